Context: an optimization exercise on an open-source flow, tuned for small area. The choices shown serve that exercise and are no tape-out recipe.
RTL that was checked went through simulation tests only; none was proved equivalent to the original.
Runs are listed by start time; runs that overlapped did not see each other's results, and the first one shown may already differ from the original design.
Some runs may be left out. An edit can pass the tests and still lose a function that they never use.
No functional check of the RTL was part of runs 5 to 7, 9 to 11, 14, 16 and 19.
Power is estimated from default activity; no workload was simulated.

==> flow/design.v <==
package paid_pkg;
  localparam int unsigned MODE_W = 2;
  localparam int unsigned POS_W  = 6;
  localparam int unsigned VAL_W  = 32;
  localparam int unsigned ST_W   = 2;
  localparam int unsigned CNT_W  = 6;
  localparam int unsigned IDX_W  = 7;
  localparam logic [MODE_W-1:0] MODE_INSERT = 2'd0;
  localparam logic [MODE_W-1:0] MODE_DELETE = 2'd1;
  localparam logic [MODE_W-1:0] MODE_READ   = 2'd2;
  localparam logic [ST_W-1:0] ST_DONE   = 2'd0;
  localparam logic [ST_W-1:0] ST_FULL   = 2'd1;
  localparam logic [ST_W-1:0] ST_EMPTY  = 2'd2;
  localparam logic [ST_W-1:0] ST_BADPOS = 2'd3;
  typedef enum logic [1:0] {
    OP_HOLD,
    OP_INSERT,
    OP_DELETE,
    OP_ROTATE
  } paid_op_e;
  typedef struct packed {
    paid_op_e                op;
    logic [IDX_W-1:0]        pos;
    logic signed [VAL_W-1:0] value;
  } paid_cmd_t;
  typedef enum logic {
    S_IDLE,
    S_READ
  } paid_state_e;
endpackage
module paid_cell
#(
  parameter int IDX = 0
) (
  input  logic                    clk_i,
  input  paid_pkg::paid_cmd_t               cmd_i,
  input  logic signed [paid_pkg::VAL_W-1:0] left_i,
  input  logic signed [paid_pkg::VAL_W-1:0] right_i,
  input  logic signed [paid_pkg::VAL_W-1:0] head_i,
  output logic signed [paid_pkg::VAL_W-1:0] entry_o
);
  localparam logic [paid_pkg::IDX_W-1:0] MyIdx = paid_pkg::IDX_W'(IDX);
  logic signed [paid_pkg::VAL_W-1:0] entry_q, entry_d;
  always_comb begin
    entry_d = entry_q;
    case (cmd_i.op)
      paid_pkg::OP_INSERT: begin
        if (MyIdx > cmd_i.pos) begin
          entry_d = left_i;
        end else if (MyIdx == cmd_i.pos) begin
          entry_d = cmd_i.value;
        end
      end
      paid_pkg::OP_DELETE: begin
        if (MyIdx >= cmd_i.pos) begin
          entry_d = right_i;
        end
      end
      paid_pkg::OP_ROTATE: begin
        if (MyIdx < cmd_i.pos) begin
          entry_d = right_i;
        end else if (MyIdx == cmd_i.pos) begin
          entry_d = head_i;
        end
      end
      default: entry_d = entry_q;
    endcase
  end
  always_ff @(posedge clk_i) begin
    entry_q <= entry_d;
  end
  assign entry_o = entry_q;
endmodule
module positional_array_insert_delete
#(
  parameter int CAPACITY = 32
) (
  input  logic                    clk_i,
  input  logic                    rst_ni,
  input  logic                    in_valid_i,
  output logic                    in_stall_o,
  input  logic [paid_pkg::MODE_W-1:0]       mode_i,
  input  logic [paid_pkg::POS_W-1:0]        position_i,
  input  logic signed [paid_pkg::VAL_W-1:0] value_i,
  output logic                    out_valid_o,
  input  logic                    out_stall_i,
  output logic [paid_pkg::ST_W-1:0]         status_o,
  output logic signed [paid_pkg::VAL_W-1:0] entry_value_o,
  output logic [paid_pkg::CNT_W-1:0]        entry_count_o,
  output logic                    last_o
);
  localparam int CW   = $clog2(CAPACITY + 1);
  localparam int IW   = $clog2(CAPACITY);
  localparam int CMPW = (CW > paid_pkg::POS_W) ? CW : paid_pkg::POS_W;
  localparam logic [CW-1:0] Cap = CW'(CAPACITY);
  paid_pkg::paid_state_e state_q, state_d;
  logic [CW-1:0] count_q, count_d;
  logic [IW-1:0] rd_idx_q, rd_idx_d;
  logic                    out_valid_q, out_valid_d;
  logic [paid_pkg::ST_W-1:0]         status_q, status_d;
  logic signed [paid_pkg::VAL_W-1:0] value_q, value_d;
  logic [CW-1:0]           ocount_q, ocount_d;
  logic                    last_q, last_d;
  logic                    load;
  paid_pkg::paid_cmd_t cmd;
  logic signed [paid_pkg::VAL_W-1:0] entry_w [CAPACITY];
  logic out_free, in_acc, rd_last;
  logic [CMPW-1:0] pos_ext, cnt_ext;
  assign out_free   = !out_valid_q || !out_stall_i;
  assign in_stall_o = (state_q != paid_pkg::S_IDLE) || !out_free;
  assign in_acc     = in_valid_i && !in_stall_o;
  assign pos_ext    = CMPW'(position_i);
  assign cnt_ext    = CMPW'(count_q);
  assign rd_last    = (CW'(rd_idx_q) == count_q - CW'(1));
  always_comb begin
    state_d   = state_q;
    count_d   = count_q;
    rd_idx_d  = rd_idx_q;
    cmd.op    = paid_pkg::OP_HOLD;
    cmd.pos   = paid_pkg::IDX_W'(position_i);
    cmd.value = value_i;
    load      = 1'b0;
    status_d  = paid_pkg::ST_DONE;
    value_d   = '0;
    last_d    = 1'b1;
    case (state_q)
      paid_pkg::S_IDLE: begin
        if (in_acc) begin
          case (mode_i)
            paid_pkg::MODE_INSERT: begin
              load = 1'b1;
              if (count_q == Cap) begin
                status_d = paid_pkg::ST_FULL;
              end else if (pos_ext > cnt_ext) begin
                status_d = paid_pkg::ST_BADPOS;
              end else begin
                cmd.op  = paid_pkg::OP_INSERT;
                count_d = count_q + CW'(1);
              end
            end
            paid_pkg::MODE_DELETE: begin
              load = 1'b1;
              if (count_q == '0) begin
                status_d = paid_pkg::ST_EMPTY;
              end else if (pos_ext >= cnt_ext) begin
                status_d = paid_pkg::ST_BADPOS;
              end else begin
                cmd.op  = paid_pkg::OP_DELETE;
                count_d = count_q - CW'(1);
              end
            end
            paid_pkg::MODE_READ: begin
              if (count_q == '0) begin
                load     = 1'b1;
                status_d = paid_pkg::ST_EMPTY;
              end else begin
                state_d  = paid_pkg::S_READ;
                rd_idx_d = '0;
              end
            end
            default: ;
          endcase
        end
      end
      paid_pkg::S_READ: begin
        if (out_free) begin
          load     = 1'b1;
          value_d  = entry_w[0];
          last_d   = rd_last;
          cmd.op   = paid_pkg::OP_ROTATE;
          cmd.pos  = paid_pkg::IDX_W'(count_q - CW'(1));
          rd_idx_d = rd_idx_q + IW'(1);
          if (rd_last) begin
            state_d = paid_pkg::S_IDLE;
          end
        end
      end
      default: state_d = paid_pkg::S_IDLE;
    endcase
    ocount_d = count_d;
  end
  always_comb begin
    if (load) begin
      out_valid_d = 1'b1;
    end else if (!out_stall_i) begin
      out_valid_d = 1'b0;
    end else begin
      out_valid_d = out_valid_q;
    end
  end
  always_ff @(posedge clk_i or negedge rst_ni) begin
    if (!rst_ni) begin
      state_q     <= paid_pkg::S_IDLE;
      count_q     <= '0;
      rd_idx_q    <= '0;
      out_valid_q <= 1'b0;
    end else begin
      state_q     <= state_d;
      count_q     <= count_d;
      rd_idx_q    <= rd_idx_d;
      out_valid_q <= out_valid_d;
    end
  end
  always_ff @(posedge clk_i) begin
    if (load) begin
      status_q <= status_d;
      value_q  <= value_d;
      ocount_q <= ocount_d;
      last_q   <= last_d;
    end
  end
  for (genvar i = 0; i < CAPACITY; i++) begin : g_cell
    logic signed [paid_pkg::VAL_W-1:0] left_w, right_w;
    if (i == 0) begin : g_first
      assign left_w = entry_w[i];
    end else begin : g_mid_l
      assign left_w = entry_w[i-1];
    end
    if (i == CAPACITY - 1) begin : g_last
      assign right_w = entry_w[i];
    end else begin : g_mid_r
      assign right_w = entry_w[i+1];
    end
    paid_cell #(
      .IDX(i)
    ) u_cell (
      .clk_i  (clk_i),
      .cmd_i  (cmd),
      .left_i (left_w),
      .right_i(right_w),
      .head_i (entry_w[0]),
      .entry_o(entry_w[i])
    );
  end
  assign out_valid_o   = out_valid_q;
  assign status_o      = status_q;
  assign entry_value_o = value_q;
  assign entry_count_o = paid_pkg::CNT_W'(ocount_q);
  assign last_o        = last_q;
endmodule
==> flow/run.sh <==
#!/bin/bash
# synth_recipe.tcl (not shown) runs the flow's synth.tcl, then flattens the netlist and writes it again
# the make line also repeats each setting of config.mk as NAME=value (left out here)
make -C /OpenROAD-flow-scripts/flow DESIGN_CONFIG=/design/flow/config.mk WORK_HOME=/design/flow/orfs CLKGATE_MAP_FILE= SYNTH_SCRIPT=/design/flow/synth_recipe.tcl finish
==> flow/config.mk <==
export PLATFORM = sky130hd
export DESIGN_NAME = positional_array_insert_delete
export DESIGN_NICKNAME = positional_array_insert_delete
export VERILOG_FILES = /design/flow/design.v
export SDC_FILE = /design/flow/constraint.sdc
export NUM_CORES = 4
export LEC_CHECK = 0
export CAP_MARGIN = 20
export CORE_MARGIN = 2
export CORE_UTILIZATION = 40
export SLEW_MARGIN = 20
==> flow/constraint.sdc <==
create_clock -name core_clock -period 5.0 [get_ports {clk_i}]
set_input_delay 1.0000 -clock core_clock [delete_from_list [all_inputs] [get_ports {clk_i}]]
set_output_delay 1.0000 -clock core_clock [all_outputs]
set_load 0.01 [all_outputs]
==> flow_summary.yaml, run 1 <==
critical_path:
  cp.depth: 8
  cp.required_ns: 5.49
  cp-end-kind: "flop"
  cp-start-kind: "primary input"
  worstPathMaxFanout: 44
  crit_type: "in2reg"
  slowest_stage: "o21ba_2"
  reg2regPathDepth: 7
  cp_cell_sequence: "clkdlybuf4s50_1, a21boi_4, buf_4, o21ai_0, or3_1, a21oi_4, o21ba_2, o211ai_1"
  arrival_ns: 4.65
  crit_family: "compound AO/OA/AOI/OAI gates"
  cp_num_buf_inv: 2
  max_stage_delay_ns: 0.67
floorplanning:
  fp.coreArea_um2: 158000
  die_w_um: 402
  initial_core_util_pct: 40.2
  ios: 87
  rows: 146
  die_area_um2: 162000
  die_h_um: 402
outcome:
  outcome: "finished clean"
clocking:
  root_buffer: "clkbuf_16"
  cts_setup_buffers: 0
  cts_num_sinks: 1078
  post_cts_resized: 0
  clk_pin_slew_ns: 0.06
  clockBufferDepth: 3
  clk-insertion-delay-late_ns: 0.79
  numCtsBuffers: 120
  cts_tree: "built"
  hold_buffers: 0
  cts_max_level: 3
synthesis:
  synth_ff_type: "edfxtp_1"
  synth_compound_area_share_pct: 23.7
  ys_types: 103
  ys_seq_elements: 1078
  synth_edf_count: 1065
  syn_inst: 5993
  synthesis.area_um2: 63500
  synth_fa_ha_area_share_pct: 0.213
  syn_area_per_cell_um2: 10.6
  synth_comb_area_leader: "compound AO/OA/AOI/OAI gates"
  async_flop_share_pct: 1.21
  ys_seq_area_share_pct: 50.9
  synthXorXnorAreaFrac_pct: 0.235
  synth_simple_gate_area_share_pct: 9.01
  yosys_warnings: 34
  synthMuxAreaShare_pct: 9.27
layout:
  layout_commonest_cell: "edfxtp_1"
  nets: 5905
  layout_common_cells: "edfxtp_1, o21ai_0, mux2i_1, o211ai_1, nand2_1"
  nFillCells: 14398
  regArea_um2: 32300
  areaGrowthSynthToFinish_pct: 13.9
  multiInputGateArea_um2: 27700
  drive_above_1_share_pct: 12.6
  final_util_pct: 45.7
timing:
  slew_headroom_pct: 19.0
  hold_viol_final: 0
  period_share_pct: 83.2
  worstMarginPinSlew_ns: 1.21
  rsz0062_at_grt: "false"
  fmaxAchievable_mhz: 240
  fin_crit_ns: 4.16
  finalSetupViolations: 0
  clock_skew_ns: 0.0534
  drv_slew: 0
hold_path:
  hp-class: "reg2reg"
  holdPathStages: 2
power:
  peakVddDrop_mv: 0.538
  total_power_w: 0.0602
  power_density_nw_per_um2: 833
  p_leak_nw: 24.6
global_route:
  grt_pass1_vias: 51903
  top_usage_layer: "met1"
  grt_pass1_wl_um: 366000
  gr-total-overflow: 0
  grt.met1_usage_pct: 45.1
  grt_max_degree: 130
  antenna_found_initial: 2
  use_met2_pct: 41.6
  grtUsageTotal_pct: 29.9
  use_met3_pct: 7.84
routing:
  via_per_inst: 6.84
  wire_per_inst_um: 31.3
  dr.pass1.iters: 8
  remaining_drc_errors: 0
  drt-total-wl_um: 251000
  num_vias: 54833
  final_antenna_net_count: 0
  dr.first_iter.drc_count: 9138
placed_design:
  io_buffer_count: 86
  gp_congestion: 0.934
  dp_hpwl_um: 168000
job:
  max-cap-violations: 0
==> state kept, by name, indices dropped and copies added (netlist names) <==
name and cells:
g_cell.u_cell.entry_q 1024, value_q 32, status_q 2, rd_idx_q 5, last_q 1, out_valid_q 1, count_q 6, state_q 1
ocount_q 6
==> through the flow <==
step / std cells / hold slack [ns] / TNS [ns] / setup slack, ns / instance area, um^2
after global routing: 8019 / 0.539 / 0 / 0.759 / 72300
after detailed placement: 7799 / 0.525 / 0 / 0.138 / 68500
final: 8020 / 0.507 / 0 / 0.838 / 72300
after floorplan: 5993 / 0.503 / -171.43 / -0.624 / 63500
after global placement: 7799 / 0.513 / 0 / 0.222 / 68500
after CTS: 8016 / 0.532 / 0 / 0.967 / 72200
==> cells in the mapped netlist (8+ instances only) <==
| cell | number | area (um^2) |
|---|---|---|
| nand3_1 | 314 | 1570 |
| o221ai_1 | 190 | 1660 |
| nor3_1 | 145 | 726 |
| dfrtp_1 | 13 | 325 |
| nand2_1 | 430 | 1610 |
| buf_4 | 35 | 263 |
| o2111ai_1 | 32 | 280 |
| nand4_1 | 8 | 50.1 |
| o22ai_1 | 42 | 263 |
| buf_1 | 36 | 135 |
| inv_1 | 233 | 875 |
| ha_1 | 10 | 125 |
| buf_2 | 198 | 991 |
| and2_1 | 11 | 68.8 |
| a211oi_1 | 36 | 270 |
| buf_6 | 19 | 214 |
| clkbuf_1 | 458 | 1720 |
| mux2_2 | 52 | 586 |
| nor2_1 | 192 | 721 |
| nand2b_1 | 8 | 50.1 |
| edfxtp_1 | 1065 | 32000 |
| a32oi_1 | 36 | 315 |
| o211ai_1 | 491 | 3690 |
| mux2_1 | 15 | 169 |
| a2bb2oi_1 | 33 | 289 |
| a311o_1 | 32 | 320 |
| a22oi_1 | 129 | 968 |
| a21oi_1 | 200 | 1000 |
| o21ai_0 | 533 | 2670 |
| a221o_1 | 226 | 2260 |
| o21ai_1 | 10 | 50.1 |
| and3_1 | 69 | 432 |
| a21boi_0 | 35 | 263 |
| o31ai_1 | 8 | 60.1 |
| mux2i_1 | 511 | 5110 |
==> final cells by class <==
class                      instances  share of cell area [%]
sequential                      1078                    44.7
multi-input combinational       3934                    38.4
timing repair buffer             484                    6.92
tap                             2072                    3.59
clock inverter                    69                   0.890
antenna                            2                 0.00692
inverter                         233                    1.21
clock buffer                     148                    4.33
==> cell families (layout without fill, tap and decap cells) <==
group | after synthesis | count (layout)
XOR/XNOR | 14 | 14
adder cells (fa/ha/maj) | 11 | 11
other | 0 | 2
multiplexers | 579 | 579
AND/OR/NAND/NOR | 1229 | 1229
flip-flops | 1078 | 1078
buffers and inverters | 981 | 934
AO/OA/AOI/OAI | 2101 | 2101
==> power by group <==
part | switching (W) | internal (W) | leakage, nW | total (W)
clock network | 0.00396 | 0.00489 | 1.84 | 0.00884
registers | 0.00359 | 0.0180 | 10.6 | 0.0216
logic | 0.0195 | 0.0103 | 12.1 | 0.0298
total | 0.0271 | 0.0332 | 24.6 | 0.0602
==> worst reg2reg max path, cell delays in order (launching register included) <==
cell	delay, ns
dfrtp_1	0.65
or3_1	0.60
o21ai_2	0.51
a31oi_4	0.18
nor2_4	0.90
buf_4	0.37
mux2_2	0.36
a221o_1	0.29
==> final timing paths <==
check,start,to,slack (ns)
worst max register to register,count_q[2]$_DFF_PN0_,g_cell[28].u_cell.entry_q[28]$_DFFE_PP_,0.90
max in group asynchronous,rst_ni,count_q[5]$_DFF_PN0_,3.89
min in group asynchronous,rst_ni,count_q[1]$_DFF_PN0_,0.67
worst min-delay path,g_cell[31].u_cell.entry_q[6]$_DFFE_PP_,g_cell[30].u_cell.entry_q[6]$_DFFE_PP_,0.51
worst max-delay path,out_stall_i,g_cell[8].u_cell.entry_q[15]$_DFFE_PP_,0.84
worst min register to register,g_cell[31].u_cell.entry_q[6]$_DFFE_PP_,g_cell[30].u_cell.entry_q[6]$_DFFE_PP_,0.51
==> routing by layer <==
metal,share of wire [%],vias to the layer above
met1,42,26844
met3,14,478
li1,-,23218
met2,41,4293
met5,0,-
met4,2.8,0
==> inputs of run 2 (changes only) <==
==> flow/design.v (replaced) <==
package paid_pkg;
  localparam int unsigned MODE_W = 2;
  localparam int unsigned POS_W  = 6;
  localparam int unsigned VAL_W  = 32;
  localparam int unsigned ST_W   = 2;
  localparam int unsigned CNT_W  = 6;
  localparam logic [MODE_W-1:0] MODE_INSERT = 2'd0;
  localparam logic [MODE_W-1:0] MODE_DELETE = 2'd1;
  localparam logic [MODE_W-1:0] MODE_READ   = 2'd2;
  localparam logic [ST_W-1:0] ST_DONE   = 2'd0;
  localparam logic [ST_W-1:0] ST_FULL   = 2'd1;
  localparam logic [ST_W-1:0] ST_EMPTY  = 2'd2;
  localparam logic [ST_W-1:0] ST_BADPOS = 2'd3;
endpackage
module paid_cell (
  input  logic                        clk_i,
  input  logic                        hold_ni,
  input  logic                        left_ni,
  input  logic                        right_ni,
  input  logic                        bcast_ni,
  input  logic [paid_pkg::VAL_W-1:0]  left_n_i,
  input  logic [paid_pkg::VAL_W-1:0]  right_n_i,
  input  logic [paid_pkg::VAL_W-1:0]  bcast_n_i,
  output logic [paid_pkg::VAL_W-1:0]  entry_n_o
);
  logic [paid_pkg::VAL_W-1:0] entry_nq;
  always_ff @(posedge clk_i) begin
    entry_nq <= ({paid_pkg::VAL_W{hold_ni}}  | entry_nq)
              & ({paid_pkg::VAL_W{left_ni}}  | left_n_i)
              & ({paid_pkg::VAL_W{right_ni}} | right_n_i)
              & ({paid_pkg::VAL_W{bcast_ni}} | bcast_n_i);
  end
  assign entry_n_o = entry_nq;
endmodule
module positional_array_insert_delete
#(
  parameter int CAPACITY = 32
) (
  input  logic                    clk_i,
  input  logic                    rst_ni,
  input  logic                    in_valid_i,
  output logic                    in_stall_o,
  input  logic [paid_pkg::MODE_W-1:0]       mode_i,
  input  logic [paid_pkg::POS_W-1:0]        position_i,
  input  logic signed [paid_pkg::VAL_W-1:0] value_i,
  output logic                    out_valid_o,
  input  logic                    out_stall_i,
  output logic [paid_pkg::ST_W-1:0]         status_o,
  output logic signed [paid_pkg::VAL_W-1:0] entry_value_o,
  output logic [paid_pkg::CNT_W-1:0]        entry_count_o,
  output logic                    last_o
);
  localparam int VW = paid_pkg::VAL_W;
  localparam int CW = paid_pkg::CNT_W;
  localparam int IW = $clog2(CAPACITY);
  localparam logic [CW-1:0] Cap = CW'(CAPACITY);
  logic          reading_q;
  logic [CW-1:0] count_q, count_d;
  logic [IW-1:0] rem_q;
  logic                    out_valid_q;
  logic [paid_pkg::ST_W-1:0] status_q, status_d;
  logic [VW-1:0]           value_q;
  logic                    last_q, last_d;
  logic out_free, in_acc, load, rd_last, rd_start;
  logic ins, del, rot;
  logic full, empty, ins_bad, del_bad;
  logic [CW-1:0] pos;
  logic [VW-1:0] bcast_n, head;
  logic [VW-1:0] entry_n [CAPACITY];
  logic [CAPACITY:0] ge;
  assign out_free   = !out_valid_q || !out_stall_i;
  assign in_stall_o = reading_q || !out_free;
  assign in_acc     = in_valid_i && !in_stall_o;
  assign rot        = reading_q && out_free;
  assign rd_last    = (rem_q == '0);
  assign full    = (count_q == Cap);
  assign empty   = (count_q == '0);
  assign ins_bad = (position_i > count_q);
  assign del_bad = (position_i >= count_q);
  assign ins      = in_acc && (mode_i == paid_pkg::MODE_INSERT) && !full && !ins_bad;
  assign del      = in_acc && (mode_i == paid_pkg::MODE_DELETE) && !empty && !del_bad;
  assign rd_start = in_acc && (mode_i == paid_pkg::MODE_READ) && !empty;
  assign load     = rot || (in_acc && ((mode_i == paid_pkg::MODE_INSERT) ||
                                       (mode_i == paid_pkg::MODE_DELETE) ||
                                       ((mode_i == paid_pkg::MODE_READ) && empty)));
  always_comb begin
    count_d = count_q;
    if (ins) count_d = count_q + CW'(1);
    if (del) count_d = count_q - CW'(1);
  end
  always_comb begin
    status_d = paid_pkg::ST_DONE;
    last_d   = 1'b1;
    if (rot) begin
      last_d = rd_last;
    end else if (mode_i == paid_pkg::MODE_INSERT) begin
      if (full)         status_d = paid_pkg::ST_FULL;
      else if (ins_bad) status_d = paid_pkg::ST_BADPOS;
    end else if (mode_i == paid_pkg::MODE_DELETE) begin
      if (empty)        status_d = paid_pkg::ST_EMPTY;
      else if (del_bad) status_d = paid_pkg::ST_BADPOS;
    end else begin
      status_d = paid_pkg::ST_EMPTY;
    end
  end
  always_ff @(posedge clk_i or negedge rst_ni) begin
    if (!rst_ni) begin
      reading_q   <= 1'b0;
      count_q     <= '0;
      out_valid_q <= 1'b0;
    end else begin
      if (rd_start) begin
        reading_q <= 1'b1;
      end else if (rot && rd_last) begin
        reading_q <= 1'b0;
      end
      count_q     <= count_d;
      out_valid_q <= load || (out_valid_q && out_stall_i);
    end
  end
  assign head = ~entry_n[0];
  always_ff @(posedge clk_i) begin
    if (rd_start) begin
      rem_q <= IW'(count_q - CW'(1));
    end else if (rot) begin
      rem_q <= rem_q - IW'(1);
    end
    if (load) begin
      status_q <= status_d;
      last_q   <= last_d;
    end
    value_q <= ({VW{rot}} & head) | ({VW{!load}} & value_q);
  end
  assign bcast_n = reading_q ? entry_n[0] : ~value_i;
  assign pos     = reading_q ? (count_q - CW'(1)) : position_i;
  assign ge[CAPACITY] = 1'b1;
  for (genvar i = 0; i < CAPACITY; i++) begin : g_ge
    assign ge[i] = (CW'(i) >= pos);
  end
  for (genvar i = 0; i < CAPACITY; i++) begin : g_cell
    logic s_left, s_right, s_bcast, s_hold;
    logic [VW-1:0] left_n, right_n;
    if (i == 0) begin : g_first
      assign left_n = '1;
      assign s_left = 1'b0;
      assign s_bcast = (ins || rot) && ge[0];
    end else begin : g_mid_l
      assign left_n = entry_n[i-1];
      assign s_left = ins && ge[i-1];
      assign s_bcast = (ins || rot) && ge[i] && !ge[i-1];
    end
    if (i == CAPACITY - 1) begin : g_last
      assign right_n = '1;
      assign s_right = 1'b0;
    end else begin : g_mid_r
      assign right_n = entry_n[i+1];
      assign s_right = (del && ge[i]) || (rot && !ge[i]);
    end
    assign s_hold = !(s_left || s_right || s_bcast);
    paid_cell u_cell (
      .clk_i    (clk_i),
      .hold_ni  (!s_hold),
      .left_ni  (!s_left),
      .right_ni (!s_right),
      .bcast_ni (!s_bcast),
      .left_n_i (left_n),
      .right_n_i(right_n),
      .bcast_n_i(bcast_n),
      .entry_n_o(entry_n[i])
    );
  end
  assign out_valid_o   = out_valid_q;
  assign status_o      = status_q;
  assign entry_value_o = value_q;
  assign entry_count_o = count_q;
  assign last_o        = last_q;
endmodule
--- a/flow/config.mk
+++ b/flow/config.mk
@@ -7,5 +7,6 @@
 export LEC_CHECK = 0
 export CAP_MARGIN = 20
 export CORE_MARGIN = 2
-export CORE_UTILIZATION = 40
+export CORE_UTILIZATION = 60
 export SLEW_MARGIN = 20
+export SYNTH_HIERARCHICAL = 1
==> flow_summary.yaml, run 2 <==
placed_design:
  gp_congestion: 0.995
  io_buffer_count: 86
  dp_hpwl_um: 98700
  dp_cells: 5943
clocking:
  cts_setup_buffers: 0
  cts_num_sinks: 1072
  post_cts_resized: 0
  cts_max_level: 3
  cts_tree: "built"
  clk-insertion-delay-late_ns: 0.68
  clockBufferDepth: 3
  numCtsBuffers: 107
  hold_buffers: 0
  clk_pin_slew_ns: 0.06
  root_buffer: "clkbuf_16"
layout:
  biggestRegsByFlops: "g_cell.u_cell.entry_nq (1024), value_q (32), count_q (6)"
  nets: 5150
  drive_above_1_share_pct: 8.67
  layout_commonest_cell: "o22ai_1"
  areaGrowthSynthToFinish_pct: 10.2
  diodes: 0
  layout_common_cells: "o22ai_1, nor2_1, dfxtp_1, buf_4, nand2_1"
  largest_reg_flops: 1024
  instances_no_fill: 6147
  top_register: "g_cell.u_cell.entry_nq"
critical_path:
  slowest_stage: "mux2i_1"
  cp-end-kind: "flop"
  crit_family: "simple AND/OR/NAND/NOR gates"
  cp_cell_sequence: "inv_1, ha_1, nor3b_4, mux2i_1, o211ai_2, nor2_1, nand2_1, o22ai_2, buf_4, o22ai_1, nor2_1"
  cp.required_ns: 5.60
  crit_type: "reg2reg"
  arrival_ns: 4.64
  worstPathMaxFanout: 32
  cp-start-kind: "flop"
  cp_num_buf_inv: 2
  worst_path_most_repeated_cell: "nor2_1"
  max_stage_delay_ns: 0.55
timing:
  clock_skew_ns: 0.0243
  period_share_pct: 80.8
  fmaxAchievable_mhz: 248
  rsz0062_at_grt: "false"
  fin_crit_ns: 4.04
  setup_tns_ns: 0
  finalSetupViolations: 0
  slew_headroom_pct: 25.6
  hold_viol_final: 0
  worstMarginPinSlew_ns: 1.11
  drv_slew: 0
synthesis:
  ys_types: 70
  syn_area_per_cell_um2: 8.79
  ys_seq_area_share_pct: 48.4
  yosysMostFrequentCell: "o22ai_1"
  synth_top_area_cell: "dfxtp_1"
  synth_ff_type: "dfxtp_1"
  ys_seq_elements: 1072
  synthesis.area_um2: 44600
  yosys-top-cells-count: "o22ai_1, nor2_1, dfxtp_1, buf_6, nand2_1"
  synth_area_leaders: "dfxtp_1, o22ai_1, nor2_1, buf_6, buf_4"
  syn_inst: 5071
  yosys_warnings: 9
  synth_edf_count: 8
  async_flop_share_pct: 0.746
  synth_top_area_share_pct: 47.4
routing:
  num_vias: 42884
  drt-total-wl_um: 156000
  final_antenna_net_count: 0
  dr.pass1.iters: 6
  wire_per_inst_um: 25.4
  via_per_inst: 6.98
  dr.first_iter.drc_count: 5467
  remaining_drc_errors: 0
hold_path:
  hp-class: "reg2reg"
power:
  p_leak_nw: 17.0
  clkPwrFrac_pct: 20.9
  combPwrFrac_pct: 40.6
  internal_power_w: 0.0228
  sw_frac_of_total_pct: 43.2
  peakVddDrop_mv: 0.919
  seq_power_share_pct: 38.5
  total_power_w: 0.0402
  p_switching_w: 0.0174
  power_density_nw_per_um2: 819
floorplanning:
  initial_core_util_pct: 60.9
  die_area_um2: 76500
  die_w_um: 277
  ios: 87
  fp.coreArea_um2: 73200
  rows: 99
  die_h_um: 277
global_route:
  grtUsageTotal_pct: 39.2
  grt_max_degree: 47
  grt_pass1_wl_um: 240000
  gr-total-overflow: 0
  grt_pass1_vias: 39040
  antenna_found_initial: 0
job:
  max-cap-violations: 0
outcome:
  outcome: "finished clean"
run 2: cell types whose count changed after synthesis, moves of 441 or more:
cell / change
nor2_1: +878
o22ai_1: +2008
dfxtp_1: +1056
clkbuf_1: -441
mux2i_1: -501
edfxtp_1: -1057
o21ai_0: -460
o211ai_1: -485
run 2: stage by stage:
step / setup slack (ns) / utilization (%) / area [um^2] / hold slack (ns)
floorplan: 1.36 / - / 44800 / 0.468
global placement: 0.666 / 61.9 / 45300 / 0.439
detailed placement: 0.666 / 61.9 / 45300 / 0.446
CTS: 1.09 / 67.0 / 49100 / 0.460
global route: 0.693 / 67.1 / 49100 / 0.482
finish: 0.960 / 67.1 / 49100 / 0.457
run 2: path summary, 6_finish.rpt:
| check | from | to | cells past startpoint | slack [ns] |
|---|---|---|---|---|
| worst max-delay path | count_q[1]$_DFFE_PN0P_ | g_cell[1].u_cell.entry_nq[9]$_DFF_P_ | 11 | 0.96 |
| worst min-delay path | value_q[28]$_DFF_P_ | value_q[28]$_DFF_P_ | 2 | 0.46 |
| worst max register to register | count_q[1]$_DFFE_PN0P_ | g_cell[1].u_cell.entry_nq[9]$_DFF_P_ | 11 | 0.96 |
| worst min register to register | value_q[28]$_DFF_P_ | value_q[28]$_DFF_P_ | 2 | 0.46 |
| max in group asynchronous | rst_ni | reading_q$_DFFE_PN0P_ | 1 | 4.03 |
| min in group asynchronous | rst_ni | out_valid_q$_DFF_PN0_ | 1 | 0.64 |
run 2: cell type report:
class / instances / area [um^2]
Inverter: 14 / 52.6
Tap cell: 959 / 1200
Fill cell: 6319 / 24100
Timing Repair Buffer: 265 / 2270
Clock buffer: 174 / 3350
Multi-Input combinational cell: 3635 / 20300
Clock inverter: 28 / 383
Sequential cell: 1072 / 21600
run 2: cells by family after synthesis:
family,after synthesis,share of synthesized area (%)
AOI/OAI and AO/OA,2248,31.4
and+or+nand+nor,1282,11.3
DFF,1072,48.4
buffers and inverters,437,8.10
adders and majority gates,11,0.309
xor gates and xnor gates,10,0.239
muxes,10,0.225
other,1,0.00841
run 2: worst register-to-register path: cells and delay by family (launching register included):
family,cells,cell delay [ns]
simple gates,4,1.22
fa+ha+maj,1,0.40
flops,1,0.46
mux,1,0.55
compound gates,3,0.73
buf+inv,2,0.62
run 2: power groups by stage:
stage	registers (W)	logic, W	clock network [W]
finish	0.0155	0.0163	0.00841
global route	0.0158	0.0174	0.00880
CTS	0.0153	0.0158	0.00845
detailed placement	0.0154	0.0157	0
global placement	0.0154	0.0154	0
floorplan	0.0142	0.0118	0
run 2: modules after synthesis (local to each module, per instance):
module                          times used  cell area (um^2)  flops+latches  cells
positional_array_insert_delete           1              4050             48    591
paid_cell                               32              1270             32    140
run 2: layer usage:
layer  global-route usage [%]  wire [um]  vias to the layer above
li1                         -          -                    19606
met1                     57.5      66900                    20191
met2                     56.2      64300                     2752
met3                     8.25      18400                      335
met4                     15.2       6470                        0
met5                        0          0                        -
==> inputs of run 3 (changes only) <==
--- a/flow/config.mk
+++ b/flow/config.mk
@@ -7,6 +7,6 @@
 export LEC_CHECK = 0
 export CAP_MARGIN = 20
 export CORE_MARGIN = 2
-export CORE_UTILIZATION = 60
+export CORE_UTILIZATION = 75
 export SLEW_MARGIN = 20
 export SYNTH_HIERARCHICAL = 1
==> flow_summary.yaml, run 3 <==
outcome:
  outcome: "finished clean"
clocking:
  clk_pin_slew_ns: 0.06
  cts_tree: "built"
  root_buffer: "clkbuf_16"
  hold_buffers: 0
  numCtsBuffers: 102
  cts_setup_buffers: 0
  cts_num_sinks: 1072
  clk-insertion-delay-late_ns: 0.68
  clockBufferDepth: 3
  post_cts_resized: 0
  cts_max_level: 3
timing:
  clock_skew_ns: 0.0314
  setup_tns_ns: 0
  slew_headroom_pct: 16.7
  fin_crit_ns: 4.71
  hold-worst-slack_ns: 0.455
  worstMarginPinSlew_ns: 1.25
  hold_viol_final: 0
  period_share_pct: 94.1
  fmaxAchievable_mhz: 212
  finalSetupViolations: 0
  drv_slew: 0
  rsz0062_at_grt: "false"
synthesis:
  synth_top_area_share_pct: 47.4
  ys_seq_area_share_pct: 48.4
  synth_edf_count: 8
  async_flop_share_pct: 0.746
  synth_ff_type: "dfxtp_1"
  syn_area_per_cell_um2: 8.79
  synth_area_leaders: "dfxtp_1, o22ai_1, nor2_1, buf_6, buf_4"
  ys_types: 70
  synthesis.area_um2: 44600
  synth_top_area_cell: "dfxtp_1"
  ys_seq_elements: 1072
  yosys_warnings: 9
  syn_inst: 5071
  yosys-top-cells-count: "o22ai_1, nor2_1, dfxtp_1, buf_6, nand2_1"
  yosysMostFrequentCell: "o22ai_1"
floorplanning:
  die_area_um2: 61400
  die_w_um: 248
  initial_core_util_pct: 75.7
  fp.coreArea_um2: 58900
  ios: 87
  rows: 89
  die_h_um: 248
layout:
  layout_commonest_cell: "o22ai_1"
  regArea_um2: 21600
  biggestRegsByFlops: "g_cell.u_cell.entry_nq (1024), value_q (32), count_q (6)"
  layout_common_cells: "o22ai_1, nor2_1, dfxtp_1, buf_4, nand2_1"
  areaGrowthSynthToFinish_pct: 8.74
  top_register: "g_cell.u_cell.entry_nq"
  nFillCells: 3836
  multiInputGateArea_um2: 20300
  nets: 5142
  largest_reg_flops: 1024
  drive_above_1_share_pct: 8.47
routing:
  dr.first_iter.drc_count: 7736
  dr.pass1.iters: 10
  drt-total-wl_um: 161000
  wire_per_inst_um: 27.1
  remaining_drc_errors: 0
  via_per_inst: 7.66
  num_vias: 45552
  final_antenna_net_count: 0
global_route:
  grt_pass1_wl_um: 245000
  grtUsageTotal_pct: 51.0
  grt_max_degree: 42
  gr-total-overflow: 0
  antenna_found_initial: 4
  grt_pass1_vias: 41009
critical_path:
  cp.required_ns: 5.61
  cp-end-kind: "flop"
  cp-start-kind: "flop"
  arrival_ns: 5.32
  worstPathMaxFanout: 32
  crit_type: "reg2reg"
placed_design:
  gp_congestion: 0.993
  io_buffer_count: 86
  dp_hpwl_um: 98600
power:
  power_density_nw_per_um2: 831
  peakVddDrop_mv: 1.00
  total_power_w: 0.0403
  p_leak_nw: 16.8
hold_path:
  hp-class: "reg2reg"
job:
  max-cap-violations: 0
## run 3: cell families (layout without fill, tap and decap cells)
kind of cell | after synthesis | after routing | share of synthesized area (%)
flip-flops | 1072 | 1072 | 48.4
multiplexers | 10 | 10 | 0.225
buffers and inverters | 437 | 462 | 8.10
XOR/XNOR | 10 | 10 | 0.239
adder cells (fa/ha/maj) | 11 | 11 | 0.309
other | 1 | 78 | 0.00841
AND/OR/NAND/NOR | 1282 | 1282 | 11.3
AO/OA/AOI/OAI | 2248 | 2248 | 31.4
## run 3: area by class of cell
type                            instances  share of cell area, %
Clock buffer                          143                   5.96
Multi-Input combinational cell       3635                   41.8
Sequential cell                      1072                   44.5
Antenna cell                            4                 0.0207
Tap cell                              773                   2.00
Clock inverter                         43                  0.937
Inverter                               14                  0.108
Timing Repair Buffer                  262                   4.61
## run 3: metrics by stage
stage                     instance area (um^2)  setup WS, ns  std cells  utilization (%)
after floorplan                          44800          1.36       5144                -
after global placement                   45100         0.535       5756             76.6
after detailed placement                 45100         0.434       5756             76.6
after CTS                                48500         0.516       5942             82.2
after global routing                     48500         0.191       5942             82.3
final                                    48500         0.293       5946             82.3
## run 3: worst paths after layout
kind                                              from                                     end  slack [ns]  cells after the start
worst min-delay path               value_q[27]$_DFF_P_                     value_q[27]$_DFF_P_        0.46                      2
worst min register to register     value_q[27]$_DFF_P_                     value_q[27]$_DFF_P_        0.46                      2
worst max-delay path            count_q[0]$_DFFE_PN0P_  g_cell[29].u_cell.entry_nq[22]$_DFF_P_        0.29                     10
worst max register to register  count_q[0]$_DFFE_PN0P_  g_cell[29].u_cell.entry_nq[22]$_DFF_P_        0.29                     10
max in group asynchronous                       rst_ni                   reading_q$_DFFE_PN0P_        4.02                      1
min in group asynchronous                       rst_ni                   out_valid_q$_DFF_PN0_        0.63                      1
## run 3: power breakdown
part           internal, W  switching [W]
clock network      0.00440        0.00339
registers           0.0121        0.00358
logic              0.00571         0.0111
total               0.0222         0.0180
## run 3: per-module statistics from Yosys, one instance, submodules excluded
module / copies in the design / cells / area, um^2
positional_array_insert_delete: 1 / 591 / 4050
paid_cell: 32 / 140 / 1270
## run 3: critical path: stages, from the launching register on
cell,delay [ns]
dfrtp_1,0.51
inv_1,0.29
ha_1,0.44
nor3b_4,0.34
mux2i_1,0.50
nor3_1,0.18
a21oi_1,0.95
nor2_1,0.21
a21oi_4,0.87
o22ai_1,0.22
nor2_1,0.12
## run 3: layer usage
metal  vias up  global-route usage (%)  wire length (um)
met2      4337                    68.8             63400
met3       886                    18.0             26800
met1     20751                    68.7             58700
met4         6                    32.9             12400
li1      19572                       -                 -
met5         -                       0                97
==> inputs of run 4 (changes only) <==
--- a/flow/design.v
+++ b/flow/design.v
@@ -12,7 +12,10 @@
   localparam logic [ST_W-1:0] ST_EMPTY  = 2'd2;
   localparam logic [ST_W-1:0] ST_BADPOS = 2'd3;
 endpackage
-module paid_cell (
+module paid_cell #(
+  parameter bit HAS_LEFT  = 1'b1,
+  parameter bit HAS_RIGHT = 1'b1
+) (
   input  logic                        clk_i,
   input  logic                        hold_ni,
   input  logic                        left_ni,
@@ -23,12 +26,21 @@
   input  logic [paid_pkg::VAL_W-1:0]  bcast_n_i,
   output logic [paid_pkg::VAL_W-1:0]  entry_n_o
 );
-  logic [paid_pkg::VAL_W-1:0] entry_nq;
+  logic [paid_pkg::VAL_W-1:0] entry_nq, from_left, from_right;
+  if (HAS_LEFT) begin : g_left
+    assign from_left = {paid_pkg::VAL_W{left_ni}} | left_n_i;
+  end else begin : g_no_left
+    assign from_left = '1;
+  end
+  if (HAS_RIGHT) begin : g_right
+    assign from_right = {paid_pkg::VAL_W{right_ni}} | right_n_i;
+  end else begin : g_no_right
+    assign from_right = '1;
+  end
   always_ff @(posedge clk_i) begin
     entry_nq <= ({paid_pkg::VAL_W{hold_ni}}  | entry_nq)
-              & ({paid_pkg::VAL_W{left_ni}}  | left_n_i)
-              & ({paid_pkg::VAL_W{right_ni}} | right_n_i)
-              & ({paid_pkg::VAL_W{bcast_ni}} | bcast_n_i);
+              & ({paid_pkg::VAL_W{bcast_ni}} | bcast_n_i)
+              & from_left & from_right;
   end
   assign entry_n_o = entry_nq;
 endmodule
@@ -60,7 +72,6 @@
   logic                    out_valid_q;
   logic [paid_pkg::ST_W-1:0] status_q, status_d;
   logic [VW-1:0]           value_q;
-  logic                    last_q, last_d;
   logic out_free, in_acc, load, rd_last, rd_start;
   logic ins, del, rot;
   logic full, empty, ins_bad, del_bad;
@@ -90,9 +101,8 @@
   end
   always_comb begin
     status_d = paid_pkg::ST_DONE;
-    last_d   = 1'b1;
     if (rot) begin
-      last_d = rd_last;
+      status_d = paid_pkg::ST_DONE;
     end else if (mode_i == paid_pkg::MODE_INSERT) begin
       if (full)         status_d = paid_pkg::ST_FULL;
       else if (ins_bad) status_d = paid_pkg::ST_BADPOS;
@@ -127,7 +137,6 @@
     end
     if (load) begin
       status_q <= status_d;
-      last_q   <= last_d;
     end
     value_q <= ({VW{rot}} & head) | ({VW{!load}} & value_q);
   end
@@ -141,23 +150,26 @@
     logic s_left, s_right, s_bcast, s_hold;
     logic [VW-1:0] left_n, right_n;
     if (i == 0) begin : g_first
-      assign left_n = '1;
-      assign s_left = 1'b0;
+      assign left_n  = entry_n[i];
+      assign s_left  = 1'b0;
       assign s_bcast = (ins || rot) && ge[0];
     end else begin : g_mid_l
-      assign left_n = entry_n[i-1];
-      assign s_left = ins && ge[i-1];
+      assign left_n  = entry_n[i-1];
+      assign s_left  = ins && ge[i-1];
       assign s_bcast = (ins || rot) && ge[i] && !ge[i-1];
     end
     if (i == CAPACITY - 1) begin : g_last
-      assign right_n = '1;
+      assign right_n = entry_n[i];
       assign s_right = 1'b0;
     end else begin : g_mid_r
       assign right_n = entry_n[i+1];
       assign s_right = (del && ge[i]) || (rot && !ge[i]);
     end
     assign s_hold = !(s_left || s_right || s_bcast);
-    paid_cell u_cell (
+    paid_cell #(
+      .HAS_LEFT (i != 0),
+      .HAS_RIGHT(i != CAPACITY - 1)
+    ) u_cell (
       .clk_i    (clk_i),
       .hold_ni  (!s_hold),
       .left_ni  (!s_left),
@@ -173,5 +185,5 @@
   assign status_o      = status_q;
   assign entry_value_o = value_q;
   assign entry_count_o = count_q;
-  assign last_o        = last_q;
+  assign last_o        = !reading_q;
 endmodule
--- a/flow/config.mk
+++ b/flow/config.mk
@@ -7,6 +7,9 @@
 export LEC_CHECK = 0
 export CAP_MARGIN = 20
 export CORE_MARGIN = 2
-export CORE_UTILIZATION = 75
+export CORE_UTILIZATION = 60
+export CTS_BUF_LIST = sky130_fd_sc_hd__clkbuf_16
+export CTS_CLUSTER_DIAMETER = 100
+export CTS_CLUSTER_SIZE = 25
 export SLEW_MARGIN = 20
 export SYNTH_HIERARCHICAL = 1
==> flow_summary.yaml, run 4 <==
power:
  p_leak_nw: 15.4
  peakVddDrop_mv: 0.428
  power_density_nw_per_um2: 763
floorplanning:
  fp.coreArea_um2: 73200
  die_area_um2: 76300
  rows: 99
  ios: 87
  initial_core_util_pct: 60.8
  die_h_um: 276
  die_w_um: 276
synthesis:
  yosys_warnings: 11
  syn_inst: 5045
  syn_area_per_cell_um2: 8.82
  synthesis.area_um2: 44500
routing:
  dr.pass1.iters: 6
  wire_per_inst_um: 22.1
  final_antenna_net_count: 0
  drt-total-wl_um: 130000
  remaining_drc_errors: 0
  met1_length_um: 58300
  via_per_inst: 6.92
  num_vias: 40657
  met2_length_um: 59200
  dr.first_iter.drc_count: 3577
  dr_wl_met3_um: 9390
  dr.max_layer_used: "met5"
layout:
  layout_commonest_cell: "o22ai_1"
  diodes: 0
  instances_no_fill: 5878
  largest_reg_flops: 1024
  biggestRegsByFlops: "g_cell.u_cell.entry_nq (1024), value_q (32), count_q (6)"
  top_register: "g_cell.u_cell.entry_nq"
  drive_above_1_share_pct: 6.81
  nets: 4969
  layout_common_cells: "o22ai_1, nor2_1, dfxtp_1, buf_4, clkdlybuf4s50_1"
  areaGrowthSynthToFinish_pct: 3.61
timing:
  period_share_pct: 87.1
  worstMarginPinSlew_ns: 1.13
  fmaxAchievable_mhz: 230
  rsz0062_at_grt: "false"
  slew_headroom_pct: 24.2
  finalSetupViolations: 0
  hold_viol_final: 0
  clock_skew_ns: 0.0266
  fin_crit_ns: 4.36
  drv_slew: 0
  setup_tns_ns: 0
clocking:
  cts_max_level: 2
  numCtsBuffers: 49
  clk_pin_slew_ns: 0.10
  cts_tree: "built"
  clk-insertion-delay-late_ns: 0.65
  root_buffer: "clkbuf_16"
  cts_num_sinks: 1071
  cts_setup_buffers: 0
  hold_buffers: 0
  clockBufferDepth: 3
  post_cts_resized: 0
placed_design:
  io_buffer_count: 86
  dp_hpwl_um: 88100
  gp_congestion: 0.976
  dp_cells: 5822
job:
  max-cap-violations: 0
critical_path:
  arrival_ns: 4.93
  cp.required_ns: 5.57
  crit_end: "g_cell[9].u_cell.entry_nq[4]$_DFF_P_"
  cp-end-kind: "flop"
  crit_path_start: "count_q[1]$_DFFE_PN0P_"
  worstPathMaxFanout: 33
  crit_type: "reg2reg"
  cp_cell_sequence: "inv_1, ha_1, xnor2_2, a32oi_1, nor2_1, o21ai_1, or2_2, nand3_1, buf_4, o22ai_1, nor2_1"
  r2r-end: "g_cell[9].u_cell.entry_nq[4]$_DFF_P_"
  cp-start-kind: "flop"
  max_stage_delay_ns: 0.78
  reg2reg_slack_ns: 0.64
  worst_path_most_repeated_cell: "nor2_1"
  reg2reg_from: "count_q[1]$_DFFE_PN0P_"
  reg2regPathDepth: 11
  slowest_stage: "nor2_1"
global_route:
  grt_pass1_wl_um: 213000
  grtUsageTotal_pct: 32.8
  grt_max_degree: 42
  grt_pass1_vias: 38730
  antenna_found_initial: 0
  gr-total-overflow: 0
hold_path:
  hp-class: "reg2reg"
outcome:
  outcome: "finished clean"
## run 4: power by group
group          switching [W]  internal, W  total (W)
clock                0.00274      0.00185    0.00459
sequential           0.00300       0.0123     0.0153
combinational        0.00949      0.00585     0.0153
## run 4: metal layers
| metal | up-vias | track usage (%) |
|---|---|---|
| met2 | 1659 | 54.1 |
| met3 | 237 | 4.98 |
| met1 | 19606 | 44.8 |
| met4 | 2 | 9.30 |
| met5 | - | 0.500 |
| li1 | 19153 | - |
## run 4: area by class of cell
cell class              count  area, um^2
clock buffers              51        1280
clock inverters             5        52.6
fillers                  6287       27100
inverters                  18        67.6
multi-input cells        3529       19800
flip-flops and latches   1071       21600
well taps                 959        1200
repair buffers            245        2090
## run 4: worst min path at each step
stage	startpoint	endpoint	slack [ns]	cells past startpoint
after floorplan	g_cell[0].u_cell.entry_nq[0]$_DFF_P_	value_q[0]$_DFF_P_	0.44	1
after global placement	value_q[21]$_DFF_P_	value_q[21]$_DFF_P_	0.44	1
after detailed placement	value_q[28]$_DFF_P_	value_q[28]$_DFF_P_	0.45	1
after global routing	value_q[16]$_DFF_P_	value_q[16]$_DFF_P_	0.48	1
final	value_q[28]$_DFF_P_	value_q[28]$_DFF_P_	0.47	1
after CTS	value_q[28]$_DFF_P_	value_q[28]$_DFF_P_	0.47	1
## run 4: through the flow
| step | hold slack, ns | instance area, um^2 | utilization, % | setup WS (ns) | power (W) |
|---|---|---|---|---|---|
| floorplan | 0.441 | 44500 | - | 1.49 | 0.0263 |
| global placement | 0.443 | 44800 | 61.1 | 0.589 | 0.0299 |
| detailed placement | 0.446 | 44800 | 61.1 | 0.528 | 0.0304 |
| CTS | 0.474 | 46100 | 63.0 | 0.913 | 0.0349 |
| global route | 0.485 | 46100 | 63.0 | 0.448 | 0.0374 |
| finish | 0.467 | 46100 | 63.0 | 0.645 | 0.0352 |
## run 4: critical path: cells and delay by family (launching register included)
kind | cells | cell delay (ns)
buf+inv | 2 | 0.52
flops | 1 | 0.53
xor+xnor | 1 | 0.39
compound gates | 3 | 0.77
simple gates | 4 | 1.68
fa+ha+maj | 1 | 0.37
==> inputs of run 5 (changes only) <==
--- a/flow/design.v
+++ b/flow/design.v
@@ -65,7 +65,6 @@
   localparam int VW = paid_pkg::VAL_W;
   localparam int CW = paid_pkg::CNT_W;
   localparam int IW = $clog2(CAPACITY);
-  localparam logic [CW-1:0] Cap = CW'(CAPACITY);
   logic          reading_q;
   logic [CW-1:0] count_q, count_d;
   logic [IW-1:0] rem_q;
@@ -73,27 +72,32 @@
   logic [paid_pkg::ST_W-1:0] status_q, status_d;
   logic [VW-1:0]           value_q;
   logic out_free, in_acc, load, rd_last, rd_start;
-  logic ins, del, rot;
+  logic m_ins, m_del, m_rd;
+  logic ins, del, rot, ins_mv, del_mv, ins_rot;
   logic full, empty, ins_bad, del_bad;
   logic [CW-1:0] pos;
   logic [VW-1:0] bcast_n, head;
   logic [VW-1:0] entry_n [CAPACITY];
-  logic [CAPACITY:0] ge;
-  assign out_free   = !out_valid_q || !out_stall_i;
+  logic [CAPACITY-1:0] ge;
+  assign out_free   = !(out_valid_q && out_stall_i);
   assign in_stall_o = reading_q || !out_free;
   assign in_acc     = in_valid_i && !in_stall_o;
   assign rot        = reading_q && out_free;
   assign rd_last    = (rem_q == '0);
-  assign full    = (count_q == Cap);
+  assign full    = count_q[CW-1];
   assign empty   = (count_q == '0);
   assign ins_bad = (position_i > count_q);
   assign del_bad = (position_i >= count_q);
-  assign ins      = in_acc && (mode_i == paid_pkg::MODE_INSERT) && !full && !ins_bad;
-  assign del      = in_acc && (mode_i == paid_pkg::MODE_DELETE) && !empty && !del_bad;
-  assign rd_start = in_acc && (mode_i == paid_pkg::MODE_READ) && !empty;
-  assign load     = rot || (in_acc && ((mode_i == paid_pkg::MODE_INSERT) ||
-                                       (mode_i == paid_pkg::MODE_DELETE) ||
-                                       ((mode_i == paid_pkg::MODE_READ) && empty)));
+  assign m_ins = (mode_i == paid_pkg::MODE_INSERT);
+  assign m_del = (mode_i == paid_pkg::MODE_DELETE);
+  assign m_rd  = (mode_i == paid_pkg::MODE_READ);
+  assign ins      = in_acc && m_ins && !full && !ins_bad;
+  assign del      = in_acc && m_del && !empty && !del_bad;
+  assign rd_start = in_acc && m_rd && !empty;
+  assign load     = rot || (in_acc && (m_ins || m_del || (m_rd && empty)));
+  assign ins_mv  = in_acc && m_ins && !full;
+  assign del_mv  = in_acc && m_del;
+  assign ins_rot = ins_mv || rot;
   always_comb begin
     count_d = count_q;
     if (ins) count_d = count_q + CW'(1);
@@ -103,10 +107,10 @@
     status_d = paid_pkg::ST_DONE;
     if (rot) begin
       status_d = paid_pkg::ST_DONE;
-    end else if (mode_i == paid_pkg::MODE_INSERT) begin
+    end else if (m_ins) begin
       if (full)         status_d = paid_pkg::ST_FULL;
       else if (ins_bad) status_d = paid_pkg::ST_BADPOS;
-    end else if (mode_i == paid_pkg::MODE_DELETE) begin
+    end else if (m_del) begin
       if (empty)        status_d = paid_pkg::ST_EMPTY;
       else if (del_bad) status_d = paid_pkg::ST_BADPOS;
     end else begin
@@ -125,7 +129,7 @@
         reading_q <= 1'b0;
       end
       count_q     <= count_d;
-      out_valid_q <= load || (out_valid_q && out_stall_i);
+      out_valid_q <= load || !out_free;
     end
   end
   assign head = ~entry_n[0];
@@ -142,39 +146,38 @@
   end
   assign bcast_n = reading_q ? entry_n[0] : ~value_i;
   assign pos     = reading_q ? (count_q - CW'(1)) : position_i;
-  assign ge[CAPACITY] = 1'b1;
   for (genvar i = 0; i < CAPACITY; i++) begin : g_ge
     assign ge[i] = (CW'(i) >= pos);
   end
   for (genvar i = 0; i < CAPACITY; i++) begin : g_cell
-    logic s_left, s_right, s_bcast, s_hold;
+    logic s_left_n, s_right_n, s_bcast_n, s_hold_n;
     logic [VW-1:0] left_n, right_n;
     if (i == 0) begin : g_first
-      assign left_n  = entry_n[i];
-      assign s_left  = 1'b0;
-      assign s_bcast = (ins || rot) && ge[0];
+      assign left_n    = entry_n[i];
+      assign s_left_n  = 1'b1;
+      assign s_bcast_n = !(ins_rot && ge[i]);
     end else begin : g_mid_l
-      assign left_n  = entry_n[i-1];
-      assign s_left  = ins && ge[i-1];
-      assign s_bcast = (ins || rot) && ge[i] && !ge[i-1];
+      assign left_n    = entry_n[i-1];
+      assign s_left_n  = !(ins_mv && ge[i-1]);
+      assign s_bcast_n = !(ins_rot && ge[i] && !ge[i-1]);
     end
     if (i == CAPACITY - 1) begin : g_last
-      assign right_n = entry_n[i];
-      assign s_right = 1'b0;
+      assign right_n   = entry_n[i];
+      assign s_right_n = 1'b1;
     end else begin : g_mid_r
-      assign right_n = entry_n[i+1];
-      assign s_right = (del && ge[i]) || (rot && !ge[i]);
+      assign right_n   = entry_n[i+1];
+      assign s_right_n = !((del_mv && ge[i]) || (rot && !ge[i]));
     end
-    assign s_hold = !(s_left || s_right || s_bcast);
+    assign s_hold_n = !(s_left_n && s_right_n && s_bcast_n);
     paid_cell #(
       .HAS_LEFT (i != 0),
       .HAS_RIGHT(i != CAPACITY - 1)
     ) u_cell (
       .clk_i    (clk_i),
-      .hold_ni  (!s_hold),
-      .left_ni  (!s_left),
-      .right_ni (!s_right),
-      .bcast_ni (!s_bcast),
+      .hold_ni  (s_hold_n),
+      .left_ni  (s_left_n),
+      .right_ni (s_right_n),
+      .bcast_ni (s_bcast_n),
       .left_n_i (left_n),
       .right_n_i(right_n),
       .bcast_n_i(bcast_n),
==> flow_summary.yaml, run 5 <==
placed_design:
  place_ws_ns: 0.653
  dp_hpwl_um: 96500
  dp_cells: 5806
  io_buffer_count: 86
  gp_congestion: 0.898
timing:
  hold_viol_final: 0
  fin_crit_ns: 4.36
  period_share_pct: 87.2
  fmaxAchievable_mhz: 229
  worstMarginPinSlew_ns: 1.15
  clock_skew_ns: 0.0296
  slew_headroom_pct: 23.3
  rsz0062_at_grt: "false"
  finalSetupViolations: 0
  setup_tns_ns: 0
  drv_slew: 0
  final.setup.worst_slack_ns: 0.642
floorplanning:
  ios: 87
  fp.coreArea_um2: 73100
  rows: 99
  initial_core_util_pct: 60.6
  die_h_um: 276
  die_w_um: 276
  die_area_um2: 76000
critical_path:
  cp-end-kind: "flop"
  cp.required_ns: 5.59
  worstPathMaxFanout: 32
  crit_type: "reg2reg"
  reg2reg_slack_ns: 0.64
  arrival_ns: 4.95
  cp-start-kind: "flop"
clocking:
  post_cts_resized: 0
  root_buffer: "clkbuf_16"
  cts_max_level: 2
  cts_num_sinks: 1071
  clk_pin_slew_ns: 0.10
  clockBufferDepth: 3
  numCtsBuffers: 49
  clk-insertion-delay-late_ns: 0.66
  hold_buffers: 0
  cts_tree: "built"
  cts_setup_buffers: 0
routing:
  remaining_drc_errors: 0
  dr.first_iter.drc_count: 4022
  final_antenna_net_count: 0
  dr.pass1.iters: 17
  wire_per_inst_um: 23.9
  drt-total-wl_um: 140000
  num_vias: 41363
  via_per_inst: 7.05
global_route:
  antenna_found_initial: 0
  grt_pass1_vias: 39546
  grtUsageTotal_pct: 36.0
  grt.met1_usage_pct: 47.9
  top_usage_layer: "met2"
  use_met2_pct: 58.9
  grt_max_degree: 37
  grt_pass1_wl_um: 223000
  use_met3_pct: 5.29
  gr-total-overflow: 0
layout:
  layout_commonest_cell: "o22ai_1"
  regArea_um2: 21600
  instances_no_fill: 5871
  largest_reg_flops: 1024
  final_util_pct: 63.2
  multiInputGateArea_um2: 19800
  drive_above_1_share_pct: 6.54
  layout_common_cells: "o22ai_1, nor2_1, dfxtp_1, buf_4, clkdlybuf4s50_1"
  top_register: "g_cell.u_cell.entry_nq"
  areaGrowthSynthToFinish_pct: 4.16
  biggestRegsByFlops: "g_cell.u_cell.entry_nq (1024), value_q (32), count_q (6)"
  nets: 4962
  nFillCells: 6358
synthesis:
  synthesis.area_um2: 44300
  syn_area_per_cell_um2: 8.80
  yosys_warnings: 11
  syn_inst: 5036
power:
  p_leak_nw: 15.3
  power_density_nw_per_um2: 786
  peakVddDrop_mv: 0.500
job:
  max-cap-violations: 0
outcome:
  outcome: "finished clean"
hold_path:
  hp-class: "reg2reg"
-- run 5: cell type report --
class | count | share of cell area, %
clock inverters | 5 | 0.127
flip-flops and latches | 1071 | 46.7
repair buffers | 247 | 4.87
well taps | 959 | 2.60
multi-input cells | 3521 | 42.8
diodes | 1 | 0.00542
inverters | 17 | 0.138
clock buffers | 50 | 2.71
-- run 5: critical path: stages, from the launching register on --
cell and delay, ns:
dfrtp_1 0.50, inv_1 0.15, ha_1 0.30, nor3b_1 0.54, mux2i_1 0.49, or2_2 0.48
nand2_1 0.30, o21ai_0 0.36, a21boi_4 0.86, o22ai_1 0.14, nor2_1 0.13
-- run 5: report_power, final --
| group | total [W] | switching, W | internal [W] | leakage [nW] |
|---|---|---|---|---|
| logic | 0.0163 | 0.0103 | 0.00595 | 5.68 |
| clock network | 0.00456 | 0.00274 | 0.00182 | 0.647 |
| registers | 0.0155 | 0.00326 | 0.0122 | 8.95 |
-- run 5: final timing paths --
check	start	end	depth (start not counted)
setup / recovery	count_q[1]$_DFFE_PN0P_	g_cell[10].u_cell.entry_nq[15]$_DFF_P_	10
hold / removal	value_q[28]$_DFF_P_	value_q[28]$_DFF_P_	1
setup reg to reg	count_q[1]$_DFFE_PN0P_	g_cell[10].u_cell.entry_nq[15]$_DFF_P_	10
hold reg to reg	value_q[28]$_DFF_P_	value_q[28]$_DFF_P_	1
max in group asynchronous	rst_ni	reading_q$_DFFE_PN0P_	1
min in group asynchronous	rst_ni	count_q[4]$_DFFE_PN0P_	1
-- run 5: per-layer routing --
layer	share of wire, %	vias to the layer above
li1	-	19074
met1	43	19961
met2	46	1979
met3	7.6	349
met4	3.7	0
met5	0	-
-- run 5: metrics by stage --
step | power, W | hold slack (ns) | cell area (um^2)
after floorplan | 0.0264 | 0.441 | 44300
after global placement | 0.0308 | 0.444 | 44600
after detailed placement | 0.0312 | 0.446 | 44600
after CTS | 0.0356 | 0.474 | 45900
after global routing | 0.0384 | 0.487 | 46200
final | 0.0363 | 0.469 | 46200
==> inputs of run 6 (changes only) <==
==> flow/flow/run.sh (new file) <==
#!/bin/bash
# The standard layout, with the port buffers made from the smallest
# buffer cell instead of a delay buffer.
export BUFFER_PORTS_ARGS="-buffer_cell sky130_fd_sc_hd__buf_1"
bash standard.sh > standard.log 2>&1
==> flow/standard.sh (new file) <==
#!/bin/bash
# synth_recipe.tcl (not shown) runs the flow's synth.tcl, then flattens the netlist and writes it again
# the make line also repeats each setting of config.mk as NAME=value (left out here)
make -C /OpenROAD-flow-scripts/flow DESIGN_CONFIG=/design/flow/config.mk WORK_HOME=/design/flow/orfs CLKGATE_MAP_FILE= SYNTH_SCRIPT=/design/flow/synth_recipe.tcl "${@:-finish}"
--- a/flow/config.mk
+++ b/flow/config.mk
@@ -11,5 +11,6 @@
 export CTS_BUF_LIST = sky130_fd_sc_hd__clkbuf_16
 export CTS_CLUSTER_DIAMETER = 100
 export CTS_CLUSTER_SIZE = 25
+export PLACE_DENSITY = 0.85
 export SLEW_MARGIN = 20
 export SYNTH_HIERARCHICAL = 1
removed: flow/run.sh
==> flow_summary.yaml, run 6 <==
floorplanning:
  fp.coreArea_um2: 73100
  die_area_um2: 76000
  ios: 87
  rows: 99
  die_h_um: 276
  initial_core_util_pct: 60.6
  die_w_um: 276
placed_design:
  place_ws_ns: 0.884
  dp_hpwl_um: 90300
  io_buffer_count: 86
  dp_cells: 5792
  gp_congestion: 0.946
critical_path:
  cp-end-kind: "flop"
  reg2regPathDepth: 10
  crit_type: "reg2reg"
  reg2reg_slack_ns: 0.87
  r2r-end: "g_cell[9].u_cell.entry_nq[5]$_DFF_P_"
  crit_end: "g_cell[9].u_cell.entry_nq[5]$_DFF_P_"
  cp-start-kind: "flop"
  worstPathMaxFanout: 32
  arrival_ns: 4.68
  reg2reg_from: "count_q[1]$_DFFE_PN0P_"
  crit_path_start: "count_q[1]$_DFFE_PN0P_"
  cp.required_ns: 5.56
synthesis:
  synthesis.area_um2: 44300
  syn_inst: 5036
  syn_area_per_cell_um2: 8.80
  yosys_warnings: 11
global_route:
  grt_pass1_vias: 40043
  grt.met1_usage_pct: 44.6
  use_met2_pct: 54.1
  gr-total-overflow: 0
  antenna_found_initial: 0
  top_usage_layer: "met2"
  grtUsageTotal_pct: 33.5
  grt_pass1_wl_um: 213000
  grt_max_degree: 39
  use_met3_pct: 5.12
routing:
  via_per_inst: 7.26
  num_vias: 42551
  wire_per_inst_um: 22.6
  dr.pass1.iters: 26
  final_antenna_net_count: 0
  remaining_drc_errors: 0
  dr.first_iter.drc_count: 5607
  drt-total-wl_um: 132000
timing:
  drv_slew: 0
  clock_skew_ns: 0.0298
  period_share_pct: 82.5
  finalSetupViolations: 0
  fin_crit_ns: 4.13
  hold_viol_final: 0
  worstMarginPinSlew_ns: 1.18
  final.setup.worst_slack_ns: 0.874
  fmaxAchievable_mhz: 242
  setup_tns_ns: 0
  slew_headroom_pct: 21.5
  rsz0062_at_grt: "false"
clocking:
  clockBufferDepth: 3
  clk-insertion-delay-late_ns: 0.64
  cts_setup_buffers: 0
  root_buffer: "clkbuf_16"
  clk_pin_slew_ns: 0.10
  post_cts_resized: 0
  cts_max_level: 2
  hold_buffers: 0
  cts_num_sinks: 1071
  numCtsBuffers: 49
  cts_tree: "built"
layout:
  nFillCells: 5978
  instances_no_fill: 5860
  multiInputGateArea_um2: 19800
  final_util_pct: 62.3
  layout_common_cells: "o22ai_1, nor2_1, dfxtp_1, buf_4, buf_1"
  layout_commonest_cell: "o22ai_1"
  top_register: "g_cell.u_cell.entry_nq"
  biggestRegsByFlops: "g_cell.u_cell.entry_nq (1024), value_q (32), count_q (6)"
  drive_above_1_share_pct: 6.35
  largest_reg_flops: 1024
  regArea_um2: 21600
  nets: 4949
  areaGrowthSynthToFinish_pct: 2.78
power:
  sw_frac_of_total_pct: 44.9
  power_density_nw_per_um2: 788
  internal_power_w: 0.0197
  p_leak_nw: 15.0
  clkPwrFrac_pct: 12.5
  total_power_w: 0.0359
  peakVddDrop_mv: 0.447
  p_switching_w: 0.0161
  seq_power_share_pct: 43.2
  combPwrFrac_pct: 44.3
job:
  max-cap-violations: 0
hold_path:
  hp-class: "in2async"
outcome:
  outcome: "finished clean"
-- run 6: worst min path at each step --
stage                                                startpoint                     to  slack, ns  depth (start not counted)
after detailed placement                     value_q[7]$_DFF_P_     value_q[7]$_DFF_P_       0.44                          1
after floorplan           g_cell[0].u_cell.entry_nq[13]$_DFF_P_    value_q[13]$_DFF_P_       0.44                          1
after CTS                                                rst_ni  reading_q$_DFFE_PN0P_       0.36                          1
after global placement                      value_q[27]$_DFF_P_    value_q[27]$_DFF_P_       0.44                          1
final                                                    rst_ni  reading_q$_DFFE_PN0P_       0.35                          1
after global routing                                     rst_ni  reading_q$_DFFE_PN0P_       0.39                          1
-- run 6: area by class of cell --
cell class,count,area share (%)
flip-flops and latches,1071,47.3
multi-input cells,3521,43.4
repair buffers,234,3.59
clock buffers,50,2.75
well taps,959,2.63
inverters,17,0.140
clock inverters,6,0.132
diodes,2,0.0110
-- run 6: power by group through the flow --
| stage | sequential (W) | clock, W | combinational [W] |
|---|---|---|---|
| floorplan | 0.0144 | 0 | 0.0120 |
| finish | 0.0155 | 0.00448 | 0.0159 |
| global placement | 0.0154 | 0 | 0.0145 |
| detailed placement | 0.0155 | 0 | 0.0150 |
| CTS | 0.0153 | 0.00449 | 0.0151 |
| global route | 0.0158 | 0.00478 | 0.0172 |
-- run 6: metal layers --
metal | wire, um | share of wire [%] | vias to the layer above
met3 | 13600 | 10 | 462
met5 | 0 | 0 | -
met1 | 53500 | 40 | 20169
li1 | - | - | 19052
met2 | 60300 | 46 | 2868
met4 | 5080 | 3.8 | 0
-- run 6: critical path, stage by stage (launching register included) --
cell	delay [ns]
dfrtp_1	0.48
inv_1	0.14
ha_1	0.30
nor3b_1	0.46
mux2i_1	0.25
nor2_1	0.59
nor2_2	0.31
a21oi_1	0.28
a21o_1	0.84
o22ai_1	0.24
nor2_1	0.15
-- run 6: through the flow --
step	hold slack [ns]	instance area, um^2
after floorplan	0.441	44300
after global placement	0.443	43900
after detailed placement	0.444	43900
after CTS	0.358	45200
after global routing	0.386	45500
final	0.351	45500
==> inputs of run 7 (changes only) <==
--- a/flow/config.mk
+++ b/flow/config.mk
@@ -7,10 +7,9 @@
 export LEC_CHECK = 0
 export CAP_MARGIN = 20
 export CORE_MARGIN = 2
-export CORE_UTILIZATION = 60
+export CORE_UTILIZATION = 75
 export CTS_BUF_LIST = sky130_fd_sc_hd__clkbuf_16
 export CTS_CLUSTER_DIAMETER = 100
 export CTS_CLUSTER_SIZE = 25
-export PLACE_DENSITY = 0.85
 export SLEW_MARGIN = 20
 export SYNTH_HIERARCHICAL = 1
==> flow_summary.yaml, run 7 <==
layout:
  largest_reg_flops: 1024
  drive_above_1_share_pct: 6.48
  top_register: "g_cell.u_cell.entry_nq"
  layout_common_cells: "o22ai_1, nor2_1, dfxtp_1, buf_4, buf_1"
  nets: 4959
  instances_no_fill: 5679
  areaGrowthSynthToFinish_pct: 2.82
  layout_commonest_cell: "o22ai_1"
  nFillCells: 4208
  biggestRegsByFlops: "g_cell.u_cell.entry_nq (1024), value_q (32), count_q (6)"
  diodes: 0
power:
  p_leak_nw: 15.1
  power_density_nw_per_um2: 800
  peakVddDrop_mv: 0.624
floorplanning:
  die_h_um: 247
  fp.coreArea_um2: 58700
  die_w_um: 247
  ios: 87
  rows: 89
  initial_core_util_pct: 75.5
  die_area_um2: 61000
placed_design:
  gp_congestion: 0.969
  io_buffer_count: 86
  dp_cells: 5606
  dp_hpwl_um: 92700
clocking:
  clk_pin_slew_ns: 0.10
  hold_buffers: 0
  numCtsBuffers: 49
  clockBufferDepth: 3
  root_buffer: "clkbuf_16"
  cts_tree: "built"
  cts_setup_buffers: 0
  clk-insertion-delay-late_ns: 0.65
  cts_max_level: 2
  post_cts_resized: 0
  cts_num_sinks: 1071
global_route:
  gr-total-overflow: 0
  grtUsageTotal_pct: 44.3
  grt_max_degree: 39
  grt_pass1_vias: 40675
  antenna_found_initial: 1
  grt_pass1_wl_um: 220000
outcome:
  outcome: "finished clean"
routing:
  via_per_inst: 7.56
  dr.pass1.iters: 7
  num_vias: 42948
  remaining_drc_errors: 0
  dr.first_iter.drc_count: 5336
  final_antenna_net_count: 0
  drt-total-wl_um: 140000
  wire_per_inst_um: 24.6
critical_path:
  reg2reg_from: "count_q[1]$_DFFE_PN0P_"
  cp-start-kind: "flop"
  cp.required_ns: 5.58
  arrival_ns: 4.91
  cp-end-kind: "flop"
  reg2reg_slack_ns: 0.67
  crit_end: "g_cell[9].u_cell.entry_nq[19]$_DFF_P_"
  crit_type: "reg2reg"
  worstPathMaxFanout: 32
  reg2regPathDepth: 10
  r2r-end: "g_cell[9].u_cell.entry_nq[19]$_DFF_P_"
  crit_path_start: "count_q[1]$_DFFE_PN0P_"
timing:
  setup_tns_ns: 0
  clock_skew_ns: 0.0317
  rsz0062_at_grt: "false"
  fmaxAchievable_mhz: 231
  finalSetupViolations: 0
  slew_headroom_pct: 17.6
  worstMarginPinSlew_ns: 1.24
  drv_slew: 0
  hold_viol_final: 0
  fin_crit_ns: 4.33
  period_share_pct: 86.5
synthesis:
  yosys_warnings: 11
  syn_inst: 5036
  synthesis.area_um2: 44300
  syn_area_per_cell_um2: 8.80
job:
  max-cap-violations: 0
hold_path:
  hp-class: "in2async"
[run 7: cell type report]
type                    instances  area, um^2  area share (%)
clock buffers                  49        1230            2.69
multi-input cells            3521       19800            43.4
clock inverters                 4        62.6           0.137
repair buffers                244        1900            4.16
flip-flops and latches       1071       21600            47.3
inverters                      17        63.8           0.140
well taps                     773         967            2.12
[run 7: how the worst min path moves through the flow]
stage / end / slack, ns / cells past startpoint
finish: count_q[1]$_DFFE_PN0P_ / 0.33 / 1
floorplan: value_q[13]$_DFF_P_ / 0.44 / 1
detailed placement: value_q[14]$_DFF_P_ / 0.44 / 1
global route: count_q[1]$_DFFE_PN0P_ / 0.33 / 1
global placement: value_q[1]$_DFF_P_ / 0.44 / 1
CTS: count_q[1]$_DFFE_PN0P_ / 0.31 / 1
[run 7: worst max-delay path, cell delays in order (launching register included)]
cell and delay [ns]:
dfrtp_1 0.51, inv_1 0.15, ha_1 0.30, nor3b_1 0.48, mux2i_1 0.46, or2_2 0.45, nand2_1 0.28, nor2_1 0.26
a21o_1 0.90, o22ai_1 0.26, nor2_1 0.20
[run 7: metrics by stage]
step	instance area (um^2)	setup WS [ns]	hold WS (ns)	total power [W]	util, %
after floorplan	44300	1.21	0.441	0.0264	-
after global placement	43700	0.999	0.445	0.0302	74.5
after detailed placement	43700	0.861	0.444	0.0308	74.5
after CTS	45000	0.838	0.310	0.0351	76.7
after global routing	45600	0.421	0.326	0.0382	77.6
final	45600	0.675	0.325	0.0364	77.6
[run 7: power breakdown]
part	internal (W)	switching [W]	leakage, nW
sequential	0.0122	0.00339	8.95
clock	0.00179	0.00268	0.635
combinational	0.00590	0.0105	5.53
[run 7: metal layers]
layer | up-vias | global-route usage [%] | part of all wire, %
li1 | 19080 | - | -
met1 | 20278 | 56.7 | 38
met2 | 3042 | 71.1 | 47
met3 | 546 | 7.67 | 11
met4 | 2 | 24.6 | 4.8
met5 | - | 0 | 0.0093
==> inputs of run 8 (changes only) <==
==> flow/design.v: back to that of run 4 <==
--- a/flow/config.mk
+++ b/flow/config.mk
@@ -7,7 +7,7 @@
 export LEC_CHECK = 0
 export CAP_MARGIN = 20
 export CORE_MARGIN = 2
-export CORE_UTILIZATION = 75
+export CORE_UTILIZATION = 60
 export CTS_BUF_LIST = sky130_fd_sc_hd__clkbuf_16
 export CTS_CLUSTER_DIAMETER = 100
 export CTS_CLUSTER_SIZE = 25
==> flow_summary.yaml, run 8 <==
outcome:
  outcome: "finished clean"
power:
  power_density_nw_per_um2: 774
  combPwrFrac_pct: 43.1
  p_leak_nw: 15.1
  p_switching_w: 0.0155
  clkPwrFrac_pct: 13.0
  peakVddDrop_mv: 0.518
  seq_power_share_pct: 43.8
  sw_frac_of_total_pct: 44.0
  internal_power_w: 0.0197
timing:
  rsz0062_at_grt: "false"
  fin_crit_ns: 4.17
  fmaxAchievable_mhz: 240
  hold-worst-slack_ns: 0.369
  period_share_pct: 83.4
  setup_tns_ns: 0
  clock_skew_ns: 0.0343
  finalSetupViolations: 0
  slew_headroom_pct: 23.3
  worstMarginPinSlew_ns: 1.15
  drv_slew: 0
  hold_viol_final: 0
critical_path:
  worstPathMaxFanout: 32
  slowest_stage: "a21oi_1"
  crit_family: "compound AO/OA/AOI/OAI gates"
  cp-start-kind: "flop"
  arrival_ns: 4.75
  reg2reg_from: "count_q[0]$_DFFE_PN0P_"
  cp-end-kind: "flop"
  r2r-end: "g_cell[30].u_cell.entry_nq[11]$_DFF_P_"
  max_stage_delay_ns: 0.75
  reg2regPathDepth: 12
  cp.depth: 12
  cp.required_ns: 5.59
  reg2reg_slack_ns: 0.83
  cp_cell_sequence: "buf_4, inv_1, ha_1, xnor2_2, a21oi_1, nand2_1, nor2_1, a21oi_1, mux2i_2, buf_4, o22ai_1, nor2_1"
  crit_type: "reg2reg"
  cp_num_buf_inv: 3
hold_path:
  hp-class: "in2async"
global_route:
  gr-total-overflow: 0
  antenna_found_initial: 0
  grt.met1_usage_pct: 45.2
  grtUsageTotal_pct: 33.8
  top_usage_layer: "met2"
  grt_pass1_vias: 38858
  grt_max_degree: 42
  use_met2_pct: 56.8
  use_met3_pct: 4.28
  grt_pass1_wl_um: 218000
routing:
  wire_per_inst_um: 22.8
  num_vias: 40878
  drt-total-wl_um: 134000
  final_antenna_net_count: 0
  dr.pass1.iters: 6
  remaining_drc_errors: 0
  dr.first_iter.drc_count: 3457
  via_per_inst: 6.96
floorplanning:
  die_h_um: 276
  fp.coreArea_um2: 73200
  die_area_um2: 76300
  rows: 99
  die_w_um: 276
  initial_core_util_pct: 60.8
  ios: 87
layout:
  nets: 4967
  diodes: 0
  drive_above_1_share_pct: 6.75
  biggestRegsByFlops: "g_cell.u_cell.entry_nq (1024), value_q (32), count_q (6)"
  nFillCells: 6399
  areaGrowthSynthToFinish_pct: 2.33
  layout_commonest_cell: "o22ai_1"
  layout_common_cells: "o22ai_1, nor2_1, dfxtp_1, buf_4, buf_1"
  top_register: "g_cell.u_cell.entry_nq"
  stdcell_area_um2: 45500
  largest_reg_flops: 1024
clocking:
  cts_setup_buffers: 0
  clockBufferDepth: 3
  clk-insertion-delay-late_ns: 0.65
  hold_buffers: 0
  cts_tree: "built"
  cts_max_level: 2
  cts_num_sinks: 1071
  numCtsBuffers: 49
  clk_pin_slew_ns: 0.10
  root_buffer: "clkbuf_16"
  post_cts_resized: 0
placed_design:
  gp_congestion: 1.00
  placed_area_um2: 44200
  dp_hpwl_um: 92700
  io_buffer_count: 86
synthesis:
  yosys_warnings: 11
  syn_inst: 5045
  syn_area_per_cell_um2: 8.82
  synthesis.area_um2: 44500
job:
  max-cap-violations: 0
## run 8: worst max path at each step
stage / start / slack [ns] / endpoint
3_3_place_gp: position_i[0] / 0.88 / g_cell[4].u_cell.entry_nq[5]$_DFF_P_
2_1_floorplan: position_i[0] / 1.49 / g_cell[19].u_cell.entry_nq[30]$_DFF_P_
6_report: count_q[0]$_DFFE_PN0P_ / 0.83 / g_cell[30].u_cell.entry_nq[11]$_DFF_P_
5_1_grt: count_q[0]$_DFFE_PN0P_ / 0.75 / g_cell[30].u_cell.entry_nq[14]$_DFF_P_
3_5_place_dp: position_i[0] / 0.80 / g_cell[4].u_cell.entry_nq[7]$_DFF_P_
4_1_cts: count_q[0]$_DFFE_PN0P_ / 1.14 / g_cell[30].u_cell.entry_nq[11]$_DFF_P_
## run 8: stage by stage
stage	power, W	setup slack, ns	util (%)	std cells
6_report	0.0352	0.831	62.2	5875
5_1_grt	0.0374	0.754	62.2	5875
4_1_cts	0.0349	1.14	62.2	5875
3_5_place_dp	0.0304	0.800	60.4	5820
3_3_place_gp	0.0299	0.875	60.4	5820
2_1_floorplan	0.0263	1.49	-	5045
## run 8: power groups by stage
stage,Clock (W),Sequential (W),Combinational [W]
2_1_floorplan,0,0.0144,0.0118
3_3_place_gp,0,0.0155,0.0144
3_5_place_dp,0,0.0156,0.0149
4_1_cts,0.00464,0.0153,0.0149
5_1_grt,0.00493,0.0158,0.0166
6_report,0.00459,0.0154,0.0152
## run 8: cell type report
class | instances | area [um^2] | area share, %
timing repair buffer | 243 | 1500 | 3.30
clock inverter | 4 | 43.8 | 0.0962
sequential | 1071 | 21600 | 47.4
inverter | 18 | 67.6 | 0.148
tap | 959 | 1200 | 2.64
clock buffer | 51 | 1280 | 2.80
multi-input combinational | 3529 | 19900 | 43.7
## run 8: worst register-to-register path: stages, from the launching register on
cell	delay, ns
dfrtp_1	0.38
buf_4	0.20
inv_1	0.16
ha_1	0.45
xnor2_2	0.22
a21oi_1	0.75
nand2_1	0.32
nor2_1	0.45
a21oi_1	0.27
mux2i_2	0.23
buf_4	0.41
o22ai_1	0.18
nor2_1	0.11
## run 8: per-layer routing
metal	routed length (um)	up-vias
met3	9220	249
li1	-	19145
met5	0	-
met1	58600	19823
met2	62400	1661
met4	3970	0
==> inputs of run 9 (changes only) <==
==> flow/design.v: back to that of run 5 <==
--- a/flow/config.mk
+++ b/flow/config.mk
@@ -7,9 +7,10 @@
 export LEC_CHECK = 0
 export CAP_MARGIN = 20
 export CORE_MARGIN = 2
-export CORE_UTILIZATION = 60
+export CORE_UTILIZATION = 68
 export CTS_BUF_LIST = sky130_fd_sc_hd__clkbuf_16
-export CTS_CLUSTER_DIAMETER = 100
-export CTS_CLUSTER_SIZE = 25
+export CTS_CLUSTER_DIAMETER = 110
+export CTS_CLUSTER_SIZE = 28
+export PLACE_DENSITY = 0.75
 export SLEW_MARGIN = 20
 export SYNTH_HIERARCHICAL = 1
==> flow_summary.yaml, run 9 <==
routing:
  via_per_inst: 7.37
  num_vias: 42414
  drt-total-wl_um: 142000
  remaining_drc_errors: 0
  dr.first_iter.drc_count: 5409
  final_antenna_net_count: 0
  dr.pass1.iters: 6
  wire_per_inst_um: 24.8
critical_path:
  arrival_ns: 4.91
  cp-start-kind: "flop"
  slowest_stage: "a21o_1"
  crit_family: "simple AND/OR/NAND/NOR gates"
  cp-end-kind: "flop"
  reg2reg_from: "count_q[1]$_DFFE_PN0P_"
  cp.required_ns: 5.59
  reg2reg_slack_ns: 0.68
  max_stage_delay_ns: 0.95
  r2r-end: "g_cell[9].u_cell.entry_nq[12]$_DFF_P_"
  worstPathMaxFanout: 32
  worst_path_most_repeated_cell: "nor2_1"
  cp_cell_sequence: "inv_1, ha_1, nor3b_1, mux2i_1, or2_2, nand2_1, nor2_1, a21o_1, o22ai_1, nor2_1"
  crit_type: "reg2reg"
  reg2regPathDepth: 10
  cp_num_buf_inv: 1
clocking:
  cts_setup_buffers: 0
  clk_pin_slew_ns: 0.11
  numCtsBuffers: 44
  root_buffer: "clkbuf_16"
  cts_tree: "built"
  cts_num_sinks: 1071
  hold_buffers: 0
  cts_max_level: 2
  clk-insertion-delay-late_ns: 0.66
  clockBufferDepth: 3
  post_cts_resized: 0
floorplanning:
  ios: 87
  die_h_um: 259
  die_w_um: 259
  initial_core_util_pct: 68.7
  rows: 93
  die_area_um2: 67200
  fp.coreArea_um2: 64500
power:
  seq_power_share_pct: 43.1
  sw_frac_of_total_pct: 45.7
  power_density_nw_per_um2: 796
  p_leak_nw: 15.0
  clkPwrFrac_pct: 11.9
  combPwrFrac_pct: 45.0
  p_switching_w: 0.0165
  internal_power_w: 0.0197
  peakVddDrop_mv: 0.479
timing:
  hold-worst-slack_ns: 0.322
  setup_tns_ns: 0
  fmaxAchievable_mhz: 231
  slew_headroom_pct: 21.2
  rsz0062_at_grt: "false"
  clock_skew_ns: 0.0295
  fin_crit_ns: 4.32
  hold_viol_final: 0
  worstMarginPinSlew_ns: 1.18
  drv_slew: 0
  finalSetupViolations: 0
  period_share_pct: 86.4
placed_design:
  placed_area_um2: 43900
  dp_hpwl_um: 94000
  io_buffer_count: 86
  gp_congestion: 0.936
  dp_cells: 5690
global_route:
  grt_max_degree: 39
  grtUsageTotal_pct: 40.9
  grt_pass1_vias: 40058
  antenna_found_initial: 0
  gr-total-overflow: 0
  grt_pass1_wl_um: 225000
synthesis:
  yosys_warnings: 11
  syn_area_per_cell_um2: 8.80
  synthesis.area_um2: 44300
  syn_inst: 5036
layout:
  drive_above_1_share_pct: 6.31
  biggestRegsByFlops: "g_cell.u_cell.entry_nq (1024), value_q (32), count_q (6)"
  instances_no_fill: 5754
  nets: 4951
  layout_common_cells: "o22ai_1, nor2_1, dfxtp_1, buf_4, buf_1"
  final_util_pct: 70.5
  nFillCells: 5231
  diodes: 0
  top_register: "g_cell.u_cell.entry_nq"
  stdcell_area_um2: 45500
  areaGrowthSynthToFinish_pct: 2.57
  largest_reg_flops: 1024
  layout_commonest_cell: "o22ai_1"
hold_path:
  hp-class: "in2async"
job:
  max-cap-violations: 0
outcome:
  outcome: "finished clean"
[run 9: how the worst max path moves through the flow]
stage          cells after the start                   start                                      to  slack [ns]
3_3_place_gp                      10  count_q[1]$_DFFE_PN0P_   g_cell[9].u_cell.entry_nq[15]$_DFF_P_        0.89
5_1_grt                           10  count_q[1]$_DFFE_PN0P_   g_cell[9].u_cell.entry_nq[21]$_DFF_P_        0.41
6_report                          10  count_q[1]$_DFFE_PN0P_   g_cell[9].u_cell.entry_nq[12]$_DFF_P_        0.68
3_5_place_dp                      10  count_q[1]$_DFFE_PN0P_    g_cell[9].u_cell.entry_nq[6]$_DFF_P_        0.86
4_1_cts                           10  count_q[1]$_DFFE_PN0P_   g_cell[9].u_cell.entry_nq[12]$_DFF_P_        0.83
2_1_floorplan                     13  count_q[0]$_DFFE_PN0P_  g_cell[21].u_cell.entry_nq[10]$_DFF_P_        1.21
[run 9: routing by layer]
metal	global-route usage [%]	up-vias	wire length, um
met1	54.4	20269	56500
met4	18.9	0	6330
met5	0	-	0
met3	6.20	485	13800
met2	66.0	2636	65800
li1	-	19024	-
[run 9: metrics by stage]
stage / setup slack, ns / total power (W)
after floorplan: 1.21 / 0.0264
after global placement: 0.893 / 0.0305
after detailed placement: 0.862 / 0.0310
after CTS: 0.831 / 0.0351
after global routing: 0.413 / 0.0380
final: 0.680 / 0.0362
[run 9: final cells by class]
cell class	instances	area [um^2]	area share, %
tap	855	1070	2.35
sequential	1071	21600	47.4
clock buffer	45	1130	2.48
clock inverter	4	48.8	0.107
multi-input combinational	3521	19800	43.6
timing repair buffer	241	1790	3.93
inverter	17	63.8	0.140
[run 9: power groups by stage]
| stage | Clock, W | Sequential [W] | Combinational [W] |
|---|---|---|---|
| 2_1_floorplan | 0 | 0.0144 | 0.0120 |
| 3_3_place_gp | 0 | 0.0156 | 0.0149 |
| 3_5_place_dp | 0 | 0.0156 | 0.0153 |
| 4_1_cts | 0.00433 | 0.0154 | 0.0154 |
| 5_1_grt | 0.00460 | 0.0159 | 0.0175 |
| 6_report | 0.00432 | 0.0156 | 0.0163 |
==> inputs of run 10 (changes only) <==
--- a/flow/config.mk
+++ b/flow/config.mk
@@ -7,10 +7,9 @@
 export LEC_CHECK = 0
 export CAP_MARGIN = 20
 export CORE_MARGIN = 2
-export CORE_UTILIZATION = 68
+export CORE_UTILIZATION = 60
 export CTS_BUF_LIST = sky130_fd_sc_hd__clkbuf_16
 export CTS_CLUSTER_DIAMETER = 110
 export CTS_CLUSTER_SIZE = 28
-export PLACE_DENSITY = 0.75
 export SLEW_MARGIN = 20
 export SYNTH_HIERARCHICAL = 1
==> flow_summary.yaml, run 10 <==
routing:
  num_vias: 41560
  dr.first_iter.drc_count: 4323
  drt-total-wl_um: 144000
  met1_length_um: 60400
  met2_length_um: 67100
  wire_per_inst_um: 24.5
  dr_wl_met3_um: 11300
  final_antenna_net_count: 0
  remaining_drc_errors: 0
  via_per_inst: 7.09
  dr.pass1.iters: 17
  dr.max_layer_used: "met5"
outcome:
  outcome: "finished clean"
timing:
  clock_skew_ns: 0.0281
  final.setup.worst_slack_ns: 0.781
  fin_crit_ns: 4.22
  worstMarginPinSlew_ns: 1.17
  hold_viol_final: 0
  setup_tns_ns: 0
  drv_slew: 0
  slew_headroom_pct: 22.1
  finalSetupViolations: 0
  fmaxAchievable_mhz: 237
  period_share_pct: 84.4
  rsz0062_at_grt: "false"
floorplanning:
  initial_core_util_pct: 60.6
  die_h_um: 276
  ios: 87
  die_area_um2: 76000
  die_w_um: 276
  rows: 99
  fp.coreArea_um2: 73100
power:
  peakVddDrop_mv: 0.468
  p_leak_nw: 15.1
  power_density_nw_per_um2: 793
clocking:
  cts_max_level: 2
  cts_tree: "built"
  numCtsBuffers: 45
  post_cts_resized: 0
  hold_buffers: 0
  clockBufferDepth: 3
  clk_pin_slew_ns: 0.11
  cts_setup_buffers: 0
  root_buffer: "clkbuf_16"
  cts_num_sinks: 1071
  clk-insertion-delay-late_ns: 0.65
critical_path:
  reg2reg_from: "count_q[1]$_DFFE_PN0P_"
  crit_type: "reg2reg"
  cp-end-kind: "flop"
  cp-start-kind: "flop"
  max_stage_delay_ns: 0.63
  crit_path_start: "count_q[1]$_DFFE_PN0P_"
  crit_end: "g_cell[1].u_cell.entry_nq[5]$_DFF_P_"
  cp.depth: 12
  cp_num_buf_inv: 3
  arrival_ns: 4.79
  cp.required_ns: 5.57
  slowest_stage: "nor3_1"
  worstPathMaxFanout: 33
  cp_cell_sequence: "inv_1, ha_1, nor3b_1, mux2i_1, nor2_1, nor3_1, nand2_1, buf_4, nand3_1, buf_4, o22ai_1, nor2_1"
  reg2reg_slack_ns: 0.78
  crit_family: "simple AND/OR/NAND/NOR gates"
  r2r-end: "g_cell[1].u_cell.entry_nq[5]$_DFF_P_"
  reg2regPathDepth: 12
global_route:
  grt_max_degree: 39
  gr-total-overflow: 0
  antenna_found_initial: 1
  grt_pass1_vias: 39437
  grtUsageTotal_pct: 36.6
  grt_pass1_wl_um: 226000
layout:
  top_register: "g_cell.u_cell.entry_nq"
  drive_above_1_share_pct: 6.42
  instances_no_fill: 5863
  layout_common_cells: "o22ai_1, nor2_1, dfxtp_1, buf_4, buf_1"
  layout_commonest_cell: "o22ai_1"
  biggestRegsByFlops: "g_cell.u_cell.entry_nq (1024), value_q (32), count_q (6)"
  nets: 4955
  largest_reg_flops: 1024
  areaGrowthSynthToFinish_pct: 3.28
  diodes: 0
  stdcell_area_um2: 45800
synthesis:
  synthesis.area_um2: 44300
  yosys_warnings: 11
  syn_area_per_cell_um2: 8.80
  syn_inst: 5036
placed_design:
  gp_congestion: 0.916
  dp_cells: 5791
  placed_area_um2: 44000
  place_ws_ns: 0.816
  io_buffer_count: 86
  dp_hpwl_um: 96900
hold_path:
  hp-class: "in2async"
job:
  max-cap-violations: 0
run 10: where the power goes:
| part | internal [W] | switching, W |
|---|---|---|
| combinational | 0.00591 | 0.0104 |
| sequential | 0.0122 | 0.00333 |
| clock | 0.00169 | 0.00274 |
| total | 0.0198 | 0.0165 |
run 10: worst min path at each step:
stage	from	to	slack, ns	cells after the start
after global placement	value_q[1]$_DFF_P_	value_q[1]$_DFF_P_	0.44	1
final	rst_ni	count_q[0]$_DFFE_PN0P_	0.29	1
after detailed placement	value_q[0]$_DFF_P_	value_q[0]$_DFF_P_	0.44	1
after CTS	rst_ni	count_q[0]$_DFFE_PN0P_	0.27	1
after floorplan	g_cell[0].u_cell.entry_nq[13]$_DFF_P_	value_q[13]$_DFF_P_	0.44	1
after global routing	rst_ni	count_q[0]$_DFFE_PN0P_	0.30	1
run 10: final cells by class:
type / count / area [um^2]
clock buffers: 46 / 1150
clock inverters: 5 / 76.3
fillers: 6381 / 27300
inverters: 17 / 63.8
multi-input cells: 3521 / 19800
flip-flops and latches: 1071 / 21600
well taps: 959 / 1200
repair buffers: 244 / 1910
run 10: per-stage QoR:
step | hold slack, ns | power (W) | utilization, %
detailed placement | 0.445 | 0.0310 | 60.2
finish | 0.286 | 0.0363 | 62.6
CTS | 0.272 | 0.0353 | 61.8
global route | 0.296 | 0.0383 | 62.6
floorplan | 0.441 | 0.0264 | -
global placement | 0.444 | 0.0306 | 60.2
run 10: layer usage:
metal / up-vias / global-route usage [%]
met5: - / 0
met4: 2 / 14.2
met3: 324 / 4.78
met2: 2099 / 60.1
met1: 20115 / 49.3
li1: 19020 / -
==> inputs of run 11 (changes only) <==
--- a/flow/design.v
+++ b/flow/design.v
@@ -12,37 +12,153 @@
   localparam logic [ST_W-1:0] ST_EMPTY  = 2'd2;
   localparam logic [ST_W-1:0] ST_BADPOS = 2'd3;
 endpackage
+module paid_sel #(
+  parameter bit HAS_LEFT  = 1'b1,
+  parameter bit HAS_RIGHT = 1'b1
+) (
+  input  logic ge_i,
+  input  logic ge_prev_i,
+  input  logic ins_i,       
+  input  logic del_i,       
+  input  logic rot_i,       
+  input  logic ins_rot_i,   
+  output logic hold_no,
+  output logic left_no,
+  output logic right_no,
+  output logic bcast_no
+);
+  if (HAS_LEFT) begin : g_left
+    assign left_no  = !(ins_i && ge_prev_i);
+    assign bcast_no = !(ins_rot_i && ge_i && !ge_prev_i);
+  end else begin : g_no_left
+    assign left_no  = 1'b1;
+    assign bcast_no = !(ins_rot_i && ge_i);
+  end
+  if (HAS_RIGHT) begin : g_right
+    assign right_no = !((del_i && ge_i) || (rot_i && !ge_i));
+  end else begin : g_no_right
+    assign right_no = 1'b1;
+  end
+  assign hold_no = !(left_no && right_no && bcast_no);
+endmodule
+module paid_store #(
+  parameter int W         = 16,
+  parameter bit HAS_LEFT  = 1'b1,
+  parameter bit HAS_RIGHT = 1'b1
+) (
+  input  logic          clk_i,
+  input  logic          hold_ni,
+  input  logic          left_ni,
+  input  logic          right_ni,
+  input  logic          bcast_ni,
+  input  logic [W-1:0]  left_n_i,
+  input  logic [W-1:0]  right_n_i,
+  input  logic [W-1:0]  bcast_n_i,
+  output logic [W-1:0]  entry_n_o
+);
+  logic [W-1:0] entry_nq, from_left, from_right;
+  if (HAS_LEFT) begin : g_left
+    assign from_left = {W{left_ni}} | left_n_i;
+  end else begin : g_no_left
+    assign from_left = '1;
+  end
+  if (HAS_RIGHT) begin : g_right
+    assign from_right = {W{right_ni}} | right_n_i;
+  end else begin : g_no_right
+    assign from_right = '1;
+  end
+  always_ff @(posedge clk_i) begin
+    entry_nq <= ({W{hold_ni}}  | entry_nq)
+              & ({W{bcast_ni}} | bcast_n_i)
+              & from_left & from_right;
+  end
+  assign entry_n_o = entry_nq;
+endmodule
+module paid_half #(
+  parameter int W         = 16,
+  parameter bit HAS_LEFT  = 1'b1,
+  parameter bit HAS_RIGHT = 1'b1
+) (
+  input  logic          clk_i,
+  input  logic          ge_i,
+  input  logic          ge_prev_i,
+  input  logic          ins_i,
+  input  logic          del_i,
+  input  logic          rot_i,
+  input  logic          ins_rot_i,
+  input  logic [W-1:0]  left_n_i,
+  input  logic [W-1:0]  right_n_i,
+  input  logic [W-1:0]  bcast_n_i,
+  output logic [W-1:0]  entry_n_o
+);
+  logic hold_n, left_n, right_n, bcast_n;
+  paid_sel #(
+    .HAS_LEFT (HAS_LEFT),
+    .HAS_RIGHT(HAS_RIGHT)
+  ) u_sel (
+    .ge_i     (ge_i),
+    .ge_prev_i(ge_prev_i),
+    .ins_i    (ins_i),
+    .del_i    (del_i),
+    .rot_i    (rot_i),
+    .ins_rot_i(ins_rot_i),
+    .hold_no  (hold_n),
+    .left_no  (left_n),
+    .right_no (right_n),
+    .bcast_no (bcast_n)
+  );
+  paid_store #(
+    .W        (W),
+    .HAS_LEFT (HAS_LEFT),
+    .HAS_RIGHT(HAS_RIGHT)
+  ) u_store (
+    .clk_i    (clk_i),
+    .hold_ni  (hold_n),
+    .left_ni  (left_n),
+    .right_ni (right_n),
+    .bcast_ni (bcast_n),
+    .left_n_i (left_n_i),
+    .right_n_i(right_n_i),
+    .bcast_n_i(bcast_n_i),
+    .entry_n_o(entry_n_o)
+  );
+endmodule
 module paid_cell #(
   parameter bit HAS_LEFT  = 1'b1,
   parameter bit HAS_RIGHT = 1'b1
 ) (
   input  logic                        clk_i,
-  input  logic                        hold_ni,
-  input  logic                        left_ni,
-  input  logic                        right_ni,
-  input  logic                        bcast_ni,
+  input  logic                        ge_i,
+  input  logic                        ge_prev_i,
+  input  logic                        ins_i,
+  input  logic                        del_i,
+  input  logic                        rot_i,
+  input  logic                        ins_rot_i,
   input  logic [paid_pkg::VAL_W-1:0]  left_n_i,
   input  logic [paid_pkg::VAL_W-1:0]  right_n_i,
   input  logic [paid_pkg::VAL_W-1:0]  bcast_n_i,
   output logic [paid_pkg::VAL_W-1:0]  entry_n_o
 );
-  logic [paid_pkg::VAL_W-1:0] entry_nq, from_left, from_right;
-  if (HAS_LEFT) begin : g_left
-    assign from_left = {paid_pkg::VAL_W{left_ni}} | left_n_i;
-  end else begin : g_no_left
-    assign from_left = '1;
-  end
-  if (HAS_RIGHT) begin : g_right
-    assign from_right = {paid_pkg::VAL_W{right_ni}} | right_n_i;
-  end else begin : g_no_right
-    assign from_right = '1;
-  end
-  always_ff @(posedge clk_i) begin
-    entry_nq <= ({paid_pkg::VAL_W{hold_ni}}  | entry_nq)
-              & ({paid_pkg::VAL_W{bcast_ni}} | bcast_n_i)
-              & from_left & from_right;
-  end
-  assign entry_n_o = entry_nq;
+  localparam int H = paid_pkg::VAL_W / 2;
+  for (genvar h = 0; h < 2; h++) begin : g_half
+    paid_half #(
+      .W        (H),
+      .HAS_LEFT (HAS_LEFT),
+      .HAS_RIGHT(HAS_RIGHT)
+    ) u_half (
+      .clk_i    (clk_i),
+      .ge_i     (ge_i),
+      .ge_prev_i(ge_prev_i),
+      .ins_i    (ins_i),
+      .del_i    (del_i),
+      .rot_i    (rot_i),
+      .ins_rot_i(ins_rot_i),
+      .left_n_i (left_n_i[h*H +: H]),
+      .right_n_i(right_n_i[h*H +: H]),
+      .bcast_n_i(bcast_n_i[h*H +: H]),
+      .entry_n_o(entry_n_o[h*H +: H])
+    );
+  end
 endmodule
 module positional_array_insert_delete
 #(
@@ -150,34 +266,31 @@
     assign ge[i] = (CW'(i) >= pos);
   end
   for (genvar i = 0; i < CAPACITY; i++) begin : g_cell
-    logic s_left_n, s_right_n, s_bcast_n, s_hold_n;
     logic [VW-1:0] left_n, right_n;
+    logic ge_prev;
     if (i == 0) begin : g_first
-      assign left_n    = entry_n[i];
-      assign s_left_n  = 1'b1;
-      assign s_bcast_n = !(ins_rot && ge[i]);
+      assign left_n  = entry_n[i];
+      assign ge_prev = 1'b0;
     end else begin : g_mid_l
-      assign left_n    = entry_n[i-1];
-      assign s_left_n  = !(ins_mv && ge[i-1]);
-      assign s_bcast_n = !(ins_rot && ge[i] && !ge[i-1]);
+      assign left_n  = entry_n[i-1];
+      assign ge_prev = ge[i-1];
     end
     if (i == CAPACITY - 1) begin : g_last
-      assign right_n   = entry_n[i];
-      assign s_right_n = 1'b1;
+      assign right_n = entry_n[i];
     end else begin : g_mid_r
-      assign right_n   = entry_n[i+1];
-      assign s_right_n = !((del_mv && ge[i]) || (rot && !ge[i]));
-    end
-    assign s_hold_n = !(s_left_n && s_right_n && s_bcast_n);
+      assign right_n = entry_n[i+1];
+    end
     paid_cell #(
       .HAS_LEFT (i != 0),
       .HAS_RIGHT(i != CAPACITY - 1)
     ) u_cell (
       .clk_i    (clk_i),
-      .hold_ni  (s_hold_n),
-      .left_ni  (s_left_n),
-      .right_ni (s_right_n),
-      .bcast_ni (s_bcast_n),
+      .ge_i     (ge[i]),
+      .ge_prev_i(ge_prev),
+      .ins_i    (ins_mv),
+      .del_i    (del_mv),
+      .rot_i    (rot),
+      .ins_rot_i(ins_rot),
       .left_n_i (left_n),
       .right_n_i(right_n),
       .bcast_n_i(bcast_n),
--- a/flow/config.mk
+++ b/flow/config.mk
@@ -9,7 +9,7 @@
 export CORE_MARGIN = 2
 export CORE_UTILIZATION = 60
 export CTS_BUF_LIST = sky130_fd_sc_hd__clkbuf_16
-export CTS_CLUSTER_DIAMETER = 110
-export CTS_CLUSTER_SIZE = 28
+export CTS_CLUSTER_DIAMETER = 100
+export CTS_CLUSTER_SIZE = 25
 export SLEW_MARGIN = 20
 export SYNTH_HIERARCHICAL = 1
==> flow_summary.yaml, run 11 <==
power:
  peakVddDrop_mv: 0.452
  p_leak_nw: 15.6
  power_density_nw_per_um2: 694
placed_design:
  dp_hpwl_um: 85000
  io_buffer_count: 86
  dp_cells: 6127
  gp_congestion: 0.847
  placed_area_um2: 45500
  place_ws_ns: 0.460
synthesis:
  syn_area_per_cell_um2: 8.90
  syn_inst: 5370
  yosys_warnings: 11
  synthesis.area_um2: 47800
routing:
  dr.first_iter.drc_count: 2220
  wire_per_inst_um: 18.2
  via_per_inst: 6.29
  drt-total-wl_um: 113000
  remaining_drc_errors: 0
  dr.pass1.iters: 5
  num_vias: 38908
  final_antenna_net_count: 0
critical_path:
  cp.required_ns: 5.51
  slowest_stage: "a21oi_1"
  cp-end-kind: "flop"
  max_stage_delay_ns: 0.82
  crit_path_start: "count_q[0]$_DFFE_PN0P_"
  worstPathMaxFanout: 17
  cp-start-kind: "flop"
  cp_num_buf_inv: 2
  cp_cell_sequence: "inv_1, ha_1, or3b_1, xnor2_1, a21oi_1, and2_1, a21oi_1, nand2_1, buf_4, nand3_1, o22ai_1, nor2_1"
  worst_path_most_repeated_cell: "a21oi_1"
  crit_family: "simple AND/OR/NAND/NOR gates"
  reg2reg_from: "count_q[0]$_DFFE_PN0P_"
  arrival_ns: 5.18
  crit_type: "reg2reg"
layout:
  layout_commonest_cell: "o22ai_1"
  layout_common_cells: "o22ai_1, nor2_1, dfxtp_1, nand2_1, buf_4"
  areaGrowthSynthToFinish_pct: -1.95
  drive_above_1_share_pct: 6.78
  stdcell_area_um2: 46900
  regArea_um2: 21600
  nFillCells: 7040
  nets: 5182
  top_register: "g_cell.u_cell.g_half.u_half.u_store.entry_nq"
  diodes: 0
  biggestRegsByFlops: "g_cell.u_cell.g_half.u_half.u_store.entry_nq (1024), value_q (32), count_q (6)"
  multiInputGateArea_um2: 21100
  instances_no_fill: 6185
  final_util_pct: 59.4
  largest_reg_flops: 1024
floorplanning:
  die_w_um: 286
  initial_core_util_pct: 60.6
  rows: 103
  die_area_um2: 81900
  fp.coreArea_um2: 78900
  ios: 87
  die_h_um: 286
clocking:
  cts_max_level: 2
  post_cts_resized: 0
  cts_setup_buffers: 0
  clk-insertion-delay-late_ns: 0.65
  root_buffer: "clkbuf_16"
  cts_tree: "built"
  hold_buffers: 0
  numCtsBuffers: 49
  clockBufferDepth: 3
  clk_pin_slew_ns: 0.10
  cts_num_sinks: 1071
global_route:
  antenna_found_initial: 0
  gr-total-overflow: 0
  grt_pass1_vias: 36403
  grt_max_degree: 127
  grt_pass1_wl_um: 189000
  grtUsageTotal_pct: 26.4
timing:
  fin_crit_ns: 4.67
  final.setup.worst_slack_ns: 0.328
  slew_headroom_pct: 26.1
  finalSetupViolations: 0
  worstMarginPinSlew_ns: 1.11
  setup_tns_ns: 0
  hold_viol_final: 0
  period_share_pct: 93.4
  drv_slew: 0
  fmaxAchievable_mhz: 214
  clock_skew_ns: 0.0321
  rsz0062_at_grt: "false"
hold_path:
  hp-class: "in2async"
job:
  max-cap-violations: 0
outcome:
  outcome: "finished clean"
## run 11: cell types whose count changed in the layout (fill, tap and decap cells not counted), sizes merged, moves of 16 or more
cell | before | now
nand2 | 80 | 159
a21boi | 2 | 60
nand2b | 6 | 63
nor2b | 4 | 61
o21ai | 44 | 83
nand3 | 35 | 61
nor2 | 1145 | 1126
a31oi | 20 | 4
## run 11: power by group
group	switching [W]	internal, W
Sequential	0.00302	0.0122
Clock	0.00270	0.00185
Combinational	0.00765	0.00505
Total	0.0134	0.0191
## run 11: cell type report
cell class | instances | share of cell area [%]
clock buffer | 51 | 2.72
clock inverter | 7 | 0.120
inverter | 21 | 0.168
multi-input combinational | 3752 | 45.1
sequential | 1071 | 46.0
tap | 1050 | 2.80
timing repair buffer | 233 | 3.12
## run 11: worst reg2reg max path: cells and delay by family, from the launching register on
kind	cells	cell delay [ns]
xor+xnor	1	0.17
buf+inv	2	0.42
simple gates	5	1.64
fa+ha+maj	1	0.21
flops	1	0.52
compound gates	3	1.60
## run 11: metrics by stage
stage	hold slack [ns]	power [W]
after global placement	0.442	0.0274
after CTS	0.280	0.0326
after global routing	0.307	0.0349
after detailed placement	0.445	0.0281
after floorplan	0.441	0.0262
final	0.303	0.0325
## run 11: final timing paths
kind	end	slack, ns	depth (start not counted)
worst max-delay path	flop	0.33	12
worst min-delay path	reading_q$_DFFE_PN0P_	0.30	1
worst max register to register	flop	0.33	12
worst min register to register	value_q[26]$_DFF_P_	0.46	1
max in group asynchronous	reading_q$_DFFE_PN0P_	4.32	1
min in group core_clock	value_q[26]$_DFF_P_	0.46	1
## run 11: metal layers
metal / GRT usage, % / vias up / part of all wire, %
met5: 0 / - / 0
met3: 2.42 / 79 / 3.8
met4: 3.57 / 0 / 0.94
li1: - / 19792 / -
met2: 47.7 / 714 / 49
met1: 35.1 / 18323 / 46
==> inputs of run 12 (changes only) <==
==> flow/design.v: back to that of run 4 <==
--- a/flow/config.mk
+++ b/flow/config.mk
@@ -7,9 +7,10 @@
 export LEC_CHECK = 0
 export CAP_MARGIN = 20
 export CORE_MARGIN = 2
-export CORE_UTILIZATION = 60
+export CORE_UTILIZATION = 68
 export CTS_BUF_LIST = sky130_fd_sc_hd__clkbuf_16
-export CTS_CLUSTER_DIAMETER = 100
-export CTS_CLUSTER_SIZE = 25
+export CTS_CLUSTER_DIAMETER = 110
+export CTS_CLUSTER_SIZE = 28
+export PLACE_DENSITY = 0.75
 export SLEW_MARGIN = 20
 export SYNTH_HIERARCHICAL = 1
==> flow_summary.yaml, run 12 <==
outcome:
  outcome: "finished clean"
routing:
  wire_per_inst_um: 22.3
  via_per_inst: 7.13
  remaining_drc_errors: 0
  final_antenna_net_count: 0
  dr.pass1.iters: 5
  num_vias: 41115
  dr.first_iter.drc_count: 3797
  drt-total-wl_um: 129000
critical_path:
  max_stage_delay_ns: 0.66
  worst_path_most_repeated_cell: "nor2_1"
  cp-end-kind: "flop"
  cp_cell_sequence: "inv_1, ha_1, xnor2_2, a32oi_1, nor2_1, o21ai_1, or2_2, nand3_1, buf_4, o22ai_1, nor2_1"
  cp_num_buf_inv: 2
  r2r-end: "g_cell[9].u_cell.entry_nq[19]$_DFF_P_"
  crit_type: "reg2reg"
  cp.depth: 11
  worstPathMaxFanout: 33
  crit_family: "simple AND/OR/NAND/NOR gates"
  reg2reg_from: "count_q[1]$_DFFE_PN0P_"
  reg2regPathDepth: 11
  slowest_stage: "nor2_1"
  cp-start-kind: "flop"
  arrival_ns: 4.84
  reg2reg_slack_ns: 0.71
  cp.required_ns: 5.56
global_route:
  grt_pass1_wl_um: 208000
  grt_max_degree: 57
  grt_pass1_vias: 38571
  grtUsageTotal_pct: 36.8
  gr-total-overflow: 0
  antenna_found_initial: 0
timing:
  fin_crit_ns: 4.29
  hold_viol_final: 0
  period_share_pct: 85.7
  final.setup.worst_slack_ns: 0.713
  drv_slew: 0
  rsz0062_at_grt: "false"
  slew_headroom_pct: 23.8
  finalSetupViolations: 0
  worstMarginPinSlew_ns: 1.14
  fmaxAchievable_mhz: 233
  clock_skew_ns: 0.0383
  setup_tns_ns: 0
clocking:
  hold_buffers: 0
  cts_max_level: 2
  numCtsBuffers: 44
  cts_num_sinks: 1071
  clockBufferDepth: 3
  post_cts_resized: 0
  cts_setup_buffers: 0
  clk-insertion-delay-late_ns: 0.64
  cts_tree: "built"
  clk_pin_slew_ns: 0.11
  root_buffer: "clkbuf_16"
hold_path:
  hp-class: "in2async"
floorplanning:
  die_area_um2: 67500
  rows: 93
  ios: 87
  die_w_um: 260
  initial_core_util_pct: 68.9
  fp.coreArea_um2: 64600
  die_h_um: 260
power:
  power_density_nw_per_um2: 771
  peakVddDrop_mv: 0.656
  p_leak_nw: 15.1
layout:
  nFillCells: 5150
  biggestRegsByFlops: "g_cell.u_cell.entry_nq (1024), value_q (32), count_q (6)"
  nets: 4962
  areaGrowthSynthToFinish_pct: 1.91
  largest_reg_flops: 1024
  diodes: 0
  layout_common_cells: "o22ai_1, nor2_1, dfxtp_1, buf_4, buf_1"
  drive_above_1_share_pct: 6.68
  top_register: "g_cell.u_cell.entry_nq"
  layout_commonest_cell: "o22ai_1"
placed_design:
  io_buffer_count: 86
  gp_congestion: 0.966
  place_ws_ns: 0.822
  dp_hpwl_um: 90000
synthesis:
  yosys_warnings: 11
  synthesis.area_um2: 44500
  syn_inst: 5045
  syn_area_per_cell_um2: 8.82
job:
  max-cap-violations: 0
==> run 12: how the worst max path moves through the flow <==
stage | start | end | slack, ns
3_5_place_dp | position_i[4] | g_cell[29].u_cell.entry_nq[4]$_DFF_P_ | 0.82
6_report | count_q[1]$_DFFE_PN0P_ | g_cell[9].u_cell.entry_nq[19]$_DFF_P_ | 0.71
5_1_grt | count_q[2]$_DFFE_PN0P_ | g_cell[20].u_cell.entry_nq[24]$_DFF_P_ | 0.57
2_1_floorplan | position_i[0] | g_cell[19].u_cell.entry_nq[30]$_DFF_P_ | 1.49
3_3_place_gp | position_i[4] | g_cell[29].u_cell.entry_nq[14]$_DFF_P_ | 0.88
4_1_cts | count_q[1]$_DFFE_PN0P_ | g_cell[2].u_cell.entry_nq[2]$_DFF_P_ | 0.88
==> run 12: worst reg2reg max path: stages (launching register included) <==
cell	delay, ns
dfrtp_1	0.57
inv_1	0.19
ha_1	0.38
xnor2_2	0.42
a32oi_1	0.32
nor2_1	0.66
o21ai_1	0.28
or2_2	0.59
nand3_1	0.17
buf_4	0.34
o22ai_1	0.16
nor2_1	0.16
==> run 12: where the power goes <==
part / switching [W] / total [W] / leakage [nW] / internal, W
registers: 0.00318 / 0.0154 / 8.96 / 0.0122
clock network: 0.00265 / 0.00433 / 0.596 / 0.00168
logic: 0.00951 / 0.0152 / 5.56 / 0.00567
==> run 12: stage by stage <==
step / instances / hold WS [ns] / power (W) / area, um^2 / utilization (%)
after floorplan: 5045 / 0.441 / 0.0263 / 44500 / -
after global placement: 5713 / 0.442 / 0.0296 / 44000 / 68.2
after detailed placement: 5713 / 0.444 / 0.0303 / 44000 / 68.2
after CTS: 5764 / 0.337 / 0.0345 / 45200 / 70.1
after global routing: 5767 / 0.376 / 0.0369 / 45300 / 70.2
final: 5767 / 0.342 / 0.0349 / 45300 / 70.2
==> run 12: per-layer routing <==
metal  track usage (%)  share of wire, %  vias up
met2              62.2                47     2000
met4              14.5               3.3        0
li1                  -                 -    19149
met5                 0                 0        -
met1              47.6                42    19675
met3              5.21               7.9      291
==> run 12: area by class of cell <==
class / count / area (um^2) / share of cell area [%]
clock inverters: 5 / 48.8 / 0.108
well taps: 855 / 1070 / 2.36
clock buffers: 46 / 1150 / 2.54
inverters: 18 / 67.6 / 0.149
flip-flops and latches: 1071 / 21600 / 47.5
repair buffers: 243 / 1570 / 3.47
multi-input cells: 3529 / 19900 / 43.8
==> inputs of run 13 (changes only) <==
--- a/flow/config.mk
+++ b/flow/config.mk
@@ -7,10 +7,9 @@
 export LEC_CHECK = 0
 export CAP_MARGIN = 20
 export CORE_MARGIN = 2
-export CORE_UTILIZATION = 68
+export CORE_UTILIZATION = 60
 export CTS_BUF_LIST = sky130_fd_sc_hd__clkbuf_16
 export CTS_CLUSTER_DIAMETER = 110
 export CTS_CLUSTER_SIZE = 28
-export PLACE_DENSITY = 0.75
 export SLEW_MARGIN = 20
 export SYNTH_HIERARCHICAL = 1
==> flow_summary.yaml, run 13 <==
routing:
  wire_per_inst_um: 22.8
  dr.first_iter.drc_count: 3372
  num_vias: 40719
  via_per_inst: 6.94
  final_antenna_net_count: 0
  dr.max_layer_used: "met4"
  met2_length_um: 62900
  remaining_drc_errors: 0
  dr_wl_met3_um: 9500
  dr.pass1.iters: 5
  met1_length_um: 58000
  drt-total-wl_um: 134000
power:
  sw_frac_of_total_pct: 44.2
  internal_power_w: 0.0195
  clkPwrFrac_pct: 12.4
  power_density_nw_per_um2: 770
  combPwrFrac_pct: 43.4
  p_switching_w: 0.0154
  peakVddDrop_mv: 0.566
  seq_power_share_pct: 44.2
  p_leak_nw: 15.1
synthesis:
  syn_inst: 5045
  synthesis.area_um2: 44500
  syn_area_per_cell_um2: 8.82
  yosys_warnings: 11
placed_design:
  io_buffer_count: 86
  gp_congestion: 1.00
  dp_hpwl_um: 92700
clocking:
  root_buffer: "clkbuf_16"
  cts_num_sinks: 1071
  hold_buffers: 0
  clockBufferDepth: 3
  clk-insertion-delay-late_ns: 0.63
  cts_max_level: 2
  post_cts_resized: 0
  numCtsBuffers: 44
  cts_setup_buffers: 0
  cts_tree: "built"
  clk_pin_slew_ns: 0.12
timing:
  fmaxAchievable_mhz: 238
  finalSetupViolations: 0
  period_share_pct: 84.0
  setup_tns_ns: 0
  drv_slew: 0
  slew_headroom_pct: 24.5
  fin_crit_ns: 4.20
  rsz0062_at_grt: "false"
  worstMarginPinSlew_ns: 1.13
  clock_skew_ns: 0.0237
  hold-worst-slack_ns: 0.353
  hold_viol_final: 0
critical_path:
  crit_type: "reg2reg"
  crit_family: "compound AO/OA/AOI/OAI gates"
  cp.required_ns: 5.57
  cp-start-kind: "flop"
  reg2reg_slack_ns: 0.80
  arrival_ns: 4.77
  cp_num_buf_inv: 3
  crit_path_start: "count_q[0]$_DFFE_PN0P_"
  worstPathMaxFanout: 32
  slowest_stage: "a21oi_1"
  max_stage_delay_ns: 0.73
  cp_cell_sequence: "buf_4, inv_1, ha_1, xnor2_2, a21oi_1, nand2_1, nor2_1, a21oi_1, mux2i_2, buf_4, o22ai_1, nor2_1"
  reg2reg_from: "count_q[0]$_DFFE_PN0P_"
  cp-end-kind: "flop"
layout:
  drive_above_1_share_pct: 6.68
  areaGrowthSynthToFinish_pct: 2.01
  diodes: 0
  layout_commonest_cell: "o22ai_1"
  layout_common_cells: "o22ai_1, nor2_1, dfxtp_1, buf_4, buf_1"
  nets: 4962
  biggestRegsByFlops: "g_cell.u_cell.entry_nq (1024), value_q (32), count_q (6)"
  top_register: "g_cell.u_cell.entry_nq"
  largest_reg_flops: 1024
floorplanning:
  die_area_um2: 76300
  die_h_um: 276
  fp.coreArea_um2: 73200
  initial_core_util_pct: 60.8
  ios: 87
  rows: 99
  die_w_um: 276
global_route:
  gr-total-overflow: 0
  grt_pass1_vias: 38719
  grt_pass1_wl_um: 217000
  grt_max_degree: 42
  antenna_found_initial: 0
  grtUsageTotal_pct: 33.8
outcome:
  outcome: "finished clean"
hold_path:
  hp-class: "in2async"
job:
  max-cap-violations: 0
## run 13: final cells by class
class | count | area [um^2]
Inverter | 18 | 67.6
Sequential cell | 1071 | 21600
Fill cell | 6424 | 27800
Clock buffer | 45 | 1130
Multi-Input combinational cell | 3529 | 19900
Timing Repair Buffer | 243 | 1500
Clock inverter | 6 | 51.3
Tap cell | 959 | 1200
## run 13: per-layer routing
metal / vias up / GRT usage [%]
li1: 19163 / -
met1: 19682 / 45.0
met5: - / 0
met4: 0 / 10.9
met2: 1657 / 56.9
met3: 217 / 4.42
## run 13: path summary, 6_finish.rpt
check	to	depth (start not counted)
max in group asynchronous	reading_q$_DFFE_PN0P_	1
hold / removal	count_q[5]$_DFFE_PN0P_	1
setup reg to reg	g_cell[30].u_cell.entry_nq[11]$_DFF_P_	12
hold reg to reg	value_q[15]$_DFF_P_	1
min in group core_clock	value_q[15]$_DFF_P_	1
setup / recovery	g_cell[30].u_cell.entry_nq[11]$_DFF_P_	12
## run 13: stage by stage
| stage | cells | util [%] | setup slack [ns] | power, W | area, um^2 |
|---|---|---|---|---|---|
| after detailed placement | 5820 | 60.4 | 0.800 | 0.0304 | 44200 |
| final | 5871 | 62.0 | 0.801 | 0.0349 | 45400 |
| after global placement | 5820 | 60.4 | 0.875 | 0.0299 | 44200 |
| after floorplan | 5045 | - | 1.49 | 0.0263 | 44500 |
| after CTS | 5871 | 62.0 | 1.10 | 0.0347 | 45400 |
| after global routing | 5871 | 62.0 | 0.723 | 0.0371 | 45400 |
## run 13: power groups by stage
stage / combinational [W] / sequential, W / clock (W)
2_1_floorplan: 0.0118 / 0.0144 / 0
3_3_place_gp: 0.0144 / 0.0155 / 0
3_5_place_dp: 0.0149 / 0.0156 / 0
4_1_cts: 0.0149 / 0.0153 / 0.00440
5_1_grt: 0.0166 / 0.0158 / 0.00467
6_report: 0.0152 / 0.0154 / 0.00433
==> inputs of run 14 (changes only) <==
--- a/flow/design.v
+++ b/flow/design.v
@@ -12,7 +12,7 @@
   localparam logic [ST_W-1:0] ST_EMPTY  = 2'd2;
   localparam logic [ST_W-1:0] ST_BADPOS = 2'd3;
 endpackage
-module paid_cell #(
+module paid_store #(
   parameter bit HAS_LEFT  = 1'b1,
   parameter bit HAS_RIGHT = 1'b1
 ) (
@@ -43,6 +43,46 @@
               & from_left & from_right;
   end
   assign entry_n_o = entry_nq;
+endmodule
+module paid_cell #(
+  parameter bit HAS_LEFT  = 1'b1,
+  parameter bit HAS_RIGHT = 1'b1
+) (
+  input  logic                        clk_i,
+  input  logic                        hold_i,
+  input  logic                        left_i,
+  input  logic                        right_i,
+  input  logic                        bcast_i,
+  input  logic [paid_pkg::VAL_W-1:0]  left_n_i,
+  input  logic [paid_pkg::VAL_W-1:0]  right_n_i,
+  input  logic [paid_pkg::VAL_W-1:0]  bcast_n_i,
+  output logic [paid_pkg::VAL_W-1:0]  entry_n_o
+);
+  logic hold_n, left_n, right_n, bcast_n;
+  paid_sel_inv u_sel_inv (
+    .sel_i  ({hold_i, left_i, right_i, bcast_i}),
+    .sel_no ({hold_n, left_n, right_n, bcast_n})
+  );
+  paid_store #(
+    .HAS_LEFT (HAS_LEFT),
+    .HAS_RIGHT(HAS_RIGHT)
+  ) u_store (
+    .clk_i    (clk_i),
+    .hold_ni  (hold_n),
+    .left_ni  (left_n),
+    .right_ni (right_n),
+    .bcast_ni (bcast_n),
+    .left_n_i (left_n_i),
+    .right_n_i(right_n_i),
+    .bcast_n_i(bcast_n_i),
+    .entry_n_o(entry_n_o)
+  );
+endmodule
+module paid_sel_inv (
+  input  logic [3:0] sel_i,
+  output logic [3:0] sel_no
+);
+  assign sel_no = ~sel_i;
 endmodule
 module positional_array_insert_delete
 #(
@@ -171,10 +211,10 @@
       .HAS_RIGHT(i != CAPACITY - 1)
     ) u_cell (
       .clk_i    (clk_i),
-      .hold_ni  (!s_hold),
-      .left_ni  (!s_left),
-      .right_ni (!s_right),
-      .bcast_ni (!s_bcast),
+      .hold_i   (s_hold),
+      .left_i   (s_left),
+      .right_i  (s_right),
+      .bcast_i  (s_bcast),
       .left_n_i (left_n),
       .right_n_i(right_n),
       .bcast_n_i(bcast_n),
==> flow_summary.yaml, run 14 <==
outcome:
  outcome: "finished clean"
timing:
  period_share_pct: 91.6
  worstMarginPinSlew_ns: 1.12
  slew_headroom_pct: 25.4
  finalSetupViolations: 0
  drv_slew: 0
  fmaxAchievable_mhz: 218
  hold_viol_final: 0
  rsz0062_at_grt: "false"
  fin_crit_ns: 4.58
  setup_tns_ns: 0
  clock_skew_ns: 0.0193
global_route:
  grt_pass1_wl_um: 218000
  grt_max_degree: 46
  antenna_found_initial: 0
  grt_pass1_vias: 38823
  grtUsageTotal_pct: 33.6
  gr-total-overflow: 0
power:
  peakVddDrop_mv: 0.520
  internal_power_w: 0.0205
  clkPwrFrac_pct: 11.8
  combPwrFrac_pct: 44.7
  seq_power_share_pct: 43.5
  p_leak_nw: 15.7
  sw_frac_of_total_pct: 44.6
  power_density_nw_per_um2: 814
  p_switching_w: 0.0166
routing:
  final_antenna_net_count: 0
  dr.first_iter.drc_count: 3763
  dr.pass1.iters: 6
  num_vias: 41112
  via_per_inst: 6.86
  drt-total-wl_um: 134000
  remaining_drc_errors: 0
  wire_per_inst_um: 22.4
floorplanning:
  die_area_um2: 77200
  rows: 100
  die_w_um: 278
  ios: 87
  initial_core_util_pct: 60.5
  die_h_um: 278
  fp.coreArea_um2: 74300
layout:
  biggestRegsByFlops: "g_cell.u_cell.u_store.entry_nq (1024), value_q (32), count_q (6)"
  layout_commonest_cell: "o22ai_1"
  layout_common_cells: "o22ai_1, nor2_1, dfxtp_1, inv_1, buf_4"
  top_register: "g_cell.u_cell.u_store.entry_nq"
  stdcell_area_um2: 45600
  nets: 5074
  largest_reg_flops: 1024
  drive_above_1_share_pct: 4.76
  diodes: 0
  areaGrowthSynthToFinish_pct: 1.38
hold_path:
  hp-class: "in2async"
critical_path:
  crit_path_start: "count_q[1]$_DFFE_PN0P_"
  cp-start-kind: "flop"
  cp.required_ns: 5.52
  crit_type: "reg2reg"
  arrival_ns: 5.11
  worstPathMaxFanout: 32
  r2r-end: "g_cell[16].u_cell.u_store.entry_nq[26]$_DFF_P_"
  reg2regPathDepth: 10
  reg2reg_slack_ns: 0.42
  reg2reg_from: "count_q[1]$_DFFE_PN0P_"
  cp-end-kind: "flop"
clocking:
  cts_tree: "built"
  numCtsBuffers: 44
  hold_buffers: 0
  cts_setup_buffers: 0
  clockBufferDepth: 3
  clk_pin_slew_ns: 0.12
  cts_num_sinks: 1071
  cts_max_level: 2
  root_buffer: "clkbuf_16"
  post_cts_resized: 0
  clk-insertion-delay-late_ns: 0.64
job:
  max-cap-violations: 0
placed_design:
  placed_area_um2: 44100
  dp_hpwl_um: 89900
  io_buffer_count: 86
  gp_congestion: 0.924
synthesis:
  synthesis.area_um2: 45000
  yosys_warnings: 11
  syn_area_per_cell_um2: 8.67
  syn_inst: 5189
run 14: critical path, stage by stage (launching register included):
cell and delay, ns:
dfrtp_1 0.53, inv_1 0.20, ha_1 0.38, or3b_4 0.45, xnor2_1 0.53, a21oi_1 0.31, a21oi_1 0.48, mux2i_1 0.26
clkinv_1 0.81, o22ai_1 0.43, nor2_1 0.08
run 14: metrics by stage:
step | total power [W] | worst slack, ns | utilization, % | cells | hold WS, ns
after global placement | 0.0318 | 0.807 | 59.4 | 5927 | 0.432
after detailed placement | 0.0324 | 0.731 | 59.4 | 5927 | 0.439
after global routing | 0.0395 | 0.168 | 61.3 | 5992 | 0.343
after floorplan | 0.0280 | 1.63 | - | 5189 | 0.455
final | 0.0371 | 0.418 | 61.3 | 5992 | 0.352
after CTS | 0.0367 | 0.827 | 61.0 | 5977 | 0.343
run 14: routing by layer:
layer / routed length (um) / global-route usage (%) / up-vias
met4: 4150 / 10.2 / 0
met5: 0 / 0.250 / -
met3: 9560 / 4.79 / 287
li1: - / - / 19372
met1: 59300 / 45.6 / 19806
met2: 61000 / 55.7 / 1647
run 14: worst max-delay path by stage:
stage	end	slack (ns)
floorplan	g_cell[24].u_cell.u_store.entry_nq[21]$_DFF_P_	1.63
global placement	g_cell[28].u_cell.u_store.entry_nq[11]$_DFF_P_	0.81
detailed placement	g_cell[28].u_cell.u_store.entry_nq[30]$_DFF_P_	0.73
CTS	g_cell[25].u_cell.u_store.entry_nq[19]$_DFF_P_	0.83
global route	g_cell[16].u_cell.u_store.entry_nq[26]$_DFF_P_	0.17
finish	g_cell[16].u_cell.u_store.entry_nq[26]$_DFF_P_	0.42
run 14: power groups by stage:
stage                     combinational (W)  sequential, W  clock (W)
after floorplan                      0.0129         0.0152          0
after global placement               0.0157         0.0161          0
after detailed placement             0.0161         0.0162          0
after CTS                            0.0162         0.0160    0.00448
after global routing                 0.0182         0.0166    0.00474
final                                0.0166         0.0161    0.00439
run 14: area by class of cell:
| class | count | area, um^2 |
|---|---|---|
| Clock buffer | 46 | 1150 |
| Multi-Input combinational cell | 3554 | 19700 |
| Clock inverter | 4 | 41.3 |
| Fill cell | 6574 | 28700 |
| Inverter | 141 | 531 |
| Tap cell | 969 | 1210 |
| Timing Repair Buffer | 207 | 1440 |
| Sequential cell | 1071 | 21600 |
==> inputs of run 15 (changes only) <==
--- a/flow/design.v
+++ b/flow/design.v
@@ -12,7 +12,7 @@
   localparam logic [ST_W-1:0] ST_EMPTY  = 2'd2;
   localparam logic [ST_W-1:0] ST_BADPOS = 2'd3;
 endpackage
-module paid_store #(
+module paid_cell #(
   parameter bit HAS_LEFT  = 1'b1,
   parameter bit HAS_RIGHT = 1'b1
 ) (
@@ -43,46 +43,6 @@
               & from_left & from_right;
   end
   assign entry_n_o = entry_nq;
-endmodule
-module paid_cell #(
-  parameter bit HAS_LEFT  = 1'b1,
-  parameter bit HAS_RIGHT = 1'b1
-) (
-  input  logic                        clk_i,
-  input  logic                        hold_i,
-  input  logic                        left_i,
-  input  logic                        right_i,
-  input  logic                        bcast_i,
-  input  logic [paid_pkg::VAL_W-1:0]  left_n_i,
-  input  logic [paid_pkg::VAL_W-1:0]  right_n_i,
-  input  logic [paid_pkg::VAL_W-1:0]  bcast_n_i,
-  output logic [paid_pkg::VAL_W-1:0]  entry_n_o
-);
-  logic hold_n, left_n, right_n, bcast_n;
-  paid_sel_inv u_sel_inv (
-    .sel_i  ({hold_i, left_i, right_i, bcast_i}),
-    .sel_no ({hold_n, left_n, right_n, bcast_n})
-  );
-  paid_store #(
-    .HAS_LEFT (HAS_LEFT),
-    .HAS_RIGHT(HAS_RIGHT)
-  ) u_store (
-    .clk_i    (clk_i),
-    .hold_ni  (hold_n),
-    .left_ni  (left_n),
-    .right_ni (right_n),
-    .bcast_ni (bcast_n),
-    .left_n_i (left_n_i),
-    .right_n_i(right_n_i),
-    .bcast_n_i(bcast_n_i),
-    .entry_n_o(entry_n_o)
-  );
-endmodule
-module paid_sel_inv (
-  input  logic [3:0] sel_i,
-  output logic [3:0] sel_no
-);
-  assign sel_no = ~sel_i;
 endmodule
 module positional_array_insert_delete
 #(
@@ -211,10 +171,10 @@
       .HAS_RIGHT(i != CAPACITY - 1)
     ) u_cell (
       .clk_i    (clk_i),
-      .hold_i   (s_hold),
-      .left_i   (s_left),
-      .right_i  (s_right),
-      .bcast_i  (s_bcast),
+      .hold_ni  (!s_hold),
+      .left_ni  (!s_left),
+      .right_ni (!s_right),
+      .bcast_ni (!s_bcast),
       .left_n_i (left_n),
       .right_n_i(right_n),
       .bcast_n_i(bcast_n),
==> flow/flow/run.sh (replaced) <==
#!/bin/bash
# The standard layout with two changes: the port buffers are made from
# the smallest buffer cell, and gate sizing may change a cell's footprint
# (so a weak driver can be upsized instead of getting a buffer).
export BUFFER_PORTS_ARGS="-buffer_cell sky130_fd_sc_hd__buf_1"
bash standard.sh MATCH_CELL_FOOTPRINT=0 finish > standard.log 2>&1
==> flow_summary.yaml, run 15 <==
routing:
  via_per_inst: 6.94
  final_antenna_net_count: 0
  drt-total-wl_um: 134000
  num_vias: 40719
  dr.pass1.iters: 5
  remaining_drc_errors: 0
  dr.first_iter.drc_count: 3372
  wire_per_inst_um: 22.8
clocking:
  clk-insertion-delay-late_ns: 0.63
  cts_num_sinks: 1071
  hold_buffers: 0
  numCtsBuffers: 44
  cts_setup_buffers: 0
  cts_max_level: 2
  root_buffer: "clkbuf_16"
  cts_tree: "built"
  clockBufferDepth: 3
  post_cts_resized: 0
  clk_pin_slew_ns: 0.12
layout:
  diodes: 0
  instances_no_fill: 5871
  stdcell_area_um2: 45400
  layout_commonest_cell: "o22ai_1"
  layout_common_cells: "o22ai_1, nor2_1, dfxtp_1, buf_4, buf_1"
  top_register: "g_cell.u_cell.entry_nq"
  biggestRegsByFlops: "g_cell.u_cell.entry_nq (1024), value_q (32), count_q (6)"
  largest_reg_flops: 1024
  drive_above_1_share_pct: 6.68
  nets: 4962
  areaGrowthSynthToFinish_pct: 2.01
timing:
  fmaxAchievable_mhz: 238
  worstMarginPinSlew_ns: 1.13
  hold_viol_final: 0
  clock_skew_ns: 0.0237
  slew_headroom_pct: 24.5
  rsz0062_at_grt: "false"
  period_share_pct: 84.0
  drv_slew: 0
  fin_crit_ns: 4.20
  finalSetupViolations: 0
  setup_tns_ns: 0
placed_design:
  dp_hpwl_um: 92700
  io_buffer_count: 86
  gp_congestion: 1.00
  dp_cells: 5820
  placed_area_um2: 44200
critical_path:
  crit_type: "reg2reg"
  arrival_ns: 4.77
  reg2reg_from: "count_q[0]$_DFFE_PN0P_"
  worstPathMaxFanout: 32
  reg2reg_slack_ns: 0.80
  cp-end-kind: "flop"
  reg2regPathDepth: 12
  cp-start-kind: "flop"
  r2r-end: "g_cell[30].u_cell.entry_nq[11]$_DFF_P_"
  cp.required_ns: 5.57
power:
  seq_power_share_pct: 44.2
  power_density_nw_per_um2: 770
  p_switching_w: 0.0154
  internal_power_w: 0.0195
  combPwrFrac_pct: 43.4
  sw_frac_of_total_pct: 44.2
  p_leak_nw: 15.1
  total_power_w: 0.0349
  clkPwrFrac_pct: 12.4
  peakVddDrop_mv: 0.566
floorplanning:
  rows: 99
  die_h_um: 276
  ios: 87
  initial_core_util_pct: 60.8
  fp.coreArea_um2: 73200
  die_area_um2: 76300
  die_w_um: 276
global_route:
  antenna_found_initial: 0
  grt_max_degree: 42
  gr-total-overflow: 0
  grt_pass1_wl_um: 217000
  grt_pass1_vias: 38719
  grtUsageTotal_pct: 33.8
hold_path:
  hp-class: "in2async"
synthesis:
  syn_inst: 5045
  yosys_warnings: 11
  syn_area_per_cell_um2: 8.82
  synthesis.area_um2: 44500
job:
  max-cap-violations: 0
outcome:
  outcome: "finished clean"
run 15: area by class of cell:
type                            instances  area [um^2]
Fill cell                            6424        27800
Inverter                               18         67.6
Clock buffer                           45         1130
Clock inverter                          6         51.3
Timing Repair Buffer                  243         1500
Tap cell                              959         1200
Sequential cell                      1071        21600
Multi-Input combinational cell       3529        19900
run 15: how the worst max path moves through the flow:
stage | from | endpoint | slack [ns] | cells after the start
6_report | count_q[0]$_DFFE_PN0P_ | g_cell[30].u_cell.entry_nq[11]$_DFF_P_ | 0.80 | 12
5_1_grt | count_q[0]$_DFFE_PN0P_ | g_cell[30].u_cell.entry_nq[14]$_DFF_P_ | 0.72 | 12
4_1_cts | count_q[0]$_DFFE_PN0P_ | g_cell[30].u_cell.entry_nq[11]$_DFF_P_ | 1.10 | 12
3_5_place_dp | position_i[0] | g_cell[4].u_cell.entry_nq[7]$_DFF_P_ | 0.80 | 14
3_3_place_gp | position_i[0] | g_cell[4].u_cell.entry_nq[5]$_DFF_P_ | 0.88 | 14
2_1_floorplan | position_i[0] | g_cell[19].u_cell.entry_nq[30]$_DFF_P_ | 1.49 | 13
run 15: critical path: stages, from the launching register on:
cell and delay (ns):
dfrtp_1 0.38, buf_4 0.20, inv_1 0.17, ha_1 0.46, xnor2_2 0.22, a21oi_1 0.73
nand2_1 0.31, nor2_1 0.46, a21oi_1 0.27, mux2i_2 0.22, buf_4 0.41, o22ai_1 0.13
nor2_1 0.11
run 15: power groups by stage:
stage,clock network [W],logic (W),registers (W)
after global routing,0.00467,0.0166,0.0158
after global placement,0,0.0144,0.0155
final,0.00433,0.0152,0.0154
after detailed placement,0,0.0149,0.0156
after floorplan,0,0.0118,0.0144
after CTS,0.00440,0.0149,0.0153
run 15: per-layer routing:
layer  vias to the layer above  part of all wire (%)  track usage (%)
met5                         -                     0                0
met4                         0                   2.7             10.9
met3                       217                   7.1             4.42
met2                      1657                    47             56.9
met1                     19682                    43             45.0
li1                      19163                     -                -
run 15: through the flow:
step | hold slack [ns] | util, % | setup WS [ns]
finish | 0.353 | 62.0 | 0.801
detailed placement | 0.444 | 60.4 | 0.800
floorplan | 0.441 | - | 1.49
CTS | 0.343 | 62.0 | 1.10
global placement | 0.442 | 60.4 | 0.875
global route | 0.373 | 62.0 | 0.723
==> inputs of run 16 (changes only) <==
--- a/flow/design.v
+++ b/flow/design.v
@@ -12,7 +12,7 @@
   localparam logic [ST_W-1:0] ST_EMPTY  = 2'd2;
   localparam logic [ST_W-1:0] ST_BADPOS = 2'd3;
 endpackage
-module paid_cell #(
+module paid_store #(
   parameter bit HAS_LEFT  = 1'b1,
   parameter bit HAS_RIGHT = 1'b1
 ) (
@@ -43,6 +43,46 @@
               & from_left & from_right;
   end
   assign entry_n_o = entry_nq;
+endmodule
+module paid_cell #(
+  parameter bit HAS_LEFT  = 1'b1,
+  parameter bit HAS_RIGHT = 1'b1
+) (
+  input  logic                        clk_i,
+  input  logic                        hold_i,
+  input  logic                        left_i,
+  input  logic                        right_i,
+  input  logic                        bcast_i,
+  input  logic [paid_pkg::VAL_W-1:0]  left_n_i,
+  input  logic [paid_pkg::VAL_W-1:0]  right_n_i,
+  input  logic [paid_pkg::VAL_W-1:0]  bcast_n_i,
+  output logic [paid_pkg::VAL_W-1:0]  entry_n_o
+);
+  logic hold_n, left_n, right_n, bcast_n;
+  paid_sel_inv u_sel_inv (
+    .sel_i  ({hold_i, left_i, right_i, bcast_i}),
+    .sel_no ({hold_n, left_n, right_n, bcast_n})
+  );
+  paid_store #(
+    .HAS_LEFT (HAS_LEFT),
+    .HAS_RIGHT(HAS_RIGHT)
+  ) u_store (
+    .clk_i    (clk_i),
+    .hold_ni  (hold_n),
+    .left_ni  (left_n),
+    .right_ni (right_n),
+    .bcast_ni (bcast_n),
+    .left_n_i (left_n_i),
+    .right_n_i(right_n_i),
+    .bcast_n_i(bcast_n_i),
+    .entry_n_o(entry_n_o)
+  );
+endmodule
+module paid_sel_inv (
+  input  logic [3:0] sel_i,
+  output logic [3:0] sel_no
+);
+  assign sel_no = ~sel_i;
 endmodule
 module positional_array_insert_delete
 #(
@@ -171,10 +211,10 @@
       .HAS_RIGHT(i != CAPACITY - 1)
     ) u_cell (
       .clk_i    (clk_i),
-      .hold_ni  (!s_hold),
-      .left_ni  (!s_left),
-      .right_ni (!s_right),
-      .bcast_ni (!s_bcast),
+      .hold_i   (s_hold),
+      .left_i   (s_left),
+      .right_i  (s_right),
+      .bcast_i  (s_bcast),
       .left_n_i (left_n),
       .right_n_i(right_n),
       .bcast_n_i(bcast_n),
==> flow_summary.yaml, run 16 <==
placed_design:
  dp_cells: 5927
  gp_congestion: 0.924
  io_buffer_count: 86
  dp_hpwl_um: 89900
layout:
  layout_commonest_cell: "o22ai_1"
  areaGrowthSynthToFinish_pct: 1.38
  instances_no_fill: 5992
  drive_above_1_share_pct: 4.76
  largest_reg_flops: 1024
  diodes: 0
  biggestRegsByFlops: "g_cell.u_cell.u_store.entry_nq (1024), value_q (32), count_q (6)"
  top_register: "g_cell.u_cell.u_store.entry_nq"
  nets: 5074
  layout_common_cells: "o22ai_1, nor2_1, dfxtp_1, inv_1, buf_4"
global_route:
  grt_pass1_vias: 38823
  grt_max_degree: 46
  gr-total-overflow: 0
  grtUsageTotal_pct: 33.6
  antenna_found_initial: 0
  grt_pass1_wl_um: 218000
synthesis:
  synthesis.area_um2: 45000
  syn_inst: 5189
  yosys_warnings: 11
  syn_area_per_cell_um2: 8.67
routing:
  met1_length_um: 59300
  final_antenna_net_count: 0
  num_vias: 41112
  dr.first_iter.drc_count: 3763
  remaining_drc_errors: 0
  wire_per_inst_um: 22.4
  via_per_inst: 6.86
  met2_length_um: 61000
  dr_wl_met3_um: 9560
  dr.pass1.iters: 6
  dr.max_layer_used: "met4"
  drt-total-wl_um: 134000
clocking:
  root_buffer: "clkbuf_16"
  cts_tree: "built"
  cts_num_sinks: 1071
  clk-insertion-delay-late_ns: 0.64
  clockBufferDepth: 3
  numCtsBuffers: 44
  cts_setup_buffers: 0
  post_cts_resized: 0
  hold_buffers: 0
  cts_max_level: 2
  clk_pin_slew_ns: 0.12
timing:
  drv_slew: 0
  hold-worst-slack_ns: 0.352
  period_share_pct: 91.6
  fmaxAchievable_mhz: 218
  fin_crit_ns: 4.58
  setup_tns_ns: 0
  hold_viol_final: 0
  worstMarginPinSlew_ns: 1.12
  finalSetupViolations: 0
  slew_headroom_pct: 25.4
  clock_skew_ns: 0.0193
  rsz0062_at_grt: "false"
critical_path:
  cp-start-kind: "flop"
  worstPathMaxFanout: 32
  r2r-end: "g_cell[16].u_cell.u_store.entry_nq[26]$_DFF_P_"
  crit_type: "reg2reg"
  reg2reg_from: "count_q[1]$_DFFE_PN0P_"
  arrival_ns: 5.11
  crit_path_start: "count_q[1]$_DFFE_PN0P_"
  reg2reg_slack_ns: 0.42
  cp-end-kind: "flop"
  cp.required_ns: 5.52
  reg2regPathDepth: 10
  crit_end: "g_cell[16].u_cell.u_store.entry_nq[26]$_DFF_P_"
floorplanning:
  initial_core_util_pct: 60.5
  ios: 87
  die_w_um: 278
  fp.coreArea_um2: 74300
  die_h_um: 278
  rows: 100
  die_area_um2: 77200
power:
  p_leak_nw: 15.7
  peakVddDrop_mv: 0.520
  power_density_nw_per_um2: 814
outcome:
  outcome: "finished clean"
job:
  max-cap-violations: 0
hold_path:
  hp-class: "in2async"
-- run 16: where the power goes --
| group | leakage, nW | internal, W | switching [W] |
|---|---|---|---|
| Sequential | 9.01 | 0.0127 | 0.00341 |
| Clock | 0.591 | 0.00168 | 0.00271 |
| Combinational | 6.10 | 0.00615 | 0.0104 |
-- run 16: layer usage --
metal  vias to the layer above  global-route usage, %
met2                      1647                   55.7
met3                       287                   4.79
met1                     19806                   45.6
met5                         -                  0.250
met4                         0                   10.2
li1                      19372                      -
-- run 16: how the worst min path moves through the flow --
stage	start	endpoint	slack (ns)
2_1_floorplan	g_cell[31].u_cell.u_store.entry_nq[29]$_DFF_P_	g_cell[31].u_cell.u_store.entry_nq[29]$_DFF_P_	0.46
3_3_place_gp	value_q[1]$_DFF_P_	value_q[1]$_DFF_P_	0.43
3_5_place_dp	value_q[3]$_DFF_P_	value_q[3]$_DFF_P_	0.44
4_1_cts	rst_ni	out_valid_q$_DFF_PN0_	0.34
5_1_grt	rst_ni	out_valid_q$_DFF_PN0_	0.34
6_report	rst_ni	out_valid_q$_DFF_PN0_	0.35
-- run 16: critical path: stages (launching register included) --
cell	delay [ns]
dfrtp_1	0.53
inv_1	0.20
ha_1	0.38
or3b_4	0.45
xnor2_1	0.53
a21oi_1	0.31
a21oi_1	0.48
mux2i_1	0.26
clkinv_1	0.81
o22ai_1	0.43
nor2_1	0.08
-- run 16: stage by stage --
stage	area (um^2)	util, %	worst slack [ns]	total power [W]
2_1_floorplan	45000	-	1.63	0.0280
3_3_place_gp	44100	59.4	0.807	0.0318
3_5_place_dp	44100	59.4	0.731	0.0324
4_1_cts	45300	61.0	0.827	0.0367
5_1_grt	45600	61.3	0.168	0.0395
6_report	45600	61.3	0.418	0.0371
-- run 16: final cells by class --
cell class | count | area (um^2)
repair buffers | 207 | 1440
well taps | 969 | 1210
clock inverters | 4 | 41.3
clock buffers | 46 | 1150
fillers | 6574 | 28700
inverters | 141 | 531
multi-input cells | 3554 | 19700
flip-flops and latches | 1071 | 21600
==> inputs of run 17 (changes only) <==
--- a/flow/design.v
+++ b/flow/design.v
@@ -12,7 +12,7 @@
   localparam logic [ST_W-1:0] ST_EMPTY  = 2'd2;
   localparam logic [ST_W-1:0] ST_BADPOS = 2'd3;
 endpackage
-module paid_store #(
+module paid_cell #(
   parameter bit HAS_LEFT  = 1'b1,
   parameter bit HAS_RIGHT = 1'b1
 ) (
@@ -43,46 +43,6 @@
               & from_left & from_right;
   end
   assign entry_n_o = entry_nq;
-endmodule
-module paid_cell #(
-  parameter bit HAS_LEFT  = 1'b1,
-  parameter bit HAS_RIGHT = 1'b1
-) (
-  input  logic                        clk_i,
-  input  logic                        hold_i,
-  input  logic                        left_i,
-  input  logic                        right_i,
-  input  logic                        bcast_i,
-  input  logic [paid_pkg::VAL_W-1:0]  left_n_i,
-  input  logic [paid_pkg::VAL_W-1:0]  right_n_i,
-  input  logic [paid_pkg::VAL_W-1:0]  bcast_n_i,
-  output logic [paid_pkg::VAL_W-1:0]  entry_n_o
-);
-  logic hold_n, left_n, right_n, bcast_n;
-  paid_sel_inv u_sel_inv (
-    .sel_i  ({hold_i, left_i, right_i, bcast_i}),
-    .sel_no ({hold_n, left_n, right_n, bcast_n})
-  );
-  paid_store #(
-    .HAS_LEFT (HAS_LEFT),
-    .HAS_RIGHT(HAS_RIGHT)
-  ) u_store (
-    .clk_i    (clk_i),
-    .hold_ni  (hold_n),
-    .left_ni  (left_n),
-    .right_ni (right_n),
-    .bcast_ni (bcast_n),
-    .left_n_i (left_n_i),
-    .right_n_i(right_n_i),
-    .bcast_n_i(bcast_n_i),
-    .entry_n_o(entry_n_o)
-  );
-endmodule
-module paid_sel_inv (
-  input  logic [3:0] sel_i,
-  output logic [3:0] sel_no
-);
-  assign sel_no = ~sel_i;
 endmodule
 module positional_array_insert_delete
 #(
@@ -211,10 +171,10 @@
       .HAS_RIGHT(i != CAPACITY - 1)
     ) u_cell (
       .clk_i    (clk_i),
-      .hold_i   (s_hold),
-      .left_i   (s_left),
-      .right_i  (s_right),
-      .bcast_i  (s_bcast),
+      .hold_ni  (!s_hold),
+      .left_ni  (!s_left),
+      .right_ni (!s_right),
+      .bcast_ni (!s_bcast),
       .left_n_i (left_n),
       .right_n_i(right_n),
       .bcast_n_i(bcast_n),
==> flow/flow/run.sh (replaced) <==
#!/bin/bash
# The standard layout, with the port buffers made from the smallest
# buffer cell instead of a delay buffer.
export BUFFER_PORTS_ARGS="-buffer_cell sky130_fd_sc_hd__buf_1"
bash standard.sh > standard.log 2>&1
--- a/flow/config.mk
+++ b/flow/config.mk
@@ -11,5 +11,7 @@
 export CTS_BUF_LIST = sky130_fd_sc_hd__clkbuf_16
 export CTS_CLUSTER_DIAMETER = 110
 export CTS_CLUSTER_SIZE = 28
+export GPL_ROUTABILITY_DRIVEN = 0
+export PLACE_DENSITY = 0.8
 export SLEW_MARGIN = 20
 export SYNTH_HIERARCHICAL = 1
==> flow_summary.yaml, run 17 <==
layout:
  nets: 4965
  layout_common_cells: "o22ai_1, nor2_1, dfxtp_1, buf_4, buf_1"
  stdcell_area_um2: 45300
  drive_above_1_share_pct: 6.78
  biggestRegsByFlops: "g_cell.u_cell.entry_nq (1024), value_q (32), count_q (6)"
  layout_commonest_cell: "o22ai_1"
  areaGrowthSynthToFinish_pct: 1.95
  diodes: 0
  nFillCells: 6140
  largest_reg_flops: 1024
  top_register: "g_cell.u_cell.entry_nq"
power:
  peakVddDrop_mv: 0.476
  power_density_nw_per_um2: 762
  p_leak_nw: 15.1
clocking:
  clk-insertion-delay-late_ns: 0.63
  hold_buffers: 0
  numCtsBuffers: 44
  cts_setup_buffers: 0
  root_buffer: "clkbuf_16"
  cts_num_sinks: 1071
  clockBufferDepth: 3
  post_cts_resized: 0
  cts_tree: "built"
  clk_pin_slew_ns: 0.12
  cts_max_level: 2
critical_path:
  arrival_ns: 4.69
  cp.required_ns: 5.52
  cp-end-kind: "flop"
  cp-start-kind: "flop"
  worstPathMaxFanout: 33
  crit_type: "reg2reg"
routing:
  final_antenna_net_count: 0
  via_per_inst: 6.98
  remaining_drc_errors: 0
  drt-total-wl_um: 125000
  dr.pass1.iters: 7
  dr.first_iter.drc_count: 4201
  wire_per_inst_um: 21.2
  num_vias: 41012
floorplanning:
  rows: 99
  die_area_um2: 76300
  die_h_um: 276
  ios: 87
  fp.coreArea_um2: 73200
  initial_core_util_pct: 60.8
  die_w_um: 276
global_route:
  grtUsageTotal_pct: 30.9
  grt_max_degree: 42
  gr-total-overflow: 0
  grt_pass1_wl_um: 202000
  grt_pass1_vias: 38569
  antenna_found_initial: 0
job:
  max-cap-violations: 0
synthesis:
  syn_area_per_cell_um2: 8.82
  syn_inst: 5045
  yosys_warnings: 11
  synthesis.area_um2: 44500
timing:
  worstMarginPinSlew_ns: 1.11
  fmaxAchievable_mhz: 240
  finalSetupViolations: 0
  drv_slew: 0
  setup_tns_ns: 0
  hold_viol_final: 0
  final.setup.worst_slack_ns: 0.826
  rsz0062_at_grt: "false"
  period_share_pct: 83.5
  clock_skew_ns: 0.0250
  fin_crit_ns: 4.17
  slew_headroom_pct: 25.5
placed_design:
  io_buffer_count: 86
  place_ws_ns: 0.708
  dp_hpwl_um: 84000
  placed_area_um2: 44200
outcome:
  outcome: "finished clean"
hold_path:
  hp-class: "in2async"
==> run 17: per-layer routing <==
metal | share of wire (%) | track usage [%] | routed length, um
met1 | 42 | 41.6 | 52500
met2 | 46 | 50.6 | 56800
met3 | 9.3 | 4.89 | 11600
met4 | 3.0 | 10.7 | 3690
met5 | 0 | 0.500 | 0
==> run 17: area by class of cell <==
class | instances | area (um^2) | share of cell area [%]
inverter | 18 | 67.6 | 0.149
timing repair buffer | 246 | 1520 | 3.36
sequential | 1071 | 21600 | 47.5
clock buffer | 45 | 1130 | 2.48
clock inverter | 5 | 57.6 | 0.127
tap | 959 | 1200 | 2.65
multi-input combinational | 3529 | 19800 | 43.7
==> run 17: worst paths after layout <==
kind | start | to | slack, ns | cells past startpoint
min in group core_clock | value_q[28]$_DFF_P_ | value_q[28]$_DFF_P_ | 0.47 | 1
setup / recovery | count_q[0]$_DFFE_PN0P_ | g_cell[2].u_cell.entry_nq[6]$_DFF_P_ | 0.83 | 13
hold / removal | rst_ni | count_q[1]$_DFFE_PN0P_ | 0.31 | 1
hold reg to reg | value_q[28]$_DFF_P_ | value_q[28]$_DFF_P_ | 0.47 | 1
max in group asynchronous | rst_ni | reading_q$_DFFE_PN0P_ | 4.28 | 1
setup reg to reg | count_q[0]$_DFFE_PN0P_ | g_cell[2].u_cell.entry_nq[6]$_DFF_P_ | 0.83 | 13
==> run 17: worst max-delay path: stages (launching register included) <==
cell	delay (ns)
dfrtp_1	0.68
inv_1	0.19
ha_1	0.39
xnor2_2	0.37
a21oi_1	0.12
buf_4	0.20
nor2_1	0.52
nand3_1	0.30
mux2i_2	0.23
buf_4	0.36
nand3_1	0.12
buf_4	0.26
o22ai_1	0.22
nor2_1	0.08
==> run 17: stage by stage <==
stage	util (%)	cells	hold slack, ns	total power [W]
2_1_floorplan	-	5045	0.441	0.0263
3_3_place_gp	60.3	5823	0.441	0.0292
3_5_place_dp	60.3	5823	0.444	0.0300
4_1_cts	61.9	5873	0.320	0.0342
5_1_grt	61.9	5873	0.349	0.0366
6_report	61.9	5873	0.314	0.0346
==> run 17: where the power goes <==
part | internal (W) | total, W | switching [W] | leakage [nW]
Combinational | 0.00562 | 0.0150 | 0.00940 | 5.54
Sequential | 0.0122 | 0.0152 | 0.00300 | 8.96
Clock | 0.00169 | 0.00431 | 0.00262 | 0.590
==> inputs of run 18 (changes only) <==
--- a/flow/config.mk
+++ b/flow/config.mk
@@ -12,6 +12,5 @@
 export CTS_CLUSTER_DIAMETER = 110
 export CTS_CLUSTER_SIZE = 28
 export GPL_ROUTABILITY_DRIVEN = 0
-export PLACE_DENSITY = 0.8
 export SLEW_MARGIN = 20
 export SYNTH_HIERARCHICAL = 1
==> flow_summary.yaml, run 18 <==
critical_path:
  reg2regPathDepth: 12
  crit_type: "reg2reg"
  reg2reg_from: "count_q[1]$_DFFE_PN0P_"
  r2r-end: "g_cell[2].u_cell.entry_nq[6]$_DFF_P_"
  cp-end-kind: "flop"
  slowest_stage: "a21oi_1"
  cp.required_ns: 5.52
  cp-start-kind: "flop"
  cp_num_buf_inv: 3
  max_stage_delay_ns: 0.76
  reg2reg_slack_ns: 0.70
  arrival_ns: 4.82
  worstPathMaxFanout: 33
  crit_family: "compound AO/OA/AOI/OAI gates"
  cp_cell_sequence: "inv_1, ha_1, xnor2_2, a21oi_1, nor2_1, nand3_1, mux2i_4, buf_4, nand3_1, buf_4, o22ai_1, nor2_1"
placed_design:
  io_buffer_count: 86
  place_ws_ns: 0.648
  placed_area_um2: 44200
  dp_hpwl_um: 91700
timing:
  rsz0062_at_grt: "false"
  hold-worst-slack_ns: 0.341
  finalSetupViolations: 0
  final.setup.worst_slack_ns: 0.704
  hold_viol_final: 0
  drv_slew: 0
  fmaxAchievable_mhz: 233
  setup_tns_ns: 0
  slew_headroom_pct: 25.0
  fin_crit_ns: 4.30
  worstMarginPinSlew_ns: 1.12
  period_share_pct: 85.9
  clock_skew_ns: 0.0295
clocking:
  clk_pin_slew_ns: 0.12
  clk-insertion-delay-late_ns: 0.64
  numCtsBuffers: 44
  post_cts_resized: 0
  cts_setup_buffers: 0
  hold_buffers: 0
  root_buffer: "clkbuf_16"
  cts_max_level: 2
  cts_num_sinks: 1071
  clockBufferDepth: 3
  cts_tree: "built"
power:
  combPwrFrac_pct: 43.5
  peakVddDrop_mv: 0.461
  clkPwrFrac_pct: 12.3
  sw_frac_of_total_pct: 44.0
  power_density_nw_per_um2: 767
  seq_power_share_pct: 44.2
  internal_power_w: 0.0195
  p_leak_nw: 15.1
  p_switching_w: 0.0153
  total_power_w: 0.0348
layout:
  biggestRegsByFlops: "g_cell.u_cell.entry_nq (1024), value_q (32), count_q (6)"
  nets: 4962
  nFillCells: 6446
  layout_commonest_cell: "o22ai_1"
  diodes: 0
  areaGrowthSynthToFinish_pct: 1.94
  stdcell_area_um2: 45300
  layout_common_cells: "o22ai_1, nor2_1, dfxtp_1, buf_4, buf_1"
  drive_above_1_share_pct: 6.62
  largest_reg_flops: 1024
  top_register: "g_cell.u_cell.entry_nq"
synthesis:
  syn_inst: 5045
  synthesis.area_um2: 44500
  yosys_warnings: 11
  syn_area_per_cell_um2: 8.82
routing:
  wire_per_inst_um: 22.4
  dr.first_iter.drc_count: 3573
  remaining_drc_errors: 0
  num_vias: 40850
  drt-total-wl_um: 131000
  dr.pass1.iters: 6
  via_per_inst: 6.96
  final_antenna_net_count: 0
floorplanning:
  die_area_um2: 76300
  die_h_um: 276
  die_w_um: 276
  initial_core_util_pct: 60.8
  rows: 99
  fp.coreArea_um2: 73200
  ios: 87
outcome:
  outcome: "finished clean"
global_route:
  grt_pass1_wl_um: 214000
  grtUsageTotal_pct: 33.0
  grt_max_degree: 57
  grt_pass1_vias: 38283
  gr-total-overflow: 0
  antenna_found_initial: 0
job:
  max-cap-violations: 0
hold_path:
  hp-class: "in2async"
## run 18: final cells by class
class / count / area, um^2 / area share [%]
Clock inverter: 4 / 30.0 / 0.0662
Sequential cell: 1071 / 21600 / 47.5
Inverter: 18 / 67.6 / 0.149
Timing Repair Buffer: 243 / 1500 / 3.31
Multi-Input combinational cell: 3529 / 19900 / 43.8
Tap cell: 959 / 1200 / 2.65
Clock buffer: 45 / 1130 / 2.48
## run 18: stage by stage
step | utilization, % | std cells
4_1_cts | 61.9 | 5869
2_1_floorplan | - | 5045
3_5_place_dp | 60.4 | 5820
5_1_grt | 61.9 | 5869
6_report | 61.9 | 5869
3_3_place_gp | 60.4 | 5820
## run 18: layer usage
| layer | share of wire (%) | vias to the layer above | GRT usage [%] |
|---|---|---|---|
| li1 | - | 19123 | - |
| met1 | 44 | 19816 | 45.2 |
| met2 | 46 | 1657 | 55.1 |
| met3 | 6.8 | 252 | 3.77 |
| met4 | 2.5 | 2 | 9.16 |
| met5 | 0.048 | - | 0.625 |
## run 18: worst max-delay path by stage
stage / cells past startpoint / endpoint / start / slack [ns]
finish: 12 / g_cell[2].u_cell.entry_nq[6]$_DFF_P_ / count_q[1]$_DFFE_PN0P_ / 0.70
global route: 11 / g_cell[27].u_cell.entry_nq[12]$_DFF_P_ / count_q[1]$_DFFE_PN0P_ / 0.44
detailed placement: 11 / g_cell[30].u_cell.entry_nq[23]$_DFF_P_ / position_i[4] / 0.65
global placement: 14 / g_cell[4].u_cell.entry_nq[7]$_DFF_P_ / position_i[0] / 0.71
floorplan: 13 / g_cell[19].u_cell.entry_nq[30]$_DFF_P_ / position_i[0] / 1.49
CTS: 11 / g_cell[27].u_cell.entry_nq[14]$_DFF_P_ / count_q[1]$_DFFE_PN0P_ / 0.87
## run 18: power groups by stage
| stage | Combinational [W] | Clock, W | Sequential [W] |
|---|---|---|---|
| floorplan | 0.0118 | 0 | 0.0144 |
| global placement | 0.0144 | 0 | 0.0154 |
| detailed placement | 0.0148 | 0 | 0.0155 |
| CTS | 0.0149 | 0.00435 | 0.0153 |
| global route | 0.0165 | 0.00463 | 0.0158 |
| finish | 0.0151 | 0.00428 | 0.0154 |
==> inputs of run 19 (changes only) <==
--- a/flow/design.v
+++ b/flow/design.v
@@ -79,6 +79,7 @@
   logic [VW-1:0] bcast_n, head;
   logic [VW-1:0] entry_n [CAPACITY];
   logic [CAPACITY:0] ge;
+  logic [CAPACITY-1:0] eq;
   assign out_free   = !out_valid_q || !out_stall_i;
   assign in_stall_o = reading_q || !out_free;
   assign in_acc     = in_valid_i && !in_stall_o;
@@ -145,6 +146,7 @@
   assign ge[CAPACITY] = 1'b1;
   for (genvar i = 0; i < CAPACITY; i++) begin : g_ge
     assign ge[i] = (CW'(i) >= pos);
+    assign eq[i] = (CW'(i) == pos);
   end
   for (genvar i = 0; i < CAPACITY; i++) begin : g_cell
     logic s_left, s_right, s_bcast, s_hold;
@@ -152,11 +154,11 @@
     if (i == 0) begin : g_first
       assign left_n  = entry_n[i];
       assign s_left  = 1'b0;
-      assign s_bcast = (ins || rot) && ge[0];
+      assign s_bcast = (ins || rot) && eq[0];
     end else begin : g_mid_l
       assign left_n  = entry_n[i-1];
       assign s_left  = ins && ge[i-1];
-      assign s_bcast = (ins || rot) && ge[i] && !ge[i-1];
+      assign s_bcast = (ins || rot) && eq[i];
     end
     if (i == CAPACITY - 1) begin : g_last
       assign right_n = entry_n[i];
==> flow_summary.yaml, run 19 <==
outcome:
  outcome: "finished clean"
layout:
  layout_common_cells: "o22ai_1, nor2_1, dfxtp_1, buf_4, nand2_1"
  nets: 4971
  layout_commonest_cell: "o22ai_1"
  largest_reg_flops: 1024
  stdcell_area_um2: 45600
  drive_above_1_share_pct: 6.22
  instances_no_fill: 5881
  final_util_pct: 62.3
  biggestRegsByFlops: "g_cell.u_cell.entry_nq (1024), value_q (32), count_q (6)"
  nFillCells: 6407
  diodes: 0
  top_register: "g_cell.u_cell.entry_nq"
  areaGrowthSynthToFinish_pct: 2.68
placed_design:
  dp_cells: 5821
  placed_area_um2: 44100
  io_buffer_count: 86
  dp_hpwl_um: 94500
global_route:
  grt_pass1_vias: 38682
  grtUsageTotal_pct: 35.1
  gr-total-overflow: 0
  antenna_found_initial: 0
  grt_pass1_wl_um: 220000
  grt_max_degree: 35
power:
  power_density_nw_per_um2: 758
  p_switching_w: 0.0153
  sw_frac_of_total_pct: 44.2
  p_leak_nw: 14.9
  combPwrFrac_pct: 42.0
  clkPwrFrac_pct: 12.8
  seq_power_share_pct: 45.2
  peakVddDrop_mv: 0.436
  internal_power_w: 0.0193
routing:
  remaining_drc_errors: 0
  drt-total-wl_um: 137000
  wire_per_inst_um: 23.4
  via_per_inst: 7.00
  num_vias: 41182
  dr.first_iter.drc_count: 3853
  final_antenna_net_count: 0
  dr.pass1.iters: 25
timing:
  hold-worst-slack_ns: 0.319
  clock_skew_ns: 0.0506
  period_share_pct: 84.3
  drv_slew: 0
  fmaxAchievable_mhz: 237
  slew_headroom_pct: 19.0
  fin_crit_ns: 4.21
  hold_viol_final: 0
  setup_tns_ns: 0
  worstMarginPinSlew_ns: 1.21
  finalSetupViolations: 0
  rsz0062_at_grt: "false"
floorplanning:
  ios: 87
  fp.coreArea_um2: 73100
  rows: 99
  die_w_um: 276
  die_h_um: 276
  die_area_um2: 76100
  initial_core_util_pct: 60.7
clocking:
  hold_buffers: 0
  cts_max_level: 2
  post_cts_resized: 0
  clk_pin_slew_ns: 0.11
  cts_setup_buffers: 0
  clockBufferDepth: 3
  root_buffer: "clkbuf_16"
  clk-insertion-delay-late_ns: 0.65
  cts_tree: "built"
  numCtsBuffers: 45
  cts_num_sinks: 1071
critical_path:
  cp_cell_sequence: "inv_1, ha_1, or3b_4, mux2_4, o311a_1, a21oi_1, mux2i_2, buf_4, nand3_1, buf_4, o22ai_1, nor2_1"
  cp.required_ns: 5.53
  worstPathMaxFanout: 33
  crit_type: "reg2reg"
  arrival_ns: 4.75
  slowest_stage: "dfrtp_1"
  cp-start-kind: "flop"
  cp-end-kind: "flop"
  max_stage_delay_ns: 0.54
  worst_path_most_repeated_cell: "buf_4"
synthesis:
  syn_area_per_cell_um2: 8.76
  synthesis.area_um2: 44400
  yosys_warnings: 11
  syn_inst: 5065
job:
  max-cap-violations: 0
hold_path:
  hp-class: "in2async"
==> run 19: path summary, 6_finish.rpt <==
| check | start | end | slack [ns] | depth (start not counted) |
|---|---|---|---|---|
| setup / recovery | count_q[0]$_DFFE_PN0P_ | g_cell[19].u_cell.entry_nq[2]$_DFF_P_ | 0.79 | 12 |
| hold / removal | rst_ni | count_q[0]$_DFFE_PN0P_ | 0.32 | 1 |
| setup reg to reg | count_q[0]$_DFFE_PN0P_ | g_cell[19].u_cell.entry_nq[2]$_DFF_P_ | 0.79 | 12 |
| hold reg to reg | value_q[29]$_DFF_P_ | value_q[29]$_DFF_P_ | 0.46 | 2 |
| max in group asynchronous | rst_ni | count_q[2]$_DFFE_PN0P_ | 4.25 | 1 |
| min in group core_clock | value_q[29]$_DFF_P_ | value_q[29]$_DFF_P_ | 0.46 | 2 |
==> run 19: per-layer routing <==
metal | part of all wire (%) | GRT usage, % | wire length, um
met1 | 43 | 47.2 | 59700
met2 | 47 | 58.3 | 64000
met3 | 7.2 | 4.28 | 9900
met4 | 2.8 | 12.7 | 3880
met5 | 0 | 0 | 0
==> run 19: final cells by class <==
class / instances / area, um^2 / area share [%]
well taps: 959 / 1200 / 2.63
clock inverters: 7 / 81.3 / 0.179
repair buffers: 233 / 1570 / 3.44
clock buffers: 46 / 1150 / 2.53
multi-input cells: 3548 / 19900 / 43.8
flip-flops and latches: 1071 / 21600 / 47.3
inverters: 17 / 63.8 / 0.140
==> run 19: stage by stage <==
step                total power [W]  setup slack, ns
floorplan                    0.0254             1.36
global placement             0.0293            0.732
detailed placement           0.0297            0.603
CTS                          0.0340            0.815
global route                 0.0365            0.580
finish                       0.0345            0.785
==> run 19: worst max-delay path: cells and delay by family (launching register included) <==
kind	cells	cell delay [ns]
buf+inv	3	1.03
compound gates	3	0.78
mux	2	0.65
simple gates	3	0.64
flops	1	0.54
fa+ha+maj	1	0.40
==> run 19: power groups by stage <==
stage	combinational, W	clock [W]	sequential, W
final	0.0145	0.00441	0.0156
after global routing	0.0158	0.00475	0.0160
after CTS	0.0140	0.00447	0.0155
after detailed placement	0.0140	0	0.0157
after global placement	0.0136	0	0.0157
after floorplan	0.0109	0	0.0145

[static timing again, ports no longer ideal]
The flow's constraints put no driver on any port. The routed layouts listed below were extracted and timed again, unchanged, in two steps. Step 1 assumes that a clkbuf_16 drives the clock port and a buf_2 every other input. Step 2 adds t to the input delays and takes it off the output delays; t is the mean of the earliest and latest rising clock arrival at the registers after step 1. Input paths then give back, and output paths get back, about the clock's delay inside the block. a / b / c = ideal ports / drivers / drivers and shift; a / b = the first two.
run | t, ns | setup slack, ns | worst hold slack (ns) | pins driven straight from the clock port
run 1 | 0.844 | 0.838 / 0.886 / 0.042 | 0.507 / 0.507 / 0.507 | 1
run 2 | 0.738 | 0.960 / 0.960 / 0.548 | 0.457 / 0.457 / 0.457 | 1
run 3 | 0.728 | 0.293 / 0.293 / 0.086 | 0.455 / 0.455 / 0.455 | 1
run 4 | 0.703 | 0.645 / 0.645 / 0.321 | 0.467 / 0.467 / 0.467 | 1
run 5 | 0.716 | 0.642 / 0.642 / 0.568 | 0.469 / 0.469 / 0.469 | 1
run 6 | 0.691 | 0.874 / 0.874 / 0.719 | 0.351 / 0.322 / 0.469 | 1
run 7 | 0.701 | 0.675 / 0.675 / 0.675 | 0.325 / 0.324 / 0.466 | 1
run 8 | 0.708 | 0.831 / 0.831 / 0.705 | 0.369 / 0.323 / 0.466 | 1
run 9 | 0.713 | 0.680 / 0.680 / 0.680 | 0.322 / 0.305 / 0.471 | 1
run 10 | 0.701 | 0.781 / 0.781 / 0.719 | 0.286 / 0.289 / 0.469 | 1
run 11 | 0.696 | 0.328 / 0.328 / 0.328 | 0.303 / 0.263 / 0.465 | 1
run 12 | 0.697 | 0.713 / 0.713 / 0.682 | 0.342 / 0.291 / 0.468 | 1
run 13 | 0.693 | 0.801 / 0.801 / 0.681 | 0.353 / 0.306 / 0.469 | 1
run 14 | 0.696 | 0.418 / 0.418 / 0.235 | 0.352 / 0.306 / 0.457 | 1
run 15 | 0.693 | 0.801 / 0.801 / 0.681 | 0.353 / 0.306 / 0.469 | 1
run 16 | 0.696 | 0.418 / 0.418 / 0.235 | 0.352 / 0.306 / 0.457 | 1
run 17 | 0.689 | 0.826 / 0.826 / 0.577 | 0.314 / 0.268 / 0.469 | 1
run 18 | 0.691 | 0.704 / 0.704 / 0.544 | 0.341 / 0.297 / 0.468 | 1
run 19 | 0.692 | 0.785 / 0.785 / 0.506 | 0.319 / 0.295 / 0.459 | 1
After both steps setup and hold are still met in every run listed. For run 1, which loses most, drivers alone change the setup slack by +0.048 ns; drivers and shift together by -0.796 ns.
